Context: an optimization exercise on an open-source flow, tuned for small area. The choices shown serve that exercise and are no tape-out recipe.
The RTL was checked by simulation tests, not by an equivalence proof against the original design.
Order is by start time. A run may have started before the one above it ended, and the first run may already hold edits.
Not every run is shown, and edits may drop behaviour that the tests do not exercise.
Power and IR drop assume default switching activity.

==> design/flow/design.v <==
package srps_pkg;
  localparam int RECIPE_DEPTH_DEF = 32;
  localparam int PER_W    = 20;
  localparam int OFS_W    = 16;
  localparam int STEP_W   = 15;
  localparam int UNIT_W   = 19;
  localparam int SETTLE_W = 19;
  localparam int WAIT_W   = 24;
  localparam int POS_W    = 5;
  localparam int BYTE_W   = 8;
  localparam int ARG_W    = 5;
  localparam int ROP_W    = 3;
  localparam int RIDX_W   = 6;
  localparam int WADDR_W  = 5;
  localparam int CFG_AW   = 5;
  localparam int CFG_DW   = 32;
  localparam int REGSEL_W = 3;
  localparam logic [1:0] ITEM_WRITE   = 2'd0;
  localparam logic [1:0] ITEM_TICK    = 2'd1;
  localparam logic [1:0] ITEM_RESTART = 2'd2;
  localparam logic [ROP_W-1:0] OP_HALT       = 3'd0;
  localparam logic [ROP_W-1:0] OP_MOV        = 3'd1;
  localparam logic [ROP_W-1:0] OP_WAIT       = 3'd2;
  localparam logic [ROP_W-1:0] OP_LOOP_START = 3'd4;
  localparam logic [ROP_W-1:0] OP_END_LOOP   = 3'd5;
  localparam logic [REGSEL_W-1:0] REG_PERIOD = 3'd0;
  localparam logic [REGSEL_W-1:0] REG_OFFSET = 3'd1;
  localparam logic [REGSEL_W-1:0] REG_STEP   = 3'd2;
  localparam logic [REGSEL_W-1:0] REG_UNIT   = 3'd3;
  localparam logic [REGSEL_W-1:0] REG_SETTLE = 3'd4;
  localparam logic [PER_W-1:0]    PERIOD_RST = 20'd20000;
  localparam logic [OFS_W-1:0]    OFFSET_RST = 16'd388;
  localparam logic [STEP_W-1:0]   STEP_RST   = 15'd400;
  localparam logic [UNIT_W-1:0]   UNIT_RST   = 19'd100000;
  localparam logic [SETTLE_W-1:0] SETTLE_RST = 19'd200000;
  localparam logic [PER_W-1:0]    PW_MAX     = 20'hFFFFF;
  typedef struct packed {
    logic [1:0]         opcode;
    logic [WADDR_W-1:0] write_address;
    logic [BYTE_W-1:0]  write_byte;
  } in_item_t;
  typedef struct packed {
    logic              pwm_level;
    logic [POS_W-1:0]  position;
    logic [RIDX_W-1:0] recipe_index;
    logic [ARG_W-1:0]  loop_remaining;
    logic              halted;
    logic              waiting;
  } out_item_t;
endpackage
module servo_recipe_pwm_sequencer #(
  parameter int RECIPE_DEPTH = srps_pkg::RECIPE_DEPTH_DEF
) (
  input  logic                          clk,
  input  logic                          rst_n,
  input  logic                          in_valid,
  output logic                          in_ready,
  input  srps_pkg::in_item_t            in_data,
  output logic                          out_valid,
  input  logic                          out_ready,
  output srps_pkg::out_item_t           out_data,
  input  logic                          psel,
  input  logic                          penable,
  input  logic                          pwrite,
  input  logic [srps_pkg::CFG_AW-1:0]   paddr,
  input  logic [srps_pkg::CFG_DW-1:0]   pwdata,
  output logic [srps_pkg::CFG_DW-1:0]   prdata,
  output logic                          pready
);
  localparam int IDX_W = $clog2(RECIPE_DEPTH);
  localparam int CUR_W = $clog2(RECIPE_DEPTH + 1);
  localparam int PW    = srps_pkg::PER_W;
  localparam int WW    = srps_pkg::WAIT_W;
  localparam int AW    = srps_pkg::ARG_W;
  localparam int BW    = srps_pkg::BYTE_W;
  logic [PW-1:0]                   period_r;
  logic [srps_pkg::OFS_W-1:0]      offset_r;
  logic [srps_pkg::STEP_W-1:0]     step_r;
  logic [srps_pkg::UNIT_W-1:0]     unit_r;
  logic [srps_pkg::SETTLE_W-1:0]   settle_r;
  logic                            cfg_we;
  logic [srps_pkg::REGSEL_W-1:0]   reg_sel;
  logic [CUR_W-1:0]  cursor_r, cursor_nxt;
  logic [AW-1:0]     loop_cnt_r, loop_cnt_nxt;
  logic [IDX_W-1:0]  loop_head_r, loop_head_nxt;
  logic [WW-1:0]     wait_r, wait_nxt;
  logic [AW-1:0]     pos_r, pos_nxt;
  logic [PW-1:0]     pw_r, pw_nxt;
  logic [PW-1:0]     cnt_r, cnt_nxt;
  logic [BW-1:0]           mem [RECIPE_DEPTH];
  logic [RECIPE_DEPTH-1:0] vld_r;
  logic [BW-1:0]           mem_q_r;
  logic                    vld_q_r;
  logic                    fwd_r;
  logic [BW-1:0]           fwd_byte_r;
  logic                    in_range_r;
  logic [IDX_W-1:0]        raddr;
  logic [IDX_W-1:0]        waddr;
  logic [IDX_W+4:0]        waddr_ext;
  logic                    waddr_ok;
  logic                    mem_we;
  logic                    res_pend_r;
  logic                    out_valid_r;
  srps_pkg::out_item_t     out_r;
  logic                    load_out;
  logic                    acc, is_write, is_tick, is_restart;
  logic [BW-1:0]           cur_byte;
  logic [srps_pkg::ROP_W-1:0] cur_op;
  logic [AW-1:0]           cur_arg;
  logic                    halted;
  logic [AW-1:0]           travel;
  logic [AW:0]             arg_p1;
  logic [WW-1:0]           settle_prod;
  logic [WW-1:0]           unit_prod;
  logic [PW-1:0]           eff_per;
  logic [PW:0]             cnt_inc;
  logic [PW-1:0]           step_prod;
  logic [PW:0]             pw_sum;
  logic [CUR_W+5:0]        cur_ext;
  assign pready  = 1'b1;
  assign cfg_we  = psel && penable && pwrite;
  assign reg_sel = paddr[srps_pkg::CFG_AW-1:2];
  always_ff @(posedge clk) begin
    if (!rst_n) begin
      period_r <= srps_pkg::PERIOD_RST;
      offset_r <= srps_pkg::OFFSET_RST;
      step_r   <= srps_pkg::STEP_RST;
      unit_r   <= srps_pkg::UNIT_RST;
      settle_r <= srps_pkg::SETTLE_RST;
    end else if (cfg_we) begin
      case (reg_sel)
        srps_pkg::REG_PERIOD: period_r <= pwdata[PW-1:0];
        srps_pkg::REG_OFFSET: offset_r <= pwdata[srps_pkg::OFS_W-1:0];
        srps_pkg::REG_STEP:   step_r   <= pwdata[srps_pkg::STEP_W-1:0];
        srps_pkg::REG_UNIT:   unit_r   <= pwdata[srps_pkg::UNIT_W-1:0];
        srps_pkg::REG_SETTLE: settle_r <= pwdata[srps_pkg::SETTLE_W-1:0];
        default: ;
      endcase
    end
  end
  always_comb begin
    case (reg_sel)
      srps_pkg::REG_PERIOD: prdata = {12'd0, period_r};
      srps_pkg::REG_OFFSET: prdata = {16'd0, offset_r};
      srps_pkg::REG_STEP:   prdata = {17'd0, step_r};
      srps_pkg::REG_UNIT:   prdata = {13'd0, unit_r};
      srps_pkg::REG_SETTLE: prdata = {13'd0, settle_r};
      default:              prdata = '0;
    endcase
  end
  assign load_out   = res_pend_r && (!out_valid_r || out_ready);
  assign in_ready   = !res_pend_r || !out_valid_r || out_ready;
  assign acc        = in_valid && in_ready;
  assign is_write   = acc && (in_data.opcode == srps_pkg::ITEM_WRITE);
  assign is_tick    = acc && (in_data.opcode == srps_pkg::ITEM_TICK);
  assign is_restart = acc && (in_data.opcode == srps_pkg::ITEM_RESTART);
  always_comb begin
    if (!in_range_r) begin
      cur_byte = '0;
    end else if (fwd_r) begin
      cur_byte = fwd_byte_r;
    end else if (vld_q_r) begin
      cur_byte = mem_q_r;
    end else begin
      cur_byte = '0;
    end
  end
  assign cur_op  = cur_byte[BW-1:AW];
  assign cur_arg = cur_byte[AW-1:0];
  assign halted  = (cur_op == srps_pkg::OP_HALT);
  assign travel      = (cur_arg > pos_r) ? (cur_arg - pos_r) : (pos_r - cur_arg);
  assign arg_p1      = {1'b0, cur_arg} + (AW+1)'(1);
  assign settle_prod = {5'd0, settle_r} * {19'd0, travel};
  assign unit_prod   = {5'd0, unit_r} * {18'd0, arg_p1};
  assign eff_per   = (period_r == '0) ? PW'(1) : period_r;
  assign cnt_inc   = {1'b0, cnt_r} + (PW+1)'(1);
  assign step_prod = {5'd0, step_r} * {15'd0, pos_nxt};
  assign pw_sum    = {5'd0, offset_r} + {1'b0, step_prod};
  always_comb begin
    cursor_nxt    = cursor_r;
    loop_cnt_nxt  = loop_cnt_r;
    loop_head_nxt = loop_head_r;
    wait_nxt      = wait_r;
    pos_nxt       = pos_r;
    pw_nxt        = pw_r;
    cnt_nxt       = cnt_r;
    if (is_restart) begin
      cursor_nxt    = '0;
      loop_cnt_nxt  = '0;
      loop_head_nxt = '0;
      wait_nxt      = '0;
    end
    if (is_tick) begin
      if (wait_r != '0) begin
        wait_nxt = wait_r - WW'(1);
      end else if (!halted) begin
        cursor_nxt = cursor_r + CUR_W'(1);
        case (cur_op)
          srps_pkg::OP_MOV: begin
            pos_nxt  = cur_arg;
            wait_nxt = settle_prod;
          end
          srps_pkg::OP_WAIT: begin
            wait_nxt = unit_prod;
          end
          srps_pkg::OP_LOOP_START: begin
            if (loop_cnt_r == '0) begin
              loop_cnt_nxt = cur_arg;
            end
            loop_head_nxt = cursor_r[IDX_W-1:0];
          end
          srps_pkg::OP_END_LOOP: begin
            if (loop_cnt_r != '0) begin
              loop_cnt_nxt = loop_cnt_r - AW'(1);
              cursor_nxt   = CUR_W'({1'b0, loop_head_r} + (IDX_W+1)'(1));
            end
          end
          default: ;
        endcase
      end
      if (cnt_inc >= {1'b0, eff_per}) begin
        cnt_nxt = '0;
        pw_nxt  = pw_sum[PW] ? srps_pkg::PW_MAX : pw_sum[PW-1:0];
      end else begin
        cnt_nxt = cnt_inc[PW-1:0];
      end
    end
  end
  always_ff @(posedge clk) begin
    if (!rst_n) begin
      cursor_r    <= '0;
      loop_cnt_r  <= '0;
      loop_head_r <= '0;
      wait_r      <= '0;
      pos_r       <= '0;
      pw_r        <= PW'(srps_pkg::OFFSET_RST);
      cnt_r       <= '0;
    end else begin
      cursor_r    <= cursor_nxt;
      loop_cnt_r  <= loop_cnt_nxt;
      loop_head_r <= loop_head_nxt;
      wait_r      <= wait_nxt;
      pos_r       <= pos_nxt;
      pw_r        <= pw_nxt;
      cnt_r       <= cnt_nxt;
    end
  end
  assign waddr_ext = {{IDX_W{1'b0}}, in_data.write_address};
  assign waddr_ok  = (waddr_ext < (IDX_W+5)'(RECIPE_DEPTH));
  assign waddr     = waddr_ext[IDX_W-1:0];
  assign mem_we    = is_write && waddr_ok;
  assign raddr     = cursor_nxt[IDX_W-1:0];
  always_ff @(posedge clk) begin
    if (mem_we) begin
      mem[waddr] <= in_data.write_byte;
    end
    mem_q_r    <= mem[raddr];
    fwd_byte_r <= in_data.write_byte;
  end
  always_ff @(posedge clk) begin
    if (!rst_n) begin
      vld_r      <= '0;
      vld_q_r    <= 1'b0;
      fwd_r      <= 1'b0;
      in_range_r <= 1'b1;
    end else begin
      if (mem_we) begin
        vld_r[waddr] <= 1'b1;
      end
      vld_q_r    <= vld_r[raddr];
      fwd_r      <= mem_we && (waddr == raddr);
      in_range_r <= (cursor_nxt < CUR_W'(RECIPE_DEPTH));
    end
  end
  assign cur_ext = {6'd0, cursor_r};
  always_ff @(posedge clk) begin
    if (!rst_n) begin
      res_pend_r  <= 1'b0;
      out_valid_r <= 1'b0;
    end else begin
      if (acc) begin
        res_pend_r <= 1'b1;
      end else if (load_out) begin
        res_pend_r <= 1'b0;
      end
      if (load_out) begin
        out_valid_r <= 1'b1;
      end else if (out_ready) begin
        out_valid_r <= 1'b0;
      end
    end
  end
  always_ff @(posedge clk) begin
    if (load_out) begin
      out_r.pwm_level      <= (cnt_r < pw_r) || (pw_r >= eff_per);
      out_r.position       <= pos_r;
      out_r.recipe_index   <= cur_ext[srps_pkg::RIDX_W-1:0];
      out_r.loop_remaining <= loop_cnt_r;
      out_r.halted         <= halted;
      out_r.waiting        <= (wait_r != '0);
    end
  end
  assign out_valid = out_valid_r;
  assign out_data  = out_r;
endmodule
==> design/flow/run.sh <==
#!/bin/bash
# synth_recipe.tcl (not shown) runs the flow's synth.tcl, then flattens the netlist and writes it again
# the make line also repeats each setting of config.mk as NAME=value (left out here)
make -C /OpenROAD-flow-scripts/flow DESIGN_CONFIG=/design/flow/config.mk WORK_HOME=/design/flow/orfs CLKGATE_MAP_FILE= SYNTH_SCRIPT=/design/flow/synth_recipe.tcl finish
==> design/flow/config.mk <==
export PLATFORM = sky130hd
export DESIGN_NAME = servo_recipe_pwm_sequencer
export DESIGN_NICKNAME = servo_recipe_pwm_sequencer
export VERILOG_FILES = /design/flow/design.v
export SDC_FILE = /design/flow/constraint.sdc
export NUM_CORES = 4
export LEC_CHECK = 0
export CAP_MARGIN = 20
export CORE_MARGIN = 2
export CORE_UTILIZATION = 40
export SLEW_MARGIN = 20
==> design/flow/constraint.sdc <==
create_clock -name core_clock -period 9.0 [get_ports {clk}]
set_input_delay 1.8000 -clock core_clock [delete_from_list [all_inputs] [get_ports {clk}]]
set_output_delay 1.8000 -clock core_clock [all_outputs]
set_load 0.01 [all_outputs]
==> Implementation_results.wiki, run 1 <==
{| class="wikitable"
! Metric !! Value
|-
| Crit path required time || 9.49 ns
|-
| Count of inserted antenna diode cells || 0
|-
| Run status || complete, no violations
|-
| Crit Path Class || register to register
|-
| Warnings, synthesis || 1
|-
| Summed negative setup slack over all endpoints || 0 ns
|-
| First-iteration detailed-routing DRC count || 2084
|-
| Setup violations, final || 0
|-
| Top-level port count || 113
|-
| Area growth, synth to finish || 11.4%
|-
| Setup repair bufs after CTS || 0
|-
| Clock tree skew after final layout || 0.0486 ns
|-
| Final critical-path required period || 8.10 ns
|-
| Hold buffer count at cts || 0
|-
| Layer with the highest usage after global routing || met2
|-
| GP Congestion || 0.897
|-
| Cell occurring most often along the worst timing path || a21oi_1
|-
| Initial antenna violation count || 0
|-
| GR Layer Usage met3 || 2.44%
|-
| First-pass DRT Iterations || 7
|-
| Vias || 24.9k
|-
| Critical Path Start Type || register
|-
| Gate count of the mapped netlist || 3395
|-
| Via count of the first global-routing pass || 23.9k
|-
| Synth Area per Inst || 9.54 um2
|-
| Maximum root-to-sink buffer count || 3
|-
| Share of flip-flops with an asynchronous set or reset after synthesis || 0%
|-
| Count of final hold-check violations || 0
|-
| Buffers added on ports || 85
|-
| Post_cts resized || 0
|-
| HPWL after detailed placement || 65.1 mm
|-
| Average wire per cell in the routed design || 20.2 um
|-
| GRT met1 Usage || 30.5%
|-
| Worst Setup Slack, final || 0.903 ns
|-
| Transition time at the pin with the least slew margin || 1.07 ns
|-
| Unrepaired setup endpoints after global routing || no
|-
| Largest net degree at the start of global routing || 131
|-
| Post-synthesis sequential area ratio || 39.5%
|-
| Number of different library cells in the post-synthesis netlist || 88
|-
| Clock network latency to the later pin of the worst-skew pair || 0.65 ns
|-
| Site row count || 104
|-
| Dominant synthesized flop cell || edfxtp_1
|-
| Critical Path Fanout Max || 17
|-
| Die span in y || 288 um
|-
| Max-cap violations || 0
|-
| Final WL || 91.3 mm
|-
| Crit path DAT || 8.59 ns
|-
| Number of remaining DRC errors || 0
|-
| Count of flip-flops with a built-in enable after synthesis || 275
|-
| M2 GR Usage || 35.3%
|-
| Dpl ws || 0.528 ns
|-
| Die Area || 0.0832 mm2
|-
| Share of post-route cells with drive strength above 1 || 4.73%
|-
| Capturing element type of the critical path || register
|-
| Grt ovf || 0
|-
| Drt via density || 5.50
|-
| Power density relative to cell area || 162 mW/mm2
|-
| Highest achievable clock rate || 124 MHz
|-
| Core Footprint || 0.0803 mm2
|-
| Worst hold path type || register to register
|-
| Flip-flop and latch count after synthesis || 502
|-
| Cell area after technology mapping || 0.0324 mm2
|-
| Final Slew Violations || 0
|-
| Global Route Usage Sum || 21.8%
|-
| Remaining max-slew budget at the tightest pin || 28.6%
|-
| Count of antenna-violating nets left after detailed routing || 0
|-
| Part of the cycle the worst path needs || 90.0%
|-
| Initial Util || 40.3%
|-
| VDD IR-drop max || 0.156 mV
|-
| Clock root buffer || clkbuf_16
|-
| X dimension of the die || 288 um
|-
| Post-layout net count || 3829
|-
| Leak || 0.0142 uW
|-
| CTS clk-pin slew, worst paths || 0.06 ns
|-
| Sum of internal, switching and leakage power || 5830 uW
|-
| TritonCTS buffer count || 56
|-
| Sink Count || 502
|-
| First-pass GRT wire length || 141 mm
|-
| TritonCTS clock tree || built
|-
| Delay of the slowest critical-path stage || 0.62 ns
|-
| Highest-delay cell along the critical path || xnor2_1
|-
| Fillers || 7685
|-
| Htree depth || 2
|}
-- worst max-delay path: cells and delay by family (launching register included) --
family	cells	cell delay, ns
XOR/XNOR	2	0.75
flip-flops	1	0.31
buffers and inverters	5	0.79
multiplexers	1	0.15
AND/OR/NAND/NOR	4	0.76
AO/OA/AOI/OAI	14	3.07
adder cells (fa/ha/maj)	5	2.11
-- cells in the final DEF (no fill, tap or decap), types with 11 or more instances in the layout --
master           count
nor3_1              41
nand3_1            158
a221oi_1            12
clkbuf_16           58
o22ai_1             15
a21o_1              41
a22oi_1             11
nor3b_1             12
dfxtp_1            227
and3_1              27
o211ai_1            13
buf_4               49
nand4_1             34
nand2b_1            35
ha_1               172
a21boi_0            82
edfxtp_1           275
o21a_1              21
fa_1               176
conb_1              13
nand2_1            632
a21oi_1            128
nor2_1             118
inv_1              255
xor2_1              48
a221o_1             18
nor4_1              13
a31oi_1             25
clkbuf_1            16
and2_1             119
o21ai_0            100
nand3b_1            13
mux2i_1             69
xnor2_1             53
nor2b_1             96
a211oi_1            21
clkdlybuf4s50_1     84
-- metrics by stage --
stage / hold slack, ns / utilization, % / cell area [um2] / instances
after detailed placement: 0.448 / 42.6 / 34200 / 4424
after global placement: 0.448 / 42.6 / 34200 / 4424
final: 0.465 / 44.9 / 36000 / 4529
after floorplan: 0.406 / - / 32400 / 3406
after CTS: 0.465 / 44.9 / 36000 / 4529
after global routing: 0.484 / 44.9 / 36000 / 4529
-- cell families after synthesis --
kind of cell	after synthesis	synth area share (%)
flops	502	39.5
other cells	2	0.0232
simple gates	1338	19.6
mux	71	2.25
xor+xnor	101	2.73
fa+ha+maj	348	17.5
compound gates	602	12.8
buf+inv	431	5.50
-- registers in the layout, summed over array words and instances (netlist names), 5 cells and up --
register	flops
mem	256
wait_r	24
loop_cnt_r	5
cursor_r	6
loop_head_r	5
pos_r	5
pw_r	20
offset_r	16
cnt_r	20
vld_r	32
out_r	19
period_r	20
step_r	15
unit_r	19
settle_r	19
fwd_byte_r	8
mem_q_r	8
-- Yosys cell counts (34+ instances only) --
library cell,count,share of area (%)
a21o_1,41,0.95
nand2_1,632,7.3
and2_1,119,2.3
edfxtp_1,275,26
xnor2_1,53,1.4
a21oi_1,128,2.0
xor2_1,48,1.3
ha_1,172,6.6
nor2b_1,97,1.9
clkbuf_1,101,1.2
o21ai_0,100,1.5
mux2i_1,69,2.1
nand4_1,34,0.66
a21boi_0,82,1.9
nand3_1,158,2.4
dfxtp_1,227,14
nor2_1,118,1.4
fa_1,176,11
nand2b_1,35,0.68
inv_1,255,3.0
nor3_1,43,0.66
-- metal layers --
metal  vias up  wire [um]
met5         -          0
met2       826      42500
met1     12219      40400
met3       130       5640
li1      11725          -
met4         0       2710
-- power by group --
part	leakage (uW)	total (uW)	switching, uW	internal [uW]
registers	0.00431	2520	56.4	2470
logic	0.00895	952	640	312
clock network	0.000898	2350	1010	1350
total	0.0142	5830	1700	4120
-- final cells by class --
class / instances / area (um2) / area share [%]
repair buffers: 134 / 1230 / 3.41
inverters: 255 / 957 / 2.66
well taps: 1060 / 1330 / 3.68
flip-flops and latches: 502 / 12800 / 35.5
clock buffers: 75 / 1530 / 4.23
multi-input cells: 2473 / 17900 / 49.5
clock inverters: 30 / 352 / 0.975
-- final timing paths --
path,from,to,slack [ns],cells past startpoint
hold reg to reg,pos_r[4],out_r[17],0.46,0
hold / removal,pos_r[4],out_r[17],0.46,0
setup reg to reg,fwd_r,wait_r[20],0.90,31
setup / recovery,fwd_r,wait_r[20],0.90,31
==> run 2, diff against run 1 <==
==> design/flow/design.v (replaced) <==
package srps_pkg;
  localparam int RECIPE_DEPTH_DEF = 32;
  localparam int PER_W    = 20;
  localparam int OFS_W    = 16;
  localparam int STEP_W   = 15;
  localparam int UNIT_W   = 19;
  localparam int SETTLE_W = 19;
  localparam int WAIT_W   = 24;
  localparam int POS_W    = 5;
  localparam int BYTE_W   = 8;
  localparam int ARG_W    = 5;
  localparam int ROP_W    = 3;
  localparam int RIDX_W   = 6;
  localparam int WADDR_W  = 5;
  localparam int CFG_AW   = 5;
  localparam int CFG_DW   = 32;
  localparam int REGSEL_W = 3;
  localparam logic [1:0] ITEM_WRITE   = 2'd0;
  localparam logic [1:0] ITEM_TICK    = 2'd1;
  localparam logic [1:0] ITEM_RESTART = 2'd2;
  localparam logic [ROP_W-1:0] OP_HALT       = 3'd0;
  localparam logic [ROP_W-1:0] OP_MOV        = 3'd1;
  localparam logic [ROP_W-1:0] OP_WAIT       = 3'd2;
  localparam logic [ROP_W-1:0] OP_LOOP_START = 3'd4;
  localparam logic [ROP_W-1:0] OP_END_LOOP   = 3'd5;
  localparam logic [REGSEL_W-1:0] REG_PERIOD = 3'd0;
  localparam logic [REGSEL_W-1:0] REG_OFFSET = 3'd1;
  localparam logic [REGSEL_W-1:0] REG_STEP   = 3'd2;
  localparam logic [REGSEL_W-1:0] REG_UNIT   = 3'd3;
  localparam logic [REGSEL_W-1:0] REG_SETTLE = 3'd4;
  localparam logic [PER_W-1:0]    PERIOD_RST = 20'd20000;
  localparam logic [OFS_W-1:0]    OFFSET_RST = 16'd388;
  localparam logic [STEP_W-1:0]   STEP_RST   = 15'd400;
  localparam logic [UNIT_W-1:0]   UNIT_RST   = 19'd100000;
  localparam logic [SETTLE_W-1:0] SETTLE_RST = 19'd200000;
  localparam logic [PER_W-1:0]    PW_MAX     = 20'hFFFFF;
  typedef struct packed {
    logic [1:0]         opcode;
    logic [WADDR_W-1:0] write_address;
    logic [BYTE_W-1:0]  write_byte;
  } in_item_t;
  typedef struct packed {
    logic              pwm_level;
    logic [POS_W-1:0]  position;
    logic [RIDX_W-1:0] recipe_index;
    logic [ARG_W-1:0]  loop_remaining;
    logic              halted;
    logic              waiting;
  } out_item_t;
  function automatic logic [24:0] rc_add(input logic [23:0] a, input logic [23:0] b,
                                         input logic cin);
    logic c;
    logic [24:0] s;
    c = cin;
    for (int i = 0; i < 24; i++) begin
      s[i] = a[i] ^ b[i] ^ c;
      c    = (a[i] & b[i]) | (a[i] & c) | (b[i] & c);
    end
    s[24] = c;
    rc_add = s;
  endfunction
  function automatic logic rc_lt(input logic [23:0] a, input logic [23:0] b);
    logic c;
    c = 1'b0;
    for (int i = 0; i < 24; i++) begin
      c = (~a[i] & b[i]) | (~(a[i] ^ b[i]) & c);
    end
    rc_lt = c;
  endfunction
  function automatic logic [24:0] rc_inc(input logic [23:0] a);
    logic c;
    logic [24:0] s;
    c = 1'b1;
    for (int i = 0; i < 24; i++) begin
      s[i] = a[i] ^ c;
      c    = a[i] & c;
    end
    s[24] = c;
    rc_inc = s;
  endfunction
  function automatic logic [23:0] rc_dec(input logic [23:0] a);
    logic c;
    logic [23:0] s;
    c = 1'b1;
    for (int i = 0; i < 24; i++) begin
      s[i] = a[i] ^ c;
      c    = ~a[i] & c;
    end
    rc_dec = s;
  endfunction
endpackage
module servo_recipe_pwm_sequencer #(
  parameter int RECIPE_DEPTH = srps_pkg::RECIPE_DEPTH_DEF
) (
  input  logic                          clk,
  input  logic                          rst_n,
  input  logic                          in_valid,
  output logic                          in_ready,
  input  srps_pkg::in_item_t            in_data,
  output logic                          out_valid,
  input  logic                          out_ready,
  output srps_pkg::out_item_t           out_data,
  input  logic                          psel,
  input  logic                          penable,
  input  logic                          pwrite,
  input  logic [srps_pkg::CFG_AW-1:0]   paddr,
  input  logic [srps_pkg::CFG_DW-1:0]   pwdata,
  output logic [srps_pkg::CFG_DW-1:0]   prdata,
  output logic                          pready
);
  logic [19:0] period_r;
  logic [15:0] offset_r;
  logic [14:0] step_r;
  logic [18:0] unit_r;
  logic [18:0] settle_r;
  logic        cfg_we;
  logic [2:0]  reg_sel;
  assign pready  = 1'b1;
  assign cfg_we  = psel && penable && pwrite;
  assign reg_sel = paddr[4:2];
  always_ff @(posedge clk) begin
    if (!rst_n) begin
      period_r <= srps_pkg::PERIOD_RST;
      offset_r <= srps_pkg::OFFSET_RST;
      step_r   <= srps_pkg::STEP_RST;
      unit_r   <= srps_pkg::UNIT_RST;
      settle_r <= srps_pkg::SETTLE_RST;
    end else if (cfg_we) begin
      case (reg_sel)
        3'd0: period_r <= pwdata[19:0];
        3'd1: offset_r <= pwdata[15:0];
        3'd2: step_r   <= pwdata[14:0];
        3'd3: unit_r   <= pwdata[18:0];
        3'd4: settle_r <= pwdata[18:0];
        default: ;
      endcase
    end
  end
  always_comb begin
    case (reg_sel)
      3'd0:    prdata = {12'd0, period_r};
      3'd1:    prdata = {16'd0, offset_r};
      3'd2:    prdata = {17'd0, step_r};
      3'd3:    prdata = {13'd0, unit_r};
      3'd4:    prdata = {13'd0, settle_r};
      default: prdata = '0;
    endcase
  end
  logic [5:0]  cursor_r;
  logic [4:0]  loop_cnt_r;
  logic [4:0]  loop_head_r;
  logic [18:0] dly_o_r;
  logic [4:0]  dly_j_r;
  logic [4:0]  dly_n_r;
  logic [4:0]  pos_r;
  logic [19:0] pw_r;
  logic [19:0] cnt_r;
  logic        res_pend_r;
  logic        out_valid_r;
  srps_pkg::out_item_t out_r;
  logic load_out, acc, is_write, is_tick, is_restart;
  assign load_out   = res_pend_r && (!out_valid_r || out_ready);
  assign in_ready   = !res_pend_r || !out_valid_r || out_ready;
  assign acc        = in_valid && in_ready;
  assign is_write   = acc && (in_data.opcode == srps_pkg::ITEM_WRITE);
  assign is_tick    = acc && (in_data.opcode == srps_pkg::ITEM_TICK);
  assign is_restart = acc && (in_data.opcode == srps_pkg::ITEM_RESTART);
  logic [7:0]    wbyte;
  logic [6:0]    wcode;
  logic [6:0]    mem_r [32];
  logic [6:0]    rcode;
  assign wbyte = in_data.write_byte;
  always_comb begin
    case (wbyte[7:5])
      3'd0:    wcode = 7'b00_00000;
      3'd1:    wcode = {2'b01, wbyte[4:0]};
      3'd2:    wcode = {2'b10, wbyte[4:0]};
      3'd4:    wcode = {2'b11, wbyte[4:0]};
      3'd5:    wcode = 7'b00_00010;
      default: wcode = 7'b00_00001;
    endcase
  end
  always_ff @(posedge clk) begin
    for (int i = 0; i < 32; i++) begin
      if (!rst_n) begin
        mem_r[i] <= '0;
      end else if (is_write && in_data.write_address == 5'(i)) begin
        mem_r[i] <= wcode;
      end
    end
  end
  assign rcode = cursor_r[5] ? 7'd0 : mem_r[cursor_r[4:0]];
  logic       op_mov, op_wait, op_loop, op_end, halted;
  logic [4:0] arg;
  assign arg     = rcode[4:0];
  assign op_mov  = (rcode[6:5] == 2'b01);
  assign op_wait = (rcode[6:5] == 2'b10);
  assign op_loop = (rcode[6:5] == 2'b11);
  assign op_end  = (rcode[6:5] == 2'b00) && rcode[1];
  assign halted  = (rcode[6:5] == 2'b00) && !rcode[1] && !rcode[0];
  logic        waiting;
  logic        step_go;
  logic [4:0]  pos_nxt;
  logic [4:0]  pos_mov;
  logic [4:0]  trav_m1;
  logic [24:0] a_m_p;
  logic [24:0] p_m_a;
  logic [5:0]  cur_inc;
  logic [24:0] cur_inc_w;
  logic [23:0] dly_o_dec;
  logic [23:0] dly_j_dec;
  logic [23:0] loop_dec;
  assign waiting = (dly_o_r != '0);
  assign step_go = is_tick && !waiting && !halted;
  assign pos_mov = (!waiting && !halted && op_mov) ? arg : pos_r;
  assign pos_nxt = is_tick ? pos_mov : pos_r;
  assign a_m_p   = srps_pkg::rc_add({19'd0, arg}, {19'd0, ~pos_r}, 1'b0);
  assign p_m_a   = srps_pkg::rc_add({19'd0, pos_r}, {19'd0, ~arg}, 1'b0);
  assign trav_m1 = a_m_p[5] ? a_m_p[4:0] : p_m_a[4:0];
  assign cur_inc_w = srps_pkg::rc_inc({18'd0, cursor_r});
  assign cur_inc   = cur_inc_w[5:0];
  assign dly_o_dec = srps_pkg::rc_dec({5'd0, dly_o_r});
  assign dly_j_dec = srps_pkg::rc_dec({19'd0, dly_j_r});
  assign loop_dec  = srps_pkg::rc_dec({19'd0, loop_cnt_r});
  always_ff @(posedge clk) begin
    if (!rst_n) begin
      cursor_r    <= '0;
      loop_cnt_r  <= '0;
      dly_o_r     <= '0;
      dly_j_r     <= '0;
      dly_n_r     <= '0;
      pos_r       <= '0;
    end else begin
      pos_r <= pos_nxt;
      if (is_restart) begin
        cursor_r    <= '0;
        loop_cnt_r  <= '0;
        dly_o_r     <= '0;
      end
      if (is_tick) begin
        if (waiting) begin
          if (dly_j_r == '0) begin
            dly_o_r <= dly_o_dec[18:0];
            dly_j_r <= dly_n_r;
          end else begin
            dly_j_r <= dly_j_dec[4:0];
          end
        end else if (!halted) begin
          cursor_r <= cur_inc;
          if (op_mov) begin
            dly_o_r <= (arg == pos_r) ? 19'd0 : settle_r;
            dly_j_r <= trav_m1;
            dly_n_r <= trav_m1;
          end
          if (op_wait) begin
            dly_o_r <= unit_r;
            dly_j_r <= arg;
            dly_n_r <= arg;
          end
          if (op_loop) begin
            if (loop_cnt_r == '0) loop_cnt_r <= arg;
            loop_head_r <= cur_inc[4:0];
          end
          if (op_end && loop_cnt_r != '0) begin
            loop_cnt_r <= loop_dec[4:0];
            cursor_r   <= {1'b0, loop_head_r};
          end
        end
      end
    end
  end
  logic [19:0] eff_per;
  logic [24:0] cnt_inc;
  logic [24:0] pw_acc [6];
  logic [20:0] pw_sum;
  logic        wrap;
  assign eff_per = {period_r[19:1], period_r[0] | (period_r == '0)};
  assign cnt_inc = srps_pkg::rc_inc({4'd0, cnt_r});
  assign wrap    = cnt_inc[20] || !srps_pkg::rc_lt({4'd0, cnt_inc[19:0]}, {4'd0, period_r});
  assign pw_acc[0] = {9'd0, offset_r};
  for (genvar i = 0; i < 5; i++) begin : g_mul
    assign pw_acc[i+1] = srps_pkg::rc_add(pw_acc[i][23:0],
                                          {9'd0, step_r & {15{pos_mov[i]}}} << i, 1'b0);
  end
  assign pw_sum = pw_acc[5][20:0];
  always_ff @(posedge clk) begin
    if (!rst_n) begin
      pw_r  <= 20'(srps_pkg::OFFSET_RST);
      cnt_r <= '0;
    end else if (is_tick) begin
      if (wrap) begin
        cnt_r <= '0;
        pw_r  <= pw_sum[20] ? srps_pkg::PW_MAX : pw_sum[19:0];
      end else begin
        cnt_r <= cnt_inc[19:0];
      end
    end
  end
  always_ff @(posedge clk) begin
    if (!rst_n) begin
      res_pend_r  <= 1'b0;
      out_valid_r <= 1'b0;
    end else begin
      if (acc) begin
        res_pend_r <= 1'b1;
      end else if (load_out) begin
        res_pend_r <= 1'b0;
      end
      if (load_out) begin
        out_valid_r <= 1'b1;
      end else if (out_ready) begin
        out_valid_r <= 1'b0;
      end
    end
  end
  always_ff @(posedge clk) begin
    if (load_out) begin
      out_r.pwm_level      <= srps_pkg::rc_lt({4'd0, cnt_r}, {4'd0, pw_r}) ||
                              !srps_pkg::rc_lt({4'd0, pw_r}, {4'd0, eff_per});
      out_r.position       <= pos_r;
      out_r.recipe_index   <= cursor_r;
      out_r.loop_remaining <= loop_cnt_r;
      out_r.halted         <= halted;
      out_r.waiting        <= waiting;
    end
  end
  assign out_valid = out_valid_r;
  assign out_data  = out_r;
endmodule
==> run 2 against run 1 <==
Net effect: maximum frequency down 34%; largest power group is now the clock network; critical path type unchanged; sequential power down 21%; highest routed layer unchanged; global-route usage up 5.5 points; non-clock buffer count up 192; clock power down 14%; the layout now fails its checks (setup timing).
==> Implementation_results.wiki, run 2 <==
{| class="wikitable"
! Metric !! Value
|-
| X dimension of the die || 248 um
|-
| Htree depth || 2
|-
| Count of flip-flops with a built-in enable after synthesis || 24
|-
| Core Footprint || 0.0590 mm2
|-
| Gate count of the mapped netlist || 2786
|-
| Synth cell count leaders || nand2_1 (408), dfxtp_1 (400), a21oi_1 (234)
|-
| Number of different library cells in the post-synthesis netlist || 89
|-
| Count of antenna-violating nets left after detailed routing || 0
|-
| End of the worst register-to-register path || pw_r[5]
|-
| Cell family contributing the most delay on the critical path || adder cells
|-
| Transition time at the pin with the least slew margin || 1.22 ns
|-
| Run status || failed layout checks
|-
| Largest net degree at the start of global routing || 229
|-
| Area growth, synth to finish || 20.4%
|-
| Worst reg2reg path depth || 45
|-
| Die Area || 0.0616 mm2
|-
| Fillers || 5641
|-
| Crit path required time || 9.49 ns
|-
| Crit path DAT || 12.82 ns
|-
| Maximum root-to-sink buffer count || 3
|-
| Clock tree skew after final layout || 0.0259 ns
|-
| Top cells by area in the synthesized netlist || dfxtp_1 (34%), ha_1 (6.6%), fa_1 (6.5%), nand2_1 (6.4%), mux2i_1 (5.8%)
|-
| Count of final hold-check violations || 0
|-
| Global Route Usage Sum || 27.3%
|-
| Final critical-path required period || 12.32 ns
|-
| Unrepaired setup endpoints after global routing || yes
|-
| Top library cells by usage in the layout, fill and taps aside || nand2_1 (406), dfxtp_1 (395), a21oi_1 (233)
|-
| First-iteration detailed-routing DRC count || 2312
|-
| Final Slew Violations || 0
|-
| Part of the cycle the worst path needs || 137%
|-
| Top-level port count || 113
|-
| Worst Setup Slack, final || -3.32 ns
|-
| Start point of the worst hold path || mem_r[16][3]
|-
| Remaining max-slew budget at the tightest pin || 18.6%
|-
| Critical Path Fanout Max || 11
|-
| Share of post-route cells with drive strength above 1 || 17.6%
|-
| Power density relative to cell area || 182 mW/mm2
|-
| CP Buf/Inv Count || 7
|-
| Most flops, register || mem_r
|-
| Register-to-Register Setup Slack || -3.32 ns
|-
| Dominant cell by count in the synthesized netlist || nand2_1
|-
| TritonCTS clock tree || built
|-
| VDD IR-drop max || 0.154 mV
|-
| Crit Path Class || register to register
|-
| Synth top area share || 33.6%
|-
| First-pass GRT wire length || 128 mm
|-
| Number of placed instances with taps included || 3671
|-
| Site row count || 89
|-
| Sink Count || 424
|-
| Critical Path Start Type || register
|-
| HPWL after detailed placement || 61.0 mm
|-
| GP Congestion || 0.952
|-
| Number of remaining DRC errors || 0
|-
| Clock network latency to the later pin of the worst-skew pair || 0.61 ns
|-
| Buffers added on ports || 85
|-
| Causes of the layout check failure || setup timing
|-
| TritonCTS buffer count || 47
|-
| Worst hold path type || register to register
|-
| Highest-delay cell along the critical path || fa_2
|-
| Max-cap violations || 0
|-
| Number of flip-flops under the largest register name || 224
|-
| Synth Area per Inst || 8.56 um2
|-
| Clock root buffer || clkbuf_16
|-
| Post-synthesis sequential area ratio || 36.6%
|-
| Hold Path Sink || mem_r[16][3]
|-
| Leak || 0.0107 uW
|-
| Launch point of the worst reg-to-reg path || cursor_r[1]
|-
| Share of flip-flops with an asynchronous set or reset after synthesis || 0%
|-
| CTS clk-pin slew, worst paths || 0.07 ns
|-
| Cell occurring most often along the worst timing path || fa_2
|-
| Initial Util || 40.4%
|-
| Via count of the first global-routing pass || 21.0k
|-
| Stages on worst setup path || 45
|-
| Highest achievable clock rate || 81.1 MHz
|-
| Setup violations, final || 20
|-
| Summed negative setup slack over all endpoints || -65.26 ns
|-
| Dominant synthesized flop cell || dfxtp_1
|-
| First-pass DRT Iterations || 6
|-
| Grt ovf || 0
|-
| Flip-flop and latch count after synthesis || 424
|-
| Non-filler cells, final || 3766
|-
| Vias || 21.7k
|-
| Capturing element type of the critical path || register
|-
| Count of inserted antenna diode cells || 0
|-
| Most common cell after layout, fill and taps aside || nand2_1
|-
| Warnings, synthesis || 3
|-
| Cell area after technology mapping || 0.0239 mm2
|-
| Hold buffer count at cts || 0
|-
| Worst Hold Depth || 2
|-
| Post-synth top area cell || dfxtp_1
|-
| Post-layout net count || 3217
|-
| Drt via density || 5.76
|-
| Initial antenna violation count || 2
|-
| Delay of the slowest critical-path stage || 0.55 ns
|-
| Average wire per cell in the routed design || 22.5 um
|-
| Die span in y || 248 um
|-
| Final WL || 84.6 mm
|}
[run 2: changes by cell type after synthesis, moves of 69 or more]
cell	previous run	this run
inv_1	255	166
and2_1	119	26
mux2i_1	69	138
edfxtp_1	275	24
nor2_1	118	207
a21oi_1	128	234
nor2b_1	97	25
dfxtp_1	227	400
a21boi_0	82	2
fa_1	176	77
nand2_1	632	408
[run 2: cells by family (layout without fill, tap and decap cells)]
kind of cell | Yosys count | after routing | synth area share, %
buf+inv | 385 | 580 | 6.76
mux | 171 | 171 | 7.53
xor+xnor | 5 | 5 | 0.184
compound gates | 640 | 640 | 17.3
other cells | 2 | 13 | 0.0315
flops | 424 | 424 | 36.6
simple gates | 956 | 957 | 18.6
fa+ha+maj | 203 | 203 | 13.1
[run 2: what timing repair did]
action	4_1_cts	5_1_grt
cloned	1	0
pin swaps	24	5
gates resized for setup	42	15
setup buffers	7	1
setup endpoints to repair	20	20
[run 2: worst max path at each step]
stage | to | from | slack, ns
floorplan | pw_r[3] | cursor_r[0] | -3.66
global placement | pw_r[18] | cursor_r[1] | -3.62
detailed placement | pw_r[18] | cursor_r[1] | -3.79
CTS | pw_r[18] | cursor_r[1] | -3.28
global route | pw_r[5] | cursor_r[1] | -3.75
finish | pw_r[5] | cursor_r[1] | -3.32
[run 2: worst min-delay path: stages (launching register included)]
cell and delay (ns):
dfxtp_1 0.31, nand2_1 0.05, a21oi_1 0.05
[run 2: cell type report]
type                       count  area [um2]  area share (%)
tap                          773         967            3.37
clock buffer                  64        1350            4.70
inverter                     168         646            2.25
multi-input combinational   1989       14000            48.8
sequential                   424        8740            30.4
clock inverter                22         249           0.867
timing repair buffer         326        2750            9.57
[run 2: per-stage QoR]
step	power [uW]	util [%]	hold slack, ns	setup slack [ns]	area (um2)
final	5240	48.7	0.457	-3.32	28700
after global routing	5480	48.7	0.466	-3.75	28700
after detailed placement	3220	45.5	0.447	-3.79	26900
after CTS	5240	48.6	0.456	-3.28	28700
after floorplan	2710	-	0.406	-3.66	24200
after global placement	3190	45.5	0.441	-3.62	26900
[run 2: per-layer routing]
metal / routed length, um / track usage [%]
met1: 38700 / 39.4
met2: 35600 / 39.9
met3: 8040 / 7.16
met4: 2180 / 7.44
met5: 0 / 0
[run 2: report_power, final]
part | internal, uW | total (uW) | switching, uW
combinational | 487 | 1220 | 732
sequential | 1950 | 2000 | 40.7
clock | 1170 | 2030 | 855
==> run 3, diff against run 2 <==
--- a/design/flow/design.v
+++ b/design/flow/design.v
@@ -149,2 +149,5 @@
   logic [5:0]  cursor_r;
+  logic [6:0]  cur_code_r;
+  logic        waiting_r;
+  logic        mov_sel_r;
   logic [4:0]  loop_cnt_r;
@@ -167,38 +170,17 @@
   assign is_restart = acc && (in_data.opcode == srps_pkg::ITEM_RESTART);
-  logic [7:0]    wbyte;
-  logic [6:0]    wcode;
-  logic [6:0]    mem_r [32];
-  logic [6:0]    rcode;
-  assign wbyte = in_data.write_byte;
-  always_comb begin
-    case (wbyte[7:5])
-      3'd0:    wcode = 7'b00_00000;
-      3'd1:    wcode = {2'b01, wbyte[4:0]};
-      3'd2:    wcode = {2'b10, wbyte[4:0]};
-      3'd4:    wcode = {2'b11, wbyte[4:0]};
-      3'd5:    wcode = 7'b00_00010;
-      default: wcode = 7'b00_00001;
-    endcase
-  end
-  always_ff @(posedge clk) begin
-    for (int i = 0; i < 32; i++) begin
-      if (!rst_n) begin
-        mem_r[i] <= '0;
-      end else if (is_write && in_data.write_address == 5'(i)) begin
-        mem_r[i] <= wcode;
-      end
-    end
-  end
-  assign rcode = cursor_r[5] ? 7'd0 : mem_r[cursor_r[4:0]];
   logic       op_mov, op_wait, op_loop, op_end, halted;
   logic [4:0] arg;
-  assign arg     = rcode[4:0];
-  assign op_mov  = (rcode[6:5] == 2'b01);
-  assign op_wait = (rcode[6:5] == 2'b10);
-  assign op_loop = (rcode[6:5] == 2'b11);
-  assign op_end  = (rcode[6:5] == 2'b00) && rcode[1];
-  assign halted  = (rcode[6:5] == 2'b00) && !rcode[1] && !rcode[0];
+  logic [6:0] cur_code_nxt;
+  logic       mov_sel_nxt;
+  logic [18:0] dly_o_nxt;
+  assign arg     = cur_code_r[4:0];
+  assign op_mov  = (cur_code_r[6:5] == 2'b01);
+  assign op_wait = (cur_code_r[6:5] == 2'b10);
+  assign op_loop = (cur_code_r[6:5] == 2'b11);
+  assign op_end  = (cur_code_r[6:5] == 2'b00) && cur_code_r[1];
+  assign halted  = (cur_code_r[6:5] == 2'b00) && !cur_code_r[1] && !cur_code_r[0];
   logic        waiting;
   logic        step_go;
-  logic [4:0]  pos_nxt;
+  logic        end_jump;
+  logic [5:0]  cursor_nxt;
   logic [4:0]  pos_mov;
@@ -207,4 +189,3 @@
   logic [24:0] p_m_a;
-  logic [5:0]  cur_inc;
-  logic [24:0] cur_inc_w;
+  logic [24:0] cur_inc;
   logic [23:0] dly_o_dec;
@@ -212,11 +193,10 @@
   logic [23:0] loop_dec;
-  assign waiting = (dly_o_r != '0);
-  assign step_go = is_tick && !waiting && !halted;
-  assign pos_mov = (!waiting && !halted && op_mov) ? arg : pos_r;
-  assign pos_nxt = is_tick ? pos_mov : pos_r;
-  assign a_m_p   = srps_pkg::rc_add({19'd0, arg}, {19'd0, ~pos_r}, 1'b0);
-  assign p_m_a   = srps_pkg::rc_add({19'd0, pos_r}, {19'd0, ~arg}, 1'b0);
-  assign trav_m1 = a_m_p[5] ? a_m_p[4:0] : p_m_a[4:0];
-  assign cur_inc_w = srps_pkg::rc_inc({18'd0, cursor_r});
-  assign cur_inc   = cur_inc_w[5:0];
+  assign waiting  = waiting_r;
+  assign step_go  = is_tick && !waiting && !halted;
+  assign end_jump = op_end && (loop_cnt_r != '0);
+  assign pos_mov  = mov_sel_r ? arg : pos_r;
+  assign a_m_p     = srps_pkg::rc_add({19'd0, arg}, {19'd0, ~pos_r}, 1'b0);
+  assign p_m_a     = srps_pkg::rc_add({19'd0, pos_r}, {19'd0, ~arg}, 1'b0);
+  assign trav_m1   = a_m_p[5] ? a_m_p[4:0] : p_m_a[4:0];
+  assign cur_inc   = srps_pkg::rc_inc({18'd0, cursor_r});
   assign dly_o_dec = srps_pkg::rc_dec({5'd0, dly_o_r});
@@ -224,16 +204,57 @@
   assign loop_dec  = srps_pkg::rc_dec({19'd0, loop_cnt_r});
+  always_comb begin
+    if (is_restart) begin
+      cursor_nxt = '0;
+    end else if (step_go) begin
+      cursor_nxt = end_jump ? {1'b0, loop_head_r} : cur_inc[5:0];
+    end else begin
+      cursor_nxt = cursor_r;
+    end
+  end
+  always_comb begin
+    dly_o_nxt = dly_o_r;
+    if (is_restart) begin
+      dly_o_nxt = '0;
+    end
+    if (is_tick) begin
+      if (waiting) begin
+        if (dly_j_r == '0) begin
+          dly_o_nxt = dly_o_dec[18:0];
+        end
+      end else if (!halted) begin
+        if (op_mov) begin
+          dly_o_nxt = (arg == pos_r) ? 19'd0 : settle_r;
+        end
+        if (op_wait) begin
+          dly_o_nxt = unit_r;
+        end
+      end
+    end
+  end
+  assign mov_sel_nxt = (dly_o_nxt == '0) && (cur_code_nxt[6:5] == 2'b01);
+  always_ff @(posedge clk) begin
+    if (!rst_n) begin
+      dly_o_r   <= '0;
+      waiting_r <= 1'b0;
+      mov_sel_r <= 1'b0;
+    end else begin
+      dly_o_r   <= dly_o_nxt;
+      waiting_r <= (dly_o_nxt != '0);
+      mov_sel_r <= mov_sel_nxt;
+    end
+  end
   always_ff @(posedge clk) begin
     if (!rst_n) begin
-      cursor_r    <= '0;
-      loop_cnt_r  <= '0;
-      dly_o_r     <= '0;
-      dly_j_r     <= '0;
-      dly_n_r     <= '0;
-      pos_r       <= '0;
+      cursor_r   <= '0;
+      loop_cnt_r <= '0;
+      dly_j_r    <= '0;
+      dly_n_r    <= '0;
+      pos_r      <= '0;
     end else begin
-      pos_r <= pos_nxt;
+      cursor_r <= cursor_nxt;
+      if (is_tick) begin
+        pos_r <= pos_mov;
+      end
       if (is_restart) begin
-        cursor_r    <= '0;
-        loop_cnt_r  <= '0;
-        dly_o_r     <= '0;
+        loop_cnt_r <= '0;
       end
@@ -242,3 +263,2 @@
           if (dly_j_r == '0) begin
-            dly_o_r <= dly_o_dec[18:0];
             dly_j_r <= dly_n_r;
@@ -248,5 +268,3 @@
         end else if (!halted) begin
-          cursor_r <= cur_inc;
           if (op_mov) begin
-            dly_o_r <= (arg == pos_r) ? 19'd0 : settle_r;
             dly_j_r <= trav_m1;
@@ -255,3 +273,2 @@
           if (op_wait) begin
-            dly_o_r <= unit_r;
             dly_j_r <= arg;
@@ -259,9 +276,7 @@
           end
-          if (op_loop) begin
-            if (loop_cnt_r == '0) loop_cnt_r <= arg;
-            loop_head_r <= cur_inc[4:0];
+          if (op_loop && loop_cnt_r == '0) begin
+            loop_cnt_r <= arg;
           end
-          if (op_end && loop_cnt_r != '0) begin
+          if (end_jump) begin
             loop_cnt_r <= loop_dec[4:0];
-            cursor_r   <= {1'b0, loop_head_r};
           end
@@ -271,6 +286,50 @@
   end
+  always_ff @(posedge clk) begin
+    if (step_go && op_loop) begin
+      loop_head_r <= cur_inc[4:0];
+    end
+  end
+  logic [7:0] wbyte;
+  logic [6:0] wcode;
+  logic [6:0] mem_r [32];
+  logic       fwd;
+  assign wbyte = in_data.write_byte;
+  always_comb begin
+    case (wbyte[7:5])
+      3'd0:    wcode = 7'b00_00000;
+      3'd1:    wcode = {2'b01, wbyte[4:0]};
+      3'd2:    wcode = {2'b10, wbyte[4:0]};
+      3'd4:    wcode = {2'b11, wbyte[4:0]};
+      3'd5:    wcode = 7'b00_00010;
+      default: wcode = 7'b00_00001;
+    endcase
+  end
+  always_ff @(posedge clk) begin
+    for (int i = 0; i < 32; i++) begin
+      if (!rst_n) begin
+        mem_r[i] <= '0;
+      end else if (is_write && in_data.write_address == 5'(i)) begin
+        mem_r[i] <= wcode;
+      end
+    end
+  end
+  assign fwd = is_write && (in_data.write_address == cursor_r[4:0]);
+  always_comb begin
+    if (cursor_nxt[5]) begin
+      cur_code_nxt = '0;
+    end else if (fwd) begin
+      cur_code_nxt = wcode;
+    end else begin
+      cur_code_nxt = mem_r[cursor_nxt[4:0]];
+    end
+  end
+  always_ff @(posedge clk) begin
+    if (!rst_n) begin
+      cur_code_r <= '0;
+    end else begin
+      cur_code_r <= cur_code_nxt;
+    end
+  end
   logic [19:0] eff_per;
   logic [24:0] cnt_inc;
-  logic [24:0] pw_acc [6];
-  logic [20:0] pw_sum;
   logic        wrap;
@@ -278,9 +337,25 @@
   assign cnt_inc = srps_pkg::rc_inc({4'd0, cnt_r});
-  assign wrap    = cnt_inc[20] || !srps_pkg::rc_lt({4'd0, cnt_inc[19:0]}, {4'd0, period_r});
-  assign pw_acc[0] = {9'd0, offset_r};
-  for (genvar i = 0; i < 5; i++) begin : g_mul
-    assign pw_acc[i+1] = srps_pkg::rc_add(pw_acc[i][23:0],
-                                          {9'd0, step_r & {15{pos_mov[i]}}} << i, 1'b0);
+  assign wrap    = !srps_pkg::rc_lt({4'd0, cnt_r}, {4'd0, period_r}) ||
+                   (cnt_inc[19:0] == period_r);
+  logic [20:0] pp [5];
+  logic [20:0] ofs_x;
+  logic [20:0] s1, c1, s2, c2, s3, c3, s4, c4;
+  logic [24:0] add_lo, add_hi0, add_hi1;
+  logic [20:0] pw_sum;
+  assign ofs_x = {5'd0, offset_r};
+  for (genvar i = 0; i < 5; i++) begin : g_pp
+    assign pp[i] = {6'd0, step_r & {15{pos_mov[i]}}} << i;
   end
-  assign pw_sum = pw_acc[5][20:0];
+  assign s1 = ofs_x ^ pp[0] ^ pp[1];
+  assign c1 = ((ofs_x & pp[0]) | (ofs_x & pp[1]) | (pp[0] & pp[1])) << 1;
+  assign s2 = pp[2] ^ pp[3] ^ pp[4];
+  assign c2 = ((pp[2] & pp[3]) | (pp[2] & pp[4]) | (pp[3] & pp[4])) << 1;
+  assign s3 = s1 ^ c1 ^ s2;
+  assign c3 = ((s1 & c1) | (s1 & s2) | (c1 & s2)) << 1;
+  assign s4 = s3 ^ c3 ^ c2;
+  assign c4 = ((s3 & c3) | (s3 & c2) | (c3 & c2)) << 1;
+  assign add_lo  = srps_pkg::rc_add({13'd0, s4[10:0]}, {13'd0, c4[10:0]}, 1'b0);
+  assign add_hi0 = srps_pkg::rc_add({14'd0, s4[20:11]}, {14'd0, c4[20:11]}, 1'b0);
+  assign add_hi1 = srps_pkg::rc_add({3'd0, s4}, {3'd0, c4}, 1'b0);
+  assign pw_sum  = add_hi1[20:0];
   always_ff @(posedge clk) begin
==> design/flow/flow/run.sh (new file) <==
#!/bin/bash
# Layout flow: the standard flow (standard.sh) with two changes.
#  - Synthesis maps the logic with the area-oriented ABC script in
#    flow/abc_area.script and without Yosys's full-adder extraction. Flip-flops
#    are mapped before ABC runs, so registers, their names and cell types are
#    those of the standard synthesis.
#  - Port buffering uses the smallest buffer, sky130_fd_sc_hd__buf_1.
# Each step's full output goes to its own log here; ORFS's logs are under orfs/.
set -euo pipefail
cd "$(dirname "${BASH_SOURCE[0]}")/.."
W=$PWD
rm -rf "$W/scripts_area"
cp -r "$FLOW_HOME/scripts" "$W/scripts_area"
cp "$W/flow/abc_area.script" "$W/scripts_area/abc_area.script"
bash standard.sh SCRIPTS_DIR="$W/scripts_area" ABC_AREA=1 ADDER_MAP_FILE= synth > "$W/synth.log" 2>&1
bash standard.sh "BUFFER_PORTS_ARGS=-buffer_cell sky130_fd_sc_hd__buf_1" finish > "$W/layout.log" 2>&1
==> design/flow/flow/abc_area.script (new file) <==
strash
dc2
dch -f
amap
mfs2
strash
dch -f
amap
topo
stime -c
==> design/flow/standard.sh (new file) <==
#!/bin/bash
# synth_recipe.tcl (not shown) runs the flow's synth.tcl, then flattens the netlist and writes it again
# the make line also repeats each setting of config.mk as NAME=value (left out here)
make -C /OpenROAD-flow-scripts/flow DESIGN_CONFIG=/design/flow/config.mk WORK_HOME=/design/flow/orfs CLKGATE_MAP_FILE= SYNTH_SCRIPT=/design/flow/synth_recipe.tcl "${@:-finish}"
--- a/design/flow/config.mk
+++ b/design/flow/config.mk
@@ -9,3 +9,4 @@
 export CORE_MARGIN = 2
-export CORE_UTILIZATION = 40
+export CORE_UTILIZATION = 55
+export GPL_TIMING_DRIVEN = 0
 export SLEW_MARGIN = 20
removed: design/flow/run.sh
==> run 3 against run 2 <==
Net effect: the run now finishes clean; area after synthesis is 12% lower; power is 12% lower; cell count is 7.5% lower; core utilization is 16 points higher; register-to-register slack better by 4.3 ns; clock skew is 0.0016 ns lower; global-route usage is 11 points higher; first-iteration DRC count is 2.5% higher; synthesized cell count is 0.83% lower; maximum frequency is 48% higher; combinational power is 43% lower; routed wire length is 9.8% lower.
==> Implementation_results.wiki, run 3 <==
{| class="wikitable"
! Metric !! Value
|-
| Count of final hold-check violations || 0
|-
| Average wire per cell in the routed design || 21.9 um
|-
| Grt ovf || 0
|-
| Number of different library cells in the post-synthesis netlist || 52
|-
| Via count of the first global-routing pass || 20.7k
|-
| Maximum root-to-sink buffer count || 3
|-
| Final WL || 76.3 mm
|-
| X dimension of the die || 200 um
|-
| Buffers added on ports || 85
|-
| Count of flip-flops with a built-in enable after synthesis || 24
|-
| Top library cells by usage in the layout, fill and taps aside || nor2_1 (629), dfxtp_1 (408), clkinv_1 (308)
|-
| Highest achievable clock rate || 120 MHz
|-
| Area after detailed placement || 0.0226 mm2
|-
| Crit-path cells || buf_1, nor2b_1, nand2_1, nand4_1, buf_6, nor2_1, nand2_1, clkinv_1, a221oi_1, clkinv_1, nand2_1, nor3_1, clkinv_1, o221ai_1, a221oi_1, nand4b_1, nor4b_1, nand4b_1, a221oi_1, a21oi_1, nor2_1, nor3_1
|-
| Launch point of the worst reg-to-reg path || mov_sel_r
|-
| Multi-input gate area in the final layout || 0.0111 mm2
|-
| Post-synth top area cell || dfxtp_1
|-
| Stages on worst setup path || 22
|-
| Start point of the worst hold path || mem_r[15][5]
|-
| Worst Hold Depth || 2
|-
| Crit Path Class || input pin to register
|-
| Max-cap violations || 0
|-
| GR Layer Usage met3 || 5.28%
|-
| Most flops, register || mem_r
|-
| Global Route Usage Sum || 38.2%
|-
| Layer with the highest usage after global routing || met2
|-
| Critical Path Start Type || input pin
|-
| Post-layout net count || 2995
|-
| Transition time at the pin with the least slew margin || 1.26 ns
|-
| TritonCTS buffer count || 47
|-
| Drt via density || 6.41
|-
| Worst reg2reg path depth || 37
|-
| Unrepaired setup endpoints after global routing || no
|-
| Htree depth || 2
|-
| CP Buf/Inv Count || 5
|-
| Leak || 0.00798 uW
|-
| Final critical-path required period || 8.31 ns
|-
| End of the worst register-to-register path || pw_r[10]
|-
| Synth Area per Inst || 7.61 um2
|-
| Count of inserted antenna diode cells || 0
|-
| Run status || complete, no violations
|-
| Remaining max-slew budget at the tightest pin || 15.3%
|-
| Delay of the slowest critical-path stage || 0.81 ns
|-
| Cell family contributing the most delay on the critical path || simple AND/OR/NAND/NOR gates
|-
| Non-filler cells, final || 3485
|-
| Die Area || 0.0398 mm2
|-
| CTS clk-pin slew, worst paths || 0.06 ns
|-
| Crit. Startpoint || out_ready
|-
| Crit path required time || 9.48 ns
|-
| Layout Cell Area excl Fill || 0.0242 mm2
|-
| Count of antenna-violating nets left after detailed routing || 0
|-
| Number of remaining DRC errors || 0
|-
| Dominant cell by count in the synthesized netlist || nor2_1
|-
| Initial antenna violation count || 0
|-
| Power density relative to cell area || 190 mW/mm2
|-
| Number of flip-flops under the largest register name || 224
|-
| Initial Util || 55.8%
|-
| First-pass DRT Iterations || 8
|-
| Hold buffer count at cts || 0
|-
| Register area || 0.00891 mm2
|-
| Top cells by area in the synthesized netlist || dfxtp_1 (39%), nor2_1 (11%), clkinv_1 (5.6%), a21oi_1 (5.3%), o21ai_0 (5.2%)
|-
| GP Congestion || 0.981
|-
| Critical Path Fanout Max || 22
|-
| Largest net degree at the start of global routing || 105
|-
| Clock tree skew after final layout || 0.0243 ns
|-
| HPWL after detailed placement || 55.4 mm
|-
| Capturing element type of the critical path || register
|-
| Register-to-Register Setup Slack || 0.94 ns
|-
| Flip-flop and latch count after synthesis || 433
|-
| Worst hold path type || register to register
|-
| First-iteration detailed-routing DRC count || 2370
|-
| Crit path DAT || 8.79 ns
|-
| Core Footprint || 0.0377 mm2
|-
| Highest-delay cell along the critical path || a221oi_1
|-
| Hold Path Sink || mem_r[15][5]
|-
| M2 GR Usage || 62.1%
|-
| Most common cell after layout, fill and taps aside || nor2_1
|-
| Setup violations, final || 0
|-
| Gate count of the mapped netlist || 2763
|-
| Share of post-route cells with drive strength above 1 || 5.35%
|-
| VDD IR-drop max || 0.144 mV
|-
| GRT met1 Usage || 46.9%
|-
| Clock root buffer || clkbuf_16
|-
| Sink Count || 433
|-
| Site row count || 71
|-
| Clock network latency to the later pin of the worst-skew pair || 0.60 ns
|-
| Synth cell count leaders || nor2_1 (636), dfxtp_1 (409), clkinv_1 (313)
|-
| Number of placed instances with taps included || 3398
|-
| Share of flip-flops with an asynchronous set or reset after synthesis || 0%
|-
| Synth top area share || 38.9%
|-
| Vias || 22.3k
|-
| Top-level port count || 113
|-
| Post-synthesis sequential area ratio || 42.4%
|-
| TritonCTS clock tree || built
|-
| Fillers || 3427
|-
| First-pass GRT wire length || 117 mm
|-
| Part of the cycle the worst path needs || 92.3%
|-
| Warnings, synthesis || 3
|-
| Utilization of the core after routing || 64.3%
|-
| Cell area after technology mapping || 0.0210 mm2
|-
| Final Slew Violations || 0
|-
| Die span in y || 200 um
|-
| Dominant synthesized flop cell || dfxtp_1
|-
| Area growth, synth to finish || 15.1%
|}
==> run 3: logic make-up after synthesis <==
kind of cell / count (synthesis) / synth area share, %
buf+inv: 326 / 6.05
xor+xnor: 3 / 0.125
compound gates: 1019 / 32.2
simple gates: 980 / 19.2
other cells: 2 / 0.0357
flops: 433 / 42.4
==> run 3: worst min-delay path: cells and delay by family (launching register included) <==
kind                   cells  cell delay, ns
buffers and inverters      1            0.05
AOI/OAI and AO/OA          1            0.05
DFF                        1            0.30
==> run 3: through the flow <==
step | setup WS, ns | hold WS (ns) | power (uW) | setup TNS (ns)
floorplan | 1.58 | 0.415 | 2430 | 0
global placement | -7.50 | 0.428 | 2650 | -2025.21
detailed placement | -0.581 | 0.431 | 2700 | -4.25
CTS | 0.0727 | 0.441 | 4580 | 0
global route | 0.143 | 0.452 | 4730 | 0
finish | 0.691 | 0.442 | 4600 | 0
==> run 3: repair_timing <==
| action | in CTS | in global routing |
|---|---|---|
| endpoints found under the setup margin | 10 | 13 |
| gates resized for setup | 4 | 9 |
| setup buffers | 0 | 0 |
==> run 3: final cells by class <==
class	count	share of cell area, %
flip-flops and latches	433	36.8
clock buffers	69	5.82
clock inverters	18	0.444
inverters	313	4.92
multi-input cells	2015	45.7
well taps	511	2.64
repair buffers	113	3.21
plain buffers	13	0.403
==> run 3: how the worst max path moves through the flow <==
stage | to
floorplan | loop_cnt_r[0]
global placement | period_r[16]
detailed placement | pw_r[10]
CTS | pw_r[10]
global route | pw_r[10]
finish | cur_code_r[3]
==> run 3: power breakdown <==
| part | internal (uW) | total (uW) | switching, uW |
|---|---|---|---|
| combinational | 199 | 694 | 495 |
| sequential | 1970 | 2000 | 33.8 |
| clock | 1090 | 1900 | 817 |
==> run 3: per-layer routing <==
| layer | routed length [um] | vias to the layer above |
|---|---|---|
| li1 | - | 10540 |
| met1 | 29300 | 10258 |
| met2 | 34500 | 1242 |
| met3 | 6710 | 289 |
| met4 | 5760 | 0 |
| met5 | 0 | - |
==> run 4, diff against run 3 <==
--- a/design/flow/design.v
+++ b/design/flow/design.v
@@ -120,18 +120,27 @@
   assign reg_sel = paddr[4:2];
+  logic [19:0] wd_z;   
+  logic [19:0] wd_o;   
+  assign wd_z = pwdata[19:0] & {20{rst_n}};
+  assign wd_o = pwdata[19:0] | {20{!rst_n}};
+  function automatic logic [19:0] cfg_wd(input logic [19:0] rst_val,
+                                         input logic [19:0] z, input logic [19:0] o);
+    for (int i = 0; i < 20; i++) begin
+      cfg_wd[i] = rst_val[i] ? o[i] : z[i];
+    end
+  endfunction
   always_ff @(posedge clk) begin
-    if (!rst_n) begin
-      period_r <= srps_pkg::PERIOD_RST;
-      offset_r <= srps_pkg::OFFSET_RST;
-      step_r   <= srps_pkg::STEP_RST;
-      unit_r   <= srps_pkg::UNIT_RST;
-      settle_r <= srps_pkg::SETTLE_RST;
-    end else if (cfg_we) begin
-      case (reg_sel)
-        3'd0: period_r <= pwdata[19:0];
-        3'd1: offset_r <= pwdata[15:0];
-        3'd2: step_r   <= pwdata[14:0];
-        3'd3: unit_r   <= pwdata[18:0];
-        3'd4: settle_r <= pwdata[18:0];
-        default: ;
-      endcase
+    if (!rst_n || (cfg_we && reg_sel == 3'd0)) begin
+      period_r <= cfg_wd(20'(srps_pkg::PERIOD_RST), wd_z, wd_o);
+    end
+    if (!rst_n || (cfg_we && reg_sel == 3'd1)) begin
+      offset_r <= 16'(cfg_wd(20'(srps_pkg::OFFSET_RST), wd_z, wd_o));
+    end
+    if (!rst_n || (cfg_we && reg_sel == 3'd2)) begin
+      step_r <= 15'(cfg_wd(20'(srps_pkg::STEP_RST), wd_z, wd_o));
+    end
+    if (!rst_n || (cfg_we && reg_sel == 3'd3)) begin
+      unit_r <= 19'(cfg_wd(20'(srps_pkg::UNIT_RST), wd_z, wd_o));
+    end
+    if (!rst_n || (cfg_we && reg_sel == 3'd4)) begin
+      settle_r <= 19'(cfg_wd(20'(srps_pkg::SETTLE_RST), wd_z, wd_o));
     end
@@ -306,8 +315,8 @@
   end
+  logic [6:0] wdata;
+  assign wdata = wcode & {7{rst_n}};
   always_ff @(posedge clk) begin
     for (int i = 0; i < 32; i++) begin
-      if (!rst_n) begin
-        mem_r[i] <= '0;
-      end else if (is_write && in_data.write_address == 5'(i)) begin
-        mem_r[i] <= wcode;
+      if (!rst_n || (is_write && in_data.write_address == 5'(i))) begin
+        mem_r[i] <= wdata;
       end
==> design/flow/flow/abc_area.script (replaced) <==
&get -n
&deepsyn -T 120
&put
dch -f
amap
mfs2
strash
dch -f
amap
topo
stime -c
--- a/design/flow/config.mk
+++ b/design/flow/config.mk
@@ -10,2 +10,5 @@
 export CORE_UTILIZATION = 55
+export CTS_BUF_LIST = sky130_fd_sc_hd__clkbuf_16
+export CTS_CLUSTER_DIAMETER = 60
+export CTS_CLUSTER_SIZE = 30
 export GPL_TIMING_DRIVEN = 0
==> run 4 against run 3 <==
Net effect: area after synthesis shrank 3.7%; power grew 2.3%; first-iteration DRC count shrank 4.5%; cell count shrank 23%; synthesized cell count shrank 27%; worst setup slack gained 0.45 ns; largest cell class is now sequential cells; die area shrank 3.7%; critical path type unchanged.
==> Implementation_results.wiki, run 4 <==
{| class="wikitable"
! Metric !! Value
|-
| Run status || complete, no violations
|-
| Top-level port count || 113
|-
| Die span in y || 196 um
|-
| Area after detailed placement || 0.0218 mm2
|-
| Most common cell after layout, fill and taps aside || edfxtp_1
|-
| Part of the cycle the worst path needs || 87.3%
|-
| First-pass GRT wire length || 93.5 mm
|-
| Dominant synthesized flop cell || edfxtp_1
|-
| Dominant cell by count in the synthesized netlist || edfxtp_1
|-
| Minimum hold slack || 0.442 ns
|-
| First-pass DRT Iterations || 6
|-
| Number of placed instances with taps included || 2631
|-
| Drt via density || 6.28
|-
| HPWL after detailed placement || 45.9 mm
|-
| Warnings, synthesis || 3
|-
| Most flops, register || mem_r
|-
| Highest achievable clock rate || 127 MHz
|-
| Power density relative to cell area || 203 mW/mm2
|-
| Worst Setup Slack, final || 1.14 ns
|-
| Initial Util || 55.6%
|-
| Share of flip-flops with an asynchronous set or reset after synthesis || 0%
|-
| Layout Cell Area excl Fill || 0.0231 mm2
|-
| Clock tree skew after final layout || 0.0505 ns
|-
| Initial antenna violation count || 0
|-
| Sum of internal, switching and leakage power || 4700 uW
|-
| Top cells by area in the synthesized netlist || edfxtp_1 (50%), dfxtp_1 (9.5%), nor2_1 (6.1%), o21ai_0 (5.0%), clkinv_1 (4.0%)
|-
| Site row count || 70
|-
| Synth top area share || 50.0%
|-
| Capturing element type of the critical path || register
|-
| Final WL || 62.3 mm
|-
| Clock network latency to the later pin of the worst-skew pair || 0.56 ns
|-
| Flip-flop and latch count after synthesis || 433
|-
| Htree depth || 2
|-
| Cell family contributing the most delay on the critical path || simple AND/OR/NAND/NOR gates
|-
| Critical Path Start Type || input pin
|-
| Non-filler cells, final || 2698
|-
| Final critical-path required period || 7.86 ns
|-
| Critical Path Fanout Max || 8
|-
| Final Slew Violations || 0
|-
| Count of flip-flops with a built-in enable after synthesis || 337
|-
| Post-layout net count || 2264
|-
| Average wire per cell in the routed design || 23.1 um
|-
| Post-synthesis sequential area ratio || 59.5%
|-
| First-iteration detailed-routing DRC count || 2264
|-
| CP Buf/Inv Count || 4
|-
| Via count of the first global-routing pass || 15.6k
|-
| Unrepaired setup endpoints after global routing || no
|-
| Worst hold path type || register to register
|-
| Number of different library cells in the post-synthesis netlist || 53
|-
| Count of antenna-violating nets left after detailed routing || 0
|-
| Count of inserted antenna diode cells || 0
|-
| Crit Path Class || input pin to register
|-
| Leak || 0.00768 uW
|-
| Remaining max-slew budget at the tightest pin || 19.4%
|-
| X dimension of the die || 196 um
|-
| Core Footprint || 0.0364 mm2
|-
| Grt ovf || 0
|-
| Delay of the slowest critical-path stage || 0.53 ns
|-
| Cell occurring most often along the worst timing path || nor2_1
|-
| Synth Area per Inst || 10.0 um2
|-
| Hold buffer count at cts || 0
|-
| Dpl ws || -0.0710 ns
|-
| Fillers || 3020
|-
| Crit path required time || 9.38 ns
|-
| Global Route Usage Sum || 32.6%
|-
| VDD IR-drop max || 0.184 mV
|-
| CTS clk-pin slew, worst paths || 0.07 ns
|-
| Maximum root-to-sink buffer count || 3
|-
| Max-cap violations || 0
|-
| GP Congestion || 0.929
|-
| Largest net degree at the start of global routing || 78
|-
| Count of final hold-check violations || 0
|-
| Cell area after technology mapping || 0.0202 mm2
|-
| Gate count of the mapped netlist || 2025
|-
| Vias || 17.0k
|-
| Post-synth top area cell || edfxtp_1
|-
| TritonCTS buffer count || 34
|-
| Top library cells by usage in the layout, fill and taps aside || edfxtp_1 (337), nor2_1 (324), clkinv_1 (210)
|-
| Share of post-route cells with drive strength above 1 || 7.71%
|-
| Die Area || 0.0384 mm2
|-
| Synth cell count leaders || edfxtp_1 (337), nor2_1 (328), clkinv_1 (214)
|-
| Number of remaining DRC errors || 0
|-
| Area growth, synth to finish || 14.2%
|-
| Number of flip-flops under the largest register name || 224
|-
| Sink Count || 433
|-
| Crit path DAT || 8.24 ns
|-
| Transition time at the pin with the least slew margin || 1.20 ns
|-
| TritonCTS clock tree || built
|-
| Highest-delay cell along the critical path || nor2_1
|-
| Clock root buffer || clkbuf_16
|-
| Buffers added on ports || 85
|-
| Setup violations, final || 0
|}
run 4: area by class of cell:
| class | instances | area, um2 | area share, % |
|---|---|---|---|
| buffer | 13 | 97.6 | 0.422 |
| clock buffer | 35 | 876 | 3.79 |
| clock inverter | 26 | 284 | 1.23 |
| multi-input combinational | 1376 | 7620 | 32.9 |
| sequential | 433 | 12000 | 52.1 |
| inverter | 214 | 820 | 3.54 |
| timing repair buffer | 133 | 797 | 3.45 |
| tap | 468 | 586 | 2.53 |
run 4: per-layer routing:
metal  routed length [um]  track usage (%)  up-vias  part of all wire, %
met3                 7300             6.27      103                   12
li1                     -                -     7958                    -
met2                26600             47.9      891                   43
met1                27000             49.7     8001                   43
met4                 1410             8.14        2                  2.3
met5                   65             1.28        -                 0.10
run 4: logic make-up after synthesis:
kind of cell	synth area share [%]
AO/OA/AOI/OAI	21.0
flip-flops	59.5
other	0.0371
AND/OR/NAND/NOR	15.0
buffers and inverters	4.45
XOR/XNOR	0.0865
run 4: metrics by stage:
| step | TNS (ns) | utilization, % |
|---|---|---|
| 6_report | 0 | 63.5 |
| 5_1_grt | 0 | 63.5 |
| 4_1_cts | 0 | 63.1 |
| 3_5_place_dp | -0.0710 | 59.9 |
| 3_3_place_gp | -335.16 | 58.2 |
| 2_1_floorplan | 0 | - |
run 4: power breakdown:
part           switching (uW)  leakage, uW  internal [uW]
sequential               88.2      0.00402           2310
combinational             510      0.00309            230
clock                     802     0.000568            764
total                    1400      0.00768           3300
run 4: worst reg2reg max path, delay by kind of cell (launching register included):
kind,cells,cell delay (ns)
flops,1,0.47
simple gates,18,2.10
xor+xnor,1,0.20
buf+inv,5,0.97
compound gates,21,3.98
run 4: timing repair:
item | CTS | global route
resized for setup | 1 | 7
setup buffers | 0 | 5
pin swaps | 0 | 3
endpoints found under the setup margin | 3 | 20
run 4: worst paths after layout:
kind	from	endpoint	slack, ns	cells after the start
setup / recovery	out_ready	waiting_r	1.14	32
hold / removal	waiting_r	out_r[0]	0.44	0
setup reg to reg	mov_sel_r	pw_r[2]	1.20	45
hold reg to reg	waiting_r	out_r[0]	0.44	0
==> run 5, diff against run 4 <==
--- a/design/flow/config.mk
+++ b/design/flow/config.mk
@@ -10,5 +10,5 @@
 export CORE_UTILIZATION = 55
-export CTS_BUF_LIST = sky130_fd_sc_hd__clkbuf_16
-export CTS_CLUSTER_DIAMETER = 60
-export CTS_CLUSTER_SIZE = 30
+export CTS_BUF_LIST = sky130_fd_sc_hd__clkbuf_8
+export CTS_CLUSTER_DIAMETER = 45
+export CTS_CLUSTER_SIZE = 16
 export GPL_TIMING_DRIVEN = 0
==> run 5 against run 4 <==
Net effect: synthesized cell count stayed put; register-to-register slack lost 0.05 ns; via count is essentially flat; sequential share of layout area up 0.25 points; die area is the same; critical path depth up 13; still clean; count of clock-buffer cells in the layout grew 14; clock skew grew 0.0029 ns; design area shrank 0.48%; critical path type is now register to register; worst setup slack improved by 0.015 ns; routed wire length up 0.23%.
==> Implementation_results.wiki, run 5 <==
{| class="wikitable"
! Metric !! Value
|-
| Delay of the slowest critical-path stage || 0.48 ns
|-
| Area growth, synth to finish || 13.7%
|-
| Max-cap violations || 0
|-
| Sink Count || 433
|-
| Launch point of the worst reg-to-reg path || mov_sel_r
|-
| Part of the cycle the worst path needs || 87.2%
|-
| Top-level port count || 113
|-
| Clock root buffer || clkbuf_8
|-
| Average wire per cell in the routed design || 22.9 um
|-
| First-iteration detailed-routing DRC count || 2263
|-
| Post-layout net count || 2278
|-
| CP Buf/Inv Count || 5
|-
| Grt ovf || 0
|-
| Synth Area per Inst || 10.0 um2
|-
| Hold Path Sink || out_r[0]
|-
| Initial Util || 55.6%
|-
| Run status || complete, no violations
|-
| Via count of the first global-routing pass || 15.6k
|-
| First-pass DRT Iterations || 6
|-
| Drt via density || 6.23
|-
| Number of flip-flops under the largest register name || 224
|-
| TritonCTS buffer count || 47
|-
| End of the worst register-to-register path || pw_r[2]
|-
| Cell area after technology mapping || 0.0202 mm2
|-
| Most flops, register || mem_r
|-
| Count of flip-flops with a built-in enable after synthesis || 337
|-
| Final Slew Violations || 0
|-
| Worst reg2reg path depth || 45
|-
| Share of flip-flops with an asynchronous set or reset after synthesis || 0%
|-
| Leak || 0.00766 uW
|-
| Crit Path Class || register to register
|-
| Cell family contributing the most delay on the critical path || compound AO/OA/AOI/OAI gates
|-
| HPWL after detailed placement || 45.9 mm
|-
| First-pass GRT wire length || 93.4 mm
|-
| Vias || 17.0k
|-
| Cell occurring most often along the worst timing path || nor2_1
|-
| Summed negative setup slack over all endpoints || 0 ns
|-
| Warnings, synthesis || 3
|-
| GR Layer Usage met3 || 8.08%
|-
| GP Congestion || 0.929
|-
| Remaining max-slew budget at the tightest pin || 18.8%
|-
| Dominant cell by count in the synthesized netlist || edfxtp_1
|-
| Start point of the worst hold path || waiting_r
|-
| Count of inserted antenna diode cells || 0
|-
| Final critical-path required period || 7.85 ns
|-
| Die Area || 0.0384 mm2
|-
| M2 GR Usage || 47.2%
|-
| Count of final hold-check violations || 0
|-
| Synth cell count leaders || edfxtp_1 (337), nor2_1 (328), clkinv_1 (214)
|-
| Number of remaining DRC errors || 0
|-
| Unrepaired setup endpoints after global routing || no
|-
| Register-to-Register Setup Slack || 1.15 ns
|-
| VDD IR-drop max || 0.175 mV
|-
| Core Footprint || 0.0364 mm2
|-
| GRT met1 Usage || 48.6%
|-
| Highest achievable clock rate || 127 MHz
|-
| Top library cells by usage in the layout, fill and taps aside || edfxtp_1 (337), nor2_1 (324), clkinv_1 (213)
|-
| Maximum root-to-sink buffer count || 3
|-
| Hold buffer count at cts || 0
|-
| Initial antenna violation count || 1
|-
| Highest-delay cell along the critical path || dfxtp_2
|-
| Final WL || 62.5 mm
|-
| Most common cell after layout, fill and taps aside || edfxtp_1
|-
| Synth top area share || 50.0%
|-
| Global Route Usage Sum || 32.7%
|-
| Worst Hold Depth || 0
|-
| Setup violations, final || 0
|-
| Clock network latency to the later pin of the worst-skew pair || 0.65 ns
|-
| Transition time at the pin with the least slew margin || 1.21 ns
|-
| Capturing element type of the critical path || register
|-
| Largest net degree at the start of global routing || 78
|-
| Area after detailed placement || 0.0218 mm2
|-
| Die span in y || 196 um
|-
| Power density relative to cell area || 197 mW/mm2
|-
| Crit path DAT || 8.38 ns
|-
| Top cells by area in the synthesized netlist || edfxtp_1 (50%), dfxtp_1 (9.5%), nor2_1 (6.1%), o21ai_0 (5.0%), clkinv_1 (4.0%)
|-
| Post-synth top area cell || edfxtp_1
|-
| Critical Path Start Type || register
|-
| Dominant synthesized flop cell || edfxtp_1
|-
| Gate count of the mapped netlist || 2025
|-
| CTS clk-pin slew, worst paths || 0.09 ns
|-
| Count of antenna-violating nets left after detailed routing || 0
|-
| Critical Path Fanout Max || 16
|-
| Buffers added on ports || 85
|-
| Flip-flop and latch count after synthesis || 433
|-
| Share of post-route cells with drive strength above 1 || 8.64%
|-
| Worst hold path type || register to register
|-
| Clock tree skew after final layout || 0.0534 ns
|-
| Crit path required time || 9.53 ns
|-
| Layer with the highest usage after global routing || met1
|-
| Htree depth || 2
|-
| Number of different library cells in the post-synthesis netlist || 53
|-
| Minimum hold slack || 0.444 ns
|-
| Post-synthesis sequential area ratio || 59.5%
|-
| Layout Cell Area excl Fill || 0.0230 mm2
|-
| X dimension of the die || 196 um
|-
| Site row count || 70
|-
| TritonCTS clock tree || built
|}
-- run 5: cell counts after synthesis --
Identical to the previous run, type by type.
-- run 5: report_power, final --
group | leakage, uW | internal (uW) | switching, uW
clock network | 0.000535 | 613 | 790
logic | 0.00310 | 231 | 509
registers | 0.00402 | 2310 | 87.5
total | 0.00766 | 3150 | 1390
-- run 5: worst register-to-register path, delay by kind of cell (launching register included) --
kind	cells	cell delay, ns
XOR/XNOR	1	0.20
flip-flops	1	0.48
buffers and inverters	5	0.99
AO/OA/AOI/OAI	21	3.95
AND/OR/NAND/NOR	18	2.11
-- run 5: metrics by stage --
| stage | total power [uW] | setup WS (ns) | instances | utilization [%] |
|---|---|---|---|---|
| 6_report | 4540 | 1.15 | 2724 | 63.1 |
| 5_1_grt | 4720 | 0.0219 | 2724 | 63.1 |
| 4_1_cts | 4530 | 0.343 | 2717 | 62.7 |
| 3_5_place_dp | 3150 | -0.0710 | 2631 | 59.9 |
| 3_3_place_gp | 3110 | -7.09 | 2589 | 58.2 |
| 2_1_floorplan | 2890 | 1.48 | 2036 | - |
-- run 5: cell families (layout without fill, tap and decap cells) --
group                     Yosys count  after routing  share of synthesized area, %
and+or+nand+nor                   709            709                          15.0
xor gates and xnor gates            2              2                        0.0865
other                               2             13                        0.0371
buffers and inverters             227            447                          4.45
AOI/OAI and AO/OA                 652            652                          21.0
DFF                               433            433                          59.5
-- run 5: routing by layer --
metal | share of wire (%) | routed length, um | vias up
met5 | 0.021 | 13 | -
met4 | 3.0 | 1880 | 2
met3 | 12 | 7200 | 131
met2 | 42 | 26300 | 868
met1 | 43 | 27100 | 7971
li1 | - | - | 7990
-- run 5: timing repair --
| action | CTS | global route |
|---|---|---|
| pin swaps | 0 | 3 |
| endpoints found under the setup margin | 9 | 20 |
| setup buffers | 0 | 5 |
| resized for setup | 1 | 7 |
-- run 5: worst max path at each step --
| stage | from | endpoint | cells after the start |
|---|---|---|---|
| after global placement | rst_n | mem_r[7][0] | 3 |
| after detailed placement | mov_sel_r | pw_r[2] | 41 |
| after CTS | mov_sel_r | pw_r[2] | 42 |
| after floorplan | mov_sel_r | pw_r[2] | 43 |
| after global routing | mov_sel_r | pw_r[2] | 46 |
| final | mov_sel_r | pw_r[2] | 45 |
-- run 5: cell type report --
cell class / count / area [um2]
fill: 3060 / 13400
sequential: 433 / 12000
multi-input combinational: 1376 / 7620
timing repair buffer: 134 / 825
inverter: 214 / 820
clock buffer: 49 / 674
tap: 468 / 586
clock inverter: 37 / 347
buffer: 13 / 97.6
==> run 6, diff against run 5 <==
--- a/design/flow/config.mk
+++ b/design/flow/config.mk
@@ -7,9 +7,10 @@
 export LEC_CHECK = 0
-export CAP_MARGIN = 20
+export CAP_MARGIN = 10
 export CORE_MARGIN = 2
-export CORE_UTILIZATION = 55
+export CORE_UTILIZATION = 70
 export CTS_BUF_LIST = sky130_fd_sc_hd__clkbuf_8
-export CTS_CLUSTER_DIAMETER = 45
-export CTS_CLUSTER_SIZE = 16
+export CTS_CLUSTER_DIAMETER = 40
+export CTS_CLUSTER_SIZE = 20
 export GPL_TIMING_DRIVEN = 0
-export SLEW_MARGIN = 20
+export PLACE_DENSITY = 0.8
+export SLEW_MARGIN = 10
==> run 6 against run 5 <==
Net effect: synthesized cell count is the same; flip-flop and latch count unchanged; non-clock buffer count down 5; cell count is 3.3% lower; first-iteration DRC count up 29%; clock skew shrank 0.0084 ns; die area is 21% lower; combinational power is 0.5% lower; sequential power about the same; register-to-register slack worse by 0.11 ns; sequential share of layout area increased by 0.48 points; worst hold slack lost 0.0035 ns; critical endpoint unchanged.
==> Implementation_results.wiki, run 6 <==
{| class="wikitable"
! Metric !! Value
|-
| Run status || complete, no violations
|-
| Share of flip-flops with an asynchronous set or reset after synthesis || 0%
|-
| TritonCTS clock tree || built
|-
| End of the worst register-to-register path || pw_r[2]
|-
| Synth top area share || 50.0%
|-
| Synth cell count leaders || edfxtp_1 (337), nor2_1 (328), clkinv_1 (214)
|-
| Remaining max-slew budget at the tightest pin || 6.75%
|-
| VDD IR-drop max || 0.173 mV
|-
| Average wire per cell in the routed design || 23.1 um
|-
| Top cells by area in the synthesized netlist || edfxtp_1 (50%), dfxtp_1 (9.5%), nor2_1 (6.1%), o21ai_0 (5.0%), clkinv_1 (4.0%)
|-
| Warnings, synthesis || 3
|-
| Grt ovf || 0
|-
| Clock root buffer || clkbuf_8
|-
| Switching Fraction || 30.4%
|-
| Share of post-route cells with drive strength above 1 || 7.65%
|-
| Worst Hold Depth || 0
|-
| Site row count || 62
|-
| Count of final hold-check violations || 0
|-
| Internal Power || 3200 uW
|-
| Area growth, synth to finish || 12.6%
|-
| Number of flip-flops under the largest register name || 224
|-
| Setup violations, final || 0
|-
| Multi-input gate area in the final layout || 0.00752 mm2
|-
| Post-synth top area cell || edfxtp_1
|-
| Worst reg2reg path depth || 44
|-
| Largest net degree at the start of global routing || 52
|-
| Vias || 17.8k
|-
| Net switching power || 1400 uW
|-
| Transition time at the pin with the least slew margin || 1.39 ns
|-
| Htree depth || 2
|-
| Count of antenna-violating nets left after detailed routing || 0
|-
| Crit path required time || 9.50 ns
|-
| CTS clk-pin slew, worst paths || 0.10 ns
|-
| Most common cell after layout, fill and taps aside || edfxtp_1
|-
| Via count of the first global-routing pass || 16.5k
|-
| Clock network latency to the later pin of the worst-skew pair || 0.61 ns
|-
| Initial Util || 70.7%
|-
| Power density relative to cell area || 202 mW/mm2
|-
| TritonCTS buffer count || 46
|-
| Delay of the slowest critical-path stage || 0.49 ns
|-
| Clock power share || 31.7%
|-
| Number of remaining DRC errors || 0
|-
| Critical Path Fanout Max || 12
|-
| Leak || 0.00762 uW
|-
| Flip-flop and latch count after synthesis || 433
|-
| HPWL after detailed placement || 43.1 mm
|-
| Combinational share of power || 16.0%
|-
| Count of flip-flops with a built-in enable after synthesis || 337
|-
| GP Congestion || 0.966
|-
| Initial antenna violation count || 1
|-
| Die Area || 0.0303 mm2
|-
| Max-cap violations || 0
|-
| Fillers || 1811
|-
| Register-to-Register Setup Slack || 1.04 ns
|-
| Gate count of the mapped netlist || 2025
|-
| Post-layout net count || 2272
|-
| Flop pwr share || 52.3%
|-
| Crit path DAT || 8.46 ns
|-
| Top library cells by usage in the layout, fill and taps aside || edfxtp_1 (337), nor2_1 (325), clkinv_1 (211)
|-
| Part of the cycle the worst path needs || 88.4%
|-
| Final Slew Violations || 0
|-
| Most flops, register || mem_r
|-
| First-pass DRT Iterations || 8
|-
| Crit Path Class || register to register
|-
| Highest-delay cell along the critical path || dfxtp_2
|-
| Sink Count || 433
|-
| Buffers added on ports || 85
|-
| Final WL || 60.7 mm
|-
| Maximum root-to-sink buffer count || 3
|-
| Summed negative setup slack over all endpoints || 0 ns
|-
| Dominant synthesized flop cell || edfxtp_1
|-
| Clock tree skew after final layout || 0.0450 ns
|-
| Drt via density || 6.74
|-
| Sum of internal, switching and leakage power || 4600 uW
|-
| Cell area after technology mapping || 0.0202 mm2
|-
| Launch point of the worst reg-to-reg path || mov_sel_r
|-
| Highest achievable clock rate || 126 MHz
|-
| Critical Path Start Type || register
|-
| X dimension of the die || 174 um
|-
| Capturing element type of the critical path || register
|-
| Number of different library cells in the post-synthesis netlist || 53
|-
| First-iteration detailed-routing DRC count || 2913
|-
| Hold Path Sink || out_r[0]
|-
| Unrepaired setup endpoints after global routing || no
|-
| Core Footprint || 0.0286 mm2
|-
| Global Route Usage Sum || 39.9%
|-
| Start point of the worst hold path || waiting_r
|-
| Register area || 0.0120 mm2
|-
| Worst hold path type || register to register
|-
| Dominant cell by count in the synthesized netlist || edfxtp_1
|-
| Final critical-path required period || 7.96 ns
|-
| First-pass GRT wire length || 91.7 mm
|-
| Die span in y || 174 um
|-
| Top-level port count || 113
|-
| Post-synthesis sequential area ratio || 59.5%
|-
| Synth Area per Inst || 10.0 um2
|-
| Hold buffer count at cts || 0
|}
run 6: changes by cell type in the layout (fill, tap and decap cells not counted), sizes merged:
cell,change
clkinvlp,+2
clkinv,-3
buf,-5
inv,-1
bufinv,+2
clkbuf,-2
diode,+1
run 6: timing repair:
| action | in CTS | in global routing |
|---|---|---|
| endpoints found under the setup margin | 14 | 20 |
| pin swaps | 0 | 2 |
| gates resized for setup | 1 | 9 |
| setup buffers | 0 | 7 |
run 6: worst max path at each step:
stage | startpoint | endpoint | slack, ns | cells past startpoint
floorplan | mov_sel_r | pw_r[2] | 1.48 | 43
global placement | rst_n | mem_r[10][0] | -5.26 | 3
detailed placement | mov_sel_r | pw_r[2] | -0.13 | 44
CTS | mov_sel_r | pw_r[2] | 0.14 | 43
global route | mov_sel_r | pw_r[2] | 0.09 | 44
finish | mov_sel_r | pw_r[2] | 1.04 | 44
run 6: power groups by stage:
stage / sequential [uW] / clock [uW] / combinational [uW]
2_1_floorplan: 2400 / 0 / 485
3_3_place_gp: 2430 / 0 / 651
3_5_place_dp: 2440 / 0 / 698
4_1_cts: 2390 / 1460 / 705
5_1_grt: 2410 / 1520 / 814
6_report: 2400 / 1460 / 735
run 6: cells by family (layout without fill, tap and decap cells):
| logic type | after synthesis | after routing | share of synthesized area [%] |
|---|---|---|---|
| other cells | 2 | 14 | 0.0371 |
| buf+inv | 227 | 440 | 4.45 |
| simple gates | 709 | 709 | 15.0 |
| xor+xnor | 2 | 2 | 0.0865 |
| flops | 433 | 433 | 59.5 |
| compound gates | 652 | 652 | 21.0 |
run 6: layout make-up:
type | instances | share of cell area [%]
Antenna cell | 1 | 0.0110
Buffer | 13 | 0.428
Clock buffer | 47 | 2.84
Clock inverter | 37 | 1.90
Inverter | 214 | 3.58
Multi-Input combinational cell | 1376 | 33.0
Sequential cell | 433 | 52.8
Tap cell | 384 | 2.11
Timing Repair Buffer | 129 | 3.35
run 6: per-layer routing:
| metal | part of all wire [%] | vias to the layer above | track usage (%) | wire (um) |
|---|---|---|---|---|
| met5 | 0.021 | - | 0 | 13 |
| met4 | 3.8 | 2 | 15.7 | 2320 |
| li1 | - | 7970 | - | - |
| met2 | 43 | 1330 | 59.2 | 26200 |
| met1 | 37 | 8250 | 55.8 | 22700 |
| met3 | 16 | 202 | 12.3 | 9540 |
run 6: critical path: cells and delay by family (launching register included):
kind,cells,cell delay (ns)
AO/OA/AOI/OAI,23,4.39
AND/OR/NAND/NOR,16,1.66
buffers and inverters,4,1.07
flip-flops,1,0.49
XOR/XNOR,1,0.24
run 6: per-stage QoR:
step / util, % / cells / hold slack, ns / cell area (um2) / setup WS (ns)
after floorplan: - / 2036 / 0.416 / 20300 / 1.48
after global placement: 73.7 / 2505 / 0.421 / 21100 / -5.26
after detailed placement: 75.4 / 2542 / 0.425 / 21600 / -0.127
after CTS: 79.2 / 2626 / 0.442 / 22700 / 0.142
after global routing: 79.6 / 2633 / 0.462 / 22800 / 0.0880
final: 79.7 / 2634 / 0.441 / 22800 / 1.04
==> run 7, diff against run 6 <==
==> design/flow/config.mk (replaced) <==
export PLATFORM = sky130hd
export DESIGN_NAME = servo_recipe_pwm_sequencer
export DESIGN_NICKNAME = servo_recipe_pwm_sequencer
export VERILOG_FILES = /design/flow/design.v
export SDC_FILE = /design/flow/constraint.sdc
export NUM_CORES = 4
export LEC_CHECK = 0
export CAP_MARGIN = 20
export CORE_MARGIN = 2
export CORE_UTILIZATION = 65
export CTS_BUF_LIST = sky130_fd_sc_hd__clkbuf_16
export CTS_CLUSTER_DIAMETER = 50
export CTS_CLUSTER_SIZE = 30
export GPL_TIMING_DRIVEN = 0
export PLACE_DENSITY = 0.75
export SLEW_MARGIN = 20
==> run 7 against run 6 <==
Net effect: still clean; flip-flop and latch count unchanged; worst setup slack better by 0.070 ns; critical path depth up 1; worst hold slack worse by 0.0011 ns; critical path type unchanged; largest cell class unchanged; combinational power down 0.5%; sequential share of layout area down 1.1 points; routed wire length down 0.30%; sequential power about the same.
==> Implementation_results.wiki, run 7 <==
{| class="wikitable"
! Metric !! Value
|-
| Site row count || 64
|-
| Maximum root-to-sink buffer count || 3
|-
| Count of inserted antenna diode cells || 0
|-
| Sink Count || 433
|-
| Top-level port count || 113
|-
| Delay of the slowest critical-path stage || 0.49 ns
|-
| Cell area after technology mapping || 0.0202 mm2
|-
| Final critical-path required period || 7.89 ns
|-
| Critical Path Start Type || register
|-
| Dominant synthesized flop cell || edfxtp_1
|-
| Largest net degree at the start of global routing || 78
|-
| Multi-input gate area in the final layout || 0.00760 mm2
|-
| Warnings, synthesis || 3
|-
| Run status || complete, no violations
|-
| TritonCTS buffer count || 39
|-
| Flip-flop and latch count after synthesis || 433
|-
| Grt ovf || 0
|-
| Dominant cell by count in the synthesized netlist || edfxtp_1
|-
| VDD IR-drop max || 0.191 mV
|-
| Cell family contributing the most delay on the critical path || compound AO/OA/AOI/OAI gates
|-
| Fillers || 2077
|-
| TritonCTS clock tree || built
|-
| Crit path DAT || 8.34 ns
|-
| Most flops, register || mem_r
|-
| Register area || 0.0120 mm2
|-
| Area growth, synth to finish || 14.9%
|-
| CTS clk-pin slew, worst paths || 0.07 ns
|-
| Average wire per cell in the routed design || 23.0 um
|-
| Final Slew Violations || 0
|-
| Vias || 17.5k
|-
| Number of different library cells in the post-synthesis netlist || 53
|-
| First-pass GRT wire length || 90.9 mm
|-
| Count of flip-flops with a built-in enable after synthesis || 337
|-
| Launch point of the worst reg-to-reg path || mov_sel_r
|-
| Synth Area per Inst || 10.0 um2
|-
| Initial antenna violation count || 1
|-
| Highest-delay cell along the critical path || dfxtp_2
|-
| Buffers added on ports || 85
|-
| Crit path required time || 9.45 ns
|-
| Gate count of the mapped netlist || 2025
|-
| Clock network latency to the later pin of the worst-skew pair || 0.57 ns
|-
| Via count of the first global-routing pass || 16.0k
|-
| Area after detailed placement || 0.0217 mm2
|-
| Synth cell count leaders || edfxtp_1 (337), nor2_1 (328), clkinv_1 (214)
|-
| Die span in y || 180 um
|-
| Final WL || 60.5 mm
|-
| Post-layout net count || 2269
|-
| Clock tree skew after final layout || 0.0508 ns
|-
| Die Area || 0.0326 mm2
|-
| Post-synth top area cell || edfxtp_1
|-
| Count of final hold-check violations || 0
|-
| Number of flip-flops under the largest register name || 224
|-
| Unrepaired setup endpoints after global routing || no
|-
| Core Footprint || 0.0306 mm2
|-
| Post-synthesis sequential area ratio || 59.5%
|-
| Htree depth || 2
|-
| Number of remaining DRC errors || 0
|-
| Top cells by area in the synthesized netlist || edfxtp_1 (50%), dfxtp_1 (9.5%), nor2_1 (6.1%), o21ai_0 (5.0%), clkinv_1 (4.0%)
|-
| GP Congestion || 0.984
|-
| First-iteration detailed-routing DRC count || 2827
|-
| Max-cap violations || 0
|-
| HPWL after detailed placement || 43.0 mm
|-
| CP Buf/Inv Count || 6
|-
| Number of placed instances with taps included || 2558
|-
| Initial Util || 66.2%
|-
| Worst hold path type || register to register
|-
| Count of antenna-violating nets left after detailed routing || 0
|-
| Setup violations, final || 0
|-
| Share of flip-flops with an asynchronous set or reset after synthesis || 0%
|-
| Synth top area share || 50.0%
|-
| Minimum hold slack || 0.440 ns
|-
| Layout Cell Area excl Fill || 0.0233 mm2
|-
| Part of the cycle the worst path needs || 87.6%
|-
| Share of post-route cells with drive strength above 1 || 8.03%
|-
| Cell occurring most often along the worst timing path || nor2_1
|-
| Dpl ws || 0.158 ns
|-
| Start point of the worst hold path || loop_cnt_r[3]
|-
| Leak || 0.00779 uW
|-
| Worst Setup Slack, final || 1.11 ns
|-
| First-pass DRT Iterations || 8
|-
| Remaining max-slew budget at the tightest pin || 23.5%
|-
| Crit Path Class || register to register
|-
| Critical Path Fanout Max || 17
|-
| Most common cell after layout, fill and taps aside || edfxtp_1
|-
| X dimension of the die || 180 um
|-
| Non-filler cells, final || 2637
|-
| Crit. Startpoint || mov_sel_r
|-
| Highest achievable clock rate || 127 MHz
|-
| Drt via density || 6.65
|-
| Transition time at the pin with the least slew margin || 1.14 ns
|-
| Power density relative to cell area || 212 mW/mm2
|-
| Capturing element type of the critical path || register
|-
| Top library cells by usage in the layout, fill and taps aside || edfxtp_1 (337), nor2_1 (324), clkinv_1 (212)
|-
| Clock root buffer || clkbuf_16
|-
| Global Route Usage Sum || 36.5%
|}
-- run 7: area by class of cell --
| cell class | instances | area share (%) |
|---|---|---|
| Sequential cell | 433 | 51.8 |
| Clock inverter | 31 | 1.72 |
| Clock buffer | 41 | 4.41 |
| Buffer | 13 | 0.419 |
| Timing Repair Buffer | 133 | 3.37 |
| Multi-Input combinational cell | 1376 | 32.7 |
| Inverter | 214 | 3.52 |
| Tap cell | 396 | 2.13 |
-- run 7: path summary, 6_finish.rpt --
check,to,slack [ns],cells after the start
hold reg to reg,out_r[5],0.44,0
setup / recovery,pw_r[2],1.11,45
setup reg to reg,pw_r[2],1.11,45
hold / removal,out_r[5],0.44,0
-- run 7: through the flow --
stage	setup TNS, ns	util [%]	total power, uW
after floorplan	0	-	2890
after global placement	-245.51	69.0	3090
after detailed placement	0	70.9	3140
after CTS	0	75.6	4890
after global routing	0	76.1	5090
final	0	76.1	4930
-- run 7: logic make-up after synthesis --
group                  share of synthesized area (%)
AO/OA/AOI/OAI                                   21.0
other                                         0.0371
flip-flops                                      59.5
XOR/XNOR                                      0.0865
buffers and inverters                           4.45
AND/OR/NAND/NOR                                 15.0
-- run 7: repair_timing --
action | in CTS | in global routing
setup buffers | 0 | 6
endpoints found under the setup margin | 0 | 20
hold buffers | 0 | 0
gates resized for setup | 0 | 9
-- run 7: layer usage --
| metal | GRT usage [%] | routed length [um] | vias to the layer above | part of all wire (%) |
|---|---|---|---|---|
| met2 | 53.7 | 25700 | 1254 | 42 |
| met1 | 53.4 | 23600 | 8108 | 39 |
| met4 | 11.6 | 1920 | 0 | 3.2 |
| li1 | - | - | 7990 | - |
| met5 | 0 | 0 | - | 0 |
| met3 | 9.46 | 9330 | 177 | 15 |
-- run 7: power breakdown --
part	leakage, uW	switching [uW]	internal [uW]
clock	0.000695	847	949
sequential	0.00402	92.6	2310
combinational	0.00308	503	229
total	0.00779	1440	3490
-- run 7: worst register-to-register path: cells and delay by family (launching register included) --
family,cells,cell delay (ns)
AND/OR/NAND/NOR,20,2.32
XOR/XNOR,1,0.23
AO/OA/AOI/OAI,18,3.61
buffers and inverters,6,1.15
flip-flops,1,0.49
==> run 8, diff against run 7 <==
--- a/design/flow/design.v
+++ b/design/flow/design.v
@@ -159,3 +159,2 @@
   logic [6:0]  cur_code_r;
-  logic        waiting_r;
   logic        mov_sel_r;
@@ -168,3 +167,3 @@
   logic [19:0] pw_r;
-  logic [19:0] cnt_r;
+  logic [19:0] cnt1_r;   
   logic        res_pend_r;
@@ -202,3 +201,3 @@
   logic [23:0] loop_dec;
-  assign waiting  = waiting_r;
+  assign waiting  = (dly_o_r != '0);
   assign step_go  = is_tick && !waiting && !halted;
@@ -246,3 +245,2 @@
       dly_o_r   <= '0;
-      waiting_r <= 1'b0;
       mov_sel_r <= 1'b0;
@@ -250,3 +248,2 @@
       dly_o_r   <= dly_o_nxt;
-      waiting_r <= (dly_o_nxt != '0);
       mov_sel_r <= mov_sel_nxt;
@@ -342,8 +339,7 @@
   logic [19:0] eff_per;
-  logic [24:0] cnt_inc;
+  logic [24:0] cnt1_inc;
   logic        wrap;
-  assign eff_per = {period_r[19:1], period_r[0] | (period_r == '0)};
-  assign cnt_inc = srps_pkg::rc_inc({4'd0, cnt_r});
-  assign wrap    = !srps_pkg::rc_lt({4'd0, cnt_r}, {4'd0, period_r}) ||
-                   (cnt_inc[19:0] == period_r);
+  assign eff_per  = {period_r[19:1], period_r[0] | (period_r == '0)};
+  assign cnt1_inc = srps_pkg::rc_inc({4'd0, cnt1_r});
+  assign wrap     = !srps_pkg::rc_lt({4'd0, cnt1_r}, {4'd0, period_r});
   logic [20:0] pp [5];
@@ -371,10 +367,10 @@
     if (!rst_n) begin
-      pw_r  <= 20'(srps_pkg::OFFSET_RST);
-      cnt_r <= '0;
+      pw_r   <= 20'(srps_pkg::OFFSET_RST);
+      cnt1_r <= 20'd1;
     end else if (is_tick) begin
       if (wrap) begin
-        cnt_r <= '0;
-        pw_r  <= pw_sum[20] ? srps_pkg::PW_MAX : pw_sum[19:0];
+        cnt1_r <= 20'd1;
+        pw_r   <= pw_sum[20] ? srps_pkg::PW_MAX : pw_sum[19:0];
       end else begin
-        cnt_r <= cnt_inc[19:0];
+        cnt1_r <= cnt1_inc[19:0];
       end
@@ -401,3 +397,3 @@
     if (load_out) begin
-      out_r.pwm_level      <= srps_pkg::rc_lt({4'd0, cnt_r}, {4'd0, pw_r}) ||
+      out_r.pwm_level      <= !srps_pkg::rc_lt({4'd0, pw_r}, {4'd0, cnt1_r}) ||
                               !srps_pkg::rc_lt({4'd0, pw_r}, {4'd0, eff_per});
--- a/design/flow/config.mk
+++ b/design/flow/config.mk
@@ -9,8 +9,8 @@
 export CORE_MARGIN = 2
-export CORE_UTILIZATION = 65
-export CTS_BUF_LIST = sky130_fd_sc_hd__clkbuf_16
-export CTS_CLUSTER_DIAMETER = 50
-export CTS_CLUSTER_SIZE = 30
+export CORE_UTILIZATION = 70
+export CTS_BUF_LIST = sky130_fd_sc_hd__clkbuf_8
+export CTS_CLUSTER_DIAMETER = 36
+export CTS_CLUSTER_SIZE = 20
 export GPL_TIMING_DRIVEN = 0
-export PLACE_DENSITY = 0.75
+export PLACE_DENSITY = 0.8
 export SLEW_MARGIN = 20
==> run 8 against run 7 <==
Net effect: clock power decreased by 11%; still clean; sequential share of layout area increased by 1.7 points; count of clock-buffer cells in the layout up 19.
==> Implementation_results.wiki, run 8 <==
{| class="wikitable"
! Metric !! Value
|-
| Highest achievable clock rate || 125 MHz
|-
| Run status || complete, no violations
|-
| Sum of internal, switching and leakage power || 5100 uW
|-
| Max-cap violations || 0
|-
| Maximum root-to-sink buffer count || 3
|-
| Global Route Usage Sum || 41.7%
|-
| Count of final hold-check violations || 0
|-
| Utilization of the core after routing || 81.0%
|-
| Htree depth || 2
|-
| HPWL after detailed placement || 42.9 mm
|-
| Warnings, synthesis || 3
|-
| First-pass GRT wire length || 90.9 mm
|-
| TritonCTS buffer count || 56
|-
| Sink Count || 432
|-
| Cell area after technology mapping || 0.0198 mm2
|-
| Largest net degree at the start of global routing || 71
|-
| Top cells by area in the synthesized netlist || edfxtp_1 (51%), dfxtp_1 (9.6%), nor2_1 (5.0%), o21ai_0 (4.5%), clkinv_1 (3.7%)
|-
| Final critical-path required period || 8.00 ns
|-
| Vias || 17.2k
|-
| Average wire per cell in the routed design || 24.2 um
|-
| Most flops, register || mem_r
|-
| Top library cells by usage in the layout, fill and taps aside || edfxtp_1 (337), nor2_1 (263), clkinv_1 (195)
|-
| Final Slew Violations || 0
|-
| Synth top area share || 51.2%
|-
| First-pass DRT Iterations || 8
|-
| Part of the cycle the worst path needs || 88.8%
|-
| Initial Util || 71.2%
|-
| Share of flip-flops with an asynchronous set or reset after synthesis || 0%
|-
| Drt via density || 6.82
|-
| Count of flip-flops with a built-in enable after synthesis || 337
|-
| Grt ovf || 0
|-
| Flip-flop and latch count after synthesis || 432
|-
| Area growth, synth to finish || 13.7%
|-
| Core Footprint || 0.0278 mm2
|-
| Delay of the slowest critical-path stage || 0.46 ns
|-
| Launch point of the worst reg-to-reg path || mov_sel_r
|-
| CTS clk-pin slew, worst paths || 0.06 ns
|-
| Power density relative to cell area || 227 mW/mm2
|-
| VDD IR-drop max || 0.195 mV
|-
| Crit. Startpoint || mov_sel_r
|-
| Crit path DAT || 8.45 ns
|-
| Dominant cell by count in the synthesized netlist || edfxtp_1
|-
| Clock tree skew after final layout || 0.0459 ns
|-
| Crit path required time || 9.45 ns
|-
| Synth cell count leaders || edfxtp_1 (337), nor2_1 (265), clkinv_1 (193)
|-
| Buffers added on ports || 85
|-
| End of the worst register-to-register path || pw_r[17]
|-
| CP endpoint || pw_r[17]
|-
| Clock root buffer || clkbuf_8
|-
| Post-layout net count || 2160
|-
| Count of inserted antenna diode cells || 0
|-
| Worst reg2reg path depth || 43
|-
| Crit Path Class || register to register
|-
| Critical Path Fanout Max || 15
|-
| Most common cell after layout, fill and taps aside || edfxtp_1
|-
| Die span in y || 172 um
|-
| Register-to-Register Setup Slack || 1.00 ns
|-
| Post-synthesis sequential area ratio || 60.8%
|-
| Remaining max-slew budget at the tightest pin || 16.9%
|-
| Transition time at the pin with the least slew margin || 1.24 ns
|-
| TritonCTS clock tree || built
|-
| Die Area || 0.0296 mm2
|-
| Hold buffer count at cts || 0
|-
| First-iteration detailed-routing DRC count || 2789
|-
| Synth Area per Inst || 10.3 um2
|-
| Highest-delay cell along the critical path || dfxtp_2
|-
| Critical Path Start Type || register
|-
| Number of remaining DRC errors || 0
|-
| Post-synth top area cell || edfxtp_1
|-
| Leak || 0.00749 uW
|-
| Setup violations, final || 0
|-
| Number of different library cells in the post-synthesis netlist || 49
|-
| Clock network latency to the later pin of the worst-skew pair || 0.64 ns
|-
| GP Congestion || 0.998
|-
| Count of antenna-violating nets left after detailed routing || 0
|-
| X dimension of the die || 172 um
|-
| Share of post-route cells with drive strength above 1 || 8.99%
|-
| Initial antenna violation count || 1
|-
| Worst hold path type || register to register
|-
| Final WL || 61.1 mm
|-
| Cell occurring most often along the worst timing path || nand2_1
|-
| Site row count || 61
|-
| Top-level port count || 113
|-
| Gate count of the mapped netlist || 1914
|-
| Capturing element type of the critical path || register
|-
| Via count of the first global-routing pass || 16.1k
|-
| Dominant synthesized flop cell || edfxtp_1
|-
| Number of flip-flops under the largest register name || 224
|}
==> run 8: changes by cell type after synthesis, moves of 15 or more <==
cell and change:
a22oi_1 +20, clkinv_1 -21, nand4_1 +15, nor2_1 -63
o21ai_0 -23, o22ai_1 -25
==> run 8: worst min path at each step <==
stage / start / endpoint / cells past startpoint
after detailed placement: dly_n_r[3] / dly_n_r[3] / 2
final: dly_n_r[3] / dly_n_r[3] / 2
after global routing: dly_n_r[3] / dly_n_r[3] / 2
after CTS: dly_n_r[3] / dly_n_r[3] / 2
after global placement: dly_n_r[3] / dly_n_r[3] / 2
after floorplan: dly_n_r[4] / dly_n_r[4] / 2
==> run 8: per-stage QoR <==
stage | hold slack [ns] | std cells | instance area [um2] | TNS, ns | setup slack [ns]
6_report | 0.453 | 2525 | 22500 | 0 | 1.00
3_3_place_gp | 0.437 | 2388 | 20600 | -17.14 | -1.12
2_1_floorplan | 0.410 | 1925 | 19800 | 0 | 1.38
4_1_cts | 0.456 | 2522 | 22400 | 0 | 0.316
5_1_grt | 0.482 | 2525 | 22500 | -0.0110 | -0.0110
3_5_place_dp | 0.441 | 2418 | 21100 | 0 | 0.354
==> run 8: where the power goes <==
part / internal (uW) / total (uW) / switching [uW]
Combinational: 317 / 1040 / 722
Clock: 802 / 1610 / 812
Sequential: 2340 / 2450 / 109
==> run 8: cell families (layout without fill, tap and decap cells) <==
kind of cell | count (synthesis) | after routing | share of synthesized area [%]
flip-flops | 432 | 432 | 60.8
other | 2 | 13 | 0.0380
AND/OR/NAND/NOR | 645 | 645 | 14.1
AO/OA/AOI/OAI | 628 | 628 | 20.9
XOR/XNOR | 1 | 1 | 0.0443
buffers and inverters | 206 | 428 | 4.16
==> run 8: final cells by class <==
cell class,instances,area (um2)
clock buffers,60,826
fillers,1699,5290
well taps,378,473
inverters,193,737
flip-flops and latches,432,12000
clock inverters,44,447
repair inverters,1,5.00
multi-input cells,1287,7240
plain buffers,13,97.6
repair buffers,117,647
==> run 8: what timing repair did <==
item | 4_1_cts | 5_1_grt
resized for setup | 0 | 6
endpoints found under the setup margin | 0 | 19
setup buffers | 0 | 2
==> run 8: routing by layer <==
layer / global-route usage, % / vias to the layer above / wire length [um]
met5: 0 / - / 13
met4: 30.1 / 2 / 5340
met3: 9.27 / 321 / 7510
met2: 68.1 / 1388 / 28500
met1: 48.9 / 7838 / 19800
li1: - / 7674 / -
==> run 8: worst max-delay path, delay by kind of cell, from the launching register on <==
kind | cells | cell delay, ns
AOI/OAI and AO/OA | 19 | 3.93
buffers and inverters | 5 | 1.10
DFF | 1 | 0.46
and+or+nand+nor | 19 | 2.32
==> run 9, diff against run 8 <==
--- a/design/flow/design.v
+++ b/design/flow/design.v
@@ -344,23 +344,30 @@
   assign wrap     = !srps_pkg::rc_lt({4'd0, cnt1_r}, {4'd0, period_r});
-  logic [20:0] pp [5];
-  logic [20:0] ofs_x;
-  logic [20:0] s1, c1, s2, c2, s3, c3, s4, c4;
-  logic [24:0] add_lo, add_hi0, add_hi1;
+  function automatic logic [20:0] booth_row(input logic [2:0] g, input logic [14:0] st);
+    logic [15:0] m;
+    logic        neg;
+    case (g)
+      3'b001, 3'b010, 3'b101, 3'b110: m = {1'b0, st};
+      3'b011, 3'b100:                 m = {st, 1'b0};
+      default:                        m = '0;
+    endcase
+    neg = g[2] & ~(g[1] & g[0]);
+    booth_row = {21{neg}} ^ {5'd0, m};
+  endfunction
+  logic [20:0] br0, br1, br2, ofs_x, cor;
+  logic [20:0] s1, c1, s2, c2, s3, c3;
+  logic [24:0] add_s;
   logic [20:0] pw_sum;
+  assign br0   = booth_row({pos_mov[1], pos_mov[0], 1'b0}, step_r);
+  assign br1   = booth_row({pos_mov[3], pos_mov[2], pos_mov[1]}, step_r) << 2;
+  assign br2   = booth_row({1'b0, pos_mov[4], pos_mov[3]}, step_r) << 4;
   assign ofs_x = {5'd0, offset_r};
-  for (genvar i = 0; i < 5; i++) begin : g_pp
-    assign pp[i] = {6'd0, step_r & {15{pos_mov[i]}}} << i;
-  end
-  assign s1 = ofs_x ^ pp[0] ^ pp[1];
-  assign c1 = ((ofs_x & pp[0]) | (ofs_x & pp[1]) | (pp[0] & pp[1])) << 1;
-  assign s2 = pp[2] ^ pp[3] ^ pp[4];
-  assign c2 = ((pp[2] & pp[3]) | (pp[2] & pp[4]) | (pp[3] & pp[4])) << 1;
-  assign s3 = s1 ^ c1 ^ s2;
-  assign c3 = ((s1 & c1) | (s1 & s2) | (c1 & s2)) << 1;
-  assign s4 = s3 ^ c3 ^ c2;
-  assign c4 = ((s3 & c3) | (s3 & c2) | (c3 & c2)) << 1;
-  assign add_lo  = srps_pkg::rc_add({13'd0, s4[10:0]}, {13'd0, c4[10:0]}, 1'b0);
-  assign add_hi0 = srps_pkg::rc_add({14'd0, s4[20:11]}, {14'd0, c4[20:11]}, 1'b0);
-  assign add_hi1 = srps_pkg::rc_add({3'd0, s4}, {3'd0, c4}, 1'b0);
-  assign pw_sum  = add_hi1[20:0];
+  assign cor   = {18'd0, pos_mov[3] & ~(pos_mov[2] & pos_mov[1]), 1'b0, pos_mov[1]};
+  assign s1 = ofs_x ^ br0 ^ br1;
+  assign c1 = ((ofs_x & br0) | (ofs_x & br1) | (br0 & br1)) << 1;
+  assign s2 = br2 ^ cor ^ s1;
+  assign c2 = ((br2 & cor) | (br2 & s1) | (cor & s1)) << 1;
+  assign s3 = s2 ^ c2 ^ c1;
+  assign c3 = ((s2 & c2) | (s2 & c1) | (c2 & c1)) << 1;
+  assign add_s  = srps_pkg::rc_add({3'd0, s3}, {3'd0, c3}, 1'b0);
+  assign pw_sum = add_s[20:0];
   always_ff @(posedge clk) begin
==> run 9 against run 8 <==
Net effect: global-route usage shrank 0.17 points; critical path depth down 21; core utilization shrank 0.76 points; via count down 1.2%; sequential share of layout area grew 0.50 points; clock power down 4%; non-clock buffer count down 2; highest routed layer is now met4.
==> Implementation_results.wiki, run 9 <==
{| class="wikitable"
! Metric !! Value
|-
| Run status || complete, no violations
|-
| Post-synth top area cell || edfxtp_1
|-
| Number of flip-flops under the largest register name || 224
|-
| Final Slew Violations || 0
|-
| Average wire per cell in the routed design || 24.6 um
|-
| First-pass GRT wire length || 89.9 mm
|-
| X dimension of the die || 172 um
|-
| Share of flip-flops with an asynchronous set or reset after synthesis || 0%
|-
| Share of post-route cells with drive strength above 1 || 8.74%
|-
| Uppermost routed layer || met4
|-
| Die Area || 0.0295 mm2
|-
| Drt via density || 6.85
|-
| Most flops, register || mem_r
|-
| Dominant synthesized flop cell || edfxtp_1
|-
| Top cells by area in the synthesized netlist || edfxtp_1 (51%), dfxtp_1 (9.6%), o21ai_0 (4.7%), nor2_1 (4.5%), clkinv_1 (3.9%)
|-
| Part of the cycle the worst path needs || 96.8%
|-
| Count of final hold-check violations || 0
|-
| TritonCTS clock tree || built
|-
| Warnings, synthesis || 2
|-
| Flip-flop and latch count after synthesis || 432
|-
| Max-cap violations || 0
|-
| Number of remaining DRC errors || 0
|-
| Worst Setup Slack, final || 0.290 ns
|-
| Critical Path Fanout Max || 8
|-
| Maximum root-to-sink buffer count || 3
|-
| Clock tree skew after final layout || 0.0573 ns
|-
| Initial antenna violation count || 0
|-
| Via count of the first global-routing pass || 15.7k
|-
| Gate count of the mapped netlist || 1876
|-
| TritonCTS buffer count || 55
|-
| Delay of the slowest critical-path stage || 1.01 ns
|-
| Cell occurring most often along the worst timing path || nor2_1
|-
| Met2 wire length || 28.5 mm
|-
| First-pass DRT Iterations || 9
|-
| Grt ovf || 0
|-
| Initial Util || 71.0%
|-
| Cell family contributing the most delay on the critical path || simple AND/OR/NAND/NOR gates
|-
| Leak || 0.00735 uW
|-
| Final WL || 61.1 mm
|-
| Crit path DAT || 9.23 ns
|-
| Top library cells by usage in the layout, fill and taps aside || edfxtp_1 (337), nor2_1 (232), clkinv_1 (204)
|-
| CP Buf/Inv Count || 2
|-
| Critical Path Start Type || register
|-
| Htree depth || 2
|-
| Power density relative to cell area || 233 mW/mm2
|-
| Final critical-path required period || 8.71 ns
|-
| Met3 wire len || 6.69 mm
|-
| Site row count || 61
|-
| Crit Path Class || register to register
|-
| Buffers added on ports || 85
|-
| Core Footprint || 0.0278 mm2
|-
| Clock root buffer || clkbuf_8
|-
| Largest net degree at the start of global routing || 75
|-
| Setup violations, final || 0
|-
| Count of antenna-violating nets left after detailed routing || 0
|-
| HPWL after detailed placement || 44.0 mm
|-
| Post-layout net count || 2118
|-
| Most common cell after layout, fill and taps aside || edfxtp_1
|-
| VDD IR-drop max || 0.209 mV
|-
| Count of flip-flops with a built-in enable after synthesis || 337
|-
| Dominant cell by count in the synthesized netlist || edfxtp_1
|-
| Remaining max-slew budget at the tightest pin || 12.5%
|-
| Vias || 17.0k
|-
| Minimum hold slack || 0.457 ns
|-
| Synth top area share || 51.3%
|-
| Post-synthesis sequential area ratio || 61.0%
|-
| Cell area after technology mapping || 0.0197 mm2
|-
| First-iteration detailed-routing DRC count || 2723
|-
| Synth Area per Inst || 10.5 um2
|-
| GP Congestion || 1.05
|-
| Routed metal-1 wirelength || 20.2 mm
|-
| Crit path required time || 9.52 ns
|-
| Sink Count || 432
|-
| Utilization of the core after routing || 80.2%
|-
| Global Route Usage Sum || 41.5%
|-
| Hold buffer count at cts || 0
|-
| Area growth, synth to finish || 13.0%
|-
| Top-level port count || 113
|-
| Transition time at the pin with the least slew margin || 1.28 ns
|-
| Count of inserted antenna diode cells || 0
|-
| Crit-path cells || or4_1, or2_0, or3_1, nor4_1, nand2_1, nor3_1, nand2_1, nor3_2, clkinv_1, nor2_1, clkinv_1, nor2_1, nor2_1, a222oi_1, or2_0, nor3_2, a22o_1, a221o_1, a2111oi_0, nand3_1, nor3_1, o32ai_1
|-
| Highest-delay cell along the critical path || a2111oi_0
|-
| Capturing element type of the critical path || register
|-
| Worst hold path type || register to register
|-
| Dpl ws || -0.431 ns
|-
| Synth cell count leaders || edfxtp_1 (337), nor2_1 (238), clkinv_1 (204)
|-
| Clock network latency to the later pin of the worst-skew pair || 0.64 ns
|-
| CTS clk-pin slew, worst paths || 0.09 ns
|-
| Number of different library cells in the post-synthesis netlist || 48
|-
| Die span in y || 172 um
|-
| Highest achievable clock rate || 115 MHz
|}
## run 9: changes by cell type after synthesis, sizes merged, moves of 8 or more
cell    delta
a21oi     -40
a222oi     +9
a22oi     -22
clkinv    +11
nor2      -27
nor2b      +8
nor3      -14
o21a      -13
o221ai     +9
o22ai     +17
## run 9: stage by stage
| stage | total power, uW | setup TNS (ns) | std cells | area (um2) |
|---|---|---|---|---|
| floorplan | 3210 | 0 | 1887 | 19800 |
| global placement | 3560 | -45.91 | 2350 | 20600 |
| detailed placement | 3620 | -3.61 | 2378 | 21000 |
| CTS | 5120 | 0 | 2482 | 22200 |
| global route | 5390 | -0.248 | 2484 | 22300 |
| finish | 5200 | 0 | 2484 | 22300 |
## run 9: logic make-up (layout without fill, tap and decap cells)
| kind of cell | Yosys count | in the layout | synth area share, % |
|---|---|---|---|
| compound gates | 615 | 615 | 21.1 |
| simple gates | 610 | 610 | 13.6 |
| flops | 432 | 432 | 61.0 |
| buf+inv | 217 | 436 | 4.38 |
| other cells | 2 | 13 | 0.0381 |
## run 9: final timing paths
check	slack [ns]	from	cells past startpoint	end
worst min-delay path	0.46	loop_cnt_r[3]	0	out_r[5]
worst max register to register	0.29	dly_o_r[7]	22	cur_code_r[3]
worst min register to register	0.46	loop_cnt_r[3]	0	out_r[5]
worst max-delay path	0.29	dly_o_r[7]	22	cur_code_r[3]
## run 9: layer usage
layer | vias up | global-route usage [%]
met5 | - | 0
met4 | 0 | 32.7
met3 | 311 | 7.80
met2 | 1334 | 67.8
met1 | 7818 | 48.5
li1 | 7545 | -
## run 9: worst register-to-register path, cell delays in order (launching register included)
cell       delay [ns]
dfxtp_1          0.33
or4_1            0.56
or2_0            0.25
or3_1            0.37
nor4_1           0.51
nand2_1          0.17
nor3_1           0.30
nand2_1          0.15
nor3_2           0.45
clkinv_1         0.31
nor2_1           0.45
clkinv_1         0.43
nor2_1           0.26
nor2_1           0.18
a222oi_1         0.71
or2_0            0.64
nor3_2           0.29
a22o_1           0.28
a221o_1          0.29
a2111oi_0        1.01
nand3_1          0.20
nor3_1           0.36
o32ai_1          0.12
## run 9: what timing repair did
item                                    in CTS  in global routing
pin swaps                                    0                  1
setup buffers                                0                  2
resized for setup                            2                 16
endpoints found under the setup margin      13                 24
## run 9: layout make-up
type                    count  area [um2]
plain buffers              13        97.6
clock buffers              57         785
well taps                 378         473
repair buffers            115         594
clock inverters            47         420
inverters                 204         778
fillers                  1739        5500
flip-flops and latches    432       12000
multi-input cells        1238        7120
## run 9: power by group
group	switching, uW	internal [uW]	total (uW)
clock network	816	724	1540
logic	826	362	1190
registers	122	2350	2480
==> run 10, diff against run 9 <==
--- a/design/flow/flow/run.sh
+++ b/design/flow/flow/run.sh
@@ -1,3 +1,3 @@
 #!/bin/bash
-# Layout flow: the standard flow (standard.sh) with two changes.
+# Layout flow: the standard flow (standard.sh) with these changes.
 #  - Synthesis maps the logic with the area-oriented ABC script in
@@ -7,2 +7,4 @@
 #  - Port buffering uses the smallest buffer, sky130_fd_sc_hd__buf_1.
+#  - Clock tree synthesis uses clkbuf_8 sink clusters and inserts no dummy
+#    loads.
 # Each step's full output goes to its own log here; ORFS's logs are under orfs/.
@@ -15,2 +17,4 @@
 bash standard.sh SCRIPTS_DIR="$W/scripts_area" ABC_AREA=1 ADDER_MAP_FILE= synth > "$W/synth.log" 2>&1
-bash standard.sh "BUFFER_PORTS_ARGS=-buffer_cell sky130_fd_sc_hd__buf_1" finish > "$W/layout.log" 2>&1
+bash standard.sh "BUFFER_PORTS_ARGS=-buffer_cell sky130_fd_sc_hd__buf_1" \
+  "CTS_ARGS=-sink_clustering_enable -repair_clock_nets -sink_clustering_size 20 -sink_clustering_max_diameter 36 -buf_list sky130_fd_sc_hd__clkbuf_8 -dont_use_dummy_load" \
+  finish > "$W/layout.log" 2>&1
--- a/design/flow/config.mk
+++ b/design/flow/config.mk
@@ -10,5 +10,2 @@
 export CORE_UTILIZATION = 70
-export CTS_BUF_LIST = sky130_fd_sc_hd__clkbuf_8
-export CTS_CLUSTER_DIAMETER = 36
-export CTS_CLUSTER_SIZE = 20
 export GPL_TIMING_DRIVEN = 0
==> run 10 against run 9 <==
Net effect: still clean on timing, DRC and antenna; flip-flop and latch count unchanged; global-route usage decreased by 0.34 points; register-to-register slack about the same; sequential power about the same; worst hold slack got worse by 0.0085 ns.
==> Implementation_results.wiki, run 10 <==
{| class="wikitable"
! Metric !! Value
|-
| Crit path required time || 9.51 ns
|-
| Utilization of the core after routing || 78.7%
|-
| Final WL || 60.6 mm
|-
| Largest net degree at the start of global routing || 75
|-
| Area after detailed placement || 0.0210 mm2
|-
| GP Congestion || 1.05
|-
| Max-cap violations || 0
|-
| Die Area || 0.0295 mm2
|-
| Remaining max-slew budget at the tightest pin || 19.1%
|-
| Worst hold path type || register to register
|-
| Core Footprint || 0.0278 mm2
|-
| Via count of the first global-routing pass || 15.5k
|-
| First-pass GRT wire length || 89.0 mm
|-
| Gate count of the mapped netlist || 1876
|-
| Top library cells by usage in the layout, fill and taps aside || edfxtp_1 (337), nor2_1 (232), clkinv_1 (201)
|-
| First-iteration detailed-routing DRC count || 2697
|-
| Grt ovf || 0
|-
| Clock root buffer || clkbuf_8
|-
| Share of flip-flops with an asynchronous set or reset after synthesis || 0%
|-
| Initial antenna violation count || 0
|-
| Clock network latency to the later pin of the worst-skew pair || 0.64 ns
|-
| CTS clk-pin slew, worst paths || 0.10 ns
|-
| Vias || 16.8k
|-
| Capturing element type of the critical path || register
|-
| Launch point of the worst reg-to-reg path || dly_o_r[7]
|-
| Internal Power || 3260 uW
|-
| HPWL after detailed placement || 44.0 mm
|-
| Warnings, synthesis || 2
|-
| Dominant synthesized flop cell || edfxtp_1
|-
| Part of the cycle the worst path needs || 96.7%
|-
| Share of post-route cells with drive strength above 1 || 7.29%
|-
| Post-synth top area cell || edfxtp_1
|-
| Count of inserted antenna diode cells || 0
|-
| Crit. Startpoint || dly_o_r[7]
|-
| Site row count || 61
|-
| Synth Area per Inst || 10.5 um2
|-
| Sink Count || 432
|-
| Crit path DAT || 9.21 ns
|-
| Cell area after technology mapping || 0.0197 mm2
|-
| Count of antenna-violating nets left after detailed routing || 0
|-
| Start point of the worst hold path || loop_cnt_r[3]
|-
| Final critical-path required period || 8.71 ns
|-
| Number of remaining DRC errors || 0
|-
| First-pass DRT Iterations || 8
|-
| Clock tree skew after final layout || 0.0984 ns
|-
| Setup violations, final || 0
|-
| Count of final hold-check violations || 0
|-
| Dominant cell by count in the synthesized netlist || edfxtp_1
|-
| Flip-flop and latch count after synthesis || 432
|-
| Drt via density || 6.92
|-
| Highest achievable clock rate || 115 MHz
|-
| Number of different library cells in the post-synthesis netlist || 48
|-
| Flop pwr share || 51.1%
|-
| Transition time at the pin with the least slew margin || 1.20 ns
|-
| Most common cell after layout, fill and taps aside || edfxtp_1
|-
| Combinational share of power || 24.5%
|-
| TritonCTS buffer count || 55
|-
| Post-synthesis sequential area ratio || 61.0%
|-
| Average wire per cell in the routed design || 24.9 um
|-
| Layout Cell Area excl Fill || 0.0219 mm2
|-
| Net switching power || 1590 uW
|-
| Most flops, register || mem_r
|-
| TritonCTS clock tree || built
|-
| Area growth, synth to finish || 10.8%
|-
| Synth cell count leaders || edfxtp_1 (337), nor2_1 (238), clkinv_1 (204)
|-
| Number of flip-flops under the largest register name || 224
|-
| Initial Util || 71.0%
|-
| Htree depth || 2
|-
| Top-level port count || 113
|-
| Buffers added on ports || 85
|-
| Crit Path Class || register to register
|-
| Final Slew Violations || 0
|-
| Die span in y || 172 um
|-
| Switching Fraction || 32.8%
|-
| Top cells by area in the synthesized netlist || edfxtp_1 (51%), dfxtp_1 (9.6%), o21ai_0 (4.7%), nor2_1 (4.5%), clkinv_1 (3.9%)
|-
| Maximum root-to-sink buffer count || 3
|-
| Run status || complete, no violations
|-
| Global Route Usage Sum || 41.2%
|-
| Count of flip-flops with a built-in enable after synthesis || 337
|-
| Leak || 0.00712 uW
|-
| Post-layout net count || 2119
|-
| VDD IR-drop max || 0.175 mV
|-
| Critical Path Fanout Max || 16
|-
| X dimension of the die || 172 um
|-
| Power density relative to cell area || 222 mW/mm2
|-
| Synth top area share || 51.3%
|-
| Critical Path Start Type || register
|-
| Clock power share || 24.4%
|}
run 10: cell counts after synthesis:
No cell type changed its count.
run 10: power groups by stage:
stage	logic (uW)	clock network, uW	registers, uW
after floorplan	741	0	2470
after global placement	1060	0	2500
after detailed placement	1110	0	2510
after CTS	1120	1170	2470
after global routing	1300	1240	2490
final	1190	1180	2480
run 10: area by class of cell:
cell class / count / area [um2]
repair buffers: 116 / 599
inverters: 204 / 778
plain buffers: 13 / 97.6
clock buffers: 55 / 757
fillers: 1817 / 5920
well taps: 378 / 473
multi-input cells: 1238 / 7130
flip-flops and latches: 432 / 12000
run 10: worst paths after layout:
| kind | end | slack (ns) | depth (start not counted) |
|---|---|---|---|
| setup / recovery | mov_sel_r | 0.29 | 26 |
| hold / removal | out_r[5] | 0.45 | 0 |
| setup reg to reg | mov_sel_r | 0.29 | 26 |
| hold reg to reg | out_r[5] | 0.45 | 0 |
run 10: worst max-delay path, stage by stage (launching register included):
cell and delay, ns:
dfxtp_1 0.32, or4_1 0.55, or2_0 0.25, or3_1 0.38, nor4_1 0.55, nand2_1 0.18, nor3_1 0.30, nand2_1 0.15
nor3_2 0.44, clkinv_1 0.29, nor2_1 0.44, clkinv_1 0.42, nor2_1 0.25, nand2_1 0.17, clkinv_1 0.15, a222oi_1 0.12
buf_4 0.20, clkdlybuf4s18_2 0.27, clkinv_1 0.38, nor3_2 0.19, or2_0 0.44, a2111oi_1 0.52, nand3_1 0.14, a2111oi_0 0.46
nand3_1 0.43, o31ai_1 0.51, nor3_1 0.13
run 10: repair_timing:
| item | 4_1_cts | 5_1_grt |
|---|---|---|
| setup buffers | 0 | 2 |
| resized for setup | 2 | 17 |
| pin swaps | 0 | 3 |
| hold buffers | 0 | 0 |
| endpoints found under the setup margin | 13 | 23 |
run 10: cells by family after synthesis:
kind of cell    after synthesis  synth area share [%]
compound gates              615                  21.1
flops                       432                  61.0
buf+inv                     217                  4.38
other cells                   2                0.0381
simple gates                610                  13.6
run 10: routing by layer:
metal	vias up	track usage, %	wire length (um)
met5	-	0	0
met4	0	31.5	5490
met3	289	6.90	6360
met2	1272	67.4	28500
met1	7792	48.9	20200
li1	7496	-	-
run 10: stage by stage:
step	setup WS (ns)	TNS, ns	hold WS (ns)	total power [uW]	std cells
after floorplan	1.98	0	0.416	3210	1887
after global placement	-1.17	-45.91	0.438	3560	2350
after detailed placement	-0.431	-3.61	0.436	3620	2378
after CTS	0.00556	0	0.451	4760	2433
after global routing	-0.0653	-0.117	0.464	5030	2436
final	0.294	0	0.448	4850	2436
==> run 11, diff against run 10 <==
--- a/design/flow/flow/run.sh
+++ b/design/flow/flow/run.sh
@@ -18,3 +18,3 @@
 bash standard.sh "BUFFER_PORTS_ARGS=-buffer_cell sky130_fd_sc_hd__buf_1" \
-  "CTS_ARGS=-sink_clustering_enable -repair_clock_nets -sink_clustering_size 20 -sink_clustering_max_diameter 36 -buf_list sky130_fd_sc_hd__clkbuf_8 -dont_use_dummy_load" \
+  "CTS_ARGS=-sink_clustering_enable -repair_clock_nets -sink_clustering_size 20 -sink_clustering_max_diameter 44 -buf_list sky130_fd_sc_hd__clkbuf_8 -dont_use_dummy_load" \
   finish > "$W/layout.log" 2>&1
==> run 11 against run 10 <==
Net effect: still clean; combinational power rose by 19%; sequential share of layout area rose by 0.69 points; die area barely moved.
==> Implementation_results.wiki, run 11 <==
{| class="wikitable"
! Metric !! Value
|-
| Cell area after technology mapping || 0.0197 mm2
|-
| Clock root buffer || clkbuf_8
|-
| Global Route Usage Sum || 39.6%
|-
| Setup violations, final || 0
|-
| Run status || complete, no violations
|-
| Capturing element type of the critical path || register
|-
| Count of flip-flops with a built-in enable after synthesis || 337
|-
| Share of flip-flops with an asynchronous set or reset after synthesis || 0%
|-
| Fillers || 1882
|-
| Top cells by area in the synthesized netlist || edfxtp_1 (51%), dfxtp_1 (9.6%), nor2_1 (4.7%), o21ai_0 (4.3%), clkinv_1 (3.6%)
|-
| Vias || 16.5k
|-
| Sink Count || 432
|-
| Number of different library cells in the post-synthesis netlist || 52
|-
| Highest achievable clock rate || 123 MHz
|-
| HPWL after detailed placement || 42.3 mm
|-
| First-pass GRT wire length || 86.0 mm
|-
| Remaining max-slew budget at the tightest pin || 17.6%
|-
| Largest net degree at the start of global routing || 70
|-
| Setup repair bufs after CTS || 0
|-
| Critical Path Fanout Max || 10
|-
| Final Slew Violations || 0
|-
| Number of remaining DRC errors || 0
|-
| Core Footprint || 0.0278 mm2
|-
| Dominant synthesized flop cell || edfxtp_1
|-
| Cell occurring most often along the worst timing path || nor2_1
|-
| Synth Area per Inst || 10.6 um2
|-
| Transition time at the pin with the least slew margin || 1.23 ns
|-
| Count of antenna-violating nets left after detailed routing || 0
|-
| Worst hold path type || register to register
|-
| Die span in y || 172 um
|-
| Count of final hold-check violations || 0
|-
| Top library cells by usage in the layout, fill and taps aside || edfxtp_1 (337), nor2_1 (244), clkinv_1 (190)
|-
| First-iteration detailed-routing DRC count || 2964
|-
| Crit path required time || 9.45 ns
|-
| Gate count of the mapped netlist || 1870
|-
| Hold buffer count at cts || 0
|-
| TritonCTS clock tree || built
|-
| Layout Cell Area excl Fill || 0.0216 mm2
|-
| Leak || 0.00705 uW
|-
| Die Area || 0.0295 mm2
|-
| Top-level port count || 113
|-
| Hold Path Sink || dly_n_r[4]
|-
| Warnings, synthesis || 2
|-
| Sum of internal, switching and leakage power || 4890 uW
|-
| Final WL || 58.2 mm
|-
| Most flops, register || mem_r
|-
| Post-synthesis sequential area ratio || 60.9%
|-
| Start point of the worst hold path || dly_n_r[4]
|-
| Register-to-Register Setup Slack || 0.84 ns
|-
| TritonCTS buffer count || 40
|-
| GP Congestion || 0.969
|-
| Crit Path Class || register to register
|-
| Highest-delay cell along the critical path || o21ai_0
|-
| X dimension of the die || 172 um
|-
| Grt ovf || 0
|-
| Part of the cycle the worst path needs || 90.7%
|-
| Worst Hold Depth || 2
|-
| Post-layout net count || 2098
|-
| Buffers added on ports || 85
|-
| Area after detailed placement || 0.0210 mm2
|-
| Clock tree skew after final layout || 0.0754 ns
|-
| Initial Util || 71.0%
|-
| Max-cap violations || 0
|-
| End of the worst register-to-register path || pw_r[7]
|-
| Htree depth || 2
|-
| Synth top area share || 51.3%
|-
| Via count of the first global-routing pass || 15.2k
|-
| First-pass DRT Iterations || 10
|-
| Average wire per cell in the routed design || 24.1 um
|-
| Share of post-route cells with drive strength above 1 || 6.23%
|-
| Site row count || 61
|-
| Crit. Startpoint || pos_r[0]
|-
| Post-synth top area cell || edfxtp_1
|-
| Drt via density || 6.83
|-
| Clock network latency to the later pin of the worst-skew pair || 0.59 ns
|-
| Launch point of the worst reg-to-reg path || pos_r[0]
|-
| Maximum root-to-sink buffer count || 3
|-
| VDD IR-drop max || 0.191 mV
|-
| Dominant cell by count in the synthesized netlist || edfxtp_1
|-
| Count of inserted antenna diode cells || 0
|-
| Number of flip-flops under the largest register name || 224
|-
| Critical Path Start Type || register
|-
| Initial antenna violation count || 1
|-
| Delay of the slowest critical-path stage || 0.55 ns
|-
| Worst reg2reg path depth || 46
|-
| Most common cell after layout, fill and taps aside || edfxtp_1
|-
| Area growth, synth to finish || 9.41%
|-
| Unrepaired setup endpoints after global routing || no
|-
| CTS clk-pin slew, worst paths || 0.11 ns
|-
| Final critical-path required period || 8.16 ns
|-
| Flip-flop and latch count after synthesis || 432
|-
| Synth cell count leaders || edfxtp_1 (337), nor2_1 (249), clkinv_1 (191)
|-
| Crit path DAT || 8.61 ns
|-
| Power density relative to cell area || 227 mW/mm2
|}
## run 11: cell count changes after synthesis, sizes merged, moves of 7 or more
cell    before  now
clkinv     204  191
nand3       19   26
a21oi       79   65
a221oi      20   35
o21ai      185  168
a22oi       39   58
a222oi      52   43
o221ai      35   13
a31oi       12   22
nor2       238  249
nor2b       27   40
## run 11: repair_timing
item / CTS / global route
setup endpoints to repair: 0 / 19
endpoints found under the hold margin: 0 / 0
gates resized for setup: 0 / 5
## run 11: final cells by class
cell class / count / area [um2] / share of cell area, %
inverters: 191 / 722 / 3.34
clock buffers: 40 / 551 / 2.55
well taps: 378 / 473 / 2.19
multi-input cells: 1245 / 7140 / 33.1
plain buffers: 13 / 97.6 / 0.452
flip-flops and latches: 432 / 12000 / 55.7
repair buffers: 116 / 587 / 2.72
## run 11: worst max-delay path by stage
| stage | end | slack [ns] | cells after the start |
|---|---|---|---|
| 6_report | pw_r[7] | 0.84 | 46 |
| 5_1_grt | pw_r[7] | 0.05 | 46 |
| 4_1_cts | pw_r[7] | 0.32 | 42 |
| 3_5_place_dp | pw_r[7] | 0.43 | 42 |
| 3_3_place_gp | mem_r[11][1] | -5.73 | 3 |
| 2_1_floorplan | pw_r[1] | 1.92 | 37 |
## run 11: critical path, delay by kind of cell (launching register included)
| kind | cells | cell delay (ns) |
|---|---|---|
| AO/OA/AOI/OAI | 19 | 3.55 |
| buffers and inverters | 4 | 1.09 |
| flip-flops | 1 | 0.46 |
| AND/OR/NAND/NOR | 23 | 2.90 |
## run 11: cells by family after synthesis
group	Yosys count	synth area share, %
flops	432	60.9
compound gates	604	20.9
other cells	2	0.0381
simple gates	628	14.0
buf+inv	204	4.13
## run 11: layer usage
metal,share of wire (%),GRT usage (%)
met1,34,47.6
met2,47,65.0
met3,11,7.94
met4,8.2,26.8
met5,0,0
## run 11: power breakdown
part           switching [uW]  leakage, uW  internal, uW
Clock                     603     0.000288           397
Combinational             969      0.00275           447
Sequential                125      0.00402          2350
## run 11: through the flow
step           setup slack, ns  utilization, %  TNS (ns)  cells  hold WS [ns]
6_report                 0.840            77.7         0   2415         0.464
5_1_grt                 0.0476            77.7         0   2415         0.497
4_1_cts                  0.321            77.5         0   2414         0.469
3_5_place_dp             0.431            75.5         0   2374         0.455
3_3_place_gp             -5.73            74.0   -206.72   2344         0.450
2_1_floorplan             1.92               -         0   1881         0.431
==> run 12, diff against run 11 <==
--- a/design/flow/config.mk
+++ b/design/flow/config.mk
@@ -9,5 +9,5 @@
 export CORE_MARGIN = 2
-export CORE_UTILIZATION = 70
+export CORE_UTILIZATION = 80
 export GPL_TIMING_DRIVEN = 0
-export PLACE_DENSITY = 0.8
+export PLACE_DENSITY = 0.9
 export SLEW_MARGIN = 20
==> run 12 against run 11 <==
Net effect: area after synthesis did not move; largest cell class unchanged; still clean; power rose by 1.5%; sequential power barely moved; register-to-register slack got worse by 0.26 ns; non-clock buffer count fell by 5; first-iteration DRC count rose by 35%.
==> Implementation_results.wiki, run 12 <==
{| class="wikitable"
! Metric !! Value
|-
| Die span in y || 161 um
|-
| Synth Area per Inst || 10.6 um2
|-
| Clock tree skew after final layout || 0.0658 ns
|-
| Share of post-route cells with drive strength above 1 || 6.15%
|-
| GP Congestion || 1.01
|-
| TritonCTS clock tree || built
|-
| Worst hold path type || register to register
|-
| First-pass GRT wire length || 95.1 mm
|-
| Final critical-path required period || 8.44 ns
|-
| Layer with the highest usage after global routing || met2
|-
| Minimum hold slack || 0.472 ns
|-
| Count of flip-flops with a built-in enable after synthesis || 337
|-
| Fillers || 1106
|-
| Number of remaining DRC errors || 0
|-
| Leak || 0.00704 uW
|-
| Highest achievable clock rate || 118 MHz
|-
| Post-synthesis sequential area ratio || 60.9%
|-
| Top library cells by usage in the layout, fill and taps aside || edfxtp_1 (337), nor2_1 (244), clkinv_1 (190)
|-
| Crit path DAT || 8.94 ns
|-
| Die Area || 0.0259 mm2
|-
| CP Buf/Inv Count || 3
|-
| Worst Setup Slack, final || 0.555 ns
|-
| Setup violations, final || 0
|-
| Power density relative to cell area || 231 mW/mm2
|-
| Global Route Usage Sum || 49.2%
|-
| Synth cell count leaders || edfxtp_1 (337), nor2_1 (249), clkinv_1 (191)
|-
| HPWL after detailed placement || 43.4 mm
|-
| Area growth, synth to finish || 9.04%
|-
| Utilization of the core after routing || 88.7%
|-
| Htree depth || 2
|-
| Average wire per cell in the routed design || 27.6 um
|-
| Share of flip-flops with an asynchronous set or reset after synthesis || 0%
|-
| Drt via density || 7.60
|-
| Crit-path cells || buf_1, nor2b_1, nand2_1, nand4_1, nor2_1, clkinv_1, nor2_1, nor2_1, a222oi_1, nand2_1, nor3_1, clkinv_1, o2111ai_1, nor4_1, a2111oi_0, nor2b_1
|-
| Delay of the slowest critical-path stage || 1.12 ns
|-
| Dominant cell by count in the synthesized netlist || edfxtp_1
|-
| Warnings, synthesis || 2
|-
| Crit path required time || 9.50 ns
|-
| Dpl ws || 0.0590 ns
|-
| Initial Util || 81.4%
|-
| Area after detailed placement || 0.0209 mm2
|-
| Run status || complete, no violations
|-
| Count of inserted antenna diode cells || 0
|-
| CTS clk-pin slew, worst paths || 0.09 ns
|-
| First-pass DRT Iterations || 11
|-
| Count of antenna-violating nets left after detailed routing || 0
|-
| Cell occurring most often along the worst timing path || nor2_1
|-
| Synth top area share || 51.3%
|-
| Most common cell after layout, fill and taps aside || edfxtp_1
|-
| Final WL || 65.1 mm
|-
| GRT met1 Usage || 57.5%
|-
| Number of flip-flops under the largest register name || 224
|-
| Site row count || 57
|-
| VDD IR-drop max || 0.278 mV
|-
| Cell area after technology mapping || 0.0197 mm2
|-
| Cell family contributing the most delay on the critical path || simple AND/OR/NAND/NOR gates
|-
| Transition time at the pin with the least slew margin || 1.36 ns
|-
| Most flops, register || mem_r
|-
| Post-layout net count || 2093
|-
| Final Slew Violations || 0
|-
| Via count of the first global-routing pass || 16.6k
|-
| X dimension of the die || 161 um
|-
| Core Footprint || 0.0242 mm2
|-
| Highest-delay cell along the critical path || a222oi_1
|-
| Remaining max-slew budget at the tightest pin || 8.75%
|-
| Flip-flop and latch count after synthesis || 432
|-
| Clock root buffer || clkbuf_8
|-
| Gate count of the mapped netlist || 1870
|-
| Post-synth top area cell || edfxtp_1
|-
| Layout Cell Area excl Fill || 0.0215 mm2
|-
| Initial antenna violation count || 1
|-
| M2 GR Usage || 78.5%
|-
| GR Layer Usage met3 || 12.7%
|-
| Capturing element type of the critical path || register
|-
| Top-level port count || 113
|-
| Critical Path Fanout Max || 8
|-
| Vias || 17.9k
|-
| Part of the cycle the worst path needs || 93.8%
|-
| Dominant synthesized flop cell || edfxtp_1
|-
| Critical Path Start Type || input pin
|-
| Maximum root-to-sink buffer count || 3
|-
| Setup repair bufs after CTS || 0
|-
| Max-cap violations || 0
|-
| Number of different library cells in the post-synthesis netlist || 52
|-
| TritonCTS buffer count || 40
|-
| Clock network latency to the later pin of the worst-skew pair || 0.60 ns
|-
| Count of final hold-check violations || 0
|-
| Grt ovf || 0
|-
| Top cells by area in the synthesized netlist || edfxtp_1 (51%), dfxtp_1 (9.6%), nor2_1 (4.7%), o21ai_0 (4.3%), clkinv_1 (3.6%)
|-
| First-iteration detailed-routing DRC count || 4016
|-
| Crit Path Class || input pin to register
|-
| Largest net degree at the start of global routing || 70
|-
| Buffers added on ports || 85
|-
| Sink Count || 432
|}
run 12: cell counts after synthesis:
Identical to the previous run, type by type.
run 12: where the power goes:
group / leakage, uW / internal (uW) / total (uW) / switching, uW
sequential: 0.00402 / 2350 / 2490 / 139
clock: 0.000288 / 398 / 1010 / 614
combinational: 0.00274 / 449 / 1460 / 1010
run 12: layer usage:
| metal | part of all wire (%) | routed length [um] | up-vias |
|---|---|---|---|
| met2 | 45 | 29000 | 1983 |
| li1 | - | - | 7420 |
| met1 | 29 | 18900 | 7951 |
| met5 | 0 | 0 | - |
| met3 | 15 | 10000 | 557 |
| met4 | 11 | 7200 | 0 |
run 12: through the flow:
stage / total power, uW / TNS [ns] / std cells
floorplan: 3430 / 0 / 1881
global placement: 3780 / -201.90 / 2290
detailed placement: 3880 / 0 / 2316
CTS: 4830 / 0 / 2356
global route: 5130 / -0.113 / 2356
finish: 4970 / 0 / 2356
run 12: timing repair:
item / in CTS / in global routing
endpoints found under the setup margin: 4 / 19
gates resized for setup: 1 / 5
hold buffers: 0 / 0
run 12: worst register-to-register path, stage by stage, from the launching register on:
cell       delay (ns)
dfxtp_1          0.32
or4_1            0.54
nor4_1           0.63
nand2_1          0.23
nor2_1           0.19
nand3_1          0.35
nor2_1           0.55
clkinv_1         0.39
nor2_1           0.27
nor2_1           0.19
a222oi_1         1.12
nand2_1          0.54
nor3_1           1.02
clkinv_1         0.31
o2111ai_1        0.57
nor4_1           0.19
a2111oi_0        0.72
nor2b_1          0.23
run 12: final cells by class:
| type | count | area, um2 | share of cell area, % |
|---|---|---|---|
| flip-flops and latches | 432 | 12000 | 55.9 |
| multi-input cells | 1245 | 7150 | 33.2 |
| inverters | 191 | 722 | 3.36 |
| repair buffers | 111 | 567 | 2.63 |
| clock buffers | 40 | 551 | 2.56 |
| well taps | 324 | 405 | 1.88 |
| plain buffers | 13 | 97.6 | 0.454 |
run 12: kinds of logic (layout without fill, tap and decap cells):
| group | count (synthesis) | after routing | share of synthesized area, % |
|---|---|---|---|
| AND/OR/NAND/NOR | 628 | 628 | 14.0 |
| AO/OA/AOI/OAI | 604 | 604 | 20.9 |
| flip-flops | 432 | 432 | 60.9 |
| buffers and inverters | 204 | 355 | 4.13 |
| other | 2 | 13 | 0.0381 |
run 12: worst paths after layout:
check | from | slack (ns) | endpoint | cells after the start
max | out_ready | 0.56 | cur_code_r[6] | 16
min | loop_cnt_r[4] | 0.47 | out_r[6] | 0
min reg2reg | loop_cnt_r[4] | 0.47 | out_r[6] | 0
max reg2reg | dly_o_r[14] | 0.58 | cur_code_r[6] | 17
==> run 13, diff against run 12 <==
--- a/design/flow/design.v
+++ b/design/flow/design.v
@@ -166,3 +166,4 @@
   logic [4:0]  pos_r;
-  logic [19:0] pw_r;
+  logic [19:0] pw_r;     
+  logic        pw_sat_r;   
   logic [19:0] cnt1_r;   
@@ -255,4 +256,2 @@
       loop_cnt_r <= '0;
-      dly_j_r    <= '0;
-      dly_n_r    <= '0;
       pos_r      <= '0;
@@ -267,17 +266,3 @@
       if (is_tick) begin
-        if (waiting) begin
-          if (dly_j_r == '0) begin
-            dly_j_r <= dly_n_r;
-          end else begin
-            dly_j_r <= dly_j_dec[4:0];
-          end
-        end else if (!halted) begin
-          if (op_mov) begin
-            dly_j_r <= trav_m1;
-            dly_n_r <= trav_m1;
-          end
-          if (op_wait) begin
-            dly_j_r <= arg;
-            dly_n_r <= arg;
-          end
+        if (!waiting && !halted) begin
           if (op_loop && loop_cnt_r == '0) begin
@@ -297,2 +282,22 @@
   end
+  always_ff @(posedge clk) begin
+    if (is_tick) begin
+      if (waiting) begin
+        if (dly_j_r == '0) begin
+          dly_j_r <= dly_n_r;
+        end else begin
+          dly_j_r <= dly_j_dec[4:0];
+        end
+      end else if (!halted) begin
+        if (op_mov) begin
+          dly_j_r <= trav_m1;
+          dly_n_r <= trav_m1;
+        end
+        if (op_wait) begin
+          dly_j_r <= arg;
+          dly_n_r <= arg;
+        end
+      end
+    end
+  end
   logic [7:0] wbyte;
@@ -374,3 +379,4 @@
     if (!rst_n) begin
-      pw_r   <= 20'(srps_pkg::OFFSET_RST);
+      pw_r     <= 20'(srps_pkg::OFFSET_RST);
+      pw_sat_r <= 1'b0;
       cnt1_r <= 20'd1;
@@ -379,3 +385,4 @@
         cnt1_r <= 20'd1;
-        pw_r   <= pw_sum[20] ? srps_pkg::PW_MAX : pw_sum[19:0];
+        pw_r     <= pw_sum[19:0];
+        pw_sat_r <= pw_sum[20];
       end else begin
@@ -404,3 +411,4 @@
     if (load_out) begin
-      out_r.pwm_level      <= !srps_pkg::rc_lt({4'd0, pw_r}, {4'd0, cnt1_r}) ||
+      out_r.pwm_level      <= pw_sat_r ||
+                              !srps_pkg::rc_lt({4'd0, pw_r}, {4'd0, cnt1_r}) ||
                               !srps_pkg::rc_lt({4'd0, pw_r}, {4'd0, eff_per});
--- a/design/flow/config.mk
+++ b/design/flow/config.mk
@@ -9,5 +9,5 @@
 export CORE_MARGIN = 2
-export CORE_UTILIZATION = 80
+export CORE_UTILIZATION = 70
 export GPL_TIMING_DRIVEN = 0
-export PLACE_DENSITY = 0.9
+export PLACE_DENSITY = 0.8
 export SLEW_MARGIN = 20
==> run 13 against run 12 <==
Net effect: still clean; area after synthesis down 0.20%; non-clock buffer count is 14 higher; clock skew up 0.028 ns; count of clock-buffer cells in the layout rose by 2; largest power group unchanged.
==> Implementation_results.wiki, run 13 <==
{| class="wikitable"
! Metric !! Value
|-
| Most flops, register || mem_r
|-
| Final WL || 61.5 mm
|-
| Warnings, synthesis || 2
|-
| Part of the cycle the worst path needs || 89.9%
|-
| Clock root buffer || clkbuf_8
|-
| Sink Count || 433
|-
| Worst reg2reg path depth || 47
|-
| Die span in y || 172 um
|-
| Crit path DAT || 8.56 ns
|-
| Number of remaining DRC errors || 0
|-
| Cell area after technology mapping || 0.0197 mm2
|-
| Initial Util || 71.1%
|-
| Post-layout net count || 2069
|-
| Top cells by area in the synthesized netlist || edfxtp_1 (53%), dfxtp_1 (8.7%), o21ai_0 (4.4%), nor2_1 (4.1%), clkinv_1 (3.7%)
|-
| CTS clk-pin slew, worst paths || 0.07 ns
|-
| Crit Path Class || register to register
|-
| X dimension of the die || 172 um
|-
| Transition time at the pin with the least slew margin || 1.15 ns
|-
| Post-synth top area cell || edfxtp_1
|-
| Top library cells by usage in the layout, fill and taps aside || edfxtp_1 (347), nor2_1 (212), clkinv_1 (191)
|-
| Utilization of the core after routing || 78.6%
|-
| Area growth, synth to finish || 10.6%
|-
| Largest net degree at the start of global routing || 38
|-
| Dominant cell by count in the synthesized netlist || edfxtp_1
|-
| Fillers || 1819
|-
| End of the worst register-to-register path || pw_r[19]
|-
| Start point of the worst hold path || loop_cnt_r[3]
|-
| Average wire per cell in the routed design || 25.8 um
|-
| Most common cell after layout, fill and taps aside || edfxtp_1
|-
| VDD IR-drop max || 0.168 mV
|-
| Max-cap violations || 0
|-
| Initial antenna violation count || 0
|-
| Maximum root-to-sink buffer count || 3
|-
| Gate count of the mapped netlist || 1830
|-
| GP Congestion || 1.04
|-
| Leak || 0.00711 uW
|-
| Crit path required time || 9.47 ns
|-
| Remaining max-slew budget at the tightest pin || 22.7%
|-
| Critical Path Start Type || register
|-
| Share of post-route cells with drive strength above 1 || 7.52%
|-
| Count of final hold-check violations || 0
|-
| Layout Cell Area excl Fill || 0.0218 mm2
|-
| Buffers added on ports || 85
|-
| Run status || complete, no violations
|-
| Setup violations, final || 0
|-
| Core Footprint || 0.0277 mm2
|-
| Number of flip-flops under the largest register name || 224
|-
| Capturing element type of the critical path || register
|-
| Htree depth || 2
|-
| Worst Hold Depth || 0
|-
| Count of flip-flops with a built-in enable after synthesis || 347
|-
| Dominant synthesized flop cell || edfxtp_1
|-
| Setup repair bufs after CTS || 0
|-
| Non-filler cells, final || 2386
|-
| Number of different library cells in the post-synthesis netlist || 54
|-
| First-pass GRT wire length || 90.8 mm
|-
| Register-to-Register Setup Slack || 0.91 ns
|-
| TritonCTS clock tree || built
|-
| Unrepaired setup endpoints after global routing || no
|-
| First-iteration detailed-routing DRC count || 2902
|-
| Count of antenna-violating nets left after detailed routing || 0
|-
| Synth cell count leaders || edfxtp_1 (347), nor2_1 (217), clkinv_1 (194)
|-
| Worst hold path type || register to register
|-
| Drt via density || 7.03
|-
| Synth top area share || 52.9%
|-
| Summed negative setup slack over all endpoints || 0 ns
|-
| Number of placed instances with taps included || 2343
|-
| Synth Area per Inst || 10.8 um2
|-
| Die Area || 0.0295 mm2
|-
| Global Route Usage Sum || 42.1%
|-
| First-pass DRT Iterations || 7
|-
| Flip-flop and latch count after synthesis || 433
|-
| Hold Path Sink || out_r[5]
|-
| Cell occurring most often along the worst timing path || nor2_1
|-
| Share of flip-flops with an asynchronous set or reset after synthesis || 0%
|-
| Site row count || 61
|-
| Clock tree skew after final layout || 0.0938 ns
|-
| Power density relative to cell area || 224 mW/mm2
|-
| HPWL after detailed placement || 44.6 mm
|-
| TritonCTS buffer count || 42
|-
| Top-level port count || 113
|-
| Grt ovf || 0
|-
| Delay of the slowest critical-path stage || 0.58 ns
|-
| Post-synthesis sequential area ratio || 61.7%
|-
| Final Slew Violations || 0
|-
| Launch point of the worst reg-to-reg path || mov_sel_r
|-
| Clock network latency to the later pin of the worst-skew pair || 0.64 ns
|-
| Highest achievable clock rate || 124 MHz
|-
| Vias || 16.8k
|-
| Final critical-path required period || 8.09 ns
|-
| Highest-delay cell along the critical path || dfxtp_1
|-
| Critical Path Fanout Max || 13
|-
| Via count of the first global-routing pass || 15.7k
|-
| Count of inserted antenna diode cells || 0
|-
| Area after detailed placement || 0.0211 mm2
|}
[run 13: cell count changes in the layout (fill, tap and decap cells not counted), moves of 16 or more]
cell | before | now
nor2_1 | 244 | 212
o221ai_1 | 13 | 46
a22oi_1 | 58 | 37
a21oi_1 | 65 | 84
a221oi_1 | 35 | 19
a31oi_1 | 22 | 6
[run 13: layout make-up]
| class | count | area (um2) | share of cell area [%] |
|---|---|---|---|
| Sequential cell | 433 | 12100 | 55.7 |
| Multi-Input combinational cell | 1201 | 7060 | 32.4 |
| Inverter | 194 | 737 | 3.38 |
| Timing Repair Buffer | 125 | 704 | 3.23 |
| Clock buffer | 42 | 578 | 2.65 |
| Tap cell | 378 | 473 | 2.17 |
| Buffer | 13 | 97.6 | 0.448 |
[run 13: how the worst max path moves through the flow]
stage	cells past startpoint	startpoint	endpoint
final	47	mov_sel_r	pw_r[19]
after CTS	45	mov_sel_r	pw_r[19]
after global placement	15	dly_o_r[16]	mov_sel_r
after global routing	47	mov_sel_r	pw_r[19]
after detailed placement	45	mov_sel_r	pw_r[19]
after floorplan	17	out_ready	mov_sel_r
[run 13: per-layer routing]
layer / vias up / track usage [%] / wire (um)
li1: 7360 / - / -
met1: 7718 / 50.7 / 20400
met2: 1362 / 68.3 / 28100
met3: 340 / 8.77 / 7560
met4: 0 / 29.1 / 5400
met5: - / 0 / 0
[run 13: cell families (layout without fill, tap and decap cells)]
kind of cell    after synthesis  in the layout  share of synthesized area (%)
simple gates                574            574                           12.9
compound gates              612            612                           21.1
flops                       433            433                           61.7
xor+xnor                      2              2                         0.0890
other cells                   2             13                         0.0381
buf+inv                     207            374                           4.19
[run 13: timing repair]
action                     4_1_cts  5_1_grt
hold buffers                     0        0
setup endpoints to repair        0        1
resized for setup                0       13
[run 13: critical path, delay by kind of cell (launching register included)]
family | cells | cell delay, ns
AOI/OAI and AO/OA | 19 | 3.21
and+or+nand+nor | 22 | 3.05
buffers and inverters | 6 | 1.14
DFF | 1 | 0.58
[run 13: power breakdown]
group          leakage, uW  switching (uW)  internal, uW
sequential         0.00403            95.8          2340
clock             0.000302             621           416
combinational      0.00278             940           458
[run 13: metrics by stage]
step                      setup slack (ns)  total power [uW]  hold slack (ns)
final                                0.909              4870            0.449
after global placement               -1.08              3710            0.429
after CTS                            0.805              4790            0.456
after global routing                0.0204              5090            0.477
after floorplan                       2.36              3400            0.416
after detailed placement             0.872              3800            0.438

[what the ideal ports hide]
In the flow no input, the clock included, has a driving cell. The finished layouts below were timed again as built, in two steps. Step 1, drivers: a clkbuf_16 drives clk and a buf_2 each remaining input, both assumed. Step 2 adds t to the input delays and takes it off the output delays; t is the mean of the earliest and latest rising clock arrival at the registers after step 1. Input paths then give back, and output paths get back, about the clock's delay inside the block. a / b / c = no drivers / after step 1 / after step 2; a / b = the first two.
run | t (ns) | setup slack, ns | hold slack, ns | latest minus earliest clock arrival (ns)
run 1 | 0.682 | 0.903 / 0.903 / 0.451 | 0.465 / 0.465 / 0.465 | 0.052 / 0.052
run 2 | 0.657 | -3.323 / -3.323 / -3.323 | 0.457 / 0.457 / 0.457 | 0.027 / 0.027
run 3 | 0.645 | 0.691 / 0.726 / 0.081 | 0.442 / 0.442 / 0.442 | 0.026 / 0.027
run 4 | 0.595 | 1.139 / 1.172 / 0.578 | 0.442 / 0.442 / 0.442 | 0.063 / 0.063
run 5 | 0.675 | 1.154 / 1.154 / 0.539 | 0.444 / 0.444 / 0.444 | 0.062 / 0.062
run 6 | 0.650 | 1.044 / 1.044 / 0.532 | 0.441 / 0.441 / 0.441 | 0.075 / 0.076
run 7 | 0.597 | 1.114 / 1.114 / 0.683 | 0.440 / 0.440 / 0.440 | 0.055 / 0.056
run 8 | 0.661 | 1.004 / 1.004 / 0.675 | 0.453 / 0.453 / 0.453 | 0.050 / 0.050
run 9 | 0.657 | 0.290 / 0.290 / 0.290 | 0.457 / 0.457 / 0.457 | 0.060 / 0.059
run 10 | 0.639 | 0.294 / 0.294 / 0.294 | 0.448 / 0.448 / 0.448 | 0.102 / 0.102
run 11 | 0.605 | 0.840 / 0.840 / 0.478 | 0.464 / 0.464 / 0.464 | 0.092 / 0.092
run 12 | 0.611 | 0.555 / 0.579 / -0.032 | 0.472 / 0.472 / 0.472 | 0.066 / 0.066
run 13 | 0.629 | 0.909 / 0.909 / 0.797 | 0.449 / 0.449 / 0.449 | 0.107 / 0.107
With both steps, setup timing fails in run 12, where it was met with ideal ports. For run 5, which loses most, drivers alone change the setup slack by 0.000 ns; drivers and shift together by -0.615 ns.
